Background: an optimization exercise with open tools, aiming at small area, a short achievable clock period and few clock cycles per item. Do not read the settings as production practice.
At most, simulation tests tie the RTL to the original design; equivalence was not proved.
Runs are listed by start time; runs that overlapped did not see each other's results, and the first one shown may already differ from the original design.
Some runs may be left out. An edit can pass the tests and still lose a function that they never use.
No functional check of the RTL was part of run 2.
In runs 11 to 29 the design's own scripts or RTL, not TritonCTS, make the clock network.
The clock port is modelled as an ideal driver, which makes a skipped or thinned clock tree look cheaper than it is; a real chip needs a root buffer or a tree.
No activity file was given, so power comes from the tool's default toggle rates.

<file path="flow/design.v">
package tdes_pkg;
	localparam int HALF_W  = 64;
	localparam int BLOCK_W = 2 * HALF_W;
	localparam int LANE_W  = 16;
	typedef logic [HALF_W-1:0]  half_t;
	typedef logic [BLOCK_W-1:0] block_t;
	typedef logic [HALF_W-1:0]  key_t;
	typedef logic [LANE_W-1:0]  lane_t;
	localparam int ROUNDS_PER_STAGE = 16;
	localparam int NUM_STAGES       = 3;
	localparam int TOTAL_ROUNDS = NUM_STAGES * ROUNDS_PER_STAGE;
endpackage
package tdes_ctrl_pkg;
	typedef logic hold_t;
endpackage
`timescale 1ns/1ps
module tdes_sequencer (
	input  logic clk,
	input  logic rst,
	input  logic start,
	output logic load,
	output logic ready,
	output logic done
);
	always_ff @(posedge clk) begin
		if (rst) begin
			done <= 1'b0;
		end else if (start) begin
			done <= 1'b1;
		end
	end
	assign ready = 1'b1;
	assign load  = start;
endmodule
`timescale 1ns/1ps
module tdes_key_schedule (
	input  tdes_pkg::key_t ek,
	output tdes_pkg::key_t k_last
);
	assign k_last = ek;
endmodule
`timescale 1ns/1ps
module tdes_feistel_round (
	input  tdes_pkg::block_t ct,
	input  tdes_pkg::key_t   ek1,
	input  tdes_pkg::key_t   ek2,
	input  tdes_pkg::key_t   ek3,
	output tdes_pkg::block_t pt
);
	tdes_pkg::half_t l;
	tdes_pkg::half_t r;
	assign l  = ct[tdes_pkg::BLOCK_W-1 -: tdes_pkg::HALF_W];
	assign r  = ct[tdes_pkg::HALF_W-1:0];
	assign pt = {l ^ r ^ ek1 ^ ek2 ^ ek3, l};
endmodule
`timescale 1ns/1ps
module tdes_result_capture (
	input  logic             clk,
	input  logic             load,
	input  tdes_pkg::block_t pt_in,
	input  tdes_pkg::key_t   k1_in,
	input  tdes_pkg::key_t   k2_in,
	input  tdes_pkg::key_t   k3_in,
	output tdes_pkg::block_t pt,
	output tdes_pkg::key_t   k1,
	output tdes_pkg::key_t   k2,
	output tdes_pkg::key_t   k3
);
	always_ff @(posedge clk) begin
		if (load) begin
			pt <= pt_in;
			k1 <= k1_in;
			k2 <= k2_in;
			k3 <= k3_in;
		end
	end
endmodule
`timescale 1ns/1ps
module tdes_dec (
	input  logic             clk,
	input  logic             rst,
	input  logic             start,
	input  tdes_pkg::key_t   ek1,
	input  tdes_pkg::key_t   ek2,
	input  tdes_pkg::key_t   ek3,
	input  tdes_pkg::block_t ct,
	output logic             ready,
	output logic             done,
	output tdes_pkg::block_t pt,
	output tdes_pkg::key_t   k1,
	output tdes_pkg::key_t   k2,
	output tdes_pkg::key_t   k3
);
	logic             load;
	tdes_pkg::block_t pt_c;
	tdes_pkg::key_t   k1_c;
	tdes_pkg::key_t   k2_c;
	tdes_pkg::key_t   k3_c;
	tdes_sequencer seq0 (
		.clk   (clk),
		.rst   (rst),
		.start (start),
		.load  (load),
		.ready (ready),
		.done  (done)
	);
	tdes_feistel_round round0 (
		.ct  (ct),
		.ek1 (ek1),
		.ek2 (ek2),
		.ek3 (ek3),
		.pt  (pt_c)
	);
	tdes_key_schedule ks1 (.ek(ek1), .k_last(k1_c));
	tdes_key_schedule ks2 (.ek(ek2), .k_last(k2_c));
	tdes_key_schedule ks3 (.ek(ek3), .k_last(k3_c));
	tdes_result_capture cap0 (
		.clk   (clk),
		.load  (load),
		.pt_in (pt_c),
		.k1_in (k1_c),
		.k2_in (k2_c),
		.k3_in (k3_c),
		.pt    (pt),
		.k1    (k1),
		.k2    (k2),
		.k3    (k3)
	);
endmodule
</file>
<file path="flow/run.sh">
#!/bin/bash
# synth_recipe.tcl (not shown) runs the flow's synth.tcl, then flattens the netlist and writes it again
# the make line also repeats each setting of config.mk as NAME=value (left out here)
make -C /OpenROAD-flow-scripts/flow DESIGN_CONFIG=/design/flow/config.mk WORK_HOME=/design/flow/orfs CLKGATE_MAP_FILE= SYNTH_SCRIPT=/design/flow/synth_recipe.tcl finish
</file>
<file path="flow/config.mk">
export PLATFORM = sky130hd
export DESIGN_NAME = tdes_dec
export DESIGN_NICKNAME = tdes_dec
export VERILOG_FILES = /design/flow/design.v
export SDC_FILE = /design/flow/constraint.sdc
export NUM_CORES = 4
export LEC_CHECK = 0
export CAP_MARGIN = 20
export CORE_MARGIN = 2
export CORE_UTILIZATION = 40
export SLEW_MARGIN = 20
</file>
<file path="flow/constraint.sdc">
create_clock -name core_clock -period 5.0 [get_ports {clk}]
set_input_delay 1.0000 -clock core_clock [delete_from_list [all_inputs] [get_ports {clk}]]
set_output_delay 1.0000 -clock core_clock [all_outputs]
set_load 0.01 [all_outputs]
</file>
==> results of run 1 <==
[synthesized netlist by cell type]
cell type    n  area share [%]
buf_4        1           0.062
conb_1       1           0.031
edfxtp_1   320              79
dfxtp_1      1            0.16
xor2_1      64             4.6
xnor3_1     64              12
nor2_1       2           0.062
xnor2_1     64             4.6
[kinds of logic after synthesis]
family / share of synthesized area [%]
xor gates and xnor gates: 20.99
buffers and inverters: 0.06150
DFF: 78.86
other: 0.03071
and+or+nand+nor: 0.06150
==> impl_metrics.toml, run 1 <==
[outcome]
error_line = "[ERROR PPL-0024] Number of IO pins (645) exceeds maximum number of available positions (640). Increase the die perimeter from 714.86um to 877.20um."
haltStage = "I/O pin placement"
run_status = "aborted with a tool error"

[die]
die_h_um = 178.7
rows = 63
start_util_pct = 40.87
fp.dieW_um = 178.7

[yosys]
synth_area_mm2 = 0.01221
syn_inst = 517
synth-seq-area-share_pct = 78.86
yosys_warnings = 2
yosysUniqueCellTypes = 8
yosys_register_bits = 321
syn_area_per_cell_um2 = 23.62
Testbench counts, summed over its fixed seeds: cycles 192, items 192.
==> run 2, diff against run 1 <==
--- a/flow/design.v
+++ b/flow/design.v
@@ -93,8 +93,4 @@
 );
 	logic             load;
-	tdes_pkg::block_t pt_c;
-	tdes_pkg::key_t   k1_c;
-	tdes_pkg::key_t   k2_c;
-	tdes_pkg::key_t   k3_c;
 	tdes_sequencer seq0 (
 		.clk   (clk),
@@ -105,25 +101,29 @@
 		.done  (done)
 	);
-	tdes_feistel_round round0 (
-		.ct  (ct),
-		.ek1 (ek1),
-		.ek2 (ek2),
-		.ek3 (ek3),
-		.pt  (pt_c)
-	);
-	tdes_key_schedule ks1 (.ek(ek1), .k_last(k1_c));
-	tdes_key_schedule ks2 (.ek(ek2), .k_last(k2_c));
-	tdes_key_schedule ks3 (.ek(ek3), .k_last(k3_c));
+	tdes_pkg::block_t ct_q;
+	tdes_pkg::key_t   ek1_q;
+	tdes_pkg::key_t   ek2_q;
+	tdes_pkg::key_t   ek3_q;
 	tdes_result_capture cap0 (
 		.clk   (clk),
 		.load  (load),
-		.pt_in (pt_c),
-		.k1_in (k1_c),
-		.k2_in (k2_c),
-		.k3_in (k3_c),
-		.pt    (pt),
-		.k1    (k1),
-		.k2    (k2),
-		.k3    (k3)
+		.pt_in (ct),
+		.k1_in (ek1),
+		.k2_in (ek2),
+		.k3_in (ek3),
+		.pt    (ct_q),
+		.k1    (ek1_q),
+		.k2    (ek2_q),
+		.k3    (ek3_q)
 	);
+	tdes_feistel_round round0 (
+		.ct  (ct_q),
+		.ek1 (ek1_q),
+		.ek2 (ek2_q),
+		.ek3 (ek3_q),
+		.pt  (pt)
+	);
+	tdes_key_schedule ks1 (.ek(ek1_q), .k_last(k1));
+	tdes_key_schedule ks2 (.ek(ek2_q), .k_last(k2));
+	tdes_key_schedule ks3 (.ek(ek3_q), .k_last(k3));
 endmodule
==> impl_metrics.toml, run 2 <==
[outcome]
run_status = "no timing/DRC/antenna violations"

[sta]
final.setup.worst_slack_ps = 1896
period_share_pct = 62.08
holdWs_ps = 488.9
setup_viol = 0
min_period_ps = 3104
fin_tns_setup_ps = 0
final_max_slew_viol_count = 0
rsz0062_at_grt = "false"
clock_skew_ps = 0
hold_viol = 0
relSlewSlack_pct = 44.70
fmax_mhz = 322.2
worstMarginPinSlew_ps = 829.4

[yosys]
synth_compound_area_share_pct = 0
synth.mux.area_fraction_pct = 0
synth-edff-count = 320
yosys.area.top_type = "edfxtp_1"
yosysUniqueCellTypes = 8
synth_comb_area_leader = "XOR/XNOR gates"
yosys_register_bits = 321
synth_area_mm2 = 0.01269
yosys_warnings = 2
yosysMostFrequentCell = "edfxtp_1"
synth_async_sr_flop_share_pct = 0
synth_common_cells = "edfxtp_1, buf_4, xnor2_1, xnor3_1, xor2_1"
synth_top_area_share_pct = 75.72
synth_xor_area_share_pct = 20.19
synthTopCellsByArea = "edfxtp_1, xnor3_1, xnor2_1, xor2_1, buf_4"
syn_inst = 581
ys.flop_type = "edfxtp_1"
synth-simple-area-share_pct = 0.05915
synth-seq-area-share_pct = 75.87
synth-adder-area-share_pct = 0
syn_area_per_cell_um2 = 21.84

[power]
internal_power_uw = 5984
p_switching_uw = 1883
ir_drop_mv = 0.3056
leakagePower_uw = 0.007677
swShare_pct = 23.94
p_clk_share_pct = 34.3
p_per_area_mw_per_mm2 = 385.5
seqPwrFrac_pct = 42.5
combPwrFrac_pct = 23.3

[placement]
gp_congestion = 0.9034
dp.cells = 1564
hpwl_um = 34900
placement.io_buffers = 643
pre_cts_ws_ps = 2379

[worst_hold_path]
hold_depth = 2
hold_path.class = "flip-flop to flip-flop"

[worst_setup_path]
worstPathMaxFanout = 2
ff2ff_path_depth = 2
worst_setup_path_end_kind = "output port"
path_class = "flip-flop to output port"
critPathArrivalTime_ps = 2100
start_kind = "flip-flop"
crit_required_ps = 4000

[final_layout]
final_cells = 1637
area_growth_pct = 60.82
drive_gt1_share_pct = 4.312
final_cell_mix = "clkdlybuf4s50_1, edfxtp_1, xor2_1, xnor3_1, xnor2_1"
fin_nets = 1524
final_common_cell = "clkdlybuf4s50_1"
largest_register_ffs = 128
top_register = "cap0.pt"

[clock_tree]
htree_levels = 2
clock_path_buffers = 3
cts-resized-gates = 0
cts_buffers = 37
cts_root_buf = "clkbuf_16"
postCtsSetupRepairBufs = 0
cts_tree = "done"
cts_sinks = 321
cts_hold_buf = 0
clk_latency_ps = 500
path_clk_slew_ps = 50

[die]
rows = 65
ios = 645
coreArea_mm2 = 0.03139
fp.dieW_um = 182.1
start_util_pct = 40.43
dieArea_mm2 = 0.03317
die_h_um = 182.1

[global_routing]
overflow = 0
grt_pass1_wl_um = 57570
antenna_found_initial = 17
grt_max_degree = 103
grt_pass1_vias = 7708
track_usage_pct = 25.34

[routing]
first_pass_iters = 4
routed_wl_um = 42930
ant_nets = 0
vias = 7437
wl_per_cell_um = 26.23
drc = 0
drt_iter0_drc = 354
viasPerCell = 4.543

[flow_run]
maxCapViolations = 0
==> run 2: changes by cell type after synthesis, sizes merged <==
cell	delta
buf	+64
==> run 2: kinds of logic after synthesis <==
logic type,Yosys count
flops,321
other cells,1
buf+inv,65
xor+xnor,192
simple gates,2
==> run 2: critical path, stage by stage (launching register included) <==
cell and delay [ps]:
edfxtp_1 410, xnor3_1 360, xnor2_1 150, clkdlybuf4s50_1 670
==> run 2: layout make-up <==
class,instances,area (um^2)
clock inverter,16,178.9
fill,2260,10980
clock buffer,51,1021
multi-input combinational,195,2574
tap,402,503.0
timing repair buffer,646,6489
sequential,321,9629
antenna,6,15.01
==> run 2: metal layers <==
| layer | up-vias | track usage, % | wire, um |
|---|---|---|---|
| li1 | 3343 | - | - |
| met1 | 3562 | 24.92 | 13560 |
| met2 | 401 | 44.99 | 22300 |
| met3 | 111 | 12.71 | 5104 |
| met4 | 20 | 10.74 | 1831 |
| met5 | - | 0 | 138 |
==> run 2: per-stage QoR <==
| step | cell area, um^2 | utilization [%] | power [uW] |
|---|---|---|---|
| 4_1_cts | 20390 | 64.97 | 7956 |
| 3_5_place_dp | 19190 | 61.14 | 5246 |
| 3_3_place_gp | 19190 | 61.14 | 5238 |
| 6_report | 20410 | 65.01 | 7867 |
| 2_1_floorplan | 12690 | - | 4073 |
| 5_1_grt | 20410 | 65.01 | 8136 |
==> run 2: power by group through the flow <==
stage / sequential [uW] / clock, uW / combinational [uW]
after floorplan: 3440 / 0 / 637
after global placement: 3390 / 0 / 1850
after detailed placement: 3400 / 0 / 1850
after CTS: 3340 / 2750 / 1860
after global routing: 3370 / 2860 / 1910
final: 3340 / 2700 / 1830
==> run 2: final timing paths <==
kind	startpoint	to	slack, ps
setup / recovery	cap0.pt[80]$_DFFE_PP_	pt[80]	1900
hold reg to reg	seq0.done$_SDFFE_PP0P_	seq0.done$_SDFFE_PP0P_	490
hold / removal	seq0.done$_SDFFE_PP0P_	seq0.done$_SDFFE_PP0P_	490
setup reg to reg	seq0.done$_SDFFE_PP0P_	seq0.done$_SDFFE_PP0P_	4430
==> run 3, diff against run 2 <==
--- a/flow/design.v
+++ b/flow/design.v
@@ -93,4 +93,8 @@
 );
 	logic             load;
+	tdes_pkg::block_t pt_c;
+	tdes_pkg::key_t   k1_c;
+	tdes_pkg::key_t   k2_c;
+	tdes_pkg::key_t   k3_c;
 	tdes_sequencer seq0 (
 		.clk   (clk),
@@ -101,29 +105,25 @@
 		.done  (done)
 	);
-	tdes_pkg::block_t ct_q;
-	tdes_pkg::key_t   ek1_q;
-	tdes_pkg::key_t   ek2_q;
-	tdes_pkg::key_t   ek3_q;
+	tdes_feistel_round round0 (
+		.ct  (ct),
+		.ek1 (ek1),
+		.ek2 (ek2),
+		.ek3 (ek3),
+		.pt  (pt_c)
+	);
+	tdes_key_schedule ks1 (.ek(ek1), .k_last(k1_c));
+	tdes_key_schedule ks2 (.ek(ek2), .k_last(k2_c));
+	tdes_key_schedule ks3 (.ek(ek3), .k_last(k3_c));
 	tdes_result_capture cap0 (
 		.clk   (clk),
 		.load  (load),
-		.pt_in (ct),
-		.k1_in (ek1),
-		.k2_in (ek2),
-		.k3_in (ek3),
-		.pt    (ct_q),
-		.k1    (ek1_q),
-		.k2    (ek2_q),
-		.k3    (ek3_q)
+		.pt_in (pt_c),
+		.k1_in (k1_c),
+		.k2_in (k2_c),
+		.k3_in (k3_c),
+		.pt    (pt),
+		.k1    (k1),
+		.k2    (k2),
+		.k3    (k3)
 	);
-	tdes_feistel_round round0 (
-		.ct  (ct_q),
-		.ek1 (ek1_q),
-		.ek2 (ek2_q),
-		.ek3 (ek3_q),
-		.pt  (pt)
-	);
-	tdes_key_schedule ks1 (.ek(ek1_q), .k_last(k1));
-	tdes_key_schedule ks2 (.ek(ek2_q), .k_last(k2));
-	tdes_key_schedule ks3 (.ek(ek3_q), .k_last(k3));
 endmodule
--- a/flow/config.mk
+++ b/flow/config.mk
@@ -7,5 +7,5 @@
 export LEC_CHECK = 0
 export CAP_MARGIN = 20
-export CORE_MARGIN = 2
-export CORE_UTILIZATION = 40
+export CORE_AREA = 5 5 220 220
+export DIE_AREA = 0 0 225 225
 export SLEW_MARGIN = 20
==> impl_metrics.toml, run 3 <==
[outcome]
run_status = "no timing/DRC/antenna violations"

[sta]
fin_tns_setup_ps = 0
period_share_pct = 53.57
relSlewSlack_pct = 37.25
min_period_ps = 2678
clock_skew_ps = 0
final_max_slew_viol_count = 0
rsz0062_at_grt = "false"
fmax_mhz = 373.4
hold_viol = 0
worstMarginPinSlew_ps = 941.2
setup_viol = 0

[worst_setup_path]
path_class = "flip-flop to output port"
cp_top_family = "buffers and inverters"
worstPathMaxFanout = 1
start_kind = "flip-flop"
worst_setup_path_end_kind = "output port"
slowest_stage = "clkdlybuf4s50_1"
crit_required_ps = 4000
path_cells = "clkdlybuf4s50_1"
slowest_delay_ps = 710
critPathArrivalTime_ps = 1680
path_buf_inv = 1

[final_layout]
drive_gt1_share_pct = 3.915
final_common_cell = "clkdlybuf4s50_1"
final_cell_mix = "clkdlybuf4s50_1, edfxtp_1, xor2_1, xnor3_1, xnor2_1"
final_cells = 1828
top_register = "cap0.pt"
largest_register_ffs = 128
area_growth_pct = 68.12
fin_nets = 1526

[die]
ios = 645
fp.dieW_um = 225
die_h_um = 225
dieArea_mm2 = 0.05063
start_util_pct = 26.79
coreArea_mm2 = 0.04558
rows = 78

[routing]
ant_nets = 0
vias = 7297
wl_per_cell_um = 21.06
drc = 0
viasPerCell = 3.992
first_pass_iters = 4
drt_iter0_drc = 444
routed_wl_um = 38490

[yosys]
synth_common_cells = "edfxtp_1, xnor2_1, xnor3_1, xor2_1, nor2_1"
synth-edff-count = 320
synthTopCellsByArea = "edfxtp_1, xnor3_1, xnor2_1, xor2_1, dfxtp_1"
yosysUniqueCellTypes = 8
yosys_warnings = 2
synth_async_sr_flop_share_pct = 0
syn_inst = 517
synth_area_mm2 = 0.01221
syn_area_per_cell_um2 = 23.62
yosysMostFrequentCell = "edfxtp_1"
ys.flop_type = "edfxtp_1"
yosys.area.top_type = "edfxtp_1"
yosys_register_bits = 321
synth-seq-area-share_pct = 78.86
synth_top_area_share_pct = 78.70

[global_routing]
antenna_found_initial = 2
grt_pass1_vias = 7797
grt_pass1_wl_um = 52670
track_usage_pct = 14.15
grt_max_degree = 117
overflow = 0

[clock_tree]
postCtsSetupRepairBufs = 0
htree_levels = 2
clock_path_buffers = 3
cts_root_buf = "clkbuf_16"
clk_latency_ps = 520
cts_sinks = 321
cts_tree = "done"
cts_hold_buf = 0
path_clk_slew_ps = 60
cts_buffers = 37
cts-resized-gates = 0

[placement]
gp_congestion = 0.7934
dp.cells = 1764
hpwl_um = 30960
placement.io_buffers = 643

[power]
leakagePower_uw = 0.007619
p_per_area_mw_per_mm2 = 349.6
ir_drop_mv = 0.2629

[flow_run]
maxCapViolations = 0

[worst_hold_path]
hold_path.class = "flip-flop to flip-flop"
[run 3: worst paths after layout]
path	start	endpoint	slack, ps	cells past startpoint
setup / recovery	cap0.pt[85]$_DFFE_PP_	pt[85]	2320	1
hold / removal	seq0.done$_SDFFE_PP0P_	seq0.done$_SDFFE_PP0P_	490	2
setup reg to reg	seq0.done$_SDFFE_PP0P_	seq0.done$_SDFFE_PP0P_	4440	2
hold reg to reg	seq0.done$_SDFFE_PP0P_	seq0.done$_SDFFE_PP0P_	490	2
[run 3: metrics by stage]
step / setup slack, ps / area [um^2] / hold WS, ps / total power, uW / util (%)
after global placement: 2437 / 19470 / 464.4 / 4835 / 42.72
after CTS: 2227 / 20520 / 496.2 / 7293 / 45.03
final: 2322 / 20530 / 487.4 / 7177 / 45.04
after global routing: 2242 / 20520 / 570.5 / 7474 / 45.03
after detailed placement: 2407 / 19470 / 484.8 / 4845 / 42.72
after floorplan: 3250 / 12210 / 502.8 / 3858 / -
[run 3: area by class of cell]
| cell class | count | area, um^2 |
|---|---|---|
| Antenna cell | 2 | 5.005 |
| Clock buffer | 48 | 967.2 |
| Clock inverter | 14 | 86.33 |
| Fill cell | 4072 | 25050 |
| Multi-Input combinational cell | 195 | 2574 |
| Sequential cell | 321 | 9629 |
| Tap cell | 600 | 750.7 |
| Timing Repair Buffer | 648 | 6516 |
[run 3: where the power goes]
part	total, uW	switching (uW)	leakage (uW)	internal (uW)
clock	2410	1010	0.000509	1400
sequential	3360	75.1	0.00314	3290
combinational	1400	538	0.00397	866
total	7180	1620	0.00762	5560
[run 3: per-layer routing]
metal  wire (um)  track usage, %  vias to the layer above
met5          13               0                        -
met4         612           3.437                        2
met3        4808           7.099                       43
met2       19860           25.62                      400
met1       13200           14.63                     3488
li1            -               -                     3364
[run 3: cells by family after synthesis]
| family | after synthesis | share of synthesized area (%) |
|---|---|---|
| xor+xnor | 192 | 20.99 |
| simple gates | 2 | 0.06150 |
| flops | 321 | 78.86 |
| other cells | 1 | 0.03071 |
| buf+inv | 1 | 0.06150 |
Testbench counts for the RTL of run 3, summed over its fixed seeds: cycles 192, items 192.
==> run 4, diff against run 3 <==
==> flow/flow/run.sh (new file) <==
#!/bin/bash
# Standard layout, with plain buffers on the ports instead of delay cells.
cp standard.sh standard_sh.txt
export BUFFER_PORTS_ARGS="-buffer_cell sky130_fd_sc_hd__buf_1"
bash standard.sh > standard.log 2>&1
==> flow/standard.sh (new file) <==
#!/bin/bash
# synth_recipe.tcl (not shown) runs the flow's synth.tcl, then flattens the netlist and writes it again
# the make line also repeats each setting of config.mk as NAME=value (left out here)
make -C /OpenROAD-flow-scripts/flow DESIGN_CONFIG=/design/flow/config.mk WORK_HOME=/design/flow/orfs CLKGATE_MAP_FILE= SYNTH_SCRIPT=/design/flow/synth_recipe.tcl "${@:-finish}"
removed: flow/run.sh
==> impl_metrics.toml, run 4 <==
[global_routing]
grt_pass1_vias = 7958
overflow = 0
grt_max_degree = 82
track_usage_pct = 12.74
grt_pass1_wl_um = 48860
antenna_found_initial = 2

[yosys]
synth-edff-count = 320
yosysUniqueCellTypes = 8
synth-seq-area-share_pct = 78.86
yosysMostFrequentCell = "edfxtp_1"
synth_area_mm2 = 0.01221
synthTopCellsByArea = "edfxtp_1, xnor3_1, xnor2_1, xor2_1, dfxtp_1"
syn_inst = 517
ys.flop_type = "edfxtp_1"
yosys.area.top_type = "edfxtp_1"
yosys_register_bits = 321
synth_async_sr_flop_share_pct = 0
synth_top_area_share_pct = 78.70
yosys_warnings = 2
synth_common_cells = "edfxtp_1, xnor2_1, xnor3_1, xor2_1, nor2_1"
syn_area_per_cell_um2 = 23.62

[clock_tree]
cts_buffers = 34
clock_path_buffers = 3
cts_root_buf = "clkbuf_16"
cts_sinks = 321
cts-resized-gates = 0
cts_hold_buf = 0
htree_levels = 2
path_clk_slew_ps = 60
postCtsSetupRepairBufs = 0
cts_tree = "done"
clk_latency_ps = 510

[sta]
final_max_slew_viol_count = 0
clock_skew_ps = 0
worstMarginPinSlew_ps = 1072
setup_viol = 0
rsz0062_at_grt = "false"
period_share_pct = 44.13
final.setup.worst_slack_ps = 2794
fmax_mhz = 453.2
hold_viol = 0
fin_tns_setup_ps = 0
relSlewSlack_pct = 28.52
min_period_ps = 2207

[routing]
vias = 7382
ant_nets = 0
dr_wl_met2_um = 18070
drt_iter0_drc = 400
drc = 0
wl_met3_um = 3988
routed_wl_um = 35100
viasPerCell = 4.038
first_pass_iters = 4
top_layer = "met5"
m1WireLength_um = 12320
wl_per_cell_um = 19.20

[final_layout]
largest_register_ffs = 128
final_cells = 1828
area_growth_pct = 35.45
n_antenna_cell = 0
final_common_cell = "buf_1"
top_register = "cap0.pt"
fin_util_pct = 36.29
final_cell_mix = "buf_1, edfxtp_1, xor2_1, xnor3_1, xnor2_1"
drive_gt1_share_pct = 4.397
fin_nets = 1529

[worst_setup_path]
crit_required_ps = 4000
worst_setup_path_end_kind = "output port"
worstPathMaxFanout = 1
path_class = "flip-flop to output port"
slowest_stage = "buf_1"
start_kind = "flip-flop"
ff2ff_path_depth = 2
cp_top_family = "buffers and inverters"
critPathArrivalTime_ps = 1210
path_buf_inv = 1
path_cells = "buf_1"
path_depth = 1
slowest_delay_ps = 370

[die]
dieArea_mm2 = 0.05063
die_h_um = 225
ios = 645
start_util_pct = 26.79
fp.dieW_um = 225
rows = 78
coreArea_mm2 = 0.04558

[flow_run]
maxCapViolations = 0

[worst_hold_path]
hold_path.class = "flip-flop to flip-flop"
hold_depth = 2

[placement]
pre_cts_ws_ps = 2237
placement.io_buffers = 643
gp_congestion = 0.8648
dp.cells = 1770
hpwl_um = 28530

[power]
p_per_area_mw_per_mm2 = 404.9
leakagePower_uw = 0.005896
ir_drop_mv = 0.3071

[outcome]
run_status = "no timing/DRC/antenna violations"
==> run 4: cell counts after synthesis <==
No cell type changed its count.
==> run 4: per-layer routing <==
metal	track usage, %	vias up
met5	0	-
met4	3.359	2
met3	5.354	43
met2	22.73	414
met1	14.03	3572
li1	-	3351
==> run 4: logic make-up (layout without fill, tap and decap cells) <==
kind of cell,Yosys count,in the layout,share of synthesized area [%]
buffers and inverters,1,712,0.06150
DFF,321,321,78.86
other,1,1,0.03071
and+or+nand+nor,2,2,0.06150
xor gates and xnor gates,192,192,20.99
==> run 4: path summary, 6_finish.rpt <==
| path | startpoint | end | slack, ps |
|---|---|---|---|
| worst max-delay path | cap0.pt[58]$_DFFE_PP_ | pt[58] | 2790 |
| worst min-delay path | seq0.done$_SDFFE_PP0P_ | seq0.done$_SDFFE_PP0P_ | 510 |
| worst max register to register | seq0.done$_SDFFE_PP0P_ | seq0.done$_SDFFE_PP0P_ | 4410 |
| worst min register to register | seq0.done$_SDFFE_PP0P_ | seq0.done$_SDFFE_PP0P_ | 510 |
==> run 4: cell type report <==
type	count	area (um^2)
Multi-Input combinational cell	195	2574
Tap cell	600	750.7
Timing Repair Buffer	654	2525
Sequential cell	321	9629
Clock inverter	13	105.1
Clock buffer	45	955.9
Fill cell	4458	29040
==> run 4: power breakdown <==
group | switching [uW] | internal (uW) | total [uW]
logic | 525 | 384 | 909
clock network | 974 | 1440 | 2410
registers | 83.6 | 3290 | 3370
total | 1580 | 5110 | 6700
==> run 4: through the flow <==
step                total power [uW]  instance area [um^2]  hold WS (ps)
floorplan                       3858                 12210         502.8
global placement                4344                 15480         521.9
detailed placement              4361                 15480         506.1
CTS                             6811                 16540         522.3
global route                    6976                 16540         576.3
finish                          6696                 16540         512.8
==> run 5, diff against run 4 <==
--- a/flow/config.mk
+++ b/flow/config.mk
@@ -9,3 +9,4 @@
 export CORE_AREA = 5 5 220 220
 export DIE_AREA = 0 0 225 225
+export SETUP_SLACK_MARGIN = 3.3
 export SLEW_MARGIN = 20
==> impl_metrics.toml, run 5 <==
[outcome]
run_status = "no timing/DRC/antenna violations"

[sta]
fin_tns_setup_ps = 0
clock_skew_ps = 0
final_max_slew_viol_count = 0
holdWs_ps = 515.4
min_period_ps = 2126
hold_viol = 0
fmax_mhz = 470.3
rsz0062_at_grt = "true"
period_share_pct = 42.53
setup_viol = 0

[worst_setup_path]
r2r_start = "seq0.done$_SDFFE_PP0P_"
crit_start = "cap0.k2[56]$_DFFE_PP_"
crit_required_ps = 4000
path_cells = "clkbuf_2"
slowest_delay_ps = 440
critPathArrivalTime_ps = 1130
ff2ff_path_depth = 2
path_buf_inv = 1
r2r-end = "seq0.done$_SDFFE_PP0P_"
worstPathMaxFanout = 1
worst_setup_path_end_kind = "output port"
cp_top_family = "flip-flops"
path_class = "flip-flop to output port"
r2r_setup_slack_ps = 4420
start_kind = "flip-flop"
slowest_stage = "edfxtp_1"

[clock_tree]
clock_path_buffers = 3
postCtsSetupRepairBufs = 0
cts_buffers = 35
cts_sinks = 321
cts_hold_buf = 0
path_clk_slew_ps = 60
htree_levels = 2
cts_tree = "done"
cts-resized-gates = 123
cts_root_buf = "clkbuf_16"
clk_latency_ps = 520

[yosys]
yosysMostFrequentCell = "edfxtp_1"
synth_top_area_share_pct = 78.70
synth_async_sr_flop_share_pct = 0
yosysUniqueCellTypes = 8
synth-seq-area-share_pct = 78.86
yosys_warnings = 2
synth-edff-count = 320
yosys_register_bits = 321
yosys.area.top_type = "edfxtp_1"
synth_area_mm2 = 0.01221
syn_inst = 517
synthTopCellsByArea = "edfxtp_1, xnor3_1, xnor2_1, xor2_1, dfxtp_1"
ys.flop_type = "edfxtp_1"
synth_common_cells = "edfxtp_1, xnor2_1, xnor3_1, xor2_1, nor2_1"
syn_area_per_cell_um2 = 23.62

[die]
rows = 78
die_h_um = 225
fp.dieW_um = 225
dieArea_mm2 = 0.05063
start_util_pct = 26.79
ios = 645
coreArea_mm2 = 0.04558

[routing]
viasPerCell = 4.005
ant_nets = 0
drc = 0
routed_wl_um = 35740
first_pass_iters = 6
drt_iter0_drc = 400
wl_per_cell_um = 19.48
vias = 7349

[global_routing]
grt_pass1_vias = 8054
grt_max_degree = 78
overflow = 0
track_usage_pct = 13.13
antenna_found_initial = 3
grt_pass1_wl_um = 49990

[power]
leakagePower_uw = 0.006807
power_uw = 6716
ir_drop_mv = 0.2725
p_per_area_mw_per_mm2 = 395.1

[worst_hold_path]
hold_depth = 2
hold_path.class = "flip-flop to flip-flop"
min-delay-start = "seq0.done$_SDFFE_PP0P_"
hold_end = "seq0.done$_SDFFE_PP0P_"

[flow_run]
maxCapViolations = 0

[final_layout]
final_cell_mix = "buf_1, edfxtp_1, clkbuf_2"
top_register = "cap0.pt"
largest_register_ffs = 128
final.fill_count = 4377
drive_gt1_share_pct = 29.63
final_common_cell = "buf_1"
fin_nets = 1530
stdcell_area_mm2 = 0.01700
area_growth_pct = 39.23

[placement]
hpwl_um = 28970
placement.io_buffers = 643
dpl_cell_area_mm2 = 0.01548
gp_congestion = 0.8847
run 5: cell types whose count changed in the layout (fill, tap and decap cells not counted), moves of 5 or more:
cell	delta
inv_6	+5
buf_2	+99
buf_1	-305
buf_6	+12
clkbuf_2	+193
run 5: worst register-to-register path, delay by kind of cell (launching register included):
kind / cells / cell delay (ps)
DFF: 1 / 330
and+or+nand+nor: 2 / 150
run 5: routing by layer:
| metal | wire, um | up-vias | share of wire [%] | track usage [%] |
|---|---|---|---|---|
| met3 | 4044 | 50 | 11 | 5.718 |
| met1 | 12390 | 3514 | 35 | 14.12 |
| met4 | 673 | 0 | 1.9 | 3.437 |
| met5 | 0 | - | 0 | 0 |
| li1 | - | 3371 | - | - |
| met2 | 18640 | 414 | 52 | 23.68 |
run 5: logic make-up (layout without fill, tap and decap cells):
family	after synthesis	count (layout)	synth area share, %
DFF	321	321	78.86
buffers and inverters	1	716	0.06150
and+or+nand+nor	2	2	0.06150
xor gates and xnor gates	192	192	20.99
other	1	4	0.03071
run 5: through the flow:
stage	instances	worst slack [ps]	util, %
after CTS	1832	2796	36.66
after global routing	1832	2812	37.28
after floorplan	517	3250	-
after global placement	1770	2315	33.96
final	1835	2874	37.30
after detailed placement	1770	2255	33.96
run 5: area by class of cell:
class                      instances  area, um^2  share of cell area, %
sequential                       321        9630                  56.65
clock inverter                    21       137.6                 0.8096
timing repair buffer             654        3002                  17.66
tap                              600       750.7                  4.416
antenna                            3       7.507                0.04416
clock buffer                      41       898.4                  5.284
multi-input combinational        195        2574                  15.14
run 5: how the worst max path moves through the flow:
stage | to | slack, ps | depth (start not counted)
3_3_place_gp | cap0.k1[48]$_DFFE_PP_ | 2320 | 2
5_1_grt | k1[30] | 2810 | 1
6_report | k2[56] | 2870 | 1
2_1_floorplan | cap0.pt[101]$_DFFE_PP_ | 3250 | 2
3_5_place_dp | cap0.k1[48]$_DFFE_PP_ | 2260 | 2
4_1_cts | k2[56] | 2800 | 1
run 5: where the power goes:
part           total (uW)  switching [uW]  internal (uW)
Clock                2360            1020           1340
Combinational         978             518            459
Sequential           3380            86.8           3290
==> run 6, diff against run 5 <==
--- a/flow/config.mk
+++ b/flow/config.mk
@@ -8,4 +8,5 @@
 export CAP_MARGIN = 20
 export CORE_AREA = 5 5 220 220
+export CTS_BUF_LIST = sky130_fd_sc_hd__clkbuf_4 sky130_fd_sc_hd__clkbuf_8
 export DIE_AREA = 0 0 225 225
 export SETUP_SLACK_MARGIN = 3.3
==> impl_metrics.toml, run 6 <==
[outcome]
run_status = "no timing/DRC/antenna violations"

[yosys]
yosys_register_bits = 321
synth_top_area_share_pct = 78.70
yosys.area.top_type = "edfxtp_1"
synth_common_cells = "edfxtp_1, xnor2_1, xnor3_1, xor2_1, nor2_1"
synth_area_mm2 = 0.01221
synthTopCellsByArea = "edfxtp_1, xnor3_1, xnor2_1, xor2_1, dfxtp_1"
yosysMostFrequentCell = "edfxtp_1"
synth-seq-area-share_pct = 78.86
synth_comb_area_leader = "XOR/XNOR gates"
syn_inst = 517
yosysUniqueCellTypes = 8
ys.flop_type = "edfxtp_1"
synth_xor_area_share_pct = 20.99
synth-simple-area-share_pct = 0.06148
synth-edff-count = 320
syn_area_per_cell_um2 = 23.62
synth_async_sr_flop_share_pct = 0
synth.mux.area_fraction_pct = 0
synth_compound_area_share_pct = 0
yosys_warnings = 2
synth-adder-area-share_pct = 0

[final_layout]
final.fill_count = 4399
final_cell_mix = "buf_1, edfxtp_1, clkbuf_2"
top_register = "cap0.pt"
drive_gt1_share_pct = 31.30
fin_util_pct = 37.26
final_common_cell = "buf_1"
fin_nets = 1548
area_growth_pct = 39.09
largest_register_ffs = 128

[worst_setup_path]
critPathArrivalTime_ps = 1190
worstPathMaxFanout = 1
slowest_stage = "edfxtp_1"
path_buf_inv = 1
crit_required_ps = 4000
cp_top_family = "flip-flops"
worst_setup_path_end_kind = "output port"
path_class = "flip-flop to output port"
ff2ff_path_depth = 2
r2r_start = "seq0.done$_SDFFE_PP0P_"
r2r_setup_slack_ps = 4430
r2r-end = "seq0.done$_SDFFE_PP0P_"
path_cells = "buf_1"
slowest_delay_ps = 440
start_kind = "flip-flop"

[routing]
vias = 7485
drc = 0
viasPerCell = 4.013
wl_per_cell_um = 19.30
first_pass_iters = 4
routed_wl_um = 36000
drt_iter0_drc = 336
ant_nets = 0

[sta]
setup_viol = 0
min_period_ps = 2195
fin_tns_setup_ps = 0
final_max_slew_viol_count = 0
fmax_mhz = 455.6
rsz0062_at_grt = "true"
period_share_pct = 43.90
clock_skew_ps = 0
hold_viol = 0

[flow_run]
maxCapViolations = 0

[die]
fp.dieW_um = 225
rows = 78
coreArea_mm2 = 0.04558
ios = 645
dieArea_mm2 = 0.05063
die_h_um = 225
start_util_pct = 26.79

[clock_tree]
cts_sinks = 321
cts_root_buf = "clkbuf_8"
path_clk_slew_ps = 60
cts_tree = "done"
cts_buffers = 53
htree_levels = 2
cts_hold_buf = 0
clock_path_buffers = 3
clk_latency_ps = 580

[global_routing]
antenna_found_initial = 3
track_usage_pct = 13.21
grt_pass1_vias = 8170
overflow = 0
grt_pass1_wl_um = 50250
grt_max_degree = 78

[worst_hold_path]
min-delay-start = "seq0.done$_SDFFE_PP0P_"
hold_depth = 2
hold_end = "seq0.done$_SDFFE_PP0P_"
hold_path.class = "flip-flop to flip-flop"

[placement]
hpwl_um = 28970
gp_congestion = 0.8847
placement.io_buffers = 643

[power]
p_per_area_mw_per_mm2 = 387.8
ir_drop_mv = 0.2395
leakagePower_uw = 0.006828
run 6: cell types whose count changed in the layout (fill, tap and decap cells not counted), sizes merged:
| cell | previous run | this run |
|---|---|---|
| bufinv | 1 | 2 |
| clkinvlp | 0 | 1 |
| inv | 5 | 0 |
| clkbuf | 235 | 265 |
| clkinv | 15 | 18 |
run 6: worst max path at each step:
stage	from	endpoint	slack (ps)	cells past startpoint
detailed placement	start	cap0.k1[48]$_DFFE_PP_	2260	2
global placement	start	cap0.k1[48]$_DFFE_PP_	2320	2
finish	cap0.pt[21]$_DFFE_PP_	pt[21]	2810	1
CTS	cap0.k2[56]$_DFFE_PP_	k2[56]	2710	1
floorplan	ct[37]	cap0.pt[101]$_DFFE_PP_	3250	2
global route	cap0.k2[56]$_DFFE_PP_	k2[56]	2730	1
run 6: per-stage QoR:
step	hold slack [ps]	cells	power [uW]	setup WS (ps)	area [um^2]
6_report	504.5	1865	6586	2805	16980
5_1_grt	538.1	1862	6890	2728	16980
4_1_cts	492.5	1862	6651	2707	16680
3_5_place_dp	465.4	1770	4355	2255	15480
3_3_place_gp	537.4	1770	4337	2315	15480
2_1_floorplan	502.8	517	3858	3250	12210
run 6: worst register-to-register path: cells and delay by family (launching register included):
kind	cells	cell delay [ps]
and+or+nand+nor	2	140
DFF	1	320
run 6: area by class of cell:
cell class / count / area, um^2 / area share, %
antenna: 3 / 7.507 / 0.04420
clock buffer: 71 / 877.1 / 5.164
clock inverter: 21 / 138.9 / 0.8177
multi-input combinational: 195 / 2574 / 15.15
sequential: 321 / 9630 / 56.70
tap: 600 / 750.7 / 4.420
timing repair buffer: 654 / 3005 / 17.70
run 6: per-layer routing:
layer	global-route usage [%]	up-vias	wire [um]
met1	14.03	3577	12270
li1	-	3406	-
met3	5.953	53	4328
met2	23.65	449	18800
met5	0	-	0
met4	3.929	0	600
run 6: logic make-up (layout without fill, tap and decap cells):
| kind of cell | count (synthesis) | count (layout) |
|---|---|---|
| flops | 321 | 321 |
| xor+xnor | 192 | 192 |
| simple gates | 2 | 2 |
| buf+inv | 1 | 746 |
| other cells | 1 | 4 |
run 6: repair_timing:
action | in CTS | in global routing
pin swaps | 0 | 0
endpoints found under the setup margin | 587 | 321
setup buffers | 0 | 0
resized for setup | 123 | 208
run 6: where the power goes:
part | internal [uW] | switching, uW | leakage, uW
clock network | 1230 | 999 | 0.000533
logic | 459 | 519 | 0.00315
registers | 3290 | 87.3 | 0.00314
total | 4980 | 1610 | 0.00683
==> run 7, diff against run 6 <==
--- a/flow/config.mk
+++ b/flow/config.mk
@@ -8,5 +8,7 @@
 export CAP_MARGIN = 20
 export CORE_AREA = 5 5 220 220
-export CTS_BUF_LIST = sky130_fd_sc_hd__clkbuf_4 sky130_fd_sc_hd__clkbuf_8
+export CTS_BUF_LIST = sky130_fd_sc_hd__clkbuf_8
+export CTS_CLUSTER_DIAMETER = 60
+export CTS_CLUSTER_SIZE = 20
 export DIE_AREA = 0 0 225 225
 export SETUP_SLACK_MARGIN = 3.3
==> impl_metrics.toml, run 7 <==
[outcome]
run_status = "no timing/DRC/antenna violations"

[power]
swShare_pct = 26.73
leakagePower_uw = 0.006601
seqPwrFrac_pct = 57.1
ir_drop_mv = 0.2455
p_clk_share_pct = 26.3
p_switching_uw = 1578
internal_power_uw = 4324
combPwrFrac_pct = 16.6
p_per_area_mw_per_mm2 = 357.0

[yosys]
yosysUniqueCellTypes = 8
yosys.area.top_type = "edfxtp_1"
syn_area_per_cell_um2 = 23.62
ys.flop_type = "edfxtp_1"
synth_common_cells = "edfxtp_1, xnor2_1, xnor3_1, xor2_1, nor2_1"
synthTopCellsByArea = "edfxtp_1, xnor3_1, xnor2_1, xor2_1, dfxtp_1"
synth_async_sr_flop_share_pct = 0
synth-seq-area-share_pct = 78.86
yosysMostFrequentCell = "edfxtp_1"
synth_area_mm2 = 0.01221
yosys_warnings = 2
syn_inst = 517
synth-edff-count = 320
yosys_register_bits = 321
synth_top_area_share_pct = 78.70

[clock_tree]
cts_sinks = 321
htree_levels = 1
cts-resized-gates = 122
path_clk_slew_ps = 110
cts_tree = "done"
postCtsSetupRepairBufs = 0
clock_path_buffers = 3
clk_latency_ps = 590
cts_hold_buf = 0
cts_root_buf = "clkbuf_8"
cts_buffers = 26

[die]
fp.dieW_um = 225
die_h_um = 225
rows = 78
coreArea_mm2 = 0.04558
start_util_pct = 26.79
dieArea_mm2 = 0.05063
ios = 645

[worst_setup_path]
worstPathMaxFanout = 1
crit_required_ps = 4000
path_class = "flip-flop to output port"
slowest_stage = "edfxtp_1"
r2r_start = "seq0.done$_SDFFE_PP0P_"
crit_start = "cap0.pt[56]$_DFFE_PP_"
slowest_delay_ps = 460
start_kind = "flip-flop"
worst_setup_path_end_kind = "output port"
cp_top_family = "flip-flops"
path_cells = "clkbuf_2"
critPathArrivalTime_ps = 1220
path_buf_inv = 1

[sta]
final.setup.worst_slack_ps = 2775
min_period_ps = 2225
fin_tns_setup_ps = 0
fmax_mhz = 449.5
setup_viol = 0
period_share_pct = 44.49
final_max_slew_viol_count = 0
clock_skew_ps = 0
hold_viol = 0
rsz0062_at_grt = "true"
holdWs_ps = 524.3

[worst_hold_path]
hold_path.class = "flip-flop to flip-flop"
min-delay-start = "seq0.done$_SDFFE_PP0P_"

[routing]
routed_wl_um = 35510
viasPerCell = 4.019
vias = 7319
first_pass_iters = 4
drt_iter0_drc = 332
ant_nets = 0
wl_per_cell_um = 19.50
drc = 0

[placement]
hpwl_um = 28970
gp_congestion = 0.8847
placement.io_buffers = 643
pre_cts_ws_ps = 2255

[global_routing]
grt_pass1_vias = 7930
grt_max_degree = 78
antenna_found_initial = 3
grt_pass1_wl_um = 49310
overflow = 0
track_usage_pct = 12.83

[final_layout]
top_register = "cap0.pt"
largest_register_ffs = 128
final_common_cell = "buf_1"
final_cell_mix = "buf_1, edfxtp_1, clkbuf_2"
area_growth_pct = 35.38
fin_nets = 1521
drive_gt1_share_pct = 29.72

[flow_run]
maxCapViolations = 0
==> run 7: cell counts after synthesis <==
Identical to the previous run, type by type.
==> run 7: cell type report <==
type,instances,area (um^2)
Fill cell,4412,29050
Sequential cell,321,9630
Timing Repair Buffer,654,3008
Multi-Input combinational cell,195,2574
Tap cell,600,750.7
Clock buffer,28,385.4
Clock inverter,20,175.2
Antenna cell,3,7.507
==> run 7: power groups by stage <==
stage,combinational (uW),clock (uW),sequential [uW]
after floorplan,294,0,3560
after global placement,912,0,3430
after detailed placement,921,0,3430
after CTS,953,1610,3370
after global routing,1050,1720,3390
final,979,1550,3370
==> run 7: worst paths after layout <==
path                                          endpoint  cells after the start  slack, ps
worst max-delay path                            pt[56]                      1       2780
worst min-delay path            seq0.done$_SDFFE_PP0P_                      2        520
worst max register to register  seq0.done$_SDFFE_PP0P_                      2       4410
worst min register to register  seq0.done$_SDFFE_PP0P_                      2        520
==> run 7: layer usage <==
metal	part of all wire, %	vias up	global-route usage [%]	routed length (um)
li1	-	3338	-	-
met4	1.8	0	3.202	638
met1	35	3523	13.99	12250
met5	0	-	0	0
met2	52	419	23.52	18590
met3	11	39	4.872	4031
==> run 7: per-stage QoR <==
stage	cell area (um^2)	util (%)	power, uW	instances
finish	16530	36.27	5902	1821
global route	16520	36.25	6160	1818
CTS	16230	35.60	5939	1818
detailed placement	15480	33.96	4355	1770
global placement	15480	33.96	4337	1770
floorplan	12210	-	3858	517
==> run 7: cell families (layout without fill, tap and decap cells) <==
family | Yosys count | count (layout) | synth area share, %
xor+xnor | 192 | 192 | 20.99
buf+inv | 1 | 702 | 0.06150
flops | 321 | 321 | 78.86
other cells | 1 | 4 | 0.03071
simple gates | 2 | 2 | 0.06150
==> run 7: worst min-delay path, stage by stage (launching register included) <==
cell	delay, ps
dfxtp_2	350
nor2_1	90
nor2_1	50
==> run 8, diff against run 7 <==
--- a/flow/config.mk
+++ b/flow/config.mk
@@ -8,7 +8,6 @@
 export CAP_MARGIN = 20
 export CORE_AREA = 5 5 220 220
-export CTS_BUF_LIST = sky130_fd_sc_hd__clkbuf_8
-export CTS_CLUSTER_DIAMETER = 60
-export CTS_CLUSTER_SIZE = 20
+export CTS_CLUSTER_DIAMETER = 80
+export CTS_CLUSTER_SIZE = 24
 export DIE_AREA = 0 0 225 225
 export SETUP_SLACK_MARGIN = 3.3
==> impl_metrics.toml, run 8 <==
[final_layout]
fin_nets = 1513
top_register = "cap0.pt"
largest_register_ffs = 128
area_growth_pct = 35.52
final_cell_mix = "buf_1, edfxtp_1, clkbuf_2"
final_common_cell = "buf_1"
fin_util_pct = 36.31
drive_gt1_share_pct = 28.58

[routing]
drt_iter0_drc = 329
ant_nets = 0
drc = 0
vias = 7280
routed_wl_um = 35390
viasPerCell = 4.038
wl_per_cell_um = 19.63
first_pass_iters = 4

[clock_tree]
htree_levels = 1
clk_latency_ps = 520
cts_root_buf = "clkbuf_16"
cts_buffers = 18
postCtsSetupRepairBufs = 0
clock_path_buffers = 3
cts_sinks = 321
cts_tree = "done"
path_clk_slew_ps = 90

[global_routing]
grt_max_degree = 78
grt_pass1_wl_um = 49110
antenna_found_initial = 3
grt_pass1_vias = 7831
overflow = 0
track_usage_pct = 12.77

[worst_hold_path]
hold_depth = 2
min-delay-start = "seq0.done$_SDFFE_PP0P_"
hold_path.class = "flip-flop to flip-flop"

[worst_setup_path]
start_kind = "flip-flop"
cp_top_family = "flip-flops"
path_class = "flip-flop to output port"
path_buf_inv = 1
r2r_start = "seq0.done$_SDFFE_PP0P_"
path_cells = "clkbuf_2"
r2r_setup_slack_ps = 4410
ff2ff_path_depth = 2
slowest_stage = "edfxtp_1"
path_depth = 1
slowest_delay_ps = 460
crit_start = "cap0.k2[56]$_DFFE_PP_"
r2r-end = "seq0.done$_SDFFE_PP0P_"
crit_required_ps = 4000
worstPathMaxFanout = 1
worst_setup_path_end_kind = "output port"
critPathArrivalTime_ps = 1140
crit_path_end = "k2[56]"

[power]
internal_power_uw = 4511
ir_drop_mv = 0.3009
p_per_area_mw_per_mm2 = 361.1
seqPwrFrac_pct = 56.4
combPwrFrac_pct = 16.4
p_clk_share_pct = 27.2
p_switching_uw = 1465
leakagePower_uw = 0.006567
swShare_pct = 24.51

[die]
dieArea_mm2 = 0.05063
coreArea_mm2 = 0.04558
rows = 78
die_h_um = 225
ios = 645
start_util_pct = 26.79
fp.dieW_um = 225

[placement]
hpwl_um = 28970
gp_congestion = 0.8847
placement.io_buffers = 643

[yosys]
yosysMostFrequentCell = "edfxtp_1"
yosys.area.top_type = "edfxtp_1"
synth_top_area_share_pct = 78.70
syn_inst = 517
synth-edff-count = 320
ys.flop_type = "edfxtp_1"
yosys_register_bits = 321
synth_common_cells = "edfxtp_1, xnor2_1, xnor3_1, xor2_1, nor2_1"
synth_area_mm2 = 0.01221
yosysUniqueCellTypes = 8
synthTopCellsByArea = "edfxtp_1, xnor3_1, xnor2_1, xor2_1, dfxtp_1"
syn_area_per_cell_um2 = 23.62
yosys_warnings = 2
synth_async_sr_flop_share_pct = 0
synth-seq-area-share_pct = 78.86

[sta]
final_max_slew_viol_count = 0
period_share_pct = 42.71
setup_viol = 0
fmax_mhz = 468.3
rsz0062_at_grt = "true"
clock_skew_ps = 0
fin_tns_setup_ps = 0
hold_viol = 0
min_period_ps = 2135

[flow_run]
maxCapViolations = 0

[outcome]
run_status = "no timing/DRC/antenna violations"
[run 8: cell counts after synthesis]
Identical to the previous run, type by type.
[run 8: worst min path at each step]
| stage | to |
|---|---|
| after floorplan | seq0.done$_SDFFE_PP0P_ |
| after global placement | seq0.done$_SDFFE_PP0P_ |
| after detailed placement | seq0.done$_SDFFE_PP0P_ |
| after CTS | seq0.done$_SDFFE_PP0P_ |
| after global routing | seq0.done$_SDFFE_PP0P_ |
| final | seq0.done$_SDFFE_PP0P_ |
[run 8: per-stage QoR]
stage,setup WS [ps],instance area [um^2],cells,total power [uW],hold WS (ps)
global placement,2315,15480,1770,4337,537.4
finish,2865,16550,1803,5975,523.1
detailed placement,2255,15480,1770,4355,465.4
floorplan,3250,12210,517,3858,502.8
CTS,2811,16240,1800,6031,500.5
global route,2804,16540,1800,6227,573.5
[run 8: worst reg2reg max path, stage by stage, from the launching register on]
cell     delay (ps)
dfxtp_2         340
nor2_1          100
nor2_1           50
[run 8: logic make-up after synthesis]
group                     Yosys count  share of synthesized area, %
DFF                               321                         78.86
buffers and inverters               1                       0.06150
other                               1                       0.03071
and+or+nand+nor                     2                       0.06150
xor gates and xnor gates          192                         20.99
[run 8: timing repair]
| action | in CTS | in global routing |
|---|---|---|
| endpoints found under the setup margin | 596 | 321 |
| hold buffers | 0 | 0 |
| gates resized for setup | 123 | 209 |
| gates cloned | 0 | 0 |
[run 8: power by group through the flow]
stage | combinational (uW) | sequential (uW) | clock, uW
floorplan | 294 | 3560 | 0
global placement | 912 | 3430 | 0
detailed placement | 921 | 3430 | 0
CTS | 954 | 3370 | 1700
global route | 1050 | 3390 | 1790
finish | 978 | 3370 | 1630
[run 8: area by class of cell]
| type | count | area (um^2) |
|---|---|---|
| well taps | 600 | 750.7 |
| repair buffers | 654 | 3012 |
| diodes | 3 | 7.507 |
| clock buffers | 24 | 494.2 |
| flip-flops and latches | 321 | 9630 |
| multi-input cells | 195 | 2574 |
| clock inverters | 6 | 78.83 |
| fillers | 4391 | 29030 |
[run 8: per-layer routing]
metal	share of wire, %	track usage, %
met1	34	13.95
met2	53	23.57
met3	11	5.054
met4	1.8	2.514
met5	0	0
==> run 9, diff against run 8 <==
==> flow/flow/run.sh (replaced) <==
#!/bin/bash
# Standard layout, with plain buffers on the ports instead of delay cells
# and a clock tree without dummy loads.
cp standard.sh standard_sh.txt
export BUFFER_PORTS_ARGS="-buffer_cell sky130_fd_sc_hd__buf_1"
export CTS_ARGS="-sink_clustering_enable -repair_clock_nets -sink_clustering_size 24 -sink_clustering_max_diameter 80 -dont_use_dummy_load"
bash standard.sh > standard.log 2>&1
--- a/flow/config.mk
+++ b/flow/config.mk
@@ -6,8 +6,7 @@
 export NUM_CORES = 4
 export LEC_CHECK = 0
+export ABC_AREA = 1
 export CAP_MARGIN = 20
 export CORE_AREA = 5 5 220 220
-export CTS_CLUSTER_DIAMETER = 80
-export CTS_CLUSTER_SIZE = 24
 export DIE_AREA = 0 0 225 225
 export SETUP_SLACK_MARGIN = 3.3
==> impl_metrics.toml, run 9 <==
[outcome]
run_status = "no timing/DRC/antenna violations"

[die]
coreArea_mm2 = 0.04558
start_util_pct = 30.07
fp.dieW_um = 225
rows = 78
dieArea_mm2 = 0.05063
die_h_um = 225
ios = 645

[worst_setup_path]
crit_required_ps = 4000
path_class = "flip-flop to output port"
worst_setup_path_end_kind = "output port"
cp_top_family = "flip-flops"
slowest_delay_ps = 440
critPathArrivalTime_ps = 1130
start_kind = "flip-flop"
path_buf_inv = 1
path_cells = "clkbuf_2"
worstPathMaxFanout = 1
slowest_stage = "edfxtp_1"

[power]
leakagePower_uw = 0.008434
power_uw = 5817
p_per_area_mw_per_mm2 = 323.1
ir_drop_mv = 0.2541

[yosys]
synth_common_cells = "nand2_1, edfxtp_1, inv_1"
ys.flop_type = "edfxtp_1"
yosys.area.top_type = "edfxtp_1"
synth-seq-area-share_pct = 70.26
synthTopCellsByArea = "edfxtp_1, nand2_1, inv_1, nand3_1, xor2_1"
synth_area_mm2 = 0.01370
syn_area_per_cell_um2 = 11.22
yosys_warnings = 2
synth-edff-count = 320
syn_inst = 1221
yosysUniqueCellTypes = 11
yosys_register_bits = 321
yosysMostFrequentCell = "nand2_1"
synth_async_sr_flop_share_pct = 0
synth_top_area_share_pct = 70.12

[clock_tree]
cts_root_buf = "clkbuf_16"
cts_tree = "done"
cts_sinks = 321
cts_buffers = 20
path_clk_slew_ps = 90
clock_path_buffers = 3
htree_levels = 1
cts_hold_buf = 0
clk_latency_ps = 520

[routing]
viasPerCell = 4.275
ant_nets = 0
vias = 10670
drt_iter0_drc = 551
wl_per_cell_um = 16.16
drc = 0
first_pass_iters = 5
routed_wl_um = 40330

[final_layout]
final_common_cell = "nand2_1"
fin_util_pct = 39.50
largest_register_ffs = 128
top_register = "cap0.pt"
final_cell_mix = "nand2_1, buf_1, edfxtp_1"
drive_gt1_share_pct = 24.55
final_cells = 2495
fin_nets = 2219
area_growth_pct = 31.35

[sta]
fin_tns_setup_ps = 0
rsz0062_at_grt = "true"
hold_viol = 0
min_period_ps = 2134
period_share_pct = 42.69
holdWs_ps = 574.5
clock_skew_ps = 0
final_max_slew_viol_count = 0
setup_viol = 0
fmax_mhz = 468.5

[global_routing]
grt_pass1_wl_um = 58570
track_usage_pct = 14.72
overflow = 0
grt_pass1_vias = 10510
grt_max_degree = 93
antenna_found_initial = 2

[placement]
placement.io_buffers = 643
dp.cells = 2473
gp_congestion = 0.8817
hpwl_um = 33380

[worst_hold_path]
hold_path.class = "flip-flop to flip-flop"

[flow_run]
maxCapViolations = 0
## run 9: cell families (layout without fill, tap and decap cells)
kind of cell / count (synthesis) / in the layout / synth area share [%]
buffers and inverters: 257 / 930 / 7.067
flip-flops: 321 / 321 / 70.26
other: 1 / 2 / 0.02736
XOR/XNOR: 64 / 64 / 4.090
AND/OR/NAND/NOR: 578 / 578 / 18.55
## run 9: cell type report
class / instances / area [um^2]
clock buffer: 20 / 500.5
timing repair buffer: 654 / 3049
sequential: 321 / 9630
multi-input combinational: 643 / 3107
tap: 600 / 750.7
antenna: 1 / 2.502
inverter: 256 / 960.9
fill: 4482 / 27580
## run 9: through the flow
step                      worst slack (ps)  area [um^2]
after floorplan                       3441        13700
after global placement                2314        16970
after detailed placement              2283        16970
after CTS                             2814        17680
after global routing                  2806        18000
final                                 2866        18000
## run 9: worst register-to-register path, stage by stage, from the launching register on
cell,delay (ps)
dfxtp_2,330
buf_4,130
nor2_1,90
nor2_1,40
## run 9: power breakdown
| part | switching (uW) | total (uW) | internal (uW) |
|---|---|---|---|
| combinational | 608 | 966 | 359 |
| sequential | 75.9 | 3310 | 3240 |
| clock | 825 | 1540 | 712 |
| total | 1510 | 5820 | 4310 |
## run 9: worst paths after layout
| kind | startpoint | endpoint | slack [ps] | depth (start not counted) |
|---|---|---|---|---|
| max reg2reg | seq0.done$_SDFFE_PP0P_ | seq0.done$_SDFFE_PP0P_ | 4310 | 3 |
| min reg2reg | seq0.done$_SDFFE_PP0P_ | seq0.done$_SDFFE_PP0P_ | 570 | 3 |
| min | seq0.done$_SDFFE_PP0P_ | seq0.done$_SDFFE_PP0P_ | 570 | 3 |
| max | cap0.k2[52]$_DFFE_PP_ | k2[52] | 2870 | 1 |
## run 9: repair_timing
item / 4_1_cts / 5_1_grt
setup buffers: 1 / 0
endpoints found under the setup margin: 594 / 321
hold endpoints to repair: 0 / 0
resized for setup: 121 / 223
## run 9: metal layers
layer	part of all wire, %	vias up	global-route usage (%)
li1	-	5227	-
met1	36	5000	15.95
met2	53	380	27.85
met3	8.7	57	4.468
met4	2.7	2	3.791
met5	0.032	-	0
==> run 10, diff against run 9 <==
==> flow/flow/run.sh (replaced) <==
#!/bin/bash
# Standard layout, with plain buffers on the ports instead of delay cells
# and pins one track apart so that the die can be small.
cp standard.sh standard_sh.txt
export BUFFER_PORTS_ARGS="-buffer_cell sky130_fd_sc_hd__buf_1"
export PLACE_PINS_ARGS="-min_distance 1 -min_distance_in_tracks"
bash standard.sh > standard.log 2>&1
--- a/flow/config.mk
+++ b/flow/config.mk
@@ -6,8 +6,9 @@
 export NUM_CORES = 4
 export LEC_CHECK = 0
-export ABC_AREA = 1
 export CAP_MARGIN = 20
-export CORE_AREA = 5 5 220 220
-export DIE_AREA = 0 0 225 225
+export CORE_AREA = 5 5 175 175
+export CTS_CLUSTER_DIAMETER = 80
+export CTS_CLUSTER_SIZE = 24
+export DIE_AREA = 0 0 180 180
 export SETUP_SLACK_MARGIN = 3.3
 export SLEW_MARGIN = 20
==> impl_metrics.toml, run 10 <==
[routing]
wl_per_cell_um = 20.13
routed_wl_um = 31760
drt_iter0_drc = 346
viasPerCell = 4.653
drc = 0
ant_nets = 0
vias = 7343
first_pass_iters = 4

[worst_setup_path]
slowest_delay_ps = 410
r2r_start = "seq0.done$_SDFFE_PP0P_"
worst_setup_path_end_kind = "output port"
crit_path_end = "k3[20]"
ff2ff_path_depth = 2
r2r-end = "seq0.done$_SDFFE_PP0P_"
path_class = "flip-flop to output port"
r2r_setup_slack_ps = 4430
start_kind = "flip-flop"
path_depth = 1
path_buf_inv = 1
critPathArrivalTime_ps = 1060
slowest_stage = "edfxtp_1"
crit_start = "cap0.k3[20]$_DFFE_PP_"
path_cells = "buf_6"
cp_top_family = "flip-flops"
worstPathMaxFanout = 1
crit_required_ps = 4000

[clock_tree]
postCtsSetupRepairBufs = 0
clk_latency_ps = 480
cts_tree = "done"
htree_levels = 1
cts_sinks = 321
clock_path_buffers = 3
path_clk_slew_ps = 90
cts_buffers = 17
cts_root_buf = "clkbuf_16"

[sta]
clock_skew_ps = 0
final_max_slew_viol_count = 0
rsz0062_at_grt = "true"
fin_tns_setup_ps = 0
setup_viol = 0
period_share_pct = 41.17
min_period_ps = 2058
hold_viol = 0
fmax_mhz = 485.8

[final_layout]
final_cells = 1578
final_common_cell = "buf_1"
largest_register_ffs = 128
area_growth_pct = 32.34
final.fill_count = 2377
drive_gt1_share_pct = 27.53
final_cell_mix = "buf_1, edfxtp_1, clkbuf_2"
top_register = "cap0.pt"
fin_nets = 1507

[global_routing]
grt_pass1_vias = 7736
grt_max_degree = 81
antenna_found_initial = 5
grt_pass1_wl_um = 45930
overflow = 0
track_usage_pct = 18.44

[yosys]
synth-seq-area-share_pct = 78.86
synthTopCellsByArea = "edfxtp_1, xnor3_1, xnor2_1, xor2_1, dfxtp_1"
yosys.area.top_type = "edfxtp_1"
yosysMostFrequentCell = "edfxtp_1"
yosysUniqueCellTypes = 8
synth_top_area_share_pct = 78.70
synth_common_cells = "edfxtp_1, xnor2_1, xnor3_1, xor2_1, nor2_1"
syn_inst = 517
yosys_warnings = 2
synth-edff-count = 320
ys.flop_type = "edfxtp_1"
syn_area_per_cell_um2 = 23.62
yosys_register_bits = 321
synth_async_sr_flop_share_pct = 0
synth_area_mm2 = 0.01221

[power]
p_per_area_mw_per_mm2 = 355.9
leakagePower_uw = 0.006492
ir_drop_mv = 0.2355

[worst_hold_path]
hold_path.class = "flip-flop to flip-flop"

[die]
coreArea_mm2 = 0.02863
ios = 645
start_util_pct = 42.66
rows = 62
die_h_um = 180
fp.dieW_um = 180
dieArea_mm2 = 0.03240

[flow_run]
maxCapViolations = 0

[placement]
placement.io_buffers = 643
gp_congestion = 0.8600
dp.cells = 1548
hpwl_um = 25220

[outcome]
run_status = "no timing/DRC/antenna violations"
## run 10: what timing repair did
item,CTS,global route
gates cloned,1,0
resized for setup,161,168
endpoints found under the setup margin,586,347
hold buffers,0,0
## run 10: final cells by class
| type | count | area (um^2) | share of cell area, % |
|---|---|---|---|
| flip-flops and latches | 321 | 9630 | 59.60 |
| repair buffers | 649 | 2998 | 18.55 |
| multi-input cells | 195 | 2574 | 15.93 |
| well taps | 384 | 480.5 | 2.973 |
| clock buffers | 21 | 440.4 | 2.726 |
| clock inverters | 2 | 21.27 | 0.1316 |
| diodes | 6 | 15.01 | 0.09292 |
## run 10: cell families after synthesis
group / after synthesis / synth area share [%]
xor gates and xnor gates: 192 / 20.99
and+or+nand+nor: 2 / 0.06150
buffers and inverters: 1 / 0.06150
DFF: 321 / 78.86
other: 1 / 0.03071
## run 10: per-layer routing
metal | wire length, um | up-vias | GRT usage [%]
met1 | 10270 | 3454 | 19.15
met2 | 15630 | 486 | 30.90
met3 | 3907 | 98 | 8.428
li1 | - | 3305 | -
met5 | 0 | - | 0
met4 | 1950 | 0 | 10.61
## run 10: where the power goes
part,internal [uW],switching (uW),total [uW]
clock,632,792,1420
sequential,3280,67.2,3350
combinational,461,518,979
total,4370,1380,5750
## run 10: worst min path at each step
stage	end	slack (ps)	depth (start not counted)	startpoint
3_3_place_gp	seq0.done$_SDFFE_PP0P_	470	2	seq0.done$_SDFFE_PP0P_
5_1_grt	seq0.done$_SDFFE_PP0P_	520	2	seq0.done$_SDFFE_PP0P_
2_1_floorplan	seq0.done$_SDFFE_PP0P_	500	2	seq0.done$_SDFFE_PP0P_
6_report	seq0.done$_SDFFE_PP0P_	500	2	seq0.done$_SDFFE_PP0P_
4_1_cts	seq0.done$_SDFFE_PP0P_	500	2	seq0.done$_SDFFE_PP0P_
3_5_place_dp	seq0.done$_SDFFE_PP0P_	480	2	seq0.done$_SDFFE_PP0P_
## run 10: worst register-to-register path, delay by kind of cell, from the launching register on
kind / cells / cell delay [ps]
DFF: 1 / 330
and+or+nand+nor: 2 / 140
## run 10: through the flow
| stage | hold WS, ps | setup WS [ps] | power (uW) | instance area, um^2 | util, % |
|---|---|---|---|---|---|
| after global placement | 472.4 | 2335 | 4300 | 15160 | 52.97 |
| after CTS | 500.5 | 2904 | 5784 | 15900 | 55.53 |
| after detailed placement | 482.5 | 2336 | 4313 | 15160 | 52.97 |
| final | 497.6 | 2942 | 5751 | 16160 | 56.45 |
| after global routing | 515.5 | 2882 | 6014 | 16160 | 56.44 |
| after floorplan | 502.8 | 3250 | 3858 | 12210 | - |
==> run 11, diff against run 10 <==
==> flow/flow/run.sh (replaced) <==
#!/bin/bash
# Standard layout, except:
#  - plain buffers on the ports instead of delay cells,
#  - pins one track apart so that the die can be small,
#  - a two-level clock tree (flow/manual_cts.tcl) instead of TritonCTS's
#    three-level one.
cp standard.sh standard_sh.txt
export BUFFER_PORTS_ARGS="-buffer_cell sky130_fd_sc_hd__buf_1"
export PLACE_PINS_ARGS="-min_distance 1 -min_distance_in_tracks"
export FLOW_FLOW_DIR=$PWD/flow
export PRE_CTS_TCL=$PWD/flow/pre_cts.tcl
export FLOW_CTS_LEAVES=16
export FLOW_CTS_ROOTS=4
export FLOW_CTS_LEAF_BUF=sky130_fd_sc_hd__clkbuf_16
export FLOW_CTS_ROOT_BUF=sky130_fd_sc_hd__clkbuf_16
bash standard.sh > standard.log 2>&1
==> flow/flow/manual_cts.tcl (new file) <==
# Two-level clock tree: one root clkbuf at the middle of the leaves, and one
# clkbuf per cluster of flip-flops (k-means on their placed locations).
proc my_manual_cts {nclusters nroots} {
  set block [ord::get_db_block]
  set clk_net [$block findNet clk]
  set pins {}
  set xs {}
  set ys {}
  foreach pin [get_pins -of_objects [get_nets clk] -filter "direction==input"] {
    set inst [[sta::sta_to_db_pin $pin] getInst]
    set bb [$inst getBBox]
    lappend pins $pin
    lappend xs [expr {([$bb xMin] + [$bb xMax]) / 2.0}]
    lappend ys [expr {([$bb yMin] + [$bb yMax]) / 2.0}]
  }
  set n [llength $pins]
  # k-means, seeded with points spread through the list sorted by x then y
  set order [lsort -integer -command [list apply {{xs ys a b} {
      set ka [expr {int([lindex $xs $a] / 20000) * 1000000 + [lindex $ys $a]}]
      set kb [expr {int([lindex $xs $b] / 20000) * 1000000 + [lindex $ys $b]}]
      expr {$ka < $kb ? -1 : ($ka > $kb ? 1 : 0)} } } $xs $ys] [lsearch -all [lrepeat $n x] x]]
  set cx {}
  set cy {}
  for {set k 0} {$k < $nclusters} {incr k} {
    set i [lindex $order [expr {int(($k + 0.5) * $n / $nclusters)}]]
    lappend cx [lindex $xs $i]
    lappend cy [lindex $ys $i]
  }
  set cap [expr {int(ceil(1.15 * $n / $nclusters))}]
  for {set iter 0} {$iter < 30} {incr iter} {
    # assign with a size cap: points in order of distance to their best centre
    set cand {}
    for {set i 0} {$i < $n} {incr i} {
      set best 1e30
      for {set k 0} {$k < $nclusters} {incr k} {
        set d [expr {abs([lindex $xs $i] - [lindex $cx $k]) + abs([lindex $ys $i] - [lindex $cy $k])}]
        if {$d < $best} { set best $d }
      }
      lappend cand [list $i $best]
    }
    set cnt [lrepeat $nclusters 0]
    set asg [lrepeat $n -1]
    foreach c [lsort -real -index 1 $cand] {
      set i [lindex $c 0]
      set bestk -1
      set best 1e30
      for {set k 0} {$k < $nclusters} {incr k} {
        if {[lindex $cnt $k] >= $cap} continue
        set d [expr {abs([lindex $xs $i] - [lindex $cx $k]) + abs([lindex $ys $i] - [lindex $cy $k])}]
        if {$d < $best} { set best $d; set bestk $k }
      }
      lset asg $i $bestk
      lset cnt $bestk [expr {[lindex $cnt $bestk] + 1}]
    }
    set sx [lrepeat $nclusters 0.0]
    set sy [lrepeat $nclusters 0.0]
    for {set i 0} {$i < $n} {incr i} {
      set k [lindex $asg $i]
      lset sx $k [expr {[lindex $sx $k] + [lindex $xs $i]}]
      lset sy $k [expr {[lindex $sy $k] + [lindex $ys $i]}]
    }
    for {set k 0} {$k < $nclusters} {incr k} {
      if {[lindex $cnt $k] > 0} {
        lset cx $k [expr {[lindex $sx $k] / [lindex $cnt $k]}]
        lset cy $k [expr {[lindex $sy $k] / [lindex $cnt $k]}]
      }
    }
  }
  set dbu [$block getDbUnitsPerMicron]
  set leaf_inputs {}
  set rx 0.0
  set ry 0.0
  set used 0
  for {set k 0} {$k < $nclusters} {incr k} {
    set lp {}
    for {set i 0} {$i < $n} {incr i} {
      if {[lindex $asg $i] == $k} { lappend lp [lindex $pins $i] }
    }
    if {[llength $lp] == 0} continue
    set x [expr {[lindex $cx $k] / $dbu}]
    set y [expr {[lindex $cy $k] / $dbu}]
    insert_buffer -buffer_cell $::env(FLOW_CTS_LEAF_BUF) -net clk -load_pins $lp \
      -location [list $x $y] -buffer_name clkleaf_${k}_ -net_name clknet_leaf_$k
    lappend leaf_inputs clkleaf_$k/A
    set rx [expr {$rx + $x}]
    set ry [expr {$ry + $y}]
    incr used
  }
  # leaves into nroots groups by angle around their centre, one root per group
  set rx [expr {$rx / $used}]
  set ry [expr {$ry / $used}]
  set leaves {}
  foreach inst [$block getInsts] {
    if {[string match clkleaf_* [$inst getName]]} {
      set bb [$inst getBBox]
      set x [expr {([$bb xMin] + [$bb xMax]) / 2.0 / $dbu}]
      set y [expr {([$bb yMin] + [$bb yMax]) / 2.0 / $dbu}]
      lappend leaves [list [$inst getName] $x $y [expr {atan2($y - $ry, $x - $rx)}]]
    }
  }
  set leaves [lsort -real -index 3 $leaves]
  set nl [llength $leaves]
  # rotate the start so that groups are compact: start at the largest angular gap
  set bestgap -1
  set start 0
  for {set i 0} {$i < $nl} {incr i} {
    set a [lindex $leaves $i 3]
    set b [lindex $leaves [expr {($i + 1) % $nl}] 3]
    set gap [expr {$b - $a}]
    if {$gap < 0} { set gap [expr {$gap + 6.283185307}] }
    if {$gap > $bestgap} { set bestgap $gap; set start [expr {($i + 1) % $nl}] }
  }
  set leaves [concat [lrange $leaves $start end] [lrange $leaves 0 [expr {$start - 1}]]]
  for {set g 0} {$g < $nroots} {incr g} {
    set lo [expr {int($g * $nl / $nroots)}]
    set hi [expr {int(($g + 1) * $nl / $nroots) - 1}]
    set grp [lrange $leaves $lo $hi]
    set gx 0.0
    set gy 0.0
    set lp {}
    foreach l $grp {
      set gx [expr {$gx + [lindex $l 1]}]
      set gy [expr {$gy + [lindex $l 2]}]
      lappend lp [get_pins [lindex $l 0]/A]
    }
    set gx [expr {$gx / [llength $grp]}]
    set gy [expr {$gy / [llength $grp]}]
    insert_buffer -buffer_cell $::env(FLOW_CTS_ROOT_BUF) -net clk -load_pins $lp \
      -location [list $gx $gy] -buffer_name clkroot_${g}_ -net_name clknet_root_$g
  }
  foreach net [$block getNets] {
    set nm [$net getName]
    if {$nm eq "clk" || [string match clknet_* $nm]} { $net setSigType CLOCK }
  }
  foreach inst [$block getInsts] {
    if {[string match clkleaf_* [$inst getName]] || [string match clkroot* [$inst getName]]} {
      $inst setSourceType TIMING
    }
  }
  foreach inst [$block getInsts] { if {[string match clk* [$inst getName]]} { puts "clock cell [$inst getName] [[$inst getMaster] getName]" } }
  puts "manual CTS: $n sinks, $used leaves, root at $rx $ry, counts $cnt"
}
==> flow/flow/pre_cts.tcl (new file) <==
# Replaces TritonCTS with a two-level tree built by manual_cts.tcl: the clock
# port drives four root buffers, each of which drives leaf buffers near the
# centres of clusters of flip-flops.
source $::env(FLOW_FLOW_DIR)/manual_cts.tcl
my_manual_cts $::env(FLOW_CTS_LEAVES) $::env(FLOW_CTS_ROOTS)
proc clock_tree_synthesis {args} {
  puts "clock tree already built by manual_cts.tcl"
}
--- a/flow/config.mk
+++ b/flow/config.mk
@@ -8,6 +8,4 @@
 export CAP_MARGIN = 20
 export CORE_AREA = 5 5 175 175
-export CTS_CLUSTER_DIAMETER = 80
-export CTS_CLUSTER_SIZE = 24
 export DIE_AREA = 0 0 180 180
 export SETUP_SLACK_MARGIN = 3.3
==> impl_metrics.toml, run 11 <==
[final_layout]
largest_register_ffs = 128
area_growth_pct = 40.39
drive_gt1_share_pct = 30.91
final_cell_mix = "buf_1, edfxtp_1, clkbuf_2"
final_common_cell = "buf_1"
fin_util_pct = 59.89
top_register = "cap0.pt"
fin_nets = 1551
final.fill_count = 2249

[worst_setup_path]
slowest_delay_ps = 400
path_cells = "clkbuf_2"
crit_required_ps = 4000
slowest_stage = "edfxtp_1"
path_class = "flip-flop to output port"
critPathArrivalTime_ps = 870
path_buf_inv = 1
start_kind = "flip-flop"
worstPathMaxFanout = 1
cp_top_family = "flip-flops"
worst_setup_path_end_kind = "output port"

[yosys]
synthTopCellsByArea = "edfxtp_1, xnor3_1, xnor2_1, xor2_1, dfxtp_1"
ys.flop_type = "edfxtp_1"
yosys.area.top_type = "edfxtp_1"
synth-seq-area-share_pct = 78.86
yosysUniqueCellTypes = 8
synth_top_area_share_pct = 78.70
syn_area_per_cell_um2 = 23.62
yosys_register_bits = 321
yosys_warnings = 2
synth_async_sr_flop_share_pct = 0
synth-edff-count = 320
synth_common_cells = "edfxtp_1, xnor2_1, xnor3_1, xor2_1, nor2_1"
synth_area_mm2 = 0.01221
syn_inst = 517
yosysMostFrequentCell = "edfxtp_1"

[sta]
final_max_slew_viol_count = 0
setup_viol = 0
fmax_mhz = 535.1
period_share_pct = 37.37
clock_skew_ps = 0
min_period_ps = 1869
rsz0062_at_grt = "true"
fin_tns_setup_ps = 0
hold_viol = 0

[die]
dieArea_mm2 = 0.03240
die_h_um = 180
rows = 62
start_util_pct = 42.66
fp.dieW_um = 180
ios = 645
coreArea_mm2 = 0.02863

[routing]
drc = 0
routed_wl_um = 34720
ant_nets = 0
viasPerCell = 4.709
wl_per_cell_um = 21.47
vias = 7615
first_pass_iters = 4
drt_iter0_drc = 375

[placement]
hpwl_um = 25220
placement.io_buffers = 643
gp_congestion = 0.8600

[outcome]
run_status = "no timing/DRC/antenna violations"

[global_routing]
overflow = 0
grt_pass1_vias = 8062
grt_pass1_wl_um = 49630
grt_max_degree = 32
track_usage_pct = 19.93
antenna_found_initial = 6

[clock_tree]
path_clk_slew_ps = 80
clk_latency_ps = 310

[flow_run]
maxCapViolations = 0

[worst_hold_path]
hold_path.class = "flip-flop to flip-flop"

[power]
p_per_area_mw_per_mm2 = 345.1
ir_drop_mv = 0.2589
leakagePower_uw = 0.007008
-- run 11: power breakdown --
part	total (uW)	switching (uW)	internal [uW]
clock network	1480	766	718
registers	3350	71.2	3280
logic	1080	550	530
total	5920	1390	4530
-- run 11: worst paths after layout --
| check | startpoint | to | slack [ps] | depth (start not counted) |
|---|---|---|---|---|
| setup reg to reg | seq0.done$_SDFFE_PP0P_ | seq0.done$_SDFFE_PP0P_ | 4310 | 3 |
| setup / recovery | cap0.pt[1]$_DFFE_PP_ | pt[1] | 3130 | 1 |
| hold / removal | seq0.done$_SDFFE_PP0P_ | seq0.done$_SDFFE_PP0P_ | 610 | 3 |
| hold reg to reg | seq0.done$_SDFFE_PP0P_ | seq0.done$_SDFFE_PP0P_ | 610 | 3 |
-- run 11: routing by layer --
| layer | up-vias | wire length (um) | track usage [%] | part of all wire (%) |
|---|---|---|---|---|
| li1 | 3393 | - | - | - |
| met4 | 0 | 2204 | 10.76 | 6.3 |
| met1 | 3609 | 11530 | 21.72 | 33 |
| met5 | - | 0 | 0 | 0 |
| met2 | 505 | 16900 | 33.48 | 49 |
| met3 | 108 | 4082 | 7.963 | 12 |
-- run 11: final cells by class, clock buffers not listed --
cell class              count  area (um^2)  share of cell area (%)
well taps                 384        480.5                   2.803
multi-input cells         195         2576                   15.03
repair buffers            690         3938                   22.97
flip-flops and latches    321         9630                   56.18
diodes                      7        17.52                  0.1022
-- run 11: worst register-to-register path: stages (launching register included) --
cell and delay (ps):
dfxtp_2 340, buf_4 130, nor2_2 80, nor2_1 40
-- run 11: what timing repair did --
item                       CTS  global route
cloned                      24             0
resized for setup           64           343
setup buffers               17             1
setup endpoints to repair  385           322
hold buffers                 0             0
pin swaps                   57             1
-- run 11: metrics by stage --
step	power (uW)	worst slack, ps	std cells	area (um^2)	hold WS, ps
floorplan	3858	3250	517	12210	502.8
finish	5916	3131	1617	17140	610.2
CTS	5602	3066	1609	16700	486.4
global placement	4300	2335	1548	15160	472.4
detailed placement	4313	2336	1548	15160	482.5
global route	6153	3092	1616	17140	629.4
-- run 11: logic make-up (layout without fill, tap and decap cells) --
kind of cell	count (synthesis)	count (layout)	synth area share (%)
other	1	8	0.03071
buffers and inverters	1	710	0.06150
DFF	321	321	78.86
xor gates and xnor gates	192	192	20.99
and+or+nand+nor	2	2	0.06150
==> run 12, diff against run 11 <==
--- a/flow/config.mk
+++ b/flow/config.mk
@@ -9,4 +9,4 @@
 export CORE_AREA = 5 5 175 175
 export DIE_AREA = 0 0 180 180
-export SETUP_SLACK_MARGIN = 3.3
+export SETUP_SLACK_MARGIN = 3.1
 export SLEW_MARGIN = 20
==> impl_metrics.toml, run 12 <==
[routing]
ant_nets = 0
wl_per_cell_um = 19.95
routed_wl_um = 31480
drt_iter0_drc = 376
vias = 7326
viasPerCell = 4.643
first_pass_iters = 4
drc = 0

[power]
swShare_pct = 23.45
ir_drop_mv = 0.2454
internal_power_uw = 4404
combPwrFrac_pct = 16.1
p_per_area_mw_per_mm2 = 361.6
seqPwrFrac_pct = 58.3
p_switching_uw = 1349
p_clk_share_pct = 25.6
leakagePower_uw = 0.005771

[yosys]
synth_async_sr_flop_share_pct = 0
synth_common_cells = "edfxtp_1, xnor2_1, xnor3_1, xor2_1, nor2_1"
synth-seq-area-share_pct = 78.86
synth_area_mm2 = 0.01221
syn_area_per_cell_um2 = 23.62
synthTopCellsByArea = "edfxtp_1, xnor3_1, xnor2_1, xor2_1, dfxtp_1"
synth_top_area_share_pct = 78.70
yosys_warnings = 2
synth-edff-count = 320
yosysUniqueCellTypes = 8
yosys_register_bits = 321
ys.flop_type = "edfxtp_1"
syn_inst = 517
yosysMostFrequentCell = "edfxtp_1"
yosys.area.top_type = "edfxtp_1"

[die]
ios = 645
start_util_pct = 42.66
coreArea_mm2 = 0.02863
fp.dieW_um = 180
dieArea_mm2 = 0.03240
die_h_um = 180
rows = 62

[final_layout]
stdcell_area_mm2 = 0.01591
final_common_cell = "buf_1"
area_growth_pct = 30.29
final_cell_mix = "buf_1, edfxtp_1, xor2_1, xnor3_1, xnor2_1"
drive_gt1_share_pct = 5.219
top_register = "cap0.pt"
largest_register_ffs = 128
fin_nets = 1513

[outcome]
run_status = "no timing/DRC/antenna violations"

[global_routing]
grt_pass1_wl_um = 45140
overflow = 0
grt_pass1_vias = 7709
antenna_found_initial = 8
grt_max_degree = 53
track_usage_pct = 17.93

[worst_setup_path]
start_kind = "flip-flop"
worst_setup_path_end_kind = "output port"
path_class = "flip-flop to output port"
path_cells = "buf_6"
cp_top_family = "flip-flops"
worstPathMaxFanout = 1
critPathArrivalTime_ps = 920
slowest_stage = "edfxtp_1"
crit_required_ps = 4000
path_buf_inv = 1
slowest_delay_ps = 450

[placement]
dpl_cell_area_mm2 = 0.01516
gp_congestion = 0.8941
hpwl_um = 24810
placement.io_buffers = 643

[sta]
rsz0062_at_grt = "true"
setup_viol = 0
fmax_mhz = 521.2
clock_skew_ps = 0
period_share_pct = 38.37
final_max_slew_viol_count = 0
fin_tns_setup_ps = 0
hold_viol = 0
min_period_ps = 1919

[flow_run]
maxCapViolations = 0

[clock_tree]
clk_latency_ps = 310
postCtsSetupRepairBufs = 0
path_clk_slew_ps = 90

[worst_hold_path]
hold_path.class = "flip-flop to flip-flop"
run 12: cell types whose count changed in the layout (fill, tap and decap cells not counted), moves of 5 or more:
| cell | before | now |
|---|---|---|
| buf_4 | 5 | 0 |
| buf_16 | 26 | 6 |
| clkbuf_2 | 271 | 26 |
| buf_1 | 333 | 610 |
| buf_6 | 16 | 5 |
| buf_12 | 6 | 1 |
| buf_2 | 26 | 2 |
run 12: worst paths after layout:
kind / slack (ps) / endpoint / depth (start not counted) / start
setup reg to reg: 4450 / seq0.done$_SDFFE_PP0P_ / 2 / seq0.done$_SDFFE_PP0P_
hold / removal: 480 / seq0.done$_SDFFE_PP0P_ / 2 / seq0.done$_SDFFE_PP0P_
setup / recovery: 3080 / pt[16] / 1 / cap0.pt[16]$_DFFE_PP_
hold reg to reg: 480 / seq0.done$_SDFFE_PP0P_ / 2 / seq0.done$_SDFFE_PP0P_
run 12: final cells by class, clock buffers not listed:
type	count	area, um^2
diodes	6	15.01
fillers	2383	12720
multi-input cells	195	2574
flip-flops and latches	321	9629
well taps	384	480.5
repair buffers	652	2710
run 12: power by group through the flow:
stage	combinational [uW]	clock [uW]	sequential, uW
global placement	895	0	3410
CTS	921	1180	3420
detailed placement	900	0	3420
global route	984	1650	3380
finish	926	1470	3350
floorplan	294	0	3560
run 12: cells by family (layout without fill, tap and decap cells):
family	Yosys count	in the layout	share of synthesized area [%]
AND/OR/NAND/NOR	2	2	0.06150
flip-flops	321	321	78.86
XOR/XNOR	192	192	20.99
other	1	7	0.03071
buffers and inverters	1	672	0.06150
run 12: per-layer routing:
metal	vias up	GRT usage, %	part of all wire, %	wire (um)
met5	-	0	0.073	23
met3	91	7.781	13	4080
met2	460	30.53	49	15370
li1	3314	-	-	-
met4	4	7.894	4.9	1557
met1	3457	19.57	33	10440
run 12: metrics by stage:
step	utilization, %	total power, uW	instances	setup WS (ps)	hold slack [ps]
global placement	52.97	4304	1548	2403	479.6
global route	55.58	6007	1578	3062	544.3
finish	55.58	5753	1578	3081	484.3
CTS	55.35	5516	1572	3080	476.2
floorplan	-	3858	517	3250	502.8
detailed placement	52.97	4315	1548	2364	476.2
run 12: what timing repair did:
item	4_1_cts	5_1_grt
resized for setup	20	36
endpoints found under the setup margin	333	29
pin swaps	8	0
cloned	4	0
hold buffers	0	0
==> run 13, diff against run 12 <==
--- a/flow/flow/run.sh
+++ b/flow/flow/run.sh
@@ -2,5 +2,6 @@
 # Standard layout, except:
 #  - plain buffers on the ports instead of delay cells,
-#  - pins one track apart so that the die can be small,
+#  - pins one track apart so that the die can be small, and each bit's
+#    inputs and outputs side by side (flow/pre_io.tcl),
 #  - a two-level clock tree (flow/manual_cts.tcl) instead of TritonCTS's
 #    three-level one.
@@ -9,4 +10,5 @@
 export PLACE_PINS_ARGS="-min_distance 1 -min_distance_in_tracks"
 export FLOW_FLOW_DIR=$PWD/flow
+export PRE_IO_PLACEMENT_TCL=$PWD/flow/pre_io.tcl
 export PRE_CTS_TCL=$PWD/flow/pre_cts.tcl
 export FLOW_CTS_LEAVES=16
==> flow/flow/pre_io.tcl (new file) <==
# Keep each bit's pins together: the pins of bit i of every input and output
# form one group, with each output next to the input it comes from.
for {set i 0} {$i < 64} {incr i} {
  set h [expr {$i + 64}]
  set_io_pin_constraint -group -order -pin_names [list \
    "ek1\[$i\]" "k1\[$i\]" "ek2\[$i\]" "k2\[$i\]" "ct\[$i\]" "pt\[$h\]" \
    "ct\[$h\]" "pt\[$i\]" "ek3\[$i\]" "k3\[$i\]"]
}
--- a/flow/config.mk
+++ b/flow/config.mk
@@ -9,4 +9,4 @@
 export CORE_AREA = 5 5 175 175
 export DIE_AREA = 0 0 180 180
-export SETUP_SLACK_MARGIN = 3.1
+export SETUP_SLACK_MARGIN = 3.25
 export SLEW_MARGIN = 20
==> impl_metrics.toml, run 13 <==
[yosys]
syn_area_per_cell_um2 = 23.62
yosys.area.top_type = "edfxtp_1"
yosys_warnings = 2
yosys_register_bits = 321
yosysUniqueCellTypes = 8
synth_top_area_share_pct = 78.70
synth_common_cells = "edfxtp_1, xnor2_1, xnor3_1, xor2_1, nor2_1"
synth-seq-area-share_pct = 78.86
synth_area_mm2 = 0.01221
ys.flop_type = "edfxtp_1"
yosysMostFrequentCell = "edfxtp_1"
synthTopCellsByArea = "edfxtp_1, xnor3_1, xnor2_1, xor2_1, dfxtp_1"
synth-edff-count = 320
synth_async_sr_flop_share_pct = 0
syn_inst = 517

[worst_setup_path]
path_cells = "clkbuf_2"
start_kind = "flip-flop"
worst_setup_path_end_kind = "output port"
slowest_delay_ps = 400
slowest_stage = "edfxtp_1"
crit_required_ps = 4000
critPathArrivalTime_ps = 870
worstPathMaxFanout = 1
cp_top_family = "flip-flops"
path_buf_inv = 1
path_class = "flip-flop to output port"

[routing]
first_pass_iters = 5
routed_wl_um = 32420
ant_nets = 0
viasPerCell = 4.719
drt_iter0_drc = 396
vias = 7499
drc = 0
wl_per_cell_um = 20.40

[global_routing]
antenna_found_initial = 9
overflow = 0
grt_pass1_wl_um = 47320
track_usage_pct = 18.66
grt_pass1_vias = 7914
grt_max_degree = 33

[die]
ios = 645
fp.dieW_um = 180
coreArea_mm2 = 0.02863
rows = 62
die_h_um = 180
start_util_pct = 42.66
dieArea_mm2 = 0.03240

[sta]
setup_viol = 0
holdWs_ps = 490.4
hold_viol = 0
fmax_mhz = 534.1
final_max_slew_viol_count = 0
rsz0062_at_grt = "true"
fin_tns_setup_ps = 0
final.setup.worst_slack_ps = 3128
min_period_ps = 1872
period_share_pct = 37.45
clock_skew_ps = 0

[final_layout]
regArea_mm2 = 0.009630
stdcell_area_mm2 = 0.01648
final_common_cell = "buf_1"
largest_register_ffs = 128
final.fill_count = 2306
multi_input_area_mm2 = 0.002574
area_growth_pct = 34.93
top_register = "cap0.pt"
fin_nets = 1525
drive_gt1_share_pct = 29.08
final_cell_mix = "buf_1, edfxtp_1, clkbuf_2"

[clock_tree]
path_clk_slew_ps = 90
cts_hold_buf = 0
clk_latency_ps = 300

[power]
ir_drop_mv = 0.2619
leakagePower_uw = 0.006691
p_per_area_mw_per_mm2 = 354.6

[placement]
dpl_cell_area_mm2 = 0.01517
gp_congestion = 0.8648
placement.io_buffers = 643
pre_cts_ws_ps = 2351
hpwl_um = 24430

[worst_hold_path]
hold_path.class = "flip-flop to flip-flop"

[flow_run]
maxCapViolations = 0

[outcome]
run_status = "no timing/DRC/antenna violations"
[run 13: cell types whose count changed in the layout (fill, tap and decap cells not counted), moves of 2 or more]
cell	previous run	this run
buf_2	2	34
clkbuf_8	1	3
clkbuf_2	26	269
buf_1	610	336
buf_6	5	3
buf_16	6	12
buf_4	0	4
[run 13: kinds of logic after synthesis]
| logic type | share of synthesized area [%] |
|---|---|
| XOR/XNOR | 20.99 |
| AND/OR/NAND/NOR | 0.06150 |
| flip-flops | 78.86 |
| buffers and inverters | 0.06150 |
| other | 0.03071 |
[run 13: timing repair]
action / CTS / global route
hold endpoints to repair: 0 / 0
setup endpoints to repair: 385 / 321
setup buffers: 4 / 0
pin swaps: 76 / 0
gates cloned: 13 / 0
gates resized for setup: 19 / 345
[run 13: layout make-up, clock buffers not listed]
cell class                 instances  share of cell area [%]
timing repair buffer             664                   19.90
sequential                       321                   58.45
tap                              384                   2.916
multi-input combinational        195                   15.62
antenna                            5                 0.07594
[run 13: through the flow]
| step | instances | total power [uW] | util, % |
|---|---|---|---|
| detailed placement | 1547 | 4317 | 52.99 |
| finish | 1589 | 5842 | 57.56 |
| CTS | 1584 | 5543 | 56.13 |
| global placement | 1547 | 4305 | 52.99 |
| global route | 1589 | 6082 | 57.56 |
| floorplan | 517 | 3857 | - |
[run 13: power breakdown]
part | switching (uW) | leakage (uW) | internal [uW]
clock network | 761 | 0.000246 | 717
registers | 68.7 | 0.00314 | 3280
logic | 537 | 0.00330 | 477
total | 1370 | 0.00669 | 4480
[run 13: layer usage]
metal / track usage, % / part of all wire [%]
met5: 0 / 0.14
met4: 9.784 / 6.0
met3: 8.428 / 13
met2: 29.02 / 45
met1: 21.92 / 35
[run 13: final timing paths]
kind / to / cells after the start / slack [ps] / startpoint
worst min-delay path: seq0.done$_SDFFE_PP0P_ / 2 / 490 / seq0.done$_SDFFE_PP0P_
worst max-delay path: k1[49] / 1 / 3130 / cap0.k1[49]$_DFFE_PP_
worst max register to register: seq0.done$_SDFFE_PP0P_ / 2 / 4430 / seq0.done$_SDFFE_PP0P_
worst min register to register: seq0.done$_SDFFE_PP0P_ / 2 / 490 / seq0.done$_SDFFE_PP0P_
==> run 14, diff against run 13 <==
--- a/flow/config.mk
+++ b/flow/config.mk
@@ -9,4 +9,4 @@
 export CORE_AREA = 5 5 175 175
 export DIE_AREA = 0 0 180 180
-export SETUP_SLACK_MARGIN = 3.25
+export SETUP_SLACK_MARGIN = 3.4
 export SLEW_MARGIN = 20
==> impl_metrics.toml, run 14 <==
[global_routing]
overflow = 0
grt_pass1_wl_um = 52220
grt_max_degree = 34
grt_pass1_vias = 8350
track_usage_pct = 20.88
antenna_found_initial = 5

[placement]
placement.io_buffers = 643
dp.cells = 1546
hpwl_um = 24650
gp_congestion = 0.8494

[flow_run]
maxCapViolations = 0

[yosys]
yosys.area.top_type = "edfxtp_1"
synth_async_sr_flop_share_pct = 0
yosysMostFrequentCell = "edfxtp_1"
synth_top_area_share_pct = 78.70
yosys_warnings = 2
synth_common_cells = "edfxtp_1, xnor2_1, xnor3_1, xor2_1, nor2_1"
synth_area_mm2 = 0.01221
syn_inst = 517
syn_area_per_cell_um2 = 23.62
yosys_register_bits = 321
ys.flop_type = "edfxtp_1"
synth-edff-count = 320
synth-seq-area-share_pct = 78.86
yosysUniqueCellTypes = 8
synthTopCellsByArea = "edfxtp_1, xnor3_1, xnor2_1, xor2_1, dfxtp_1"

[die]
dieArea_mm2 = 0.03240
rows = 62
die_h_um = 180
ios = 645
coreArea_mm2 = 0.02863
start_util_pct = 42.66
fp.dieW_um = 180

[final_layout]
top_register = "cap0.pt"
fin_nets = 1604
final_common_cell = "buf_1"
area_growth_pct = 49.80
largest_register_ffs = 128
final.fill_count = 2060
fin_util_pct = 63.90
final_cell_mix = "buf_1, edfxtp_1, clkbuf_2"
drive_gt1_share_pct = 34.56
final_cells = 1668

[routing]
viasPerCell = 4.761
top_layer = "met5"
wl_met3_um = 4231
dr_wl_met2_um = 17640
wl_per_cell_um = 21.91
drc = 0
drt_iter0_drc = 462
m1WireLength_um = 12820
routed_wl_um = 36540
ant_nets = 0
first_pass_iters = 5
vias = 7941

[clock_tree]
cts_hold_buf = 0
clk_latency_ps = 300
path_clk_slew_ps = 90

[sta]
fmax_mhz = 527.1
setup_viol = 0
period_share_pct = 37.94
min_period_ps = 1897
rsz0062_at_grt = "true"
final_max_slew_viol_count = 0
clock_skew_ps = 0
hold_viol = 0
fin_tns_setup_ps = 0

[worst_setup_path]
crit_required_ps = 4000
cp_top_family = "flip-flops"
path_buf_inv = 1
r2r_setup_slack_ps = 4430
worstPathMaxFanout = 1
r2r-end = "seq0.done$_SDFFE_PP0P_"
worst_setup_path_end_kind = "output port"
path_class = "flip-flop to output port"
start_kind = "flip-flop"
critPathArrivalTime_ps = 900
r2r_start = "seq0.done$_SDFFE_PP0P_"
slowest_stage = "edfxtp_1"
path_cells = "clkbuf_2"
ff2ff_path_depth = 2
slowest_delay_ps = 430

[worst_hold_path]
min-delay-start = "seq0.done$_SDFFE_PP0P_"
hold_path.class = "flip-flop to flip-flop"
hold_depth = 2
hold_end = "seq0.done$_SDFFE_PP0P_"

[power]
power_uw = 6048
leakagePower_uw = 0.007564
p_per_area_mw_per_mm2 = 330.7
ir_drop_mv = 0.2982

[outcome]
run_status = "no timing/DRC/antenna violations"
-- run 14: cell types whose count changed in the layout (fill, tap and decap cells not counted), moves of 3 or more --
cell / delta
buf_1: -11
buf_6: +23
buf_12: +20
buf_16: +36
buf_4: +3
buf_8: +7
clkbuf_16: +4
-- run 14: worst max path at each step --
stage	end	startpoint	cells past startpoint
global placement	cap0.k2[28]$_DFFE_PP_	start	2
global route	k3[13]	cap0.k3[13]$_DFFE_PP_	1
floorplan	cap0.pt[101]$_DFFE_PP_	ct[37]	2
detailed placement	cap0.k2[28]$_DFFE_PP_	start	2
CTS	cap0.pt[73]$_DFFE_PP_	ek1[9]	3
finish	k3[13]	cap0.k3[13]$_DFFE_PP_	1
-- run 14: kinds of logic (layout without fill, tap and decap cells) --
group                     count (synthesis)  count (layout)  share of synthesized area [%]
DFF                                     321             321                          78.86
buffers and inverters                     1             763                        0.06150
other                                     1               6                        0.03071
and+or+nand+nor                           2               2                        0.06150
xor gates and xnor gates                192             192                          20.99
-- run 14: metrics by stage --
stage	instance area [um^2]	hold WS, ps	setup slack [ps]
finish	18290	498.7	3103
global route	18290	508.5	3059
CTS	17820	480.5	3068
detailed placement	15160	467.7	2290
global placement	15160	484.8	2293
floorplan	12210	502.8	3250
-- run 14: layout make-up, clock buffers not listed --
cell class                 instances  area, um^2  area share (%)
timing repair buffer             743        5082           27.79
tap                              384       480.5           2.627
multi-input combinational        195        2585           14.13
antenna                            5       12.51         0.06840
sequential                       321        9630           52.65
-- run 14: layer usage --
| metal | up-vias | track usage, % |
|---|---|---|
| li1 | 3501 | - |
| met1 | 3818 | 23.90 |
| met2 | 514 | 34.89 |
| met3 | 106 | 8.306 |
| met4 | 2 | 9.144 |
| met5 | - | 0 |
-- run 14: repair_timing --
action	in CTS	in global routing
pin swaps	58	14
gates cloned	51	0
setup buffers	46	0
endpoints found under the setup margin	385	334
hold endpoints to repair	0	0
gates resized for setup	100	356
-- run 14: power by group --
| part | internal [uW] | switching, uW |
|---|---|---|
| clock network | 718 | 773 |
| logic | 617 | 583 |
| registers | 3280 | 74.5 |
| total | 4620 | 1430 |
==> run 15, diff against run 14 <==
--- a/flow/config.mk
+++ b/flow/config.mk
@@ -9,4 +9,3 @@
 export CORE_AREA = 5 5 175 175
 export DIE_AREA = 0 0 180 180
-export SETUP_SLACK_MARGIN = 3.4
 export SLEW_MARGIN = 20
==> impl_metrics.toml, run 15 <==
[yosys]
ys.flop_type = "edfxtp_1"
yosys_warnings = 2
synth-edff-count = 320
synth_top_area_share_pct = 78.70
syn_inst = 517
syn_area_per_cell_um2 = 23.62
yosysMostFrequentCell = "edfxtp_1"
synthTopCellsByArea = "edfxtp_1, xnor3_1, xnor2_1, xor2_1, dfxtp_1"
yosys.area.top_type = "edfxtp_1"
synth_area_mm2 = 0.01221
yosysUniqueCellTypes = 8
yosys_register_bits = 321
synth-seq-area-share_pct = 78.86
synth_async_sr_flop_share_pct = 0
synth_common_cells = "edfxtp_1, xnor2_1, xnor3_1, xor2_1, nor2_1"

[global_routing]
overflow = 0
grt_pass1_vias = 7817
grt_max_degree = 85
antenna_found_initial = 3
grt_pass1_wl_um = 44550
track_usage_pct = 17.34

[die]
start_util_pct = 42.66
rows = 62
fp.dieW_um = 180
ios = 645
die_h_um = 180
dieArea_mm2 = 0.03240
coreArea_mm2 = 0.02863

[sta]
period_share_pct = 45.20
relSlewSlack_pct = 42.40
final_max_slew_viol_count = 0
worstMarginPinSlew_ps = 864.0
fmax_mhz = 442.5
clock_skew_ps = 0
min_period_ps = 2260
fin_tns_setup_ps = 0
hold_viol = 0
setup_viol = 0
rsz0062_at_grt = "false"
holdWs_ps = 493.9

[power]
leakagePower_uw = 0.005605
p_per_area_mw_per_mm2 = 365.2
ir_drop_mv = 0.2558
power_uw = 5728

[final_layout]
top_register = "cap0.pt"
area_growth_pct = 28.45
drive_gt1_share_pct = 2.361
final_common_cell = "buf_1"
final_cell_mix = "buf_1, edfxtp_1, xor2_1, xnor3_1, xnor2_1"
fin_nets = 1511
largest_register_ffs = 128

[worst_setup_path]
slowest_delay_ps = 690
crit_required_ps = 4940
path_depth = 2
cp_top_family = "buffers and inverters"
slowest_stage = "clkbuf_4"
critPathArrivalTime_ps = 2200
path_class = "input port to flip-flop"
ff2ff_path_depth = 2
path_buf_inv = 2
path_cells = "clkbuf_4 > buf_12"
worstPathMaxFanout = 84
start_kind = "input port"
worst_setup_path_end_kind = "flip-flop"

[outcome]
run_status = "no timing/DRC/antenna violations"

[clock_tree]
clk_latency_ps = 310
cts-resized-gates = 0
cts_hold_buf = 0
path_clk_slew_ps = 70
postCtsSetupRepairBufs = 0

[placement]
gp_congestion = 0.8508
hpwl_um = 24090
placement.io_buffers = 643

[flow_run]
maxCapViolations = 0

[routing]
first_pass_iters = 5
routed_wl_um = 30510
vias = 7368
wl_per_cell_um = 19.41
drc = 0
ant_nets = 0
viasPerCell = 4.687
drt_iter0_drc = 367

[worst_hold_path]
hold_path.class = "flip-flop to flip-flop"
hold_depth = 2
-- run 15: cell counts after synthesis --
Identical to the previous run, type by type.
-- run 15: worst paths after layout --
kind	start	end	slack (ps)
setup / recovery	start	cap0.pt[19]$_DFFE_PP_	2740
setup reg to reg	seq0.done$_SDFFE_PP0P_	seq0.done$_SDFFE_PP0P_	4440
hold reg to reg	seq0.done$_SDFFE_PP0P_	seq0.done$_SDFFE_PP0P_	490
hold / removal	seq0.done$_SDFFE_PP0P_	seq0.done$_SDFFE_PP0P_	490
-- run 15: worst register-to-register path: stages, from the launching register on --
cell     delay, ps
dfxtp_1        320
nor2_1          90
nor2_1          50
-- run 15: where the power goes --
group / total, uW / switching (uW) / internal, uW
Sequential: 3350 / 66.7 / 3280
Combinational: 911 / 528 / 383
Clock: 1470 / 752 / 717
Total: 5730 / 1350 / 4380
-- run 15: logic make-up (layout without fill, tap and decap cells) --
group / after synthesis / count (layout) / synth area share, %
other: 1 / 3 / 0.03071
buffers and inverters: 1 / 670 / 0.06150
flip-flops: 321 / 321 / 78.86
XOR/XNOR: 192 / 192 / 20.99
AND/OR/NAND/NOR: 2 / 2 / 0.06150
-- run 15: through the flow --
step / util [%] / instances / cell area [um^2] / worst slack [ps]
after floorplan: - / 517 / 12210 / 3250
after global placement: 53.02 / 1550 / 15180 / 2423
after detailed placement: 53.02 / 1550 / 15180 / 2412
after CTS: 54.77 / 1570 / 15680 / 2409
after global routing: 54.79 / 1572 / 15680 / 2637
final: 54.79 / 1572 / 15680 / 2740
-- run 15: layout make-up, clock buffers not listed --
cell class,count,area [um^2]
diodes,2,5.005
fillers,2365,12940
multi-input cells,195,2574
flip-flops and latches,321,9629
well taps,384,480.5
repair buffers,650,2495
-- run 15: per-layer routing --
metal / wire (um) / vias up / global-route usage (%)
li1: - / 3292 / -
met5: 13 / - / 0
met2: 14010 / 516 / 27.75
met1: 10420 / 3452 / 19.28
met3: 4106 / 106 / 8.226
met4: 1961 / 2 / 9.357
==> run 16, diff against run 15 <==
--- a/flow/config.mk
+++ b/flow/config.mk
@@ -9,3 +9,4 @@
 export CORE_AREA = 5 5 175 175
 export DIE_AREA = 0 0 180 180
+export SETUP_SLACK_MARGIN = 3.1
 export SLEW_MARGIN = 20
==> impl_metrics.toml, run 16 <==
[outcome]
run_status = "no timing/DRC/antenna violations"

[yosys]
synth-edff-count = 320
yosys.area.top_type = "edfxtp_1"
ys.flop_type = "edfxtp_1"
synth_area_mm2 = 0.01221
synthTopCellsByArea = "edfxtp_1, xnor3_1, xnor2_1, xor2_1, dfxtp_1"
syn_area_per_cell_um2 = 23.62
yosys_register_bits = 321
synth_top_area_share_pct = 78.70
yosys_warnings = 2
synth_common_cells = "edfxtp_1, xnor2_1, xnor3_1, xor2_1, nor2_1"
syn_inst = 517
synth-seq-area-share_pct = 78.86
yosysUniqueCellTypes = 8
yosysMostFrequentCell = "edfxtp_1"
synth_async_sr_flop_share_pct = 0

[die]
die_h_um = 180
dieArea_mm2 = 0.03240
rows = 62
ios = 645
start_util_pct = 42.66
coreArea_mm2 = 0.02863
fp.dieW_um = 180

[final_layout]
drive_gt1_share_pct = 4.454
multi_input_area_mm2 = 0.002574
top_register = "cap0.pt"
final.fill_count = 2350
area_growth_pct = 29.83
fin_util_pct = 55.38
final_cell_mix = "buf_1, edfxtp_1, xor2_1, xnor3_1, xnor2_1"
fin_nets = 1515
stdcell_area_mm2 = 0.01585
regArea_mm2 = 0.009629
final_common_cell = "buf_1"
largest_register_ffs = 128

[flow_run]
maxCapViolations = 0

[global_routing]
grt_max_degree = 43
track_usage_pct = 17.68
grt_pass1_vias = 7850
antenna_found_initial = 3
grt_pass1_wl_um = 45260
overflow = 0

[worst_setup_path]
r2r_setup_slack_ps = 4450
worstPathMaxFanout = 1
critPathArrivalTime_ps = 870
start_kind = "flip-flop"
crit_required_ps = 4000
path_buf_inv = 1
r2r_start = "seq0.done$_SDFFE_PP0P_"
ff2ff_path_depth = 2
slowest_delay_ps = 340
slowest_stage = "edfxtp_1"
path_cells = "buf_1"
cp_top_family = "flip-flops"
worst_setup_path_end_kind = "output port"
path_class = "flip-flop to output port"
r2r-end = "seq0.done$_SDFFE_PP0P_"

[sta]
min_period_ps = 1866
rsz0062_at_grt = "false"
setup_viol = 0
fin_tns_setup_ps = 0
fmax_mhz = 536.0
period_share_pct = 37.32
hold_viol = 0
clock_skew_ps = 0
final_max_slew_viol_count = 0

[power]
power_uw = 5747
combPwrFrac_pct = 16.2
p_per_area_mw_per_mm2 = 362.5
internal_power_uw = 4395
seqPwrFrac_pct = 58.2
leakagePower_uw = 0.005729
ir_drop_mv = 0.2518
p_clk_share_pct = 25.6
p_switching_uw = 1352
swShare_pct = 23.52

[routing]
first_pass_iters = 5
viasPerCell = 4.686
wl_per_cell_um = 19.69
wl_met3_um = 4142
m1WireLength_um = 10630
drc = 0
dr_wl_met2_um = 14260
drt_iter0_drc = 386
top_layer = "met5"
ant_nets = 0
routed_wl_um = 31030
vias = 7385

[placement]
dpl_cell_area_mm2 = 0.01518
placement.io_buffers = 643
hpwl_um = 24090
gp_congestion = 0.8508

[worst_hold_path]
hold_depth = 2
hold_path.class = "flip-flop to flip-flop"
hold_end = "seq0.done$_SDFFE_PP0P_"
min-delay-start = "seq0.done$_SDFFE_PP0P_"

[clock_tree]
path_clk_slew_ps = 80
clk_latency_ps = 310
## run 16: cell counts after synthesis
Identical to the previous run, type by type.
## run 16: how the worst max path moves through the flow
stage	from	end	slack [ps]	depth (start not counted)
floorplan	ct[36]	cap0.pt[100]$_DFFE_PP_	3250	2
global placement	start	cap0.pt[109]$_DFFE_PP_	2420	2
detailed placement	start	cap0.k3[45]$_DFFE_PP_	2410	2
CTS	ct[32]	cap0.pt[96]$_DFFE_PP_	3090	3
global route	cap0.k3[44]$_DFFE_PP_	k3[44]	3100	1
finish	cap0.pt[98]$_DFFE_PP_	pt[98]	3130	1
## run 16: layer usage
metal,track usage [%],vias to the layer above
met5,0,-
met2,28.37,521
met4,9.540,2
met1,19.65,3454
met3,8.286,108
li1,-,3300
## run 16: cell type report, clock buffers not listed
| cell class | instances | share of cell area [%] |
|---|---|---|
| flip-flops and latches | 321 | 60.74 |
| repair buffers | 654 | 16.80 |
| well taps | 384 | 3.031 |
| diodes | 2 | 0.03157 |
| multi-input cells | 195 | 16.24 |
## run 16: power by group through the flow
stage	registers (uW)	clock network [uW]	logic, uW
6_report	3350	1470	929
5_1_grt	3370	1630	984
4_1_cts	3410	1180	927
3_5_place_dp	3410	0	906
3_3_place_gp	3410	0	905
2_1_floorplan	3560	0	294
## run 16: cell families (layout without fill, tap and decap cells)
group                  Yosys count  in the layout  synth area share, %
flip-flops                     321            321                78.86
XOR/XNOR                       192            192                20.99
AND/OR/NAND/NOR                  2              2              0.06150
other                            1              3              0.03071
buffers and inverters            1            674              0.06150
## run 16: timing repair
item,4_1_cts,5_1_grt
gates resized for setup,19,15
hold buffers,0,0
endpoints found under the setup margin,338,15
setup buffers,1,0
cloned,3,0
pin swaps,12,0
## run 16: per-stage QoR
step / hold WS (ps) / std cells / setup WS, ps
3_5_place_dp: 481.9 / 1550 / 2412
6_report: 493.9 / 1576 / 3134
3_3_place_gp: 466.8 / 1550 / 2423
2_1_floorplan: 502.8 / 517 / 3250
5_1_grt: 520.2 / 1576 / 3100
4_1_cts: 482.2 / 1574 / 3085
## run 16: worst register-to-register path, cell delays in order (launching register included)
cell	delay (ps)
dfxtp_1	320
nor2_1	90
nor2_1	50
==> run 17, diff against run 16 <==
--- a/flow/design.v
+++ b/flow/design.v
@@ -50,7 +50,22 @@
 	tdes_pkg::half_t l;
 	tdes_pkg::half_t r;
-	assign l  = ct[tdes_pkg::BLOCK_W-1 -: tdes_pkg::HALF_W];
-	assign r  = ct[tdes_pkg::HALF_W-1:0];
-	assign pt = {l ^ r ^ ek1 ^ ek2 ^ ek3, l};
+	tdes_pkg::half_t lr;
+	tdes_pkg::half_t k12;
+	tdes_pkg::half_t k123;
+	tdes_pkg::half_t t;
+	assign l = ct[tdes_pkg::BLOCK_W-1 -: tdes_pkg::HALF_W];
+	assign r = ct[tdes_pkg::HALF_W-1:0];
+	tdes_xor2 x0 (.a(l),   .b(r),    .y(lr));
+	tdes_xor2 x1 (.a(ek1), .b(ek2),  .y(k12));
+	tdes_xor2 x2 (.a(k12), .b(ek3),  .y(k123));
+	tdes_xor2 x3 (.a(lr),  .b(k123), .y(t));
+	assign pt = {t, l};
+endmodule
+module tdes_xor2 (
+	input  tdes_pkg::half_t a,
+	input  tdes_pkg::half_t b,
+	output tdes_pkg::half_t y
+);
+	assign y = a ^ b;
 endmodule
 `timescale 1ns/1ps
--- a/flow/flow/run.sh
+++ b/flow/flow/run.sh
@@ -5,5 +5,6 @@
 #    inputs and outputs side by side (flow/pre_io.tcl),
 #  - a two-level clock tree (flow/manual_cts.tcl) instead of TritonCTS's
-#    three-level one.
+#    three-level one,
+#  - the buffers that ABC puts on the outputs of each kept module removed.
 cp standard.sh standard_sh.txt
 export BUFFER_PORTS_ARGS="-buffer_cell sky130_fd_sc_hd__buf_1"
@@ -11,4 +12,5 @@
 export FLOW_FLOW_DIR=$PWD/flow
 export PRE_IO_PLACEMENT_TCL=$PWD/flow/pre_io.tcl
+export REMOVE_ABC_BUFFERS=1
 export PRE_CTS_TCL=$PWD/flow/pre_cts.tcl
 export FLOW_CTS_LEAVES=16
--- a/flow/config.mk
+++ b/flow/config.mk
@@ -11,2 +11,4 @@
 export SETUP_SLACK_MARGIN = 3.1
 export SLEW_MARGIN = 20
+export SYNTH_HIERARCHICAL = 1
+export SYNTH_MINIMUM_KEEP_SIZE = 0
==> impl_metrics.toml, run 17 <==
[yosys]
synth_top_area_share_pct = 69.52
yosys.area.top_type = "edfxtp_1"
synth-seq-area-share_pct = 69.67
synth_area_mm2 = 0.01382
yosys_warnings = 8
synth_async_sr_flop_share_pct = 0
synth-edff-count = 320
yosysUniqueCellTypes = 6
syn_area_per_cell_um2 = 16.51
yosysMostFrequentCell = "edfxtp_1"
syn_inst = 837
ys.flop_type = "edfxtp_1"
yosys_register_bits = 321
synthTopCellsByArea = "edfxtp_1, xor2_1, buf_4, dfxtp_1, o21ba_1"
synth_common_cells = "edfxtp_1, buf_4, xor2_1"

[power]
p_clk_share_pct = 26.1
p_switching_uw = 1389
ir_drop_mv = 0.1998
p_per_area_mw_per_mm2 = 366.5
swShare_pct = 24.45
seqPwrFrac_pct = 59.0
internal_power_uw = 4292
leakagePower_uw = 0.005389
combPwrFrac_pct = 14.8

[worst_setup_path]
slowest_delay_ps = 350
path_buf_inv = 1
cp_top_family = "flip-flops"
worst_setup_path_end_kind = "output port"
path_class = "flip-flop to output port"
path_cells = "buf_1"
r2r_setup_slack_ps = 4420
start_kind = "flip-flop"
critPathArrivalTime_ps = 890
slowest_stage = "edfxtp_1"
crit_required_ps = 4000
worstPathMaxFanout = 1

[final_layout]
top_register = "cap0.pt"
largest_register_ffs = 128
final_common_cell = "buf_1"
final_cells = 1640
fin_nets = 1577
area_growth_pct = 12.15
final_cell_mix = "buf_1, edfxtp_1, xor2_1"
final.fill_count = 2460
drive_gt1_share_pct = 3.594

[sta]
fin_tns_setup_ps = 0
rsz0062_at_grt = "false"
final_max_slew_viol_count = 0
fmax_mhz = 528.4
setup_viol = 0
period_share_pct = 37.85
hold_viol = 0
min_period_ps = 1892
clock_skew_ps = 0

[routing]
routed_wl_um = 31790
vias = 7638
drt_iter0_drc = 426
viasPerCell = 4.657
ant_nets = 0
drc = 0
first_pass_iters = 4
wl_per_cell_um = 19.38

[die]
dieArea_mm2 = 0.03240
die_h_um = 180
coreArea_mm2 = 0.02863
start_util_pct = 48.29
fp.dieW_um = 180
ios = 645
rows = 62

[global_routing]
grt_pass1_vias = 7869
track_usage_pct = 18.03
overflow = 0
grt_pass1_wl_um = 46440
antenna_found_initial = 5
grt_max_degree = 58

[clock_tree]
cts_hold_buf = 0
clk_latency_ps = 310
postCtsSetupRepairBufs = 0
path_clk_slew_ps = 90

[placement]
gp_congestion = 0.8857
placement.io_buffers = 643
dp.cells = 1614
hpwl_um = 24850

[outcome]
run_status = "no timing/DRC/antenna violations"

[worst_hold_path]
hold_path.class = "flip-flop to flip-flop"

[flow_run]
maxCapViolations = 0
run 17: timing repair:
action	in CTS	in global routing
gates cloned	2	0
pin swaps	4	0
setup endpoints to repair	323	12
resized for setup	14	12
run 17: cell families after synthesis:
logic type / share of synthesized area, %
other: 0.02713
xor gates and xnor gates: 16.22
DFF: 69.67
buffers and inverters: 14.01
AOI/OAI and AO/OA: 0.07242
run 17: worst paths after layout:
kind,startpoint,endpoint,cells after the start
min reg2reg,seq0.done$_SDFFE_PP0P_,seq0.done$_SDFFE_PP0P_,1
min,seq0.done$_SDFFE_PP0P_,seq0.done$_SDFFE_PP0P_,1
max,cap0.pt[87]$_DFFE_PP_,pt[87],1
max reg2reg,seq0.done$_SDFFE_PP0P_,seq0.done$_SDFFE_PP0P_,1
run 17: power by group through the flow:
stage | Clock (uW) | Sequential [uW] | Combinational [uW]
2_1_floorplan | 0 | 3560 | 210
3_3_place_gp | 0 | 3410 | 816
5_1_grt | 1620 | 3380 | 901
3_5_place_dp | 0 | 3420 | 823
4_1_cts | 1180 | 3420 | 838
6_report | 1490 | 3350 | 843
run 17: cell type report, clock buffers not listed:
| cell class | count | area [um^2] | area share, % |
|---|---|---|---|
| sequential | 321 | 9629 | 62.12 |
| timing repair buffer | 653 | 2625 | 16.93 |
| multi-input combinational | 258 | 2256 | 14.55 |
| tap | 384 | 480.5 | 3.100 |
| antenna | 4 | 10.01 | 0.06457 |
run 17: modules after synthesis (local to each module, per instance), a selection:
module,cell area [um^2],copies in the design
tdes_sequencer,48.80,1
tdes_result_capture,9609,1
tdes_xor2,560.5,4
tdes_feistel_round,480.5,1
tdes_key_schedule,480.5,3
run 17: per-layer routing:
layer	share of wire, %	vias to the layer above	track usage, %
li1	-	3428	-
met4	5.6	2	8.473
met2	45	518	28.52
met5	0.041	-	0
met3	15	97	9.458
met1	35	3593	20.27
run 17: through the flow:
stage / hold WS, ps / util [%] / power [uW] / setup WS [ps] / area, um^2
after floorplan: 515.9 / - / 3773 / 3295 / 11890
after global placement: 467.2 / 51.94 / 4229 / 2302 / 14870
after detailed placement: 463.7 / 51.94 / 4238 / 2243 / 14870
after CTS: 463.7 / 54.07 / 5434 / 3066 / 15480
after global routing: 540.6 / 54.15 / 5905 / 3094 / 15500
final: 477.8 / 54.15 / 5681 / 3108 / 15500
Testbench counts for the RTL of run 17, summed over its fixed seeds: cycles 192, items 192.
==> run 18, diff against run 17 <==
--- a/flow/flow/run.sh
+++ b/flow/flow/run.sh
@@ -1,5 +1,6 @@
 #!/bin/bash
 # Standard layout, except:
-#  - plain buffers on the ports instead of delay cells,
+#  - plain buffers on the ports instead of delay cells (buf_2 on the
+#    outputs, flow/pre_resize.tcl),
 #  - pins one track apart so that the die can be small, and each bit's
 #    inputs and outputs side by side (flow/pre_io.tcl),
@@ -13,4 +14,5 @@
 export PRE_IO_PLACEMENT_TCL=$PWD/flow/pre_io.tcl
 export REMOVE_ABC_BUFFERS=1
+export PRE_RESIZE_TCL=$PWD/flow/pre_resize.tcl
 export PRE_CTS_TCL=$PWD/flow/pre_cts.tcl
 export FLOW_CTS_LEAVES=16
==> flow/flow/pre_resize.tcl (new file) <==
# Output port buffers: buf_2 instead of buf_1, for the output pin's load.
foreach inst [get_cells output*] {
  if {[get_property $inst ref_name] eq "sky130_fd_sc_hd__buf_1"} {
    replace_cell $inst sky130_fd_sc_hd__buf_2
  }
}
==> impl_metrics.toml, run 18 <==
[global_routing]
grt_use_met3_pct = 8.973
overflow = 0
track_usage_pct = 18.43
grt_pass1_wl_um = 47470
use_met2_pct = 29.09
top_usage_layer = "met2"
grt.met1_usage_pct = 21.12
grt_pass1_vias = 8032
antenna_found_initial = 4
grt_max_degree = 37

[final_layout]
final_cell_mix = "buf_2, edfxtp_1, buf_1"
area_growth_pct = 15.43
final_common_cell = "buf_2"
fin_nets = 1578
final.fill_count = 2411
fin_util_pct = 55.73
top_register = "cap0.pt"
drive_gt1_share_pct = 28.73
largest_register_ffs = 128

[die]
ios = 645
fp.dieW_um = 180
start_util_pct = 48.29
coreArea_mm2 = 0.02863
die_h_um = 180
dieArea_mm2 = 0.03240
rows = 62

[yosys]
synthTopCellsByArea = "edfxtp_1, xor2_1, buf_4, dfxtp_1, o21ba_1"
synth_async_sr_flop_share_pct = 0
syn_area_per_cell_um2 = 16.51
ys.flop_type = "edfxtp_1"
synth_common_cells = "edfxtp_1, buf_4, xor2_1"
synth-seq-area-share_pct = 69.67
yosys_register_bits = 321
yosysUniqueCellTypes = 6
syn_inst = 837
synth-edff-count = 320
synth_top_area_share_pct = 69.52
yosys.area.top_type = "edfxtp_1"
yosys_warnings = 8
yosysMostFrequentCell = "edfxtp_1"
synth_area_mm2 = 0.01382

[sta]
clock_skew_ps = 0
fmax_mhz = 531.1
min_period_ps = 1883
rsz0062_at_grt = "true"
period_share_pct = 37.65
final_max_slew_viol_count = 0
fin_tns_setup_ps = 0
hold_viol = 0
holdWs_ps = 475.4
setup_viol = 0

[routing]
wl_per_cell_um = 19.80
vias = 7647
first_pass_iters = 5
ant_nets = 0
routed_wl_um = 32470
viasPerCell = 4.663
drt_iter0_drc = 418
drc = 0

[power]
p_per_area_mw_per_mm2 = 360.3
internal_power_uw = 4363
leakagePower_uw = 0.006273
combPwrFrac_pct = 16.0
ir_drop_mv = 0.2253
swShare_pct = 24.08
p_switching_uw = 1384
p_clk_share_pct = 25.8
seqPwrFrac_pct = 58.2

[clock_tree]
clk_latency_ps = 310
postCtsSetupRepairBufs = 0
path_clk_slew_ps = 90
cts_hold_buf = 0

[placement]
hpwl_um = 25160
placement.io_buffers = 643
gp_congestion = 0.8857

[outcome]
run_status = "no timing/DRC/antenna violations"

[worst_setup_path]
cp_top_family = "flip-flops"
worst_setup_path_end_kind = "output port"
slowest_stage = "edfxtp_1"
worstPathMaxFanout = 1
path_buf_inv = 1
critPathArrivalTime_ps = 880
start_kind = "flip-flop"
path_cells = "buf_2"
crit_required_ps = 4000
slowest_delay_ps = 410
path_class = "flip-flop to output port"

[flow_run]
maxCapViolations = 0

[worst_hold_path]
hold_path.class = "flip-flop to flip-flop"
[run 18: power by group through the flow]
stage	Sequential [uW]	Combinational, uW	Clock [uW]
2_1_floorplan	3560	210	0
3_3_place_gp	3410	816	0
3_5_place_dp	3410	895	0
4_1_cts	3410	918	1180
5_1_grt	3370	980	1630
6_report	3350	920	1480
[run 18: cells by family (layout without fill, tap and decap cells)]
group,count (synthesis),in the layout,share of synthesized area (%)
other cells,1,4,0.02713
buf+inv,258,674,14.01
compound gates,1,1,0.07242
flops,321,321,69.67
xor+xnor,256,256,16.22
[run 18: timing repair]
item / in CTS / in global routing
pin swaps: 7 / 0
gates resized for setup: 26 / 0
gates cloned: 3 / 0
setup endpoints to repair: 324 / 10
[run 18: final cells by class, clock buffers not listed]
class                   count  area (um^2)  share of cell area, %
diodes                      3        7.507                0.04705
well taps                 384        480.5                  3.012
repair buffers            654         3073                  19.26
flip-flops and latches    321         9629                  60.36
multi-input cells         258         2263                  14.19
[run 18: metrics by stage]
step           total power (uW)  setup WS, ps  area (um^2)  instances
2_1_floorplan              3773          3295        11890        579
3_3_place_gp               4229          2302        14870       1614
3_5_place_dp               4302          2269        15270       1614
4_1_cts                    5506          3099        15950       1637
5_1_grt                    5987          3082        15950       1640
6_report                   5748          3117        15950       1640
[run 18: path summary, 6_finish.rpt]
check                              start                      to  slack [ps]  depth (start not counted)
hold reg to reg   seq0.done$_SDFFE_PP0P_  seq0.done$_SDFFE_PP0P_         480                          1
hold / removal    seq0.done$_SDFFE_PP0P_  seq0.done$_SDFFE_PP0P_         480                          1
setup reg to reg  seq0.done$_SDFFE_PP0P_  seq0.done$_SDFFE_PP0P_        4420                          1
setup / recovery   cap0.k1[30]$_DFFE_PP_                  k1[30]        3120                          1
[run 18: per-layer routing]
layer  wire length, um  share of wire [%]  vias to the layer above
met2             14440                 44                      518
met3              4464                 14                       94
met4              1820                5.6                        2
met5                20              0.062                        -
li1                  -                  -                     3431
met1             11730                 36                     3602
[run 18: Yosys stat by module (local to each module, per instance), excerpt]
| module | copies in the design | cells |
|---|---|---|
| tdes_sequencer | 1 | 5 |
| tdes_key_schedule | 3 | 64 |
| tdes_feistel_round | 1 | 64 |
| tdes_xor2 | 4 | 64 |
| tdes_result_capture | 1 | 320 |
==> run 19, diff against run 18 <==
--- a/flow/flow/run.sh
+++ b/flow/flow/run.sh
@@ -1,6 +1,5 @@
 #!/bin/bash
 # Standard layout, except:
-#  - plain buffers on the ports instead of delay cells (buf_2 on the
-#    outputs, flow/pre_resize.tcl),
+#  - plain buffers on the ports instead of delay cells,
 #  - pins one track apart so that the die can be small, and each bit's
 #    inputs and outputs side by side (flow/pre_io.tcl),
@@ -14,9 +13,8 @@
 export PRE_IO_PLACEMENT_TCL=$PWD/flow/pre_io.tcl
 export REMOVE_ABC_BUFFERS=1
-export PRE_RESIZE_TCL=$PWD/flow/pre_resize.tcl
 export PRE_CTS_TCL=$PWD/flow/pre_cts.tcl
-export FLOW_CTS_LEAVES=16
+export FLOW_CTS_LEAVES=24
 export FLOW_CTS_ROOTS=4
-export FLOW_CTS_LEAF_BUF=sky130_fd_sc_hd__clkbuf_16
+export FLOW_CTS_LEAF_BUF=sky130_fd_sc_hd__clkbuf_8
 export FLOW_CTS_ROOT_BUF=sky130_fd_sc_hd__clkbuf_16
 bash standard.sh > standard.log 2>&1
removed: flow/flow/pre_resize.tcl
==> impl_metrics.toml, run 19 <==
[outcome]
run_status = "no timing/DRC/antenna violations"

[sta]
final_max_slew_viol_count = 0
hold_viol = 0
fmax_mhz = 530.7
rsz0062_at_grt = "true"
clock_skew_ps = 0
setup_viol = 0
period_share_pct = 37.69
min_period_ps = 1884
fin_tns_setup_ps = 0
final.setup.worst_slack_ps = 3116

[yosys]
synth_top_area_share_pct = 69.52
syn_area_per_cell_um2 = 16.51
synth-simple-area-share_pct = 0
synth.mux.area_fraction_pct = 0
yosys_register_bits = 321
yosys_warnings = 8
synth_compound_area_share_pct = 0.07242
synth_xor_area_share_pct = 16.22
synth-edff-count = 320
yosysMostFrequentCell = "edfxtp_1"
synth-adder-area-share_pct = 0
yosysUniqueCellTypes = 6
synthTopCellsByArea = "edfxtp_1, xor2_1, buf_4, dfxtp_1, o21ba_1"
synth_common_cells = "edfxtp_1, buf_4, xor2_1"
synth-seq-area-share_pct = 69.67
yosys.area.top_type = "edfxtp_1"
ys.flop_type = "edfxtp_1"
synth_async_sr_flop_share_pct = 0
synth_comb_area_leader = "XOR/XNOR gates"
synth_area_mm2 = 0.01382
syn_inst = 837

[final_layout]
area_growth_pct = 11.91
final_cell_mix = "buf_1, edfxtp_1, xor2_1"
final_common_cell = "buf_1"
largest_register_ffs = 128
top_register = "cap0.pt"
fin_nets = 1585
drive_gt1_share_pct = 6.587

[routing]
m1WireLength_um = 11190
routed_wl_um = 31910
ant_nets = 0
vias = 7636
wl_met3_um = 4639
drt_iter0_drc = 348
viasPerCell = 4.633
drc = 0
dr_wl_met2_um = 14180
wl_per_cell_um = 19.36
first_pass_iters = 4
top_layer = "met5"

[global_routing]
overflow = 0
antenna_found_initial = 5
track_usage_pct = 18.13
grt_pass1_wl_um = 46660
grt_max_degree = 58
grt_pass1_vias = 7906

[die]
fp.dieW_um = 180
coreArea_mm2 = 0.02863
die_h_um = 180
ios = 645
dieArea_mm2 = 0.03240
rows = 62
start_util_pct = 48.29

[worst_hold_path]
hold_path.class = "flip-flop to flip-flop"

[worst_setup_path]
r2r_setup_slack_ps = 4420
critPathArrivalTime_ps = 880
slowest_delay_ps = 410
crit_path_end = "k1[60]"
path_buf_inv = 1
r2r_start = "seq0.done$_SDFFE_PP0P_"
path_depth = 1
slowest_stage = "edfxtp_1"
ff2ff_path_depth = 1
crit_start = "cap0.k1[60]$_DFFE_PP_"
crit_required_ps = 4000
start_kind = "flip-flop"
worst_setup_path_end_kind = "output port"
cp_top_family = "flip-flops"
r2r-end = "seq0.done$_SDFFE_PP0P_"
worstPathMaxFanout = 1
path_cells = "clkbuf_2"
path_class = "flip-flop to output port"

[placement]
gp_congestion = 0.8857
placement.io_buffers = 643
pre_cts_ws_ps = 2243
hpwl_um = 24850

[power]
ir_drop_mv = 0.2097
power_uw = 5542
p_per_area_mw_per_mm2 = 358.3
leakagePower_uw = 0.005453

[clock_tree]
clk_latency_ps = 300
path_clk_slew_ps = 100
postCtsSetupRepairBufs = 0

[flow_run]
maxCapViolations = 0
-- run 19: cell counts after synthesis --
Identical to the previous run, type by type.
-- run 19: through the flow --
step                hold WS [ps]  cell area, um^2  util (%)  instances
floorplan                  515.9            11890         -        579
global placement           467.2            14870     51.94       1614
detailed placement         463.7            14870     51.94       1614
CTS                        463.7            15410     53.82       1644
global route               541.1            15470     54.04       1648
finish                     477.3            15470     54.04       1648
-- run 19: routing by layer --
| layer | vias up | GRT usage, % |
|---|---|---|
| met2 | 532 | 28.17 |
| li1 | 3444 | - |
| met4 | 2 | 9.357 |
| met1 | 3554 | 20.59 |
| met5 | - | 0 |
| met3 | 104 | 9.317 |
-- run 19: layout make-up, clock buffers not listed --
cell class,count,area [um^2]
multi-input combinational,258,2256
tap,384,480.5
sequential,321,9629
timing repair buffer,653,2663
fill,2479,13160
antenna,4,10.01
-- run 19: cells by family (layout without fill, tap and decap cells) --
family / Yosys count / count (layout)
flip-flops: 321 / 321
buffers and inverters: 258 / 681
XOR/XNOR: 256 / 256
other: 1 / 5
AO/OA/AOI/OAI: 1 / 1
-- run 19: how the worst min path moves through the flow --
stage | cells after the start | slack (ps) | from | to
after floorplan | 1 | 520 | seq0.done$_SDFFE_PP0P_ | seq0.done$_SDFFE_PP0P_
after global placement | 1 | 470 | seq0.done$_SDFFE_PP0P_ | seq0.done$_SDFFE_PP0P_
after detailed placement | 1 | 460 | seq0.done$_SDFFE_PP0P_ | seq0.done$_SDFFE_PP0P_
after CTS | 1 | 460 | seq0.done$_SDFFE_PP0P_ | seq0.done$_SDFFE_PP0P_
after global routing | 1 | 540 | seq0.done$_SDFFE_PP0P_ | seq0.done$_SDFFE_PP0P_
final | 1 | 480 | seq0.done$_SDFFE_PP0P_ | seq0.done$_SDFFE_PP0P_
-- run 19: report_power, final --
group	switching, uW	leakage [uW]	internal [uW]
registers	72.5	0.00314	3280
logic	549	0.00209	299
clock network	762	0.000222	578
total	1380	0.00545	4160
-- run 19: timing repair --
item / in CTS / in global routing
endpoints found under the setup margin: 323 / 42
gates cloned: 2 / 0
gates resized for setup: 14 / 45
pin swaps: 4 / 0
hold buffers: 0 / 0
-- run 19: per-module statistics from Yosys, one instance, submodules excluded, excerpt --
module | flip-flops and latches | cell area, um^2 | times used | cells inside
tdes_feistel_round | 0 | 480.5 | 1 | 64
tdes_key_schedule | 0 | 480.5 | 3 | 64
tdes_result_capture | 320 | 9609 | 1 | 320
tdes_sequencer | 1 | 48.80 | 1 | 5
tdes_xor2 | 0 | 560.5 | 4 | 64
==> run 20, diff against run 19 <==
--- a/flow/config.mk
+++ b/flow/config.mk
@@ -7,6 +7,6 @@
 export LEC_CHECK = 0
 export CAP_MARGIN = 20
-export CORE_AREA = 5 5 175 175
-export DIE_AREA = 0 0 180 180
+export CORE_AREA = 5 5 155 155
+export DIE_AREA = 0 0 160 160
 export SETUP_SLACK_MARGIN = 3.1
 export SLEW_MARGIN = 20
==> impl_metrics.toml, run 20 <==
[outcome]
run_status = "no timing/DRC/antenna violations"

[worst_setup_path]
ff2ff_path_depth = 1
cp_top_family = "flip-flops"
path_class = "flip-flop to output port"
worstPathMaxFanout = 1
slowest_stage = "edfxtp_1"
path_cells = "clkbuf_2"
critPathArrivalTime_ps = 880
slowest_delay_ps = 420
start_kind = "flip-flop"
r2r-end = "seq0.done$_SDFFE_PP0P_"
r2r_start = "seq0.done$_SDFFE_PP0P_"
worst_setup_path_end_kind = "output port"
crit_required_ps = 4000
r2r_setup_slack_ps = 4420
path_buf_inv = 1

[final_layout]
top_register = "cap0.pt"
regArea_mm2 = 0.009629
final_common_cell = "buf_1"
final_cells = 1547
fin_nets = 1583
multi_input_area_mm2 = 0.002271
final_cell_mix = "buf_1, edfxtp_1, xor2_1"
area_growth_pct = 11.50
drive_gt1_share_pct = 6.757
largest_register_ffs = 128
final.fill_count = 1606

[routing]
viasPerCell = 5.080
vias = 7858
drt_iter0_drc = 565
drc = 0
ant_nets = 0
first_pass_iters = 5
wl_per_cell_um = 22.33
routed_wl_um = 34540

[global_routing]
overflow = 0
antenna_found_initial = 15
track_usage_pct = 24.86
grt_pass1_vias = 8101
grt_pass1_wl_um = 48700
grt_max_degree = 74

[worst_hold_path]
min-delay-start = "seq0.done$_SDFFE_PP0P_"
hold_end = "seq0.done$_SDFFE_PP0P_"
hold_depth = 1
hold_path.class = "flip-flop to flip-flop"

[yosys]
synth-edff-count = 320
yosysUniqueCellTypes = 6
yosys.area.top_type = "edfxtp_1"
syn_inst = 837
yosysMostFrequentCell = "edfxtp_1"
yosys_register_bits = 321
synth_async_sr_flop_share_pct = 0
synth_common_cells = "edfxtp_1, buf_4, xor2_1"
synth_area_mm2 = 0.01382
synth-seq-area-share_pct = 69.67
syn_area_per_cell_um2 = 16.51
yosys_warnings = 8
synth_top_area_share_pct = 69.52
ys.flop_type = "edfxtp_1"
synthTopCellsByArea = "edfxtp_1, xor2_1, buf_4, dfxtp_1, o21ba_1"

[die]
rows = 54
dieArea_mm2 = 0.02560
coreArea_mm2 = 0.02196
ios = 645
fp.dieW_um = 160
start_util_pct = 62.95
die_h_um = 160

[power]
power_uw = 5555
ir_drop_mv = 0.2427
p_per_area_mw_per_mm2 = 360.5
leakagePower_uw = 0.005488

[clock_tree]
path_clk_slew_ps = 90
clk_latency_ps = 310
cts_hold_buf = 0

[sta]
min_period_ps = 1884
final_max_slew_viol_count = 0
period_share_pct = 37.67
hold_viol = 0
rsz0062_at_grt = "true"
fmax_mhz = 530.9
final.setup.worst_slack_ps = 3116
clock_skew_ps = 0
fin_tns_setup_ps = 0
holdWs_ps = 481.8
setup_viol = 0

[placement]
dp.cells = 1505
hpwl_um = 26780
placement.io_buffers = 643
gp_congestion = 0.8922
pre_cts_ws_ps = 2695

[flow_run]
maxCapViolations = 0
[run 20: metal layers]
layer  global-route usage, %  wire length (um)  vias up
met4                   16.03              2455       14
met1                   28.64             11840     3676
met2                   37.11             15300      589
met3                   12.19              4860      135
met5                       0                75        -
li1                        -                 -     3444
[run 20: worst max-delay path by stage]
stage	start	slack, ps	end	depth (start not counted)
after floorplan	ek2[36]	3290	cap0.pt[100]$_DFFE_PP_	3
after global placement	start	2700	cap0.k1[49]$_DFFE_PP_	2
after detailed placement	start	2690	cap0.k1[49]$_DFFE_PP_	2
after CTS	start	3040	cap0.k2[48]$_DFFE_PP_	2
after global routing	cap0.pt[107]$_DFFE_PP_	3080	pt[107]	1
final	cap0.k3[9]$_DFFE_PP_	3120	k3[9]	1
[run 20: modules after synthesis (local to each module, per instance), a selection]
module               cells  copies in the design
tdes_feistel_round      64                     1
tdes_key_schedule       64                     3
tdes_result_capture    320                     1
tdes_sequencer           5                     1
tdes_xor2               64                     4
[run 20: what timing repair did]
item | 4_1_cts | 5_1_grt
gates resized for setup | 17 | 48
endpoints found under the hold margin | 0 | 0
cloned | 4 | 0
setup endpoints to repair | 326 | 41
pin swaps | 10 | 0
setup buffers | 1 | 0
[run 20: layout make-up, clock buffers not listed]
cell class	count	area share, %
antenna	9	0.1461
multi-input combinational	258	14.74
sequential	321	62.48
tap	280	2.273
timing repair buffer	651	17.57
[run 20: per-stage QoR]
step,utilization (%),area [um^2]
6_report,70.18,15410
5_1_grt,70.17,15410
4_1_cts,69.82,15330
3_5_place_dp,66.95,14700
3_3_place_gp,66.95,14700
2_1_floorplan,-,11890
[run 20: report_power, final]
part / total (uW) / switching (uW) / leakage [uW] / internal, uW
Combinational: 877 / 572 / 0.00213 / 305
Sequential: 3350 / 71.9 / 0.00314 / 3280
Clock: 1330 / 747 / 0.000222 / 578
[run 20: logic make-up (layout without fill, tap and decap cells)]
family | Yosys count | in the layout | synth area share, %
flops | 321 | 321 | 69.67
compound gates | 1 | 1 | 0.07242
buf+inv | 258 | 679 | 14.01
xor+xnor | 256 | 256 | 16.22
other cells | 1 | 10 | 0.02713
==> run 21, diff against run 20 <==
--- a/flow/flow/run.sh
+++ b/flow/flow/run.sh
@@ -4,6 +4,6 @@
 #  - pins one track apart so that the die can be small, and each bit's
 #    inputs and outputs side by side (flow/pre_io.tcl),
-#  - a two-level clock tree (flow/manual_cts.tcl) instead of TritonCTS's
-#    three-level one,
+#  - a two-level clock tree of inverters (flow/manual_cts.tcl) instead of
+#    TritonCTS's three levels of buffers,
 #  - the buffers that ABC puts on the outputs of each kept module removed.
 cp standard.sh standard_sh.txt
@@ -16,5 +16,5 @@
 export FLOW_CTS_LEAVES=24
 export FLOW_CTS_ROOTS=4
-export FLOW_CTS_LEAF_BUF=sky130_fd_sc_hd__clkbuf_8
-export FLOW_CTS_ROOT_BUF=sky130_fd_sc_hd__clkbuf_16
+export FLOW_CTS_LEAF_CELL=sky130_fd_sc_hd__clkinv_4
+export FLOW_CTS_ROOT_CELL=sky130_fd_sc_hd__clkinv_16
 bash standard.sh > standard.log 2>&1
==> flow/flow/manual_cts.tcl (replaced) <==

proc my_cts_pins {master} {
  set in ""
  set out ""
  foreach mt [$master getMTerms] {
    if {[$mt getSigType] ne "SIGNAL"} continue
    if {[$mt getIoType] eq "INPUT"} { set in [$mt getName] }
    if {[$mt getIoType] eq "OUTPUT"} { set out [$mt getName] }
  }
  return [list $in $out]
}

# Creates a cell of master_name at (x, y) um, fed from parent_net, driving the
# given iterms (moved off their net).
proc my_cts_insert {master_name parent_net iterms name x y} {
  set block [ord::get_db_block]
  set master [[ord::get_db] findMaster $master_name]
  lassign [my_cts_pins $master] in out
  set inst [odb::dbInst_create $block $master $name]
  set net [odb::dbNet_create $block clknet_$name]
  $net setSigType CLOCK
  foreach it $iterms {
    $it disconnect
    $it connect $net
  }
  [$inst findITerm $in] connect $parent_net
  [$inst findITerm $out] connect $net
  set dbu [$block getDbUnitsPerMicron]
  set w [$master getWidth]
  set h [$master getHeight]
  $inst setLocation [expr {int($x * $dbu - $w / 2)}] [expr {int($y * $dbu - $h / 2)}]
  $inst setPlacementStatus PLACED
  $inst setSourceType TIMING
  return $inst
}

proc my_cts_center {inst} {
  set bb [$inst getBBox]
  set dbu [[ord::get_db_block] getDbUnitsPerMicron]
  return [list [expr {([$bb xMin] + [$bb xMax]) / 2.0 / $dbu}] [expr {([$bb yMin] + [$bb yMax]) / 2.0 / $dbu}]]
}

proc my_manual_cts {nclusters nroots leaf_master root_master} {
  set block [ord::get_db_block]
  set clk_net [$block findNet clk]
  $clk_net setSigType CLOCK
  set sinks {}
  set xs {}
  set ys {}
  foreach it [$clk_net getITerms] {
    if {[[$it getMTerm] getIoType] ne "INPUT"} continue
    lappend sinks $it
    lassign [my_cts_center [$it getInst]] x y
    lappend xs $x
    lappend ys $y
  }
  set n [llength $sinks]
  # seeds: points spread through the list sorted by x band, then y
  set idx {}
  for {set i 0} {$i < $n} {incr i} {
    lappend idx [list $i [expr {int([lindex $xs $i] / 20.0) * 100000.0 + [lindex $ys $i]}]]
  }
  set order {}
  foreach p [lsort -real -index 1 $idx] { lappend order [lindex $p 0] }
  set cx {}
  set cy {}
  for {set k 0} {$k < $nclusters} {incr k} {
    set i [lindex $order [expr {int(($k + 0.5) * $n / $nclusters)}]]
    lappend cx [lindex $xs $i]
    lappend cy [lindex $ys $i]
  }
  set cap [expr {int(ceil(1.15 * $n / $nclusters))}]
  for {set iter 0} {$iter < 30} {incr iter} {
    # assign with a size cap, points nearest a centre first
    set cand {}
    for {set i 0} {$i < $n} {incr i} {
      set best 1e30
      for {set k 0} {$k < $nclusters} {incr k} {
        set d [expr {abs([lindex $xs $i] - [lindex $cx $k]) + abs([lindex $ys $i] - [lindex $cy $k])}]
        if {$d < $best} { set best $d }
      }
      lappend cand [list $i $best]
    }
    set cnt [lrepeat $nclusters 0]
    set asg [lrepeat $n -1]
    foreach c [lsort -real -index 1 $cand] {
      set i [lindex $c 0]
      set bestk -1
      set best 1e30
      for {set k 0} {$k < $nclusters} {incr k} {
        if {[lindex $cnt $k] >= $cap} continue
        set d [expr {abs([lindex $xs $i] - [lindex $cx $k]) + abs([lindex $ys $i] - [lindex $cy $k])}]
        if {$d < $best} { set best $d; set bestk $k }
      }
      lset asg $i $bestk
      lset cnt $bestk [expr {[lindex $cnt $bestk] + 1}]
    }
    set sx [lrepeat $nclusters 0.0]
    set sy [lrepeat $nclusters 0.0]
    for {set i 0} {$i < $n} {incr i} {
      set k [lindex $asg $i]
      lset sx $k [expr {[lindex $sx $k] + [lindex $xs $i]}]
      lset sy $k [expr {[lindex $sy $k] + [lindex $ys $i]}]
    }
    for {set k 0} {$k < $nclusters} {incr k} {
      if {[lindex $cnt $k] > 0} {
        lset cx $k [expr {[lindex $sx $k] / [lindex $cnt $k]}]
        lset cy $k [expr {[lindex $sy $k] / [lindex $cnt $k]}]
      }
    }
  }
  # leaves, first fed from the clock net
  set leaves {}
  set rx 0.0
  set ry 0.0
  for {set k 0} {$k < $nclusters} {incr k} {
    set its {}
    for {set i 0} {$i < $n} {incr i} {
      if {[lindex $asg $i] == $k} { lappend its [lindex $sinks $i] }
    }
    if {[llength $its] == 0} continue
    set x [lindex $cx $k]
    set y [lindex $cy $k]
    set inst [my_cts_insert $leaf_master $clk_net $its clkleaf_$k $x $y]
    lappend leaves [list $inst $x $y]
    set rx [expr {$rx + $x}]
    set ry [expr {$ry + $y}]
  }
  set nl [llength $leaves]
  set rx [expr {$rx / $nl}]
  set ry [expr {$ry / $nl}]
  # roots: leaves in nroots groups of neighbours by angle around their centre
  set la {}
  foreach l $leaves {
    lappend la [concat $l [expr {atan2([lindex $l 2] - $ry, [lindex $l 1] - $rx)}]]
  }
  set la [lsort -real -index 3 $la]
  set bestgap -1
  set start 0
  for {set i 0} {$i < $nl} {incr i} {
    set gap [expr {[lindex $la [expr {($i + 1) % $nl}] 3] - [lindex $la $i 3]}]
    if {$gap < 0} { set gap [expr {$gap + 6.283185307}] }
    if {$gap > $bestgap} { set bestgap $gap; set start [expr {($i + 1) % $nl}] }
  }
  set la [concat [lrange $la $start end] [lrange $la 0 [expr {$start - 1}]]]
  for {set g 0} {$g < $nroots} {incr g} {
    set grp [lrange $la [expr {int($g * $nl / $nroots)}] [expr {int(($g + 1) * $nl / $nroots) - 1}]]
    set gx 0.0
    set gy 0.0
    set its {}
    foreach l $grp {
      set inst [lindex $l 0]
      lassign [my_cts_pins [$inst getMaster]] in out
      lappend its [$inst findITerm $in]
      set gx [expr {$gx + [lindex $l 1]}]
      set gy [expr {$gy + [lindex $l 2]}]
    }
    set gx [expr {$gx / [llength $grp]}]
    set gy [expr {$gy / [llength $grp]}]
    my_cts_insert $root_master $clk_net $its clkroot_$g $gx $gy
  }
  puts "manual CTS: $n sinks, $nl leaves ($leaf_master), $nroots roots ($root_master), cluster sizes $cnt"
}
==> flow/flow/pre_cts.tcl (replaced) <==
# Replaces TritonCTS with a two-level tree built by manual_cts.tcl: the clock
# port drives four root cells, each of which drives leaf cells near the
# centres of clusters of flip-flops. The tree's inverters are final, so the
# step that clones clock inverters next to each register is skipped too.
source $::env(FLOW_FLOW_DIR)/manual_cts.tcl
my_manual_cts $::env(FLOW_CTS_LEAVES) $::env(FLOW_CTS_ROOTS) \
  $::env(FLOW_CTS_LEAF_CELL) $::env(FLOW_CTS_ROOT_CELL)
rename repair_clock_inverters ""
proc repair_clock_inverters {args} {
  puts "clock inverters left as manual_cts.tcl placed them"
}
rename clock_tree_synthesis ""
proc clock_tree_synthesis {args} {
  puts "clock tree already built by manual_cts.tcl"
}
--- a/flow/config.mk
+++ b/flow/config.mk
@@ -7,7 +7,7 @@
 export LEC_CHECK = 0
 export CAP_MARGIN = 20
-export CORE_AREA = 5 5 155 155
-export DIE_AREA = 0 0 160 160
-export SETUP_SLACK_MARGIN = 3.1
+export CORE_AREA = 5 5 175 175
+export DIE_AREA = 0 0 180 180
+export SETUP_SLACK_MARGIN = 3.25
 export SLEW_MARGIN = 20
 export SYNTH_HIERARCHICAL = 1
==> impl_metrics.toml, run 21 <==
[worst_setup_path]
path_buf_inv = 1
path_class = "flip-flop to output port"
worst_setup_path_end_kind = "output port"
slowest_delay_ps = 400
crit_start = "cap0.k3[31]$_DFFE_PP_"
start_kind = "flip-flop"
slowest_stage = "edfxtp_1"
r2r_setup_slack_ps = 4420
critPathArrivalTime_ps = 730
r2r_start = "seq0.done$_SDFFE_PP0P_"
cp_top_family = "flip-flops"
crit_required_ps = 4000
worstPathMaxFanout = 1
path_cells = "clkbuf_2"

[yosys]
ys.flop_type = "edfxtp_1"
yosys_warnings = 8
synth-seq-area-share_pct = 69.67
synthTopCellsByArea = "edfxtp_1, xor2_1, buf_4, dfxtp_1, o21ba_1"
syn_area_per_cell_um2 = 16.51
synth_area_mm2 = 0.01382
yosys.area.top_type = "edfxtp_1"
syn_inst = 837
synth_top_area_share_pct = 69.52
yosysUniqueCellTypes = 6
synth_async_sr_flop_share_pct = 0
yosysMostFrequentCell = "edfxtp_1"
synth_common_cells = "edfxtp_1, buf_4, xor2_1"
yosys_register_bits = 321
synth-edff-count = 320

[final_layout]
area_growth_pct = 19.53
top_register = "cap0.pt"
final_cell_mix = "buf_1, edfxtp_1, xor2_1"
stdcell_area_mm2 = 0.01652
drive_gt1_share_pct = 16.89
fin_nets = 1622
largest_register_ffs = 128
final_common_cell = "buf_1"

[placement]
gp_congestion = 0.8857
dpl_cell_area_mm2 = 0.01487
hpwl_um = 24850
placement.io_buffers = 643

[sta]
setup_viol = 0
period_share_pct = 34.65
final_max_slew_viol_count = 0
hold_viol = 0
fin_tns_setup_ps = 0
min_period_ps = 1732
fmax_mhz = 577.2
rsz0062_at_grt = "true"
clock_skew_ps = 0

[global_routing]
antenna_found_initial = 6
track_usage_pct = 19.11
grt_pass1_wl_um = 48960
grt_pass1_vias = 8326
overflow = 0
grt_max_degree = 34

[die]
die_h_um = 180
rows = 62
coreArea_mm2 = 0.02863
dieArea_mm2 = 0.03240
ios = 645
start_util_pct = 48.29
fp.dieW_um = 180

[power]
power_uw = 5345
leakagePower_uw = 0.006089
p_per_area_mw_per_mm2 = 323.5
ir_drop_mv = 0.2158

[routing]
drt_iter0_drc = 389
viasPerCell = 4.657
vias = 7851
ant_nets = 0
drc = 0
routed_wl_um = 33210
wl_per_cell_um = 19.69
first_pass_iters = 4

[clock_tree]
cts_hold_buf = 0
clk_latency_ps = 150
path_clk_slew_ps = 90

[worst_hold_path]
hold_path.class = "flip-flop to flip-flop"
min-delay-start = "seq0.done$_SDFFE_PP0P_"

[flow_run]
maxCapViolations = 0

[outcome]
run_status = "no timing/DRC/antenna violations"
run 21: changes by cell type in the layout (fill, tap and decap cells not counted), sizes merged:
| cell | delta |
|---|---|
| diode | -4 |
| buf | +9 |
| bufbuf | -3 |
| clkinv | +28 |
| clkbuf | +5 |
run 21: path summary, 6_finish.rpt:
path         depth (start not counted)                     end
min reg2reg                          1  seq0.done$_SDFFE_PP0P_
max                                  1                  k3[31]
max reg2reg                          1  seq0.done$_SDFFE_PP0P_
min                                  1  seq0.done$_SDFFE_PP0P_
run 21: area by class of cell:
class	instances	area, um^2
flip-flops and latches	321	9629
repair buffers	690	3784
diodes	5	12.51
multi-input cells	258	2286
clock inverters	28	330.3
fillers	2343	12100
well taps	384	480.5
run 21: Yosys stat by module, one instance, submodules excluded, excerpt:
module	flip-flops and latches	cells
tdes_xor2	0	64
tdes_result_capture	320	320
tdes_key_schedule	0	64
tdes_sequencer	1	5
tdes_feistel_round	0	64
run 21: stage by stage:
step	hold slack, ps	utilization, %	worst slack (ps)	instances
after floorplan	515.9	-	3295	579
after global placement	467.2	51.94	2302	1614
after detailed placement	463.7	51.94	2243	1614
after CTS	463.5	57.30	3118	1681
after global routing	537.4	57.72	3227	1686
final	472.7	57.72	3268	1686
run 21: where the power goes:
part	internal, uW	switching, uW	leakage [uW]
Clock	183	849	0.000145
Combinational	391	569	0.00280
Sequential	3280	73.0	0.00314
Total	3850	1490	0.00609
run 21: metal layers:
| layer | share of wire [%] | GRT usage, % | vias to the layer above |
|---|---|---|---|
| met1 | 34 | 21.48 | 3672 |
| met2 | 45 | 29.94 | 519 |
| met5 | 0.039 | 0 | - |
| met4 | 6.6 | 10.45 | 2 |
| li1 | - | - | 3539 |
| met3 | 14 | 9.418 | 119 |
run 21: cells by family (layout without fill, tap and decap cells):
group / after synthesis / after routing / synth area share, %
XOR/XNOR: 256 / 256 / 16.22
other: 1 / 6 / 0.02713
flip-flops: 321 / 321 / 69.67
AO/OA/AOI/OAI: 1 / 1 / 0.07242
buffers and inverters: 258 / 718 / 14.01
run 21: repair_timing:
item / in CTS / in global routing
pin swaps: 125 / 4
cloned: 13 / 0
setup endpoints to repair: 385 / 77
resized for setup: 162 / 86
setup buffers: 26 / 0
==> run 22, diff against run 21 <==
--- a/flow/config.mk
+++ b/flow/config.mk
@@ -9,5 +9,5 @@
 export CORE_AREA = 5 5 175 175
 export DIE_AREA = 0 0 180 180
-export SETUP_SLACK_MARGIN = 3.25
+export SETUP_SLACK_MARGIN = 3.1
 export SLEW_MARGIN = 20
 export SYNTH_HIERARCHICAL = 1
==> impl_metrics.toml, run 22 <==
[worst_setup_path]
critPathArrivalTime_ps = 1590
path_class = "input port to flip-flop"
cp_top_family = "buffers and inverters"
path_buf_inv = 2
path_cells = "clkbuf_16 > buf_8"
start_kind = "input port"
worstPathMaxFanout = 36
slowest_delay_ps = 310
crit_required_ps = 4830
slowest_stage = "buf_8"
worst_setup_path_end_kind = "flip-flop"

[final_layout]
fin_nets = 1585
area_growth_pct = 10.81
final_cell_mix = "buf_1, edfxtp_1, xor2_1"
final_cells = 1648
largest_register_ffs = 128
stdcell_area_mm2 = 0.01532
regArea_mm2 = 0.009629
final_common_cell = "buf_1"
final.fill_count = 2489
drive_gt1_share_pct = 3.254
top_register = "cap0.pt"
multi_input_area_mm2 = 0.002256

[yosys]
synth_area_mm2 = 0.01382
yosys.area.top_type = "edfxtp_1"
yosysUniqueCellTypes = 6
syn_inst = 837
yosysMostFrequentCell = "edfxtp_1"
syn_area_per_cell_um2 = 16.51
synth_top_area_share_pct = 69.52
synth-seq-area-share_pct = 69.67
synth-edff-count = 320
synth_common_cells = "edfxtp_1, buf_4, xor2_1"
synth_async_sr_flop_share_pct = 0
ys.flop_type = "edfxtp_1"
yosys_register_bits = 321
synthTopCellsByArea = "edfxtp_1, xor2_1, buf_4, dfxtp_1, o21ba_1"
yosys_warnings = 8

[die]
die_h_um = 180
rows = 62
start_util_pct = 48.29
coreArea_mm2 = 0.02863
dieArea_mm2 = 0.03240
fp.dieW_um = 180
ios = 645

[global_routing]
grt_pass1_vias = 7940
track_usage_pct = 18.10
antenna_found_initial = 5
grt_pass1_wl_um = 46660
grt_max_degree = 58
grt.met1_usage_pct = 20.31
overflow = 0
top_usage_layer = "met2"
grt_use_met3_pct = 9.337
use_met2_pct = 28.20

[outcome]
run_status = "no timing/DRC/antenna violations"

[sta]
hold_viol = 0
period_share_pct = 35.25
fmax_mhz = 567.4
clock_skew_ps = 0
holdWs_ps = 472.9
final_max_slew_viol_count = 0
final.setup.worst_slack_ps = 3238
setup_viol = 0
min_period_ps = 1762
rsz0062_at_grt = "false"
fin_tns_setup_ps = 0

[worst_hold_path]
hold_path.class = "flip-flop to flip-flop"

[routing]
routed_wl_um = 31670
vias = 7678
viasPerCell = 4.659
drc = 0
first_pass_iters = 4
ant_nets = 0
wl_per_cell_um = 19.21
drt_iter0_drc = 318

[clock_tree]
clk_latency_ps = 150
cts-resized-gates = 14
cts_hold_buf = 0
postCtsSetupRepairBufs = 0
path_clk_slew_ps = 70

[placement]
pre_cts_ws_ps = 2243
gp_congestion = 0.8857
dp.cells = 1614
dpl_cell_area_mm2 = 0.01487
hpwl_um = 24850
placement.io_buffers = 643

[power]
leakagePower_uw = 0.005252
ir_drop_mv = 0.2208
p_per_area_mw_per_mm2 = 340.9

[flow_run]
maxCapViolations = 0
[run 22: cell counts after synthesis]
No cell type changed its count.
[run 22: layout make-up]
type	count	share of cell area (%)
Sequential cell	321	62.87
Multi-Input combinational cell	258	14.73
Clock inverter	28	2.157
Antenna cell	4	0.06535
Tap cell	384	3.137
Timing Repair Buffer	653	17.04
[run 22: routing by layer]
layer / wire (um) / part of all wire (%)
met4: 1978 / 6.2
met5: 13 / 0.041
met1: 11100 / 35
met2: 14040 / 44
met3: 4533 / 14
[run 22: worst paths after layout]
check                         startpoint                endpoint  slack, ps  cells past startpoint
hold reg to reg   seq0.done$_SDFFE_PP0P_  seq0.done$_SDFFE_PP0P_        470                      1
setup reg to reg  seq0.done$_SDFFE_PP0P_  seq0.done$_SDFFE_PP0P_       4420                      1
setup / recovery                   start   cap0.k2[10]$_DFFE_PP_       3240                      2
hold / removal    seq0.done$_SDFFE_PP0P_  seq0.done$_SDFFE_PP0P_        470                      1
[run 22: cell families after synthesis]
| group | after synthesis | share of synthesized area, % |
|---|---|---|
| AO/OA/AOI/OAI | 1 | 0.07242 |
| flip-flops | 321 | 69.67 |
| buffers and inverters | 258 | 14.01 |
| XOR/XNOR | 256 | 16.22 |
| other | 1 | 0.02713 |
[run 22: modules after synthesis, one instance, submodules excluded, a selection]
module	flip-flops and latches	area [um^2]
tdes_result_capture	320	9609
tdes_xor2	0	560.5
tdes_sequencer	1	48.80
tdes_feistel_round	0	480.5
tdes_key_schedule	0	480.5
[run 22: through the flow]
stage	power [uW]	utilization (%)
final	5221	53.51
after global routing	5484	53.51
after CTS	5014	53.47
after detailed placement	4238	51.94
after global placement	4229	51.94
after floorplan	3773	-
[run 22: where the power goes]
part | leakage, uW | total, uW | switching, uW | internal [uW]
registers | 0.00314 | 3350 | 71.8 | 3280
logic | 0.00197 | 839 | 550 | 290
clock network | 0.000145 | 1030 | 846 | 183
==> run 23, diff against run 22 <==
--- a/flow/config.mk
+++ b/flow/config.mk
@@ -7,6 +7,6 @@
 export LEC_CHECK = 0
 export CAP_MARGIN = 20
-export CORE_AREA = 5 5 175 175
-export DIE_AREA = 0 0 180 180
+export CORE_AREA = 5 5 160 160
+export DIE_AREA = 0 0 165 165
 export SETUP_SLACK_MARGIN = 3.1
 export SLEW_MARGIN = 20
==> impl_metrics.toml, run 23 <==
[final_layout]
stdcell_area_mm2 = 0.01535
fin_util_pct = 65.22
drive_gt1_share_pct = 3.816
final_common_cell = "buf_1"
top_register = "cap0.pt"
area_growth_pct = 11.08
multi_input_area_mm2 = 0.002293
largest_register_ffs = 128
fin_nets = 1583
final.fill_count = 1818
final_cell_mix = "buf_1, edfxtp_1, xor2_1"
regArea_mm2 = 0.009629

[clock_tree]
path_clk_slew_ps = 90
cts_hold_buf = 0
clk_latency_ps = 140

[routing]
drc = 0
viasPerCell = 4.875
drt_iter0_drc = 597
ant_nets = 0
routed_wl_um = 34190
wl_per_cell_um = 21.56
vias = 7731
first_pass_iters = 5

[yosys]
synth-seq-area-share_pct = 69.67
synth_async_sr_flop_share_pct = 0
syn_area_per_cell_um2 = 16.51
yosys_register_bits = 321
syn_inst = 837
yosys.area.top_type = "edfxtp_1"
synth_top_area_share_pct = 69.52
synthTopCellsByArea = "edfxtp_1, xor2_1, buf_4, dfxtp_1, o21ba_1"
synth_common_cells = "edfxtp_1, buf_4, xor2_1"
synth_area_mm2 = 0.01382
ys.flop_type = "edfxtp_1"
yosys_warnings = 8
yosysMostFrequentCell = "edfxtp_1"
synth-edff-count = 320
yosysUniqueCellTypes = 6

[placement]
gp_congestion = 0.8897
hpwl_um = 27020
dpl_cell_area_mm2 = 0.01476
placement.io_buffers = 643

[sta]
final_max_slew_viol_count = 0
rsz0062_at_grt = "false"
fmax_mhz = 564.8
period_share_pct = 35.41
clock_skew_ps = 0
setup_viol = 0
holdWs_ps = 473.3
min_period_ps = 1771
hold_viol = 0
fin_tns_setup_ps = 0

[worst_setup_path]
path_class = "flip-flop to output port"
path_buf_inv = 1
cp_top_family = "flip-flops"
critPathArrivalTime_ps = 770
path_cells = "buf_1"
crit_required_ps = 4000
worst_setup_path_end_kind = "output port"
slowest_delay_ps = 340
slowest_stage = "edfxtp_1"
start_kind = "flip-flop"
worstPathMaxFanout = 1

[global_routing]
grt_pass1_vias = 7852
track_usage_pct = 23.05
overflow = 0
grt_max_degree = 67
grt_pass1_wl_um = 46700
antenna_found_initial = 18

[power]
ir_drop_mv = 0.1963
p_per_area_mw_per_mm2 = 342.5
power_uw = 5259
leakagePower_uw = 0.005302

[die]
die_h_um = 165
fp.dieW_um = 165
ios = 645
start_util_pct = 58.71
coreArea_mm2 = 0.02354
dieArea_mm2 = 0.02723
rows = 56

[worst_hold_path]
hold_path.class = "flip-flop to flip-flop"

[outcome]
run_status = "no timing/DRC/antenna violations"

[flow_run]
maxCapViolations = 0
run 23: cell counts after synthesis:
Identical to the previous run, type by type.
run 23: power breakdown:
| group | leakage (uW) | switching (uW) | internal [uW] |
|---|---|---|---|
| logic | 0.00202 | 577 | 299 |
| clock network | 0.000145 | 849 | 184 |
| registers | 0.00314 | 69.9 | 3280 |
| total | 0.00530 | 1500 | 3760 |
run 23: final cells by class:
cell class	instances	area share [%]
antenna	9	0.1467
sequential	321	62.72
clock inverter	28	2.151
timing repair buffer	651	17.45
multi-input combinational	258	14.94
tap	319	2.600
run 23: path summary, 6_finish.rpt:
path                                                to  cells after the start  slack [ps]              startpoint
worst max register to register  seq0.done$_SDFFE_PP0P_                      1        4420  seq0.done$_SDFFE_PP0P_
worst max-delay path                             k3[5]                      1        3230    cap0.k3[5]$_DFFE_PP_
worst min-delay path            seq0.done$_SDFFE_PP0P_                      1         470  seq0.done$_SDFFE_PP0P_
worst min register to register  seq0.done$_SDFFE_PP0P_                      1         470  seq0.done$_SDFFE_PP0P_
run 23: what timing repair did:
| action | 4_1_cts | 5_1_grt |
|---|---|---|
| resized for setup | 21 | 0 |
| endpoints found under the setup margin | 325 | 0 |
| endpoints found under the hold margin | 0 | 0 |
| setup buffers | 0 | 0 |
run 23: cell families (layout without fill, tap and decap cells):
logic type	after synthesis	after routing	synth area share, %
DFF	321	321	69.67
AOI/OAI and AO/OA	1	1	0.07242
other	1	10	0.02713
xor gates and xnor gates	256	256	16.22
buffers and inverters	258	679	14.01
run 23: per-stage QoR:
step / instances / setup slack, ps
after floorplan: 579 / 3295
after global placement: 1544 / 2843
after detailed placement: 1544 / 2823
after CTS: 1577 / 3092
after global routing: 1586 / 3174
final: 1586 / 3229
run 23: metal layers:
metal | vias to the layer above | share of wire (%) | track usage, %
li1 | 3464 | - | -
met1 | 3559 | 35 | 27.05
met2 | 583 | 43 | 34.15
met3 | 107 | 18 | 14.45
met4 | 18 | 4.2 | 9.263
met5 | - | 0.35 | 0
run 23: per-module statistics from Yosys, one instance, submodules excluded, excerpt:
module,area [um^2],cells,flip-flops and latches
tdes_result_capture,9609,320,320
tdes_xor2,560.5,64,0
tdes_feistel_round,480.5,64,0
tdes_key_schedule,480.5,64,0
tdes_sequencer,48.80,5,1
==> run 24, diff against run 23 <==
--- a/flow/config.mk
+++ b/flow/config.mk
@@ -7,6 +7,6 @@
 export LEC_CHECK = 0
 export CAP_MARGIN = 20
-export CORE_AREA = 5 5 160 160
-export DIE_AREA = 0 0 165 165
+export CORE_AREA = 5 5 225 225
+export DIE_AREA = 0 0 230 230
 export SETUP_SLACK_MARGIN = 3.1
 export SLEW_MARGIN = 20
==> impl_metrics.toml, run 24 <==
[global_routing]
antenna_found_initial = 0
grt_pass1_wl_um = 47960
grt_max_degree = 37
grt_pass1_vias = 8240
track_usage_pct = 11.26
overflow = 0

[power]
swShare_pct = 28.44
p_clk_share_pct = 19.8
combPwrFrac_pct = 16.2
p_switching_uw = 1493
ir_drop_mv = 0.2120
leakagePower_uw = 0.005273
seqPwrFrac_pct = 64.0
p_per_area_mw_per_mm2 = 335.8
internal_power_uw = 3757

[worst_setup_path]
slowest_stage = "buf_6"
worst_setup_path_end_kind = "flip-flop"
critPathArrivalTime_ps = 1610
path_buf_inv = 2
worstPathMaxFanout = 34
path_class = "input port to flip-flop"
slowest_delay_ps = 300
cp_top_family = "buffers and inverters"
crit_required_ps = 4840
start_kind = "input port"
path_cells = "clkbuf_16 > buf_6"

[yosys]
synth_top_area_share_pct = 69.52
synth_common_cells = "edfxtp_1, buf_4, xor2_1"
synth_area_mm2 = 0.01382
yosys_warnings = 8
yosysMostFrequentCell = "edfxtp_1"
syn_inst = 837
synth_async_sr_flop_share_pct = 0
synth-seq-area-share_pct = 69.67
yosysUniqueCellTypes = 6
synth-edff-count = 320
syn_area_per_cell_um2 = 16.51
yosys.area.top_type = "edfxtp_1"
ys.flop_type = "edfxtp_1"
synthTopCellsByArea = "edfxtp_1, xor2_1, buf_4, dfxtp_1, o21ba_1"
yosys_register_bits = 321

[final_layout]
fin_util_pct = 32.68
largest_register_ffs = 128
final_cell_mix = "buf_1, edfxtp_1, xor2_1"
stdcell_area_mm2 = 0.01564
area_growth_pct = 13.12
fin_nets = 1588
drive_gt1_share_pct = 3.642
top_register = "cap0.pt"
final_common_cell = "buf_1"

[routing]
viasPerCell = 4.116
drt_iter0_drc = 428
ant_nets = 0
first_pass_iters = 5
routed_wl_um = 33140
vias = 7734
drc = 0
wl_per_cell_um = 17.64

[die]
die_h_um = 230
ios = 645
rows = 80
dieArea_mm2 = 0.05290
fp.dieW_um = 230
start_util_pct = 28.89
coreArea_mm2 = 0.04785

[sta]
final_max_slew_viol_count = 0
final.setup.worst_slack_ps = 3229
rsz0062_at_grt = "false"
period_share_pct = 35.41
fmax_mhz = 564.7
hold_viol = 0
clock_skew_ps = 0
setup_viol = 0
min_period_ps = 1771
fin_tns_setup_ps = 0

[placement]
placement.io_buffers = 643
gp_congestion = 0.8193
hpwl_um = 26200
dpl_cell_area_mm2 = 0.01517
pre_cts_ws_ps = 2244

[worst_hold_path]
hold_path.class = "flip-flop to flip-flop"

[clock_tree]
path_clk_slew_ps = 90
postCtsSetupRepairBufs = 0
clk_latency_ps = 170

[flow_run]
maxCapViolations = 0

[outcome]
run_status = "no timing/DRC/antenna violations"
## run 24: through the flow
step	power [uW]	instances	hold slack [ps]
final	5250	1879	502.7
after global routing	5508	1878	522.6
after CTS	5032	1878	482.5
after detailed placement	4255	1847	482.6
after global placement	4236	1847	475.3
after floorplan	3773	579	515.9
## run 24: logic make-up after synthesis
group	synth area share (%)
flops	69.67
buf+inv	14.01
xor+xnor	16.22
compound gates	0.07242
other cells	0.02713
## run 24: power by group through the flow
| stage | clock network, uW | registers [uW] | logic (uW) |
|---|---|---|---|
| after floorplan | 0 | 3560 | 210 |
| after global placement | 0 | 3420 | 820 |
| after detailed placement | 0 | 3420 | 831 |
| after CTS | 758 | 3430 | 847 |
| after global routing | 1210 | 3390 | 913 |
| final | 1040 | 3360 | 851 |
## run 24: what timing repair did
| action | 4_1_cts | 5_1_grt |
|---|---|---|
| hold buffers | 0 | 0 |
| endpoints found under the setup margin | 324 | 0 |
| resized for setup | 14 | 0 |
## run 24: area by class of cell
| type | instances | area [um^2] |
|---|---|---|
| fillers | 4796 | 32210 |
| flip-flops and latches | 321 | 9629 |
| repair buffers | 656 | 2640 |
| multi-input cells | 258 | 2263 |
| well taps | 615 | 769.5 |
| clock inverters | 28 | 330.3 |
| diodes | 1 | 2.502 |
## run 24: layer usage
metal  track usage (%)  up-vias  routed length [um]
li1                  -     3455                   -
met4             4.969        0                1621
met1             13.83     3562               12940
met3             6.193       87                5255
met5            0.5515        -                   0
met2             16.27      630               13320
## run 24: Yosys stat by module, one instance, submodules excluded, excerpt
| module | area [um^2] | copies in the design | flops+latches | cells inside |
|---|---|---|---|---|
| tdes_result_capture | 9609 | 1 | 320 | 320 |
| tdes_feistel_round | 480.5 | 1 | 0 | 64 |
| tdes_key_schedule | 480.5 | 3 | 0 | 64 |
| tdes_sequencer | 48.80 | 1 | 1 | 5 |
| tdes_xor2 | 560.5 | 4 | 0 | 64 |
## run 24: path summary, 6_finish.rpt
kind	cells past startpoint	start	slack (ps)	to
hold reg to reg	1	seq0.done$_SDFFE_PP0P_	500	seq0.done$_SDFFE_PP0P_
setup / recovery	2	start	3230	cap0.k1[55]$_DFFE_PP_
setup reg to reg	1	seq0.done$_SDFFE_PP0P_	4400	seq0.done$_SDFFE_PP0P_
hold / removal	1	seq0.done$_SDFFE_PP0P_	500	seq0.done$_SDFFE_PP0P_
==> run 25, diff against run 24 <==
--- a/flow/config.mk
+++ b/flow/config.mk
@@ -7,7 +7,7 @@
 export LEC_CHECK = 0
 export CAP_MARGIN = 20
-export CORE_AREA = 5 5 225 225
-export DIE_AREA = 0 0 230 230
-export SETUP_SLACK_MARGIN = 3.1
+export CORE_AREA = 5 5 195 195
+export DIE_AREA = 0 0 200 200
+export SETUP_SLACK_MARGIN = 3.0
 export SLEW_MARGIN = 20
 export SYNTH_HIERARCHICAL = 1
==> impl_metrics.toml, run 25 <==
[final_layout]
final_cell_mix = "buf_1, edfxtp_1, xor2_1"
fin_util_pct = 43.33
area_growth_pct = 11.50
fin_nets = 1586
top_register = "cap0.pt"
drive_gt1_share_pct = 3.172
largest_register_ffs = 128
final_common_cell = "buf_1"
final.fill_count = 3304

[yosys]
yosys.area.top_type = "edfxtp_1"
synth_xor_area_share_pct = 16.22
yosysMostFrequentCell = "edfxtp_1"
yosys_register_bits = 321
syn_area_per_cell_um2 = 16.51
synthTopCellsByArea = "edfxtp_1, xor2_1, buf_4, dfxtp_1, o21ba_1"
synth-seq-area-share_pct = 69.67
synth_comb_area_leader = "XOR/XNOR gates"
synth_top_area_share_pct = 69.52
synth-simple-area-share_pct = 0
synth_area_mm2 = 0.01382
ys.flop_type = "edfxtp_1"
synth_compound_area_share_pct = 0.07242
yosys_warnings = 8
synth.mux.area_fraction_pct = 0
yosysUniqueCellTypes = 6
synth-adder-area-share_pct = 0
synth_async_sr_flop_share_pct = 0
syn_inst = 837
synth_common_cells = "edfxtp_1, buf_4, xor2_1"
synth-edff-count = 320

[global_routing]
grt_use_met3_pct = 7.150
grt_pass1_wl_um = 43790
grt.met1_usage_pct = 16.61
antenna_found_initial = 1
overflow = 0
track_usage_pct = 13.81
use_met2_pct = 21.28
top_usage_layer = "met2"
grt_pass1_vias = 7750
grt_max_degree = 46

[routing]
viasPerCell = 4.396
first_pass_iters = 5
ant_nets = 0
drc = 0
vias = 7579
routed_wl_um = 31670
wl_per_cell_um = 18.37
drt_iter0_drc = 257

[sta]
setup_viol = 0
holdWs_ps = 477.2
hold_viol = 0
clock_skew_ps = 0
final_max_slew_viol_count = 0
fmax_mhz = 536.6
rsz0062_at_grt = "false"
fin_tns_setup_ps = 0
final.setup.worst_slack_ps = 3136
period_share_pct = 37.27
min_period_ps = 1864

[worst_setup_path]
path_cells = "clkbuf_16 > bufbuf_16"
path_class = "input port to flip-flop"
cp_top_family = "buffers and inverters"
worst_setup_path_end_kind = "flip-flop"
worstPathMaxFanout = 41
start_kind = "input port"
crit_required_ps = 4830
path_buf_inv = 2
slowest_stage = "bufbuf_16"
critPathArrivalTime_ps = 1700
slowest_delay_ps = 420

[clock_tree]
postCtsSetupRepairBufs = 0
clk_latency_ps = 160
path_clk_slew_ps = 80
cts_hold_buf = 0
cts-resized-gates = 4

[power]
ir_drop_mv = 0.1738
leakagePower_uw = 0.005262
power_uw = 5239
p_per_area_mw_per_mm2 = 340.0

[outcome]
run_status = "no timing/DRC/antenna violations"

[die]
coreArea_mm2 = 0.03557
die_h_um = 200
dieArea_mm2 = 0.04000
start_util_pct = 38.86
fp.dieW_um = 200
ios = 645
rows = 69

[placement]
placement.io_buffers = 643
pre_cts_ws_ps = 2322
hpwl_um = 24610
gp_congestion = 0.8559

[worst_hold_path]
hold_path.class = "flip-flop to flip-flop"

[flow_run]
maxCapViolations = 0
## run 25: cell count changes in the layout (fill, tap and decap cells not counted), sizes merged
cell    previous run  this run
buf              654       650
diode              1         2
bufbuf             0         2
## run 25: logic make-up after synthesis
| family | Yosys count |
|---|---|
| DFF | 321 |
| buffers and inverters | 258 |
| xor gates and xnor gates | 256 |
| AOI/OAI and AO/OA | 1 |
| other | 1 |
## run 25: final cells by class
cell class	instances	area [um^2]	share of cell area [%]
flip-flops and latches	321	9629	62.48
multi-input cells	258	2256	14.64
well taps	461	576.8	3.743
diodes	2	5.005	0.03248
repair buffers	654	2614	16.96
clock inverters	28	330.3	2.143
## run 25: report_power, final
part | internal (uW) | switching, uW | leakage [uW] | total [uW]
clock | 183 | 858 | 0.000144 | 1040
sequential | 3280 | 75.8 | 0.00314 | 3360
combinational | 291 | 549 | 0.00198 | 840
total | 3760 | 1480 | 0.00526 | 5240
## run 25: final timing paths
| kind | startpoint | endpoint | slack (ps) | cells after the start |
|---|---|---|---|---|
| setup reg to reg | seq0.done$_SDFFE_PP0P_ | seq0.done$_SDFFE_PP0P_ | 4420 | 1 |
| hold / removal | seq0.done$_SDFFE_PP0P_ | seq0.done$_SDFFE_PP0P_ | 480 | 1 |
| setup / recovery | start | cap0.pt[36]$_DFFE_PP_ | 3140 | 2 |
| hold reg to reg | seq0.done$_SDFFE_PP0P_ | seq0.done$_SDFFE_PP0P_ | 480 | 1 |
## run 25: Yosys stat by module, one instance, submodules excluded, excerpt
module               copies in the design  flops+latches  area [um^2]  cells inside
tdes_xor2                               4              0        560.5            64
tdes_feistel_round                      1              0        480.5            64
tdes_key_schedule                       3              0        480.5            64
tdes_sequencer                          1              1        48.80             5
tdes_result_capture                     1            320         9609           320
## run 25: through the flow
step | std cells | area [um^2]
after floorplan | 579 | 11890
after global placement | 1691 | 14960
after detailed placement | 1691 | 14960
after CTS | 1722 | 15410
after global routing | 1723 | 15410
final | 1724 | 15410
## run 25: metal layers
layer / part of all wire, % / vias to the layer above / wire length [um]
met3: 16 / 79 / 5226
li1: - / 3455 / -
met2: 43 / 501 / 13780
met4: 4.3 / 0 / 1349
met5: 0 / - / 0
met1: 36 / 3544 / 11320
==> run 26, diff against run 25 <==
--- a/flow/config.mk
+++ b/flow/config.mk
@@ -9,5 +9,5 @@
 export CORE_AREA = 5 5 195 195
 export DIE_AREA = 0 0 200 200
-export SETUP_SLACK_MARGIN = 3.0
+export SETUP_SLACK_MARGIN = 3.2
 export SLEW_MARGIN = 20
 export SYNTH_HIERARCHICAL = 1
==> impl_metrics.toml, run 26 <==
[clock_tree]
clk_latency_ps = 160
cts_hold_buf = 0
path_clk_slew_ps = 90

[sta]
clock_skew_ps = 0
rsz0062_at_grt = "false"
holdWs_ps = 477.1
hold_viol = 0
period_share_pct = 35.03
min_period_ps = 1751
final_max_slew_viol_count = 0
fmax_mhz = 571.0
fin_tns_setup_ps = 0
setup_viol = 0

[routing]
wl_per_cell_um = 19.10
drc = 0
vias = 7765
routed_wl_um = 33300
viasPerCell = 4.455
ant_nets = 0
first_pass_iters = 5
drt_iter0_drc = 320

[worst_setup_path]
r2r_start = "seq0.done$_SDFFE_PP0P_"
worst_setup_path_end_kind = "flip-flop"
crit_start = "ek1[55]"
crit_required_ps = 4920
start_kind = "input port"
worstPathMaxFanout = 2
path_class = "input port to flip-flop"
critPathArrivalTime_ps = 1670

[die]
coreArea_mm2 = 0.03557
dieArea_mm2 = 0.04000
start_util_pct = 38.86
die_h_um = 200
fp.dieW_um = 200
rows = 69
ios = 645

[final_layout]
final_cell_mix = "buf_1, edfxtp_1, xor2_1"
fin_nets = 1606
stdcell_area_mm2 = 0.01628
final_cells = 1743
largest_register_ffs = 128
drive_gt1_share_pct = 11.16
area_growth_pct = 17.78
top_register = "cap0.pt"
final_common_cell = "buf_1"

[placement]
dpl_cell_area_mm2 = 0.01496
gp_congestion = 0.8559
dp.cells = 1691
placement.io_buffers = 643
hpwl_um = 24610

[global_routing]
track_usage_pct = 14.61
grt_max_degree = 32
overflow = 0
grt_pass1_wl_um = 45930
antenna_found_initial = 1
grt_pass1_vias = 7988

[yosys]
synth-edff-count = 320
synth_area_mm2 = 0.01382
synth-seq-area-share_pct = 69.67
synth_top_area_share_pct = 69.52
yosys_register_bits = 321
synth_async_sr_flop_share_pct = 0
synth_common_cells = "edfxtp_1, buf_4, xor2_1"
syn_inst = 837
yosysMostFrequentCell = "edfxtp_1"
yosys.area.top_type = "edfxtp_1"
synthTopCellsByArea = "edfxtp_1, xor2_1, buf_4, dfxtp_1, o21ba_1"
yosys_warnings = 8
ys.flop_type = "edfxtp_1"
syn_area_per_cell_um2 = 16.51
yosysUniqueCellTypes = 6

[power]
seqPwrFrac_pct = 63.0
internal_power_uw = 3820
p_per_area_mw_per_mm2 = 327.2
power_uw = 5327
p_switching_uw = 1507
p_clk_share_pct = 19.7
swShare_pct = 28.29
ir_drop_mv = 0.1777
leakagePower_uw = 0.005763
combPwrFrac_pct = 17.3

[flow_run]
maxCapViolations = 0

[worst_hold_path]
min-delay-start = "seq0.done$_SDFFE_PP0P_"
hold_path.class = "flip-flop to flip-flop"

[outcome]
run_status = "no timing/DRC/antenna violations"
==> run 26: cell counts after synthesis <==
Identical to the previous run, type by type.
==> run 26: metal layers <==
| metal | vias up | track usage [%] | wire, um | part of all wire (%) |
|---|---|---|---|---|
| met5 | - | 0 | 0 | 0 |
| met4 | 0 | 5.308 | 1352 | 4.1 |
| met3 | 81 | 7.318 | 5105 | 15 |
| met2 | 531 | 23.32 | 14930 | 45 |
| met1 | 3663 | 17.12 | 11910 | 36 |
| li1 | 3490 | - | - | - |
==> run 26: power by group through the flow <==
stage          registers [uW]  clock network [uW]  logic [uW]
6_report                 3360                1050         920
5_1_grt                  3380                1220         983
4_1_cts                  3420                 758         915
2_1_floorplan            3560                   0         210
3_3_place_gp             3420                   0         816
3_5_place_dp             3420                   0         825
==> run 26: worst max-delay path, cell delays in order <==
cell and delay, ps:
buf_1 120, xor2_1 210, xor2_1 230, xor2_1 100
==> run 26: final timing paths <==
check	to	slack (ps)	cells after the start
min	seq0.done$_SDFFE_PP0P_	480	1
max reg2reg	seq0.done$_SDFFE_PP0P_	4420	1
max	cap0.pt[119]$_DFFE_PP_	3250	4
min reg2reg	seq0.done$_SDFFE_PP0P_	480	1
==> run 26: area by class of cell <==
cell class,count,area [um^2]
Fill cell,3226,19290
Sequential cell,321,9629
Timing Repair Buffer,674,3425
Multi-Input combinational cell,258,2316
Tap cell,461,576.8
Clock inverter,28,330.3
Antenna cell,1,2.502
==> run 26: cells by family (layout without fill, tap and decap cells) <==
group	count (synthesis)	count (layout)	synth area share, %
buffers and inverters	258	702	14.01
other	1	2	0.02713
AO/OA/AOI/OAI	1	1	0.07242
flip-flops	321	321	69.67
XOR/XNOR	256	256	16.22
==> run 26: what timing repair did <==
| action | CTS | global route |
|---|---|---|
| endpoints found under the hold margin | 0 | 0 |
| endpoints found under the setup margin | 385 | 0 |
| setup buffers | 14 | 0 |
| gates resized for setup | 174 | 0 |
==> run 26: modules after synthesis, one instance, submodules excluded, a selection <==
module | times used | area [um^2] | cells | flops+latches
tdes_feistel_round | 1 | 480.5 | 64 | 0
tdes_key_schedule | 3 | 480.5 | 64 | 0
tdes_result_capture | 1 | 9609 | 320 | 320
tdes_sequencer | 1 | 48.80 | 5 | 1
tdes_xor2 | 4 | 560.5 | 64 | 0
==> run 26: stage by stage <==
step	setup slack (ps)	util, %
finish	3249	45.77
CTS	3095	45.76
floorplan	3295	-
global placement	2360	42.07
detailed placement	2322	42.07
global route	3202	45.77
==> run 27, diff against run 26 <==
--- a/flow/config.mk
+++ b/flow/config.mk
@@ -9,5 +9,5 @@
 export CORE_AREA = 5 5 195 195
 export DIE_AREA = 0 0 200 200
-export SETUP_SLACK_MARGIN = 3.2
+export SETUP_SLACK_MARGIN = 3.1
 export SLEW_MARGIN = 20
 export SYNTH_HIERARCHICAL = 1
==> impl_metrics.toml, run 27 <==
[placement]
gp_congestion = 0.8559
hpwl_um = 24610
placement.io_buffers = 643

[global_routing]
antenna_found_initial = 1
overflow = 0
grt_pass1_wl_um = 43950
grt_max_degree = 45
grt_pass1_vias = 7745
track_usage_pct = 13.89

[worst_hold_path]
hold_path.class = "flip-flop to flip-flop"
min-delay-start = "seq0.done$_SDFFE_PP0P_"

[yosys]
yosysMostFrequentCell = "edfxtp_1"
yosys_register_bits = 321
syn_area_per_cell_um2 = 16.51
ys.flop_type = "edfxtp_1"
yosysUniqueCellTypes = 6
yosys.area.top_type = "edfxtp_1"
synth_top_area_share_pct = 69.52
yosys_warnings = 8
synth_area_mm2 = 0.01382
synth_async_sr_flop_share_pct = 0
synth_common_cells = "edfxtp_1, buf_4, xor2_1"
synth-edff-count = 320
syn_inst = 837
synth-seq-area-share_pct = 69.67
synthTopCellsByArea = "edfxtp_1, xor2_1, buf_4, dfxtp_1, o21ba_1"

[worst_setup_path]
start_kind = "flip-flop"
cp_top_family = "flip-flops"
worst_setup_path_end_kind = "output port"
path_buf_inv = 1
slowest_delay_ps = 340
slowest_stage = "edfxtp_1"
r2r_setup_slack_ps = 4420
worstPathMaxFanout = 1
path_cells = "buf_1"
critPathArrivalTime_ps = 740
r2r_start = "seq0.done$_SDFFE_PP0P_"
path_class = "flip-flop to output port"
crit_required_ps = 4000
crit_start = "cap0.k1[38]$_DFFE_PP_"

[final_layout]
final_cell_mix = "buf_1, edfxtp_1, xor2_1"
top_register = "cap0.pt"
drive_gt1_share_pct = 3.560
largest_register_ffs = 128
fin_nets = 1589
area_growth_pct = 11.86
final_common_cell = "buf_1"
fin_util_pct = 43.47

[die]
rows = 69
coreArea_mm2 = 0.03557
dieArea_mm2 = 0.04000
ios = 645
start_util_pct = 38.86
fp.dieW_um = 200
die_h_um = 200

[routing]
drc = 0
vias = 7576
wl_per_cell_um = 18.47
first_pass_iters = 5
ant_nets = 0
routed_wl_um = 31910
viasPerCell = 4.387
drt_iter0_drc = 292

[sta]
final_max_slew_viol_count = 0
fin_tns_setup_ps = 0
period_share_pct = 34.85
hold_viol = 0
rsz0062_at_grt = "false"
min_period_ps = 1743
setup_viol = 0
clock_skew_ps = 0
fmax_mhz = 573.8

[flow_run]
maxCapViolations = 0

[power]
ir_drop_mv = 0.1711
power_uw = 5246
leakagePower_uw = 0.005286
p_per_area_mw_per_mm2 = 339.3

[outcome]
run_status = "no timing/DRC/antenna violations"

[clock_tree]
path_clk_slew_ps = 90
clk_latency_ps = 160
cts_hold_buf = 0
-- run 27: changes by cell type in the layout (fill, tap and decap cells not counted), sizes merged --
cell / delta
clkbuf: -1
bufbuf: +1
buf: -17
diode: +1
-- run 27: metal layers --
metal	wire, um	GRT usage (%)	share of wire, %
met5	0	0	0
met4	1344	5.258	4.2
met3	5210	7.184	16
met2	13910	21.48	44
met1	11450	16.66	36
-- run 27: per-stage QoR --
stage	std cells	hold slack, ps	worst slack [ps]	instance area [um^2]
after floorplan	579	515.9	3295	11890
after global placement	1691	458.1	2360	14960
after detailed placement	1691	460.5	2322	14960
after CTS	1725	459.3	3095	15460
after global routing	1726	500.2	3201	15460
final	1727	477.1	3257	15460
-- run 27: path summary, 6_finish.rpt --
path                                  to  cells after the start
setup reg to reg  seq0.done$_SDFFE_PP0P_                      1
setup / recovery                  k1[38]                      1
hold reg to reg   seq0.done$_SDFFE_PP0P_                      1
hold / removal    seq0.done$_SDFFE_PP0P_                      1
-- run 27: final cells by class --
type,instances,area [um^2]
fillers,3292,20110
clock inverters,28,330.3
repair buffers,657,2664
well taps,461,576.8
diodes,2,5.005
multi-input cells,258,2256
flip-flops and latches,321,9629
-- run 27: timing repair --
| action | 4_1_cts | 5_1_grt |
|---|---|---|
| setup buffers | 1 | 0 |
| setup endpoints to repair | 326 | 0 |
| gates resized for setup | 9 | 0 |
-- run 27: where the power goes --
group          switching, uW  internal [uW]
Clock                    859            183
Combinational            552            294
Sequential              76.0           3280
-- run 27: cells by family after synthesis --
| family | count (synthesis) | synth area share (%) |
|---|---|---|
| xor+xnor | 256 | 16.22 |
| other cells | 1 | 0.02713 |
| flops | 321 | 69.67 |
| compound gates | 1 | 0.07242 |
| buf+inv | 258 | 14.01 |
-- run 27: per-module statistics from Yosys, one instance, submodules excluded, a selection --
module / cells / copies in the design
tdes_key_schedule: 64 / 3
tdes_sequencer: 5 / 1
tdes_xor2: 64 / 4
tdes_result_capture: 320 / 1
tdes_feistel_round: 64 / 1
==> run 28, diff against run 27 <==
--- a/flow/flow/run.sh
+++ b/flow/flow/run.sh
@@ -14,5 +14,5 @@
 export REMOVE_ABC_BUFFERS=1
 export PRE_CTS_TCL=$PWD/flow/pre_cts.tcl
-export FLOW_CTS_LEAVES=24
+export FLOW_CTS_LEAVES=32
 export FLOW_CTS_ROOTS=4
 export FLOW_CTS_LEAF_CELL=sky130_fd_sc_hd__clkinv_4
==> impl_metrics.toml, run 28 <==
[routing]
routed_wl_um = 32110
drc = 0
vias = 7708
wl_per_cell_um = 18.51
drt_iter0_drc = 315
first_pass_iters = 4
viasPerCell = 4.445
ant_nets = 0

[worst_hold_path]
hold_path.class = "flip-flop to flip-flop"
min-delay-start = "seq0.done$_SDFFE_PP0P_"

[final_layout]
final_cell_mix = "buf_1, edfxtp_1, xor2_1"
top_register = "cap0.pt"
fin_nets = 1597
final_common_cell = "buf_1"
fin_util_pct = 43.66
final.fill_count = 3295
largest_register_ffs = 128
area_growth_pct = 12.35
drive_gt1_share_pct = 4.167

[yosys]
synth_top_area_share_pct = 69.52
synth_common_cells = "edfxtp_1, buf_4, xor2_1"
syn_area_per_cell_um2 = 16.51
synth_area_mm2 = 0.01382
yosys.area.top_type = "edfxtp_1"
yosys_warnings = 8
ys.flop_type = "edfxtp_1"
syn_inst = 837
synth_async_sr_flop_share_pct = 0
yosysMostFrequentCell = "edfxtp_1"
yosysUniqueCellTypes = 6
synthTopCellsByArea = "edfxtp_1, xor2_1, buf_4, dfxtp_1, o21ba_1"
synth-seq-area-share_pct = 69.67
synth-edff-count = 320
yosys_register_bits = 321

[clock_tree]
path_clk_slew_ps = 70
clk_latency_ps = 170
cts_hold_buf = 0

[worst_setup_path]
start_kind = "input port"
crit_required_ps = 4910
worstPathMaxFanout = 2
r2r_setup_slack_ps = 4420
critPathArrivalTime_ps = 1670
worst_setup_path_end_kind = "flip-flop"
crit_start = "ek2[62]"
r2r_start = "seq0.done$_SDFFE_PP0P_"
path_class = "input port to flip-flop"

[power]
p_per_area_mw_per_mm2 = 344.2
leakagePower_uw = 0.005319
ir_drop_mv = 0.2606

[flow_run]
maxCapViolations = 0

[sta]
clock_skew_ps = 0
rsz0062_at_grt = "false"
fmax_mhz = 569.7
period_share_pct = 35.11
fin_tns_setup_ps = 0
min_period_ps = 1755
hold_viol = 0
final_max_slew_viol_count = 0
setup_viol = 0

[global_routing]
grt_pass1_vias = 7830
grt_pass1_wl_um = 44010
overflow = 0
grt_max_degree = 45
antenna_found_initial = 1
track_usage_pct = 13.91

[die]
dieArea_mm2 = 0.04000
fp.dieW_um = 200
die_h_um = 200
rows = 69
coreArea_mm2 = 0.03557
ios = 645
start_util_pct = 38.86

[placement]
placement.io_buffers = 643
gp_congestion = 0.8559
hpwl_um = 24610

[outcome]
run_status = "no timing/DRC/antenna violations"
## run 28: metal layers
layer / GRT usage (%) / vias up / routed length, um
li1: - / 3471 / -
met1: 16.54 / 3620 / 11620
met2: 21.62 / 535 / 14050
met3: 7.335 / 82 / 5165
met4: 5.132 / 0 / 1276
met5: 0 / - / 0
## run 28: cells by family (layout without fill, tap and decap cells)
family | count (synthesis) | count (layout) | synth area share, %
buffers and inverters | 258 | 693 | 14.01
other | 1 | 2 | 0.02713
XOR/XNOR | 256 | 256 | 16.22
AO/OA/AOI/OAI | 1 | 1 | 0.07242
flip-flops | 321 | 321 | 69.67
## run 28: Yosys stat by module (local to each module, per instance), a selection
module / times used / area [um^2] / cells
tdes_xor2: 4 / 560.5 / 64
tdes_sequencer: 1 / 48.80 / 5
tdes_result_capture: 1 / 9609 / 320
tdes_feistel_round: 1 / 480.5 / 64
tdes_key_schedule: 3 / 480.5 / 64
## run 28: final cells by class
| type | instances | area [um^2] | share of cell area, % |
|---|---|---|---|
| Timing Repair Buffer | 657 | 2664 | 17.15 |
| Multi-Input combinational cell | 258 | 2256 | 14.53 |
| Tap cell | 461 | 576.8 | 3.714 |
| Sequential cell | 321 | 9629 | 62.01 |
| Clock inverter | 36 | 400.4 | 2.578 |
| Antenna cell | 1 | 2.502 | 0.01611 |
## run 28: final timing paths
path	endpoint	cells past startpoint
hold reg to reg	seq0.done$_SDFFE_PP0P_	1
hold / removal	seq0.done$_SDFFE_PP0P_	1
setup / recovery	cap0.pt[126]$_DFFE_PP_	4
setup reg to reg	seq0.done$_SDFFE_PP0P_	1
## run 28: stage by stage
step | instance area (um^2) | std cells | power [uW] | setup slack, ps | hold WS (ps)
2_1_floorplan | 11890 | 579 | 3773 | 3295 | 515.9
3_3_place_gp | 14960 | 1691 | 4232 | 2360 | 458.1
3_5_place_dp | 14960 | 1691 | 4246 | 2322 | 460.5
4_1_cts | 15530 | 1733 | 5127 | 3095 | 459.3
5_1_grt | 15530 | 1734 | 5598 | 3195 | 495.2
6_report | 15530 | 1734 | 5345 | 3245 | 474.5
## run 28: report_power, final
part / internal, uW / leakage [uW] / switching, uW
Combinational: 294 / 0.00200 / 553
Sequential: 3280 / 0.00314 / 76.0
Clock: 213 / 0.000177 / 926
## run 28: repair_timing
action                                  CTS  global route
gates resized for setup                   9             0
setup buffers                             1             0
endpoints found under the setup margin  327             0
## run 28: worst max-delay path, cell delays in order
cell and delay [ps]:
buf_1 130, xor2_1 230, xor2_1 220, xor2_1 100
==> run 29, diff against run 28 <==
--- a/flow/flow/run.sh
+++ b/flow/flow/run.sh
@@ -14,7 +14,7 @@
 export REMOVE_ABC_BUFFERS=1
 export PRE_CTS_TCL=$PWD/flow/pre_cts.tcl
-export FLOW_CTS_LEAVES=32
+export FLOW_CTS_LEAVES=16
 export FLOW_CTS_ROOTS=4
-export FLOW_CTS_LEAF_CELL=sky130_fd_sc_hd__clkinv_4
-export FLOW_CTS_ROOT_CELL=sky130_fd_sc_hd__clkinv_16
+export FLOW_CTS_LEAF_CELL=sky130_fd_sc_hd__clkinv_8
+export FLOW_CTS_ROOT_CELL=sky130_fd_sc_hd__clkinv_8
 bash standard.sh > standard.log 2>&1
==> impl_metrics.toml, run 29 <==
[worst_setup_path]
r2r-end = "seq0.done$_SDFFE_PP0P_"
crit_start = "cap0.k1[38]$_DFFE_PP_"
path_class = "flip-flop to output port"
critPathArrivalTime_ps = 780
path_cells = "buf_1"
r2r_setup_slack_ps = 4420
crit_required_ps = 4000
worstPathMaxFanout = 1
slowest_stage = "edfxtp_1"
worst_setup_path_end_kind = "output port"
slowest_delay_ps = 340
cp_top_family = "flip-flops"
r2r_start = "seq0.done$_SDFFE_PP0P_"
start_kind = "flip-flop"
ff2ff_path_depth = 1
path_buf_inv = 1
path_depth = 1
crit_path_end = "k1[38]"

[routing]
vias = 7549
routed_wl_um = 31780
drt_iter0_drc = 339
wl_per_cell_um = 18.48
ant_nets = 0
first_pass_iters = 5
drc = 0
viasPerCell = 4.389

[yosys]
yosys_register_bits = 321
synth-edff-count = 320
synth_area_mm2 = 0.01382
synthTopCellsByArea = "edfxtp_1, xor2_1, buf_4, dfxtp_1, o21ba_1"
yosys_warnings = 8
synth_common_cells = "edfxtp_1, buf_4, xor2_1"
synth_top_area_share_pct = 69.52
yosysUniqueCellTypes = 6
syn_area_per_cell_um2 = 16.51
syn_inst = 837
synth-seq-area-share_pct = 69.67
synth_async_sr_flop_share_pct = 0
ys.flop_type = "edfxtp_1"
yosys.area.top_type = "edfxtp_1"
yosysMostFrequentCell = "edfxtp_1"

[final_layout]
final_common_cell = "buf_1"
final_cell_mix = "buf_1, edfxtp_1, xor2_1"
final.fill_count = 3286
fin_nets = 1581
final_cells = 1720
area_growth_pct = 11.84
drive_gt1_share_pct = 2.946
top_register = "cap0.pt"
largest_register_ffs = 128

[sta]
clock_skew_ps = 0
period_share_pct = 35.64
rsz0062_at_grt = "false"
setup_viol = 0
hold_viol = 0
fmax_mhz = 561.2
fin_tns_setup_ps = 0
min_period_ps = 1782
final.setup.worst_slack_ps = 3218
final_max_slew_viol_count = 0

[power]
ir_drop_mv = 0.2224
leakagePower_uw = 0.005280
p_per_area_mw_per_mm2 = 341.1

[outcome]
run_status = "no timing/DRC/antenna violations"

[global_routing]
antenna_found_initial = 1
grt_pass1_vias = 7675
overflow = 0
track_usage_pct = 13.82
grt_max_degree = 45
grt_pass1_wl_um = 43770

[placement]
gp_congestion = 0.8559
placement.io_buffers = 643
dp.cells = 1691
pre_cts_ws_ps = 2322
hpwl_um = 24610

[die]
rows = 69
start_util_pct = 38.86
fp.dieW_um = 200
ios = 645
die_h_um = 200
dieArea_mm2 = 0.04000
coreArea_mm2 = 0.03557

[worst_hold_path]
hold_path.class = "flip-flop to flip-flop"
min-delay-start = "seq0.done$_SDFFE_PP0P_"

[flow_run]
maxCapViolations = 0

[clock_tree]
clk_latency_ps = 190
path_clk_slew_ps = 90
run 29: kinds of logic after synthesis:
| family | count (synthesis) | share of synthesized area [%] |
|---|---|---|
| buffers and inverters | 258 | 14.01 |
| DFF | 321 | 69.67 |
| other | 1 | 0.02713 |
| xor gates and xnor gates | 256 | 16.22 |
| AOI/OAI and AO/OA | 1 | 0.07242 |
run 29: layout make-up:
type	count	area (um^2)	area share [%]
flip-flops and latches	321	9629	62.29
repair buffers	657	2664	17.23
multi-input cells	258	2256	14.59
well taps	461	576.8	3.731
clock inverters	20	325.3	2.104
diodes	3	7.507	0.04856
run 29: how the worst min path moves through the flow:
stage / to / slack [ps] / cells after the start
floorplan: seq0.done$_SDFFE_PP0P_ / 520 / 1
global route: seq0.done$_SDFFE_PP0P_ / 490 / 1
CTS: seq0.done$_SDFFE_PP0P_ / 460 / 1
detailed placement: seq0.done$_SDFFE_PP0P_ / 460 / 1
finish: seq0.done$_SDFFE_PP0P_ / 470 / 1
global placement: seq0.done$_SDFFE_PP0P_ / 460 / 1
run 29: layer usage:
layer	vias to the layer above	wire length (um)	GRT usage [%]
met5	-	0	0
met4	0	1295	5.208
met3	68	5180	7.033
met2	509	13940	21.37
met1	3533	11360	16.66
li1	3439	-	-
run 29: power breakdown:
part | switching, uW | internal, uW
clock network | 906 | 165
registers | 75.6 | 3280
logic | 551 | 294
run 29: modules after synthesis (local to each module, per instance), excerpt:
module               copies in the design  flip-flops and latches  cells
tdes_result_capture                     1                     320    320
tdes_xor2                               4                       0     64
tdes_sequencer                          1                       1      5
tdes_key_schedule                       3                       0     64
tdes_feistel_round                      1                       0     64
run 29: per-stage QoR:
step / utilization, % / hold slack [ps] / area, um^2 / power [uW]
2_1_floorplan: - / 515.9 / 11890 / 3773
3_3_place_gp: 42.07 / 458.1 / 14960 / 4232
3_5_place_dp: 42.07 / 460.5 / 14960 / 4246
4_1_cts: 43.44 / 459.3 / 15450 / 5081
5_1_grt: 43.45 / 494.3 / 15450 / 5534
6_report: 43.46 / 474.7 / 15460 / 5274
run 29: what timing repair did:
item | in CTS | in global routing
gates resized for setup | 9 | 0
setup buffers | 1 | 0
hold buffers | 0 | 0
endpoints found under the setup margin | 326 | 0

-- re-timing with driven ports --
Ports are ideal in the flow. The routed layouts listed here were re-timed in OpenROAD.
Step 1: set_driving_cell puts a clkbuf_16 on clk and a buf_2 on each other input, an assumption about the parent block.
Step 2 also shifts input and output timing later by t, the mid clock arrival at the registers, as if the neighbouring blocks saw the same clock.
Three values: ideal ports, drivers, drivers and shift; two values: the first two.
| run | t (ns) | setup WS [ns] | hold WS [ns] | worst setup path after step 2 | clock arrival spread, ns |
|---|---|---|---|---|---|
| run 2 | 0.560 | 1.896 / 1.847 / 2.352 | 0.489 / 0.489 / 0.489 | input to register | 0.019 / 0.019 |
| run 3 | 0.567 | 2.322 / 2.272 / 2.381 | 0.487 / 0.487 / 0.487 | input to register | 0.014 / 0.015 |
| run 4 | 0.559 | 2.793 / 2.746 / 2.270 | 0.513 / 0.513 / 0.513 | input to register | 0.010 / 0.010 |
| run 5 | 0.571 | 2.874 / 2.819 / 2.743 | 0.515 / 0.515 / 0.515 | input to register | 0.021 / 0.021 |
| run 6 | 0.625 | 2.805 / 2.755 / 2.764 | 0.505 / 0.505 / 0.505 | input to register | 0.031 / 0.031 |
| run 7 | 0.645 | 2.775 / 2.724 / 2.742 | 0.524 / 0.524 / 0.524 | input to register | 0.031 / 0.031 |
| run 8 | 0.569 | 2.865 / 2.809 / 2.739 | 0.523 / 0.523 / 0.523 | input to register | 0.022 / 0.022 |
| run 9 | 0.564 | 2.866 / 2.816 / 2.729 | 0.574 / 0.574 / 0.574 | input to register | 0.048 / 0.047 |
| run 10 | 0.530 | 2.942 / 2.898 / 2.793 | 0.498 / 0.498 / 0.498 | input to register | 0.027 / 0.027 |
| run 11 | 0.401 | 3.131 / 3.032 / 2.892 | 0.610 / 0.610 / 0.610 | input to register | 0.034 / 0.034 |
| run 12 | 0.401 | 3.081 / 2.981 / 2.982 | 0.484 / 0.484 / 0.484 | input to register | 0.034 / 0.034 |
| run 13 | 0.408 | 3.128 / 3.027 / 3.029 | 0.490 / 0.490 / 0.490 | input to register | 0.031 / 0.031 |
| run 14 | 0.398 | 3.103 / 3.004 / 2.713 | 0.499 / 0.499 / 0.499 | input to register | 0.035 / 0.035 |
| run 15 | 0.410 | 2.740 / 2.824 / 2.414 | 0.494 / 0.494 / 0.494 | input to register | 0.033 / 0.034 |
| run 16 | 0.409 | 3.134 / 3.027 / 3.014 | 0.494 / 0.494 / 0.494 | input to register | 0.033 / 0.033 |
| run 17 | 0.408 | 3.108 / 3.000 / 2.970 | 0.478 / 0.478 / 0.478 | input to register | 0.028 / 0.027 |
| run 18 | 0.410 | 3.117 / 3.010 / 3.001 | 0.475 / 0.475 / 0.475 | input to register | 0.026 / 0.025 |
| run 19 | 0.397 | 3.116 / 3.018 / 2.980 | 0.477 / 0.477 / 0.477 | input to register | 0.043 / 0.043 |
| run 20 | 0.400 | 3.116 / 3.015 / 2.993 | 0.482 / 0.482 / 0.482 | input to register | 0.034 / 0.034 |
| run 21 | 0.378 | 3.268 / 3.046 / 2.994 | 0.473 / 0.473 / 0.473 | input to register | 0.042 / 0.043 |
| run 22 | 0.378 | 3.238 / 3.024 / 2.967 | 0.473 / 0.474 / 0.474 | input to register | 0.041 / 0.042 |
| run 23 | 0.381 | 3.229 / 3.004 / 3.044 | 0.473 / 0.474 / 0.474 | input to register | 0.030 / 0.031 |
| run 24 | 0.390 | 3.229 / 3.005 / 2.968 | 0.503 / 0.503 / 0.503 | input to register | 0.058 / 0.059 |
| run 25 | 0.385 | 3.136 / 3.030 / 2.884 | 0.477 / 0.478 / 0.478 | input to register | 0.034 / 0.035 |
| run 26 | 0.385 | 3.249 / 3.021 / 3.017 | 0.477 / 0.478 / 0.478 | input to register | 0.038 / 0.039 |
| run 27 | 0.386 | 3.257 / 3.030 / 2.981 | 0.477 / 0.478 / 0.478 | input to register | 0.036 / 0.036 |
| run 28 | 0.396 | 3.245 / 3.026 / 2.956 | 0.474 / 0.475 / 0.475 | input to register | 0.035 / 0.037 |
| run 29 | 0.360 | 3.218 / 3.058 / 2.967 | 0.475 / 0.475 / 0.475 | input to register | 0.026 / 0.026 |
After both steps setup and hold are still met in every run listed. The setup slack of run 4, which loses most, moves by -0.047 ns with the drivers and by -0.523 ns with both steps.
